Context: an optimization exercise on an open-source flow, tuned for small area. The choices shown serve that exercise and are no tape-out recipe.
Where RTL was checked, it was by simulation tests only, not by an equivalence proof against the original.
Order is by start time. A run may have started before the one above it ended, and the first run may already hold edits.
Not every run is shown, and edits may drop behaviour that the tests do not exercise.
No functional check of the RTL was part of runs 1, 3, 11, 12, 14, 16, 20, 21, 24, 25, 28 to 33, 36 and 37.
The clock port is modelled as an ideal driver; clocking choices that lean on that would not hold on a real chip.
Power is estimated from default activity; no workload was simulated.

File: flow/design.v
`default_nettype none
package muldiv_pkg;
	typedef enum logic [1:0] {
		op_shl = 2'd0,
		op_mul = 2'd1,
		op_div = 2'd2,
		op_shr = 2'd3
	} md_op_e;
	typedef logic [16-1:0] md_word_t;
endpackage
`default_nettype wire
`default_nettype none
module operand_issue (
	input  logic                                   start,
	input  muldiv_pkg::md_op_e                     op,
	input  logic                                   signed_mode,
	input  logic [1:0]                             src1_sel,
	input  logic [1:0]                             src2_sel,
	input  muldiv_pkg::md_word_t [4-1:0]    src_regs,
	output logic                                   valid,
	output logic                                   is_div,
	output logic                                   cin,
	output logic                                   neg,
	output muldiv_pkg::md_word_t                   opa,
	output muldiv_pkg::md_word_t                   opq
);
	localparam int W = 16;
	muldiv_pkg::md_word_t x;
	muldiv_pkg::md_word_t y;
	muldiv_pkg::md_word_t pow2;
	muldiv_pkg::md_word_t xmag;
	logic sdiv;
	logic sx;
	logic sy;
	logic [W-1:0] low_nz;
	assign x = src_regs[src1_sel];
	assign y = src_regs[src2_sel];
	always_comb begin
		pow2 = '0;
		pow2[{1'b0, y[2:0]} + 4'd1] = 1'b1;
	end
	assign sdiv = signed_mode & (op == muldiv_pkg::op_div);
	assign sx = sdiv & x[W-1];
	assign sy = sdiv & y[W-1];
	assign low_nz[0] = 1'b0;
	for (genvar i = 1; i < W; i++) begin : g_nz
		assign low_nz[i] = |x[i-1:0];
	end
	assign xmag = sx ? (x ^ low_nz) : x;
	assign valid = start;
	assign is_div = op[1];
	assign cin = op[1] & ~sy;
	assign neg = sx ^ sy ? (y != '0) : 1'b0;
	always_comb begin
		case (op)
			muldiv_pkg::op_shl: begin
				opa = x;
				opq = pow2;
			end
			muldiv_pkg::op_mul: begin
				opa = x;
				opq = y;
			end
			muldiv_pkg::op_div: begin
				opa = sy ? y : ~y;
				opq = xmag;
			end
			default: begin
				opa = ~pow2;
				opq = x;
			end
		endcase
	end
endmodule
`default_nettype wire
`default_nettype none
module muldiv_step #(
	parameter int ROW = 0
) (
	input  logic                 is_div,
	input  logic                 cin,
	input  logic [ROW:0]         p_in,      
	input  muldiv_pkg::md_word_t opa,
	input  muldiv_pkg::md_word_t opq_in,
	output logic [ROW:0]         p_out,
	output muldiv_pkg::md_word_t opq_out
);
	localparam int W = 16;
	localparam int QB = W - 1 - ROW;
	logic t;
	logic [ROW:0] in1;
	logic [ROW:0] sum;
	logic [ROW+1:0] c;
	logic upper_ones;
	logic sel;
	assign t = opq_in[QB];
	if (ROW == 0) begin : g_in0
		assign in1 = is_div & t;
	end else begin : g_in
		assign in1 = {p_in[ROW:1], is_div & t};
	end
	if (ROW + 1 <= 4) begin : g_ripple
		assign c[0] = cin;
		for (genvar i = 0; i <= ROW; i++) begin : g_fa
			assign sum[i] = in1[i] ^ opa[i] ^ c[i];
			assign c[i+1] = (in1[i] & opa[i]) | (in1[i] & c[i]) | (opa[i] & c[i]);
		end
	end else begin : g_prefix
		localparam int N = ROW + 1;
		localparam int L = $clog2(N);
		logic [N-1:0] pp;
		logic [N-1:0] gg [0:L];
		logic [N-1:0] pr [0:L];
		assign pp = in1 ^ opa[ROW:0];
		always_comb begin
			gg[0] = in1 & opa[ROW:0];
			gg[0][0] = (in1[0] & opa[0]) | (pp[0] & cin);
			pr[0] = pp;
		end
		for (genvar l = 0; l < L; l++) begin : g_lvl
			for (genvar i = 0; i < N; i++) begin : g_node
				if (((i >> l) & 1) == 1) begin : g_comb
					localparam int K = ((i >> l) << l) - 1;
					assign gg[l+1][i] = gg[l][i] | (pr[l][i] & gg[l][K]);
					assign pr[l+1][i] = pr[l][i] & pr[l][K];
				end else begin : g_pass
					assign gg[l+1][i] = gg[l][i];
					assign pr[l+1][i] = pr[l][i];
				end
			end
		end
		assign c[0] = cin;
		assign c[N:1] = gg[L];
		assign sum = pp ^ c[ROW:0];
	end
	if (ROW == W - 1) begin : g_top
		assign upper_ones = 1'b1;
	end else begin : g_up
		assign upper_ones = &opa[W-1:ROW+1];
	end
	assign sel = is_div ? (c[ROW+1] & upper_ones) : t;
	assign p_out = sel ? sum : in1;
	always_comb begin
		opq_out = opq_in;
		opq_out[QB] = sel;
	end
endmodule
`default_nettype wire
`default_nettype none
module result_collect (
	input  logic                  clk,
	input  logic                  rst,
	input  logic                  valid,
	input  logic                  is_div,
	input  logic                  cin,
	input  logic                  neg,
	input  muldiv_pkg::md_word_t  opa,
	input  muldiv_pkg::md_word_t  prod,
	input  muldiv_pkg::md_word_t  quot,
	output muldiv_pkg::md_word_t  result,
	output logic                  done,
	output logic                  div_by_zero
);
	muldiv_pkg::md_word_t value_d;
	logic dbz;
	muldiv_pkg::md_word_t res_q;
	logic done_q;
	logic dbz_q;
	assign dbz = is_div & cin & (&opa);
	always_comb begin
		value_d = is_div ? quot : prod;
		if (neg) begin
			value_d = -value_d;
		end
	end
	always_ff @(posedge clk or posedge rst) begin
		if (rst) begin
			res_q <= '0;
			done_q <= 1'b0;
			dbz_q <= 1'b0;
		end else begin
			done_q <= valid;
			dbz_q <= valid & dbz;
			if (valid) begin
				res_q <= value_d;
			end
		end
	end
	assign result = res_q;
	assign done = done_q;
	assign div_by_zero = dbz_q;
endmodule
`default_nettype wire
`default_nettype none
module muldiv_unit (
	input  logic                                   clk,
	input  logic                                   rst,
	input  logic                                   start,
	input  muldiv_pkg::md_op_e                     op,
	input  logic                                   signed_mode,
	input  logic [1:0]                             src1_sel,
	input  logic [1:0]                             src2_sel,
	input  muldiv_pkg::md_word_t [4-1:0]    src_regs,
	output muldiv_pkg::md_word_t                   result,
	output logic                                   done,
	output logic                                   div_by_zero
);
	localparam int W = 16;
	localparam logic [W-1:0] CUT = 16'b0001001001001000;
	logic [W:0]   valid_s;
	logic [W:0]   is_div_s;
	logic [W:0]   cin_s;
	logic [W:0]   neg_s;
	muldiv_pkg::md_word_t p_s   [0:W];
	muldiv_pkg::md_word_t opa_s [0:W];
	muldiv_pkg::md_word_t opq_s [0:W];
	operand_issue i_operand_issue (
		.start       (start),
		.op          (op),
		.signed_mode (signed_mode),
		.src1_sel    (src1_sel),
		.src2_sel    (src2_sel),
		.src_regs    (src_regs),
		.valid       (valid_s[0]),
		.is_div      (is_div_s[0]),
		.cin         (cin_s[0]),
		.neg         (neg_s[0]),
		.opa         (opa_s[0]),
		.opq         (opq_s[0])
	);
	assign p_s[0] = '0;
	for (genvar j = 0; j < W; j++) begin : g_row
		logic [j:0] p_in;
		logic [j:0] p_out;
		muldiv_pkg::md_word_t p_d;
		muldiv_pkg::md_word_t opq_d;
		if (j == 0) begin : g_p0
			assign p_in = 1'b0;
		end else begin : g_p
			assign p_in = {p_s[j][j-1:0], 1'b0};
		end
		muldiv_step #(
			.ROW (j)
		) i_muldiv_step (
			.is_div  (is_div_s[j]),
			.cin     (cin_s[j]),
			.p_in    (p_in),
			.opa     (opa_s[j]),
			.opq_in  (opq_s[j]),
			.p_out   (p_out),
			.opq_out (opq_d)
		);
		always_comb begin
			p_d = '0;
			p_d[j:0] = p_out;
		end
		if (CUT[j]) begin : g_reg
			logic valid_q;
			logic is_div_q;
			logic cin_q;
			logic neg_q;
			logic [j:0] p_q;
			muldiv_pkg::md_word_t opa_q;
			muldiv_pkg::md_word_t opq_q;
			always_ff @(posedge clk or posedge rst) begin
				if (rst) begin
					valid_q <= 1'b0;
				end else begin
					valid_q <= valid_s[j];
				end
			end
			always_ff @(posedge clk) begin
				is_div_q <= is_div_s[j];
				cin_q <= cin_s[j];
				neg_q <= neg_s[j];
				p_q <= p_out;
				opa_q <= opa_s[j];
				opq_q <= opq_d;
			end
			assign valid_s[j+1] = valid_q;
			assign is_div_s[j+1] = is_div_q;
			assign cin_s[j+1] = cin_q;
			assign neg_s[j+1] = neg_q;
			always_comb begin
				p_s[j+1] = '0;
				p_s[j+1][j:0] = p_q;
			end
			assign opa_s[j+1] = opa_q;
			assign opq_s[j+1] = opq_q;
		end else begin : g_wire
			assign valid_s[j+1] = valid_s[j];
			assign is_div_s[j+1] = is_div_s[j];
			assign cin_s[j+1] = cin_s[j];
			assign neg_s[j+1] = neg_s[j];
			assign p_s[j+1] = p_d;
			assign opa_s[j+1] = opa_s[j];
			assign opq_s[j+1] = opq_d;
		end
	end
	result_collect i_result_collect (
		.clk         (clk),
		.rst         (rst),
		.valid       (valid_s[W]),
		.is_div      (is_div_s[W]),
		.cin         (cin_s[W]),
		.neg         (neg_s[W]),
		.opa         (opa_s[W]),
		.prod        (p_s[W]),
		.quot        (opq_s[W]),
		.result      (result),
		.done        (done),
		.div_by_zero (div_by_zero)
	);
endmodule
`default_nettype wire
File: flow/constraint.sdc
create_clock -name core_clock -period 8.0 [get_ports {clk}]
set_input_delay 1.6000 -clock core_clock [delete_from_list [all_inputs] [get_ports {clk}]]
set_output_delay 1.6000 -clock core_clock [all_outputs]
set_load 0.01 [all_outputs]
File: flow/config.mk
export PLATFORM = sky130hd
export DESIGN_NAME = muldiv_unit
export DESIGN_NICKNAME = muldiv_unit
export VERILOG_FILES = /design/flow/design.v
export SDC_FILE = /design/flow/constraint.sdc
export NUM_CORES = 4
export LEC_CHECK = 0
export ABC_AREA = 1
export CAP_MARGIN = 20
export CORE_MARGIN = 2
export CORE_UTILIZATION = 40
export SLEW_MARGIN = 20
File: flow/run.sh
#!/bin/bash
# synth_recipe.tcl (not shown) runs the flow's synth.tcl, then flattens the netlist and writes it again
# the make line also repeats each setting of config.mk as NAME=value (left out here)
make -C /OpenROAD-flow-scripts/flow DESIGN_CONFIG=/design/flow/config.mk WORK_HOME=/design/flow/orfs CLKGATE_MAP_FILE= SYNTH_SCRIPT=/design/flow/synth_recipe.tcl finish
==> impl_metrics.ini, run 1 <==
[status]
status = timing/DRC/antenna clean

[logic_synthesis]
syn-cell-area_sq_um = 14200
post-synth-top-area-cell = dfxtp_1
synth_seq_area_share_pct = 28.3
synthesis.instances = 1939
ys_ff_latch = 196
synth-main-ff-cell = dfxtp_1
yosysWarnings = 1023
yosys.area.top_type_share_pct = 24.5
syn_nets = 2183
avgSynthCellArea_sq_um = 7.34
synth.top_cells.by_area = dfxtp_1, nand2_1, ha_1
synth_cell_types = 66
synth_edf_count = 0
ys_async_sr_fraction_pct = 11.2

[layout]
fin_util_pct = 46.9
drive_gt1_share_pct = 10.1
final_nets = 2306
antenna_cells = 0
area_delta_synth_final_pct = 16.3
final_area_sq_um = 16600
fillers = 3545

[critical_path]
criticalPathCategory = input pin to register
path_common_cell = nand2_1
critPathLaunchType = input pin
ff2ff_path_depth = 48
rr_endpoint = i_result_collect.res_q[13]
crit_arrival_ps = 7810
r2r_slack_ps = 680
cp_slowest_stage_delay_ps = 500
r2r-start = g_row[12].g_reg.cin_q
critPathRequiredTime_ps = 8340
cp_max_fo = 34
crit_slowest_cell = clkdlybuf4s50_1
crit_path_end_kind = register

[min_path]
hold_depth = 0
hold_path_class = register to register
worstHoldStart = g_row[9].g_reg.opq_q[10]
min_to = g_row[12].g_reg.opq_q[10]

[place]
place_area_sq_um = 15800
io_buffers = 91
place_hpwl_mm = 32.4
gp_congestion = 0.938

[die]
core-area_sq_um = 35300
die_y_um = 193
std_cell_rows = 69
ios = 92
die_x_um = 193
start_util_pct = 40.3
dieArea_sq_um = 37100

[global_route]
grt_pass1_wl_mm = 62.7
antenna_found_initial = 0
grt.overflow.total = 0
track_usage_pct = 21.6
grt_start_max_net_pins = 35
grt_pass1_vias = 12600

[cts]
clk_path_buf_depth = 2
hold_buffers = 0
insertion_delay_ps = 440
cts_tree = done
h-tree-depth = 4
path_clk_slew_ps = 70
cts.sinks = 196
root_buffer = clkbuf_16
cts_buffers = 17

[timing]
final_hold_viol_count = 0
slew_violations = 0
skew_ps = 9.99
max_slew.worst_pin.slew_ps = 859
max_freq_mhz = 134
fin_crit_ps = 7480
fin_crit_sh_pct = 93.5
max-slew-margin-rel_pct = 42.7
setup_viol = 0
tns_ps = 0

[pwr]
power_per_cell_area_nw_per_um2 = 339
p_seq_share_pct = 23.5
clockPowerShare_pct = 14.9
p_sw_w = 0.00262
vdd_drop_max_mv = 0.233
p_int_w = 0.00300
p_comb_share_pct = 61.6
leakage_nw = 8.22
swShare_pct = 46.6

[routing]
drt-total-wl_mm = 39.3
routedWlPerCell_um = 15.5
drc = 0
first_pass_iters = 5
vias_per_cell = 5.06
ant_nets = 0
dr_total_vias = 12800
drt_iter0_markers = 703

[flow_run]
drv_cap = 0
-- critical path, delay by kind of cell --
kind | cells | cell delay (ps)
AO/OA/AOI/OAI | 5 | 730
AND/OR/NAND/NOR | 26 | 2160
adder cells (fa/ha/maj) | 6 | 1930
buffers and inverters | 10 | 1370
-- worst max path at each step --
stage          cells past startpoint  slack (ps)                      to               startpoint
2_1_floorplan                     42         640   g_row[3].g_reg.p_q[3]              src1_sel[0]
3_3_place_gp                      47          70   g_row[3].g_reg.p_q[3]              src2_sel[0]
3_5_place_dp                      47        -130   g_row[3].g_reg.p_q[3]              src1_sel[0]
4_1_cts                           53          20  g_row[12].g_reg.p_q[5]  g_row[9].g_reg.opq_q[5]
5_1_grt                           54         -30  g_row[12].g_reg.p_q[5]  g_row[9].g_reg.opq_q[5]
6_report                          47         520   g_row[3].g_reg.p_q[3]              src2_sel[0]
-- power by group through the flow --
stage / registers (W) / logic, W / clock network [W]
after global routing: 0.00135 / 0.00400 / 0.000899
final: 0.00132 / 0.00346 / 0.000837
after global placement: 0.00135 / 0.00333 / 0
after floorplan: 0.00130 / 0.00260 / 0
after CTS: 0.00133 / 0.00344 / 0.000859
after detailed placement: 0.00135 / 0.00342 / 0
-- cells by family (layout without fill, tap and decap cells) --
group / after synthesis / count (layout) / synth area share [%]
AND/OR/NAND/NOR: 936 / 936 / 28.8
buffers and inverters: 298 / 434 / 9.21
AO/OA/AOI/OAI: 268 / 268 / 11.0
flip-flops: 196 / 196 / 28.3
adder cells (fa/ha/maj): 170 / 170 / 18.3
XOR/XNOR: 68 / 68 / 4.18
multiplexers: 3 / 3 / 0.211
-- layout by cell type, fill, tap and decap left out, drive strengths merged, types with 3 or more instances in the layout --
master | netlist | layout
clkinv | 3 | 8
fa | 64 | 64
nand3b | 6 | 6
xor2 | 34 | 34
a21oi | 72 | 72
and2 | 10 | 10
inv | 236 | 244
clkbuf | 16 | 17
mux2i | 3 | 3
nor2 | 67 | 67
dfrtp | 22 | 22
a32o | 3 | 3
xnor2 | 34 | 34
nor3 | 4 | 4
o21bai | 6 | 6
a31oi | 6 | 6
a211oi | 6 | 6
nand4 | 15 | 15
a22oi | 6 | 6
buf | 43 | 71
or2 | 16 | 16
dfxtp | 174 | 174
a21o | 10 | 10
o211ai | 4 | 4
ha | 106 | 106
o21a | 4 | 4
nand2 | 619 | 619
o21ai | 133 | 133
clkdlybuf4s50 | 0 | 90
clkinvlp | 0 | 3
nand3 | 190 | 190
o221ai | 4 | 4
o22ai | 5 | 5
-- flip-flops by register name, indices dropped and copies added (netlist names) --
signal                   cells
g_row.g_reg.cin_q            4
g_row.g_reg.is_div_q         4
g_row.g_reg.neg_q            4
g_row.g_reg.opa_q           64
g_row.g_reg.opq_q           64
g_row.g_reg.p_q             34
g_row.g_reg.valid_q          4
i_result_collect.dbz_q       1
i_result_collect.done_q      1
i_result_collect.res_q      16
-- metal layers --
metal / wire, um / GRT usage [%] / vias up
met4: 1530 / 10.2 / 0
li1: - / - / 6499
met1: 16400 / 25.1 / 5922
met3: 1410 / 2.42 / 87
met2: 19900 / 39.4 / 327
met5: 0 / 0 / -
-- Yosys cell counts (all sizes together), types with 2 or more instances --
master  count
nand3b      6
a32o        3
o31ai       2
clkbuf     16
dfxtp     174
clkinv      3
nor3b       2
a21boi      2
buf        43
o21ai     133
xnor2      34
nand3     190
or3         2
dfrtp      22
o22ai       5
o211ai      4
nor4        2
a21oi      72
a21o       10
mux2i       3
o21bai      6
fa         64
ha        106
a31oi       6
o221ai      4
nand2     619
nor2       67
a211oi      6
xor2       34
o21a        4
a22oi       6
nor3        4
inv       236
nand4      15
or2        16
and2       10
-- cell type report --
cell class,instances,area (sq um),share of cell area (%)
flip-flops and latches,196,4030,24.4
repair buffers,162,1480,8.93
well taps,461,577,3.48
inverters,239,913,5.52
multi-input cells,1445,8960,54.1
clock inverters,15,163,0.982
repair inverters,1,7.51,0.0453
clock buffers,17,425,2.57
-- through the flow --
stage / total power (W) / instances / hold WS, ps / setup WS [ps]
6_report: 0.00562 / 2536 / 326 / 524
5_1_grt: 0.00625 / 2536 / 333 / -29.0
4_1_cts: 0.00562 / 2530 / 327 / 18.7
3_5_place_dp: 0.00477 / 2498 / 312 / -128
3_3_place_gp: 0.00468 / 2498 / 310 / 68.6
2_1_floorplan: 0.00390 / 1939 / 310 / 644
-- repair_timing --
action | in CTS | in global routing
setup buffers | 0 | 5
setup endpoints to repair | 0 | 35
hold endpoints to repair | 0 | 0
gates resized for setup | 0 | 29
==> run 2, diff against run 1 <==
--- a/flow/design.v
+++ b/flow/design.v
@@ -109,3 +109,3 @@
 		localparam int N = ROW + 1;
-		localparam int L = $clog2(N);
+		localparam int L = (N > 8) ? 4 : (N > 4) ? 3 : (N > 2) ? 2 : 1;
 		logic [N-1:0] pp;
==> impl_metrics.ini, run 2 <==
[status]
status = timing/DRC/antenna clean

[logic_synthesis]
yosysWarnings = 1023
synth_cell_types = 66
avgSynthCellArea_sq_um = 7.34
post-synth-top-area-cell = dfxtp_1
ys_async_sr_fraction_pct = 11.2
yosys.area.top_type_share_pct = 24.5
synth-main-ff-cell = dfxtp_1
synth_edf_count = 0
synth_seq_area_share_pct = 28.3
synth.most_common_cell = nand2_1
syn-cell-area_sq_um = 14200
synthesis.instances = 1939
ys_ff_latch = 196
synth.top_cells.by_area = dfxtp_1, nand2_1, ha_1
syn_nets = 2183
synthTopCellsByCount = nand2_1, inv_1, nand3_1

[critical_path]
cp_max_fo = 34
crit_arrival_ps = 7810
crit_start = src2_sel[0]
critPathRequiredTime_ps = 8340
path_delay_family = simple AND/OR/NAND/NOR gates
path_common_cell = nand2_1
path_buf_inv = 10
r2r-start = g_row[12].g_reg.cin_q
crit_slowest_cell = clkdlybuf4s50_1
cp_slowest_stage_delay_ps = 500
critPathLaunchType = input pin
criticalPathCategory = input pin to register
crit_path_end_kind = register

[place]
gp_congestion = 0.938
io_buffers = 91
place_hpwl_mm = 32.4

[global_route]
grt.overflow.total = 0
grt_start_max_net_pins = 35
antenna_found_initial = 0
grt_pass1_vias = 12600
track_usage_pct = 21.6
grt_pass1_wl_mm = 62.7

[cts]
cts.sinks = 196
clk_path_buf_depth = 2
h-tree-depth = 4
path_clk_slew_ps = 70
insertion_delay_ps = 440
root_buffer = clkbuf_16
cts_buffers = 17
hold_buffers = 0
cts_tree = done

[layout]
fin_util_pct = 46.9
antenna_cells = 0
mostFrequentLayoutCell = nand2_1
regArea_sq_um = 4030
drive_gt1_share_pct = 10.1
largest_registers = g_row.g_reg.opa_q: 64 flops, g_row.g_reg.opq_q: 64 flops, g_row.g_reg.p_q: 34 flops
final_nets = 2306
fillers = 3545
area_delta_synth_final_pct = 16.3
multi_input_area_sq_um = 8960
mostFrequentLayoutCells = nand2_1, inv_1, nand3_1, dfxtp_1, o21ai_0

[die]
dieArea_sq_um = 37100
die_x_um = 193
die_y_um = 193
ios = 92
std_cell_rows = 69
core-area_sq_um = 35300
start_util_pct = 40.3

[timing]
max_slew.worst_pin.slew_ps = 859
final_hold_viol_count = 0
slew_violations = 0
fin_crit_sh_pct = 93.5
skew_ps = 9.99
max_freq_mhz = 134
holdWs_ps = 326
setup_viol = 0
max-slew-margin-rel_pct = 42.7
fin_crit_ps = 7480

[pwr]
leakage_nw = 8.22
power_per_cell_area_nw_per_um2 = 339
vdd_drop_max_mv = 0.233

[min_path]
hold_path_class = register to register
worstHoldStart = g_row[9].g_reg.opq_q[10]

[flow_run]
drv_cap = 0

[routing]
first_pass_iters = 5
drc = 0
routedWlPerCell_um = 15.5
vias_per_cell = 5.06
drt-total-wl_mm = 39.3
drt_iter0_markers = 703
ant_nets = 0
dr_total_vias = 12800
run 2: cell counts after synthesis:
Identical to the previous run, type by type.
run 2: cell type report:
class                           count  area share, %
Tap cell                          461           3.48
Timing Repair inverter              1         0.0453
Timing Repair Buffer              162           8.93
Sequential cell                   196           24.4
Inverter                          239           5.52
Multi-Input combinational cell   1445           54.1
Clock inverter                     15          0.982
Clock buffer                       17           2.57
run 2: per-layer routing:
metal	up-vias	part of all wire (%)	GRT usage, %
met5	-	0	0
met4	0	3.9	10.2
met3	87	3.6	2.42
met2	327	51	39.4
met1	5922	42	25.1
li1	6499	-	-
run 2: where the power goes:
group | switching, W | leakage, nW | total [W] | internal [W]
combinational | 0.00204 | 6.21 | 0.00346 | 0.00142
clock | 0.000418 | 0.282 | 0.000837 | 0.000420
sequential | 0.000156 | 1.73 | 0.00132 | 0.00117
run 2: worst paths after layout:
check | endpoint | slack, ps | cells past startpoint
setup / recovery | g_row[3].g_reg.p_q[3] | 520 | 47
hold / removal | g_row[12].g_reg.opq_q[10] | 330 | 0
setup reg to reg | i_result_collect.res_q[13] | 680 | 48
hold reg to reg | g_row[12].g_reg.opq_q[10] | 330 | 0
max in group asynchronous | i_result_collect.res_q[15] | 5840 | 2
min in group asynchronous | i_result_collect.done_q | 1630 | 2
run 2: repair_timing:
item	in CTS	in global routing
gates resized for setup	0	29
setup buffers	0	5
endpoints found under the setup margin	0	35
run 2: cells by family (layout without fill, tap and decap cells):
group | after synthesis | after routing | synth area share, %
buffers and inverters | 298 | 434 | 9.21
AO/OA/AOI/OAI | 268 | 268 | 11.0
AND/OR/NAND/NOR | 936 | 936 | 28.8
flip-flops | 196 | 196 | 28.3
XOR/XNOR | 68 | 68 | 4.18
multiplexers | 3 | 3 | 0.211
adder cells (fa/ha/maj) | 170 | 170 | 18.3
run 2: stage by stage:
stage          TNS (ps)  instance area [sq um]  power (W)  setup slack [ps]  instances
6_report              0                  16600    0.00562               524       2536
5_1_grt           -86.8                  16600    0.00625             -29.0       2536
4_1_cts               0                  16400    0.00562              18.7       2530
3_5_place_dp       -332                  15800    0.00477              -128       2498
3_3_place_gp          0                  15800    0.00468              68.6       2498
2_1_floorplan         0                  14200    0.00390               644       1939
==> run 3, diff against run 2 <==
--- a/flow/design.v
+++ b/flow/design.v
@@ -168,9 +168,5 @@
 	logic dbz_q;
+	logic neg_q;
 	assign dbz = is_div & cin & (&opa);
-	always_comb begin
-		value_d = is_div ? quot : prod;
-		if (neg) begin
-			value_d = -value_d;
-		end
-	end
+	assign value_d = is_div ? quot : prod;
 	always_ff @(posedge clk or posedge rst) begin
@@ -178,2 +174,3 @@
 			res_q <= '0;
+			neg_q <= 1'b0;
 			done_q <= 1'b0;
@@ -185,2 +182,3 @@
 				res_q <= value_d;
+				neg_q <= neg;
 			end
@@ -188,3 +186,3 @@
 	end
-	assign result = res_q;
+	assign result = neg_q ? -res_q : res_q;
 	assign done = done_q;
@@ -208,3 +206,3 @@
 	localparam int W = 16;
-	localparam logic [W-1:0] CUT = 16'b0001001001001000;
+	localparam logic [W-1:0] CUT = 16'b0000100010001000;
 	logic [W:0]   valid_s;
==> impl_metrics.ini, run 3 <==
[critical_path]
path_delay_family = simple AND/OR/NAND/NOR gates
cp_max_fo = 7
cp_slowest_stage_delay_ps = 380
critPathLaunchType = register
critPathRequiredTime_ps = 8380
crit_slowest_cell = fa_2
criticalPathCategory = register to register
crit_path_end_kind = register
path_common_cell = nand2_2
crit_arrival_ps = 8100
path_buf_inv = 8

[logic_synthesis]
ys_async_sr_fraction_pct = 14.6
synth_seq_area_share_pct = 23.4
synth-main-ff-cell = dfxtp_1
synth_edf_count = 0
avgSynthCellArea_sq_um = 6.94
yosys.area.top_type_share_pct = 19.3
syn-cell-area_sq_um = 13400
synthesis.instances = 1925
synth.most_common_cell = nand2_1
ys_ff_latch = 151
yosysWarnings = 1025
post-synth-top-area-cell = dfxtp_1
synthTopCellsByCount = nand2_1, inv_1, nand3_1
syn_nets = 2170
synth_cell_types = 59
synth.top_cells.by_area = dfxtp_1, nand2_1, fa_1

[cts]
insertion_delay_ps = 440
cts_buffers = 17
cts.sinks = 151
h-tree-depth = 4
root_buffer = clkbuf_16
path_clk_slew_ps = 70
clk_path_buf_depth = 2
cts_tree = done
hold_buffers = 0

[die]
start_util_pct = 40.9
core-area_sq_um = 32700
ios = 92
die_y_um = 187
dieArea_sq_um = 34900
die_x_um = 187
std_cell_rows = 66

[pwr]
p_sw_w = 0.00324
p_comb_share_pct = 74.2
clockPowerShare_pct = 11.4
vdd_drop_max_mv = 0.252
leakage_nw = 9.86
p_seq_share_pct = 14.4
swShare_pct = 44.7
power_per_cell_area_nw_per_um2 = 377
p_int_w = 0.00401

[routing]
vias_per_cell = 5.01
drt_iter0_markers = 779
drc = 0
dr_total_vias = 14300
drt-total-wl_mm = 43.1
ant_nets = 0
first_pass_iters = 7
routedWlPerCell_um = 15.1

[place]
dp_cells = 2780
io_buffers = 91
place_hpwl_mm = 34.6
gp_congestion = 0.926

[layout]
drive_gt1_share_pct = 29.0
mostFrequentLayoutCells = nand2_1, buf_4, inv_1, nand3_1, dfxtp_1
final_nets = 2643
antenna_cells = 0
area_delta_synth_final_pct = 44.0
final_cell_count_no_fill = 2853
largest_registers = g_row.g_reg.opa_q: 48 flops, g_row.g_reg.opq_q: 48 flops, g_row.g_reg.p_q: 24 flops
mostFrequentLayoutCell = nand2_1

[global_route]
grt_pass1_vias = 14200
track_usage_pct = 23.9
grt_pass1_wl_mm = 68.2
grt.overflow.total = 0
grt_start_max_net_pins = 29
antenna_found_initial = 0

[timing]
skew_ps = 11.3
final_hold_viol_count = 0
max_freq_mhz = 130
tns_ps = 0
fin_crit_sh_pct = 96.5
max_slew.worst_pin.slew_ps = 808
holdWs_ps = 328
rsz0062_at_grt = yes
setup_viol = 0
max-slew-margin-rel_pct = 46.1
slew_violations = 0
fin_crit_ps = 7720

[status]
status = timing/DRC/antenna clean

[flow_run]
drv_cap = 0

[min_path]
hold_path_class = register to register
[run 3: cell types whose count changed after synthesis, sizes merged, moves of 5 or more]
cell / delta
nor2: +52
dfxtp: -45
o21ai: -41
nand2: -17
nand4: +11
nor3: +11
a21oi: +10
nand3: +8
a22oi: -6
xnor2: -6
xor2: +6
inv: -5
o2111ai: +5
[run 3: metal layers]
metal | vias to the layer above | GRT usage [%] | part of all wire [%]
met2 | 351 | 44.9 | 52
met4 | 0 | 9.31 | 3.4
met1 | 6687 | 27.7 | 41
met3 | 95 | 2.48 | 3.5
met5 | - | 0 | 0
li1 | 7173 | - | -
[run 3: power by group through the flow]
stage	registers [W]	clock network [W]	logic, W
6_report	0.00104	0.000825	0.00538
5_1_grt	0.00106	0.000870	0.00604
4_1_cts	0.00104	0.000842	0.00485
3_5_place_dp	0.00106	0	0.00474
3_3_place_gp	0.00106	0	0.00461
2_1_floorplan	0.00102	0	0.00285
[run 3: path summary, 6_finish.rpt]
kind                       slack [ps]                        end  cells past startpoint                 start
max                               280     g_row[11].g_reg.p_q[8]                     63  g_row[7].g_reg.cin_q
min                               330       g_row[7].g_reg.neg_q                      0  g_row[3].g_reg.neg_q
max reg2reg                       280     g_row[11].g_reg.p_q[8]                     63  g_row[7].g_reg.cin_q
min reg2reg                       330       g_row[7].g_reg.neg_q                      0  g_row[3].g_reg.neg_q
max in group asynchronous        5870  i_result_collect.res_q[9]                      2                   rst
min in group asynchronous        1620     g_row[3].g_reg.valid_q                      2                   rst
[run 3: repair_timing]
action / in CTS / in global routing
pin swaps: 7 / 108
endpoints found under the setup margin: 30 / 43
cloned: 0 / 7
resized for setup: 31 / 222
setup buffers: 4 / 31
endpoints found under the hold margin: 0 / 0
[run 3: cells by family (layout without fill, tap and decap cells)]
family / Yosys count / after routing / synth area share, %
buffers and inverters: 291 / 777 / 9.20
xor gates and xnor gates: 68 / 68 / 4.46
AOI/OAI and AO/OA: 234 / 234 / 10.2
and+or+nand+nor: 1009 / 1009 / 32.9
DFF: 151 / 151 / 23.4
muxes: 1 / 1 / 0.0749
adders and majority gates: 171 / 171 / 19.7
[run 3: stage by stage]
step | power, W | area (sq um) | worst slack, ps | util (%)
after floorplan | 0.00386 | 13400 | -6.92 | -
after global placement | 0.00567 | 17500 | -410 | 53.4
after detailed placement | 0.00580 | 17500 | -492 | 53.4
after CTS | 0.00673 | 18200 | 0.631 | 55.6
after global routing | 0.00797 | 19200 | -241 | 58.8
final | 0.00725 | 19200 | 281 | 58.8
[run 3: final cells by class]
cell class                      count  area (sq um)
Fill cell                        3002         13500
Timing Repair Buffer              509          4210
Clock buffer                       17           425
Clock inverter                     15           198
Sequential cell                   151          3140
Multi-Input combinational cell   1483          9810
Inverter                          236           902
Tap cell                          442           553
==> run 4, diff against run 3 <==
--- a/flow/design.v
+++ b/flow/design.v
@@ -168,5 +168,9 @@
 	logic dbz_q;
-	logic neg_q;
 	assign dbz = is_div & cin & (&opa);
-	assign value_d = is_div ? quot : prod;
+	always_comb begin
+		value_d = is_div ? quot : prod;
+		if (neg) begin
+			value_d = -value_d;
+		end
+	end
 	always_ff @(posedge clk or posedge rst) begin
@@ -174,3 +178,2 @@
 			res_q <= '0;
-			neg_q <= 1'b0;
 			done_q <= 1'b0;
@@ -182,3 +185,2 @@
 				res_q <= value_d;
-				neg_q <= neg;
 			end
@@ -186,3 +188,3 @@
 	end
-	assign result = neg_q ? -res_q : res_q;
+	assign result = res_q;
 	assign done = done_q;
@@ -206,3 +208,3 @@
 	localparam int W = 16;
-	localparam logic [W-1:0] CUT = 16'b0000100010001000;
+	localparam logic [W-1:0] CUT = 16'b0001001001001000;
 	logic [W:0]   valid_s;
--- a/flow/config.mk
+++ b/flow/config.mk
@@ -11,2 +11,3 @@
 export CORE_UTILIZATION = 40
+export CTS_BUF_LIST = sky130_fd_sc_hd__clkbuf_8
 export SLEW_MARGIN = 20
==> impl_metrics.ini, run 4 <==
[timing]
max_freq_mhz = 134
holdWs_ps = 329
rsz0062_at_grt = no
max-slew-margin-rel_pct = 42.8
final_hold_viol_count = 0
fin_crit_ps = 7440
slew_violations = 0
max_slew.worst_pin.slew_ps = 857
skew_ps = 18.0
fin_crit_sh_pct = 93.0
setup_viol = 0

[critical_path]
rr_endpoint = i_result_collect.res_q[13]
r2r_slack_ps = 650
critPathLaunchType = input pin
cp_slowest_stage_delay_ps = 500
criticalPathCategory = input pin to register
r2r-start = g_row[12].g_reg.cin_q
crit_cells = 47
path_buf_inv = 10
cp_max_fo = 34
critPathRequiredTime_ps = 8380
crit_slowest_cell = clkdlybuf4s50_1
path_common_cell = nand2_1
crit_path_end_kind = register
crit_arrival_ps = 7820
path_delay_family = simple AND/OR/NAND/NOR gates
ff2ff_path_depth = 46

[die]
core-area_sq_um = 35300
ios = 92
start_util_pct = 40.3
std_cell_rows = 69
die_y_um = 193
die_x_um = 193
dieArea_sq_um = 37100

[layout]
final_area_sq_um = 16300
drive_gt1_share_pct = 9.85
multi_input_area_sq_um = 8950
final_nets = 2303
mostFrequentLayoutCells = nand2_1, inv_1, nand3_1, dfxtp_1, o21ai_0
mostFrequentLayoutCell = nand2_1
regArea_sq_um = 4040
largest_registers = g_row.g_reg.opa_q: 64 flops, g_row.g_reg.opq_q: 64 flops, g_row.g_reg.p_q: 34 flops
fin_util_pct = 46.2
final_cell_count_no_fill = 2533
fillers = 3575
area_delta_synth_final_pct = 14.7
antenna_cells = 0

[routing]
ant_nets = 0
first_pass_iters = 5
dr_total_vias = 12800
drt-total-wl_mm = 39.1
drc = 0
routedWlPerCell_um = 15.4
drt_iter0_markers = 678
vias_per_cell = 5.05

[cts]
insertion_delay_ps = 480
clk_path_buf_depth = 2
cts.sinks = 196
root_buffer = clkbuf_8
cts_tree = done
cts_buffers = 17
hold_buffers = 0
path_clk_slew_ps = 100
h-tree-depth = 4

[logic_synthesis]
avgSynthCellArea_sq_um = 7.34
ys_async_sr_fraction_pct = 11.2
synth_cell_types = 66
synthTopCellsByCount = nand2_1, inv_1, nand3_1
yosysWarnings = 1023
yosys.area.top_type_share_pct = 24.5
synth-main-ff-cell = dfxtp_1
synth.most_common_cell = nand2_1
synth.top_cells.by_area = dfxtp_1, nand2_1, ha_1
synth_edf_count = 0
syn-cell-area_sq_um = 14200
ys_ff_latch = 196
syn_nets = 2183
synthesis.instances = 1939
synth_seq_area_share_pct = 28.3
post-synth-top-area-cell = dfxtp_1

[pwr]
vdd_drop_max_mv = 0.231
leakage_nw = 8.12
p_total_w = 0.00540
power_per_cell_area_nw_per_um2 = 330

[place]
dp_cells = 2498
place_hpwl_mm = 32.4
gp_congestion = 0.938
place_area_sq_um = 15800
io_buffers = 91

[flow_run]
drv_cap = 0

[min_path]
worstHoldStart = g_row[9].g_reg.opq_q[10]
hold_path_class = register to register
hold_depth = 0
min_to = g_row[12].g_reg.opq_q[10]

[global_route]
grt_start_max_net_pins = 35
grt_pass1_vias = 12600
track_usage_pct = 21.5
grt.overflow.total = 0
antenna_found_initial = 0
grt_pass1_wl_mm = 62.5

[status]
status = timing/DRC/antenna clean
run 4: changes by cell type after synthesis, moves of 7 or more:
| cell | delta |
|---|---|
| o21ai_0 | +33 |
| nand2_2 | +19 |
| a21oi_1 | -14 |
| dfxtp_1 | +45 |
| nand3_1 | -7 |
| nor2_1 | -55 |
| nor3_1 | -11 |
| o21ai_1 | +8 |
| nand4_1 | -11 |
run 4: layout make-up:
cell class | instances | share of cell area, %
clock buffer | 17 | 1.43
timing repair buffer | 160 | 8.94
sequential | 196 | 24.7
inverter | 239 | 5.59
multi-input combinational | 1445 | 54.8
tap | 461 | 3.53
clock inverter | 15 | 0.996
run 4: kinds of logic (layout without fill, tap and decap cells):
logic type	count (synthesis)	in the layout	share of synthesized area [%]
flip-flops	196	196	28.3
AND/OR/NAND/NOR	936	936	28.8
multiplexers	3	3	0.211
AO/OA/AOI/OAI	268	268	11.0
XOR/XNOR	68	68	4.18
adder cells (fa/ha/maj)	170	170	18.3
buffers and inverters	298	431	9.21
run 4: report_power, final:
part | switching (W) | leakage [nW] | internal (W)
sequential | 0.000155 | 1.73 | 0.00117
combinational | 0.00203 | 6.20 | 0.00141
clock | 0.000393 | 0.195 | 0.000236
run 4: layer usage:
layer  vias to the layer above  share of wire [%]  track usage [%]
li1                       6479                  -                -
met4                         0                4.2             10.6
met2                       321                 50             38.9
met5                         -                  0                0
met3                        95                3.8             2.51
met1                      5906                 42             25.1
run 4: what timing repair did:
item	4_1_cts	5_1_grt
gates resized for setup	0	24
setup buffers	0	3
setup endpoints to repair	0	37
run 4: worst max path at each step:
stage / start / to / slack (ps)
2_1_floorplan: src1_sel[0] / g_row[3].g_reg.p_q[3] / 640
3_3_place_gp: src2_sel[0] / g_row[3].g_reg.p_q[3] / 70
3_5_place_dp: src1_sel[0] / g_row[3].g_reg.p_q[3] / -130
4_1_cts: g_row[9].g_reg.opq_q[5] / g_row[12].g_reg.p_q[5] / 50
5_1_grt: g_row[12].g_reg.cin_q / i_result_collect.res_q[15] / 3
6_report: src2_sel[0] / g_row[3].g_reg.p_q[3] / 560
run 4: through the flow:
stage | worst slack, ps | TNS, ps
global placement | 68.6 | 0
CTS | 49.2 | 0
finish | 563 | 0
floorplan | 644 | 0
global route | 2.65 | 0
detailed placement | -128 | -332
==> run 5, diff against run 4 <==
--- a/flow/design.v
+++ b/flow/design.v
@@ -30,3 +30,2 @@
 	muldiv_pkg::md_word_t pow2;
-	muldiv_pkg::md_word_t xmag;
 	logic sdiv;
@@ -34,2 +33,4 @@
 	logic sy;
+	logic use_y;
+	logic inv;
 	logic [W-1:0] low_nz;
@@ -48,3 +49,2 @@
 	end
-	assign xmag = sx ? (x ^ low_nz) : x;
 	assign valid = start;
@@ -52,23 +52,7 @@
 	assign cin = op[1] & ~sy;
-	assign neg = sx ^ sy ? (y != '0) : 1'b0;
-	always_comb begin
-		case (op)
-			muldiv_pkg::op_shl: begin
-				opa = x;
-				opq = pow2;
-			end
-			muldiv_pkg::op_mul: begin
-				opa = x;
-				opq = y;
-			end
-			muldiv_pkg::op_div: begin
-				opa = sy ? y : ~y;
-				opq = xmag;
-			end
-			default: begin
-				opa = ~pow2;
-				opq = x;
-			end
-		endcase
-	end
+	assign neg = sx ^ sy;
+	assign use_y = op[0] ^ op[1];
+	assign inv = op[1] & ~sy;
+	assign opa = {W{inv}} ^ (use_y ? y : pow2);
+	assign opq = x ^ (low_nz & {W{sx}});
 endmodule
@@ -168,9 +152,5 @@
 	logic dbz_q;
+	logic neg_q;
 	assign dbz = is_div & cin & (&opa);
-	always_comb begin
-		value_d = is_div ? quot : prod;
-		if (neg) begin
-			value_d = -value_d;
-		end
-	end
+	assign value_d = is_div ? quot : prod;
 	always_ff @(posedge clk or posedge rst) begin
@@ -178,2 +158,3 @@
 			res_q <= '0;
+			neg_q <= 1'b0;
 			done_q <= 1'b0;
@@ -185,2 +166,3 @@
 				res_q <= value_d;
+				neg_q <= neg & ~dbz;
 			end
@@ -188,3 +170,3 @@
 	end
-	assign result = res_q;
+	assign result = neg_q ? -res_q : res_q;
 	assign done = done_q;
--- a/flow/config.mk
+++ b/flow/config.mk
@@ -11,3 +11,2 @@
 export CORE_UTILIZATION = 40
-export CTS_BUF_LIST = sky130_fd_sc_hd__clkbuf_8
 export SLEW_MARGIN = 20
==> impl_metrics.ini, run 5 <==
[status]
status = timing/DRC/antenna clean

[logic_synthesis]
synth_seq_area_share_pct = 29.5
synth.top_cells.by_area = dfxtp_1, nand2_1, ha_1
syn-cell-area_sq_um = 13800
ys_async_sr_fraction_pct = 11.7
ys_ff_latch = 197
synth_cell_types = 63
synth-main-ff-cell = dfxtp_1
avgSynthCellArea_sq_um = 7.46
synthesis.instances = 1845
synth.most_common_cell = nand2_1
yosys.area.top_type_share_pct = 25.3
syn_nets = 2083
synthTopCellsByCount = nand2_1, inv_1, dfxtp_1
post-synth-top-area-cell = dfxtp_1
yosysWarnings = 1023
synth_edf_count = 0

[timing]
holdWs_ps = 329
final_hold_viol_count = 0
max_freq_mhz = 137
rsz0062_at_grt = no
max-slew-margin-rel_pct = 39.8
tns_ps = 0
fin_crit_ps = 7310
fin_crit_sh_pct = 91.4
fin_ws_ps = 688
slew_violations = 0
max_slew.worst_pin.slew_ps = 902
setup_viol = 0
skew_ps = 20.7

[place]
io_buffers = 91
place_hpwl_mm = 29.7
gp_congestion = 0.897
dp_slack_ps = 77.4

[global_route]
antenna_found_initial = 1
grt.overflow.total = 0
grt_pass1_wl_mm = 59.4
grt_start_max_net_pins = 44
grt_pass1_vias = 11700
track_usage_pct = 20.8

[die]
dieArea_sq_um = 35900
core-area_sq_um = 33700
die_y_um = 189
ios = 92
std_cell_rows = 67
start_util_pct = 40.8
die_x_um = 189

[layout]
drive_gt1_share_pct = 7.52
multi_input_area_sq_um = 8540
largest_registers = g_row.g_reg.opa_q: 64 flops, g_row.g_reg.opq_q: 64 flops, g_row.g_reg.p_q: 34 flops
area_delta_synth_final_pct = 14.9
fillers = 3368
mostFrequentLayoutCell = nand2_1
regArea_sq_um = 4060
antenna_cells = 0
final_nets = 2179
mostFrequentLayoutCells = nand2_1, inv_1, dfxtp_1, nand3_1, ha_1

[critical_path]
rr_endpoint = g_row[9].g_reg.p_q[5]
path_delay_family = simple AND/OR/NAND/NOR gates
path_common_cell = nand2_1
r2r_slack_ps = 700
criticalPathCategory = input pin to register
r2r-start = g_row[6].g_reg.is_div_q
crit_arrival_ps = 7710
cp_slowest_stage_delay_ps = 500
crit_cells = 40
ff2ff_path_depth = 43
path_buf_inv = 7
critPathRequiredTime_ps = 8400
crit_slowest_cell = clkdlybuf4s50_1
endpoint = g_row[3].g_reg.p_q[3]
crit_path_end_kind = register
cp_max_fo = 43
critPathLaunchType = input pin
crit_start = src1_sel[0]

[cts]
cts_buffers = 17
h-tree-depth = 4
hold_buffers = 0
path_clk_slew_ps = 90
insertion_delay_ps = 450
cts_tree = done
root_buffer = clkbuf_16
cts.sinks = 197
clk_path_buf_depth = 2

[routing]
drc = 0
routedWlPerCell_um = 14.9
drt_iter0_markers = 559
routed.top_layer = met5
m1WireLength_mm = 15.8
wl_met2_mm = 18.0
first_pass_iters = 5
dr_wl_met3_mm = 1.13
dr_total_vias = 11800
vias_per_cell = 4.92
drt-total-wl_mm = 35.8
ant_nets = 0

[pwr]
clockPowerShare_pct = 16.8
power_per_cell_area_nw_per_um2 = 328
p_comb_share_pct = 56.6
p_int_w = 0.00289
p_seq_share_pct = 26.6
leakage_nw = 7.84
vdd_drop_max_mv = 0.173
p_sw_w = 0.00230
swShare_pct = 44.3

[min_path]
hold_path_class = register to register

[flow_run]
drv_cap = 0
==> run 5: worst min-delay path by stage <==
stage / start / to / slack [ps] / cells past startpoint
2_1_floorplan: g_row[9].g_reg.neg_q / g_row[12].g_reg.neg_q / 310 / 0
3_3_place_gp: g_row[3].g_reg.opq_q[1] / g_row[6].g_reg.opq_q[1] / 310 / 0
3_5_place_dp: g_row[3].g_reg.opq_q[7] / g_row[6].g_reg.opq_q[7] / 310 / 0
4_1_cts: g_row[9].g_reg.opq_q[9] / g_row[12].g_reg.opq_q[9] / 330 / 0
5_1_grt: g_row[9].g_reg.opq_q[11] / g_row[12].g_reg.opq_q[11] / 330 / 0
6_report: g_row[9].g_reg.opq_q[11] / g_row[12].g_reg.opq_q[11] / 330 / 0
==> run 5: metal layers <==
metal,up-vias,GRT usage [%]
met1,5422,25.1
li1,6119,-
met2,228,38.3
met3,52,2.74
met5,-,0
met4,2,6.02
==> run 5: through the flow <==
step	total power, W	area (sq um)	std cells	util, %
after floorplan	0.00355	13800	1845	-
after global placement	0.00427	15200	2370	45.1
after detailed placement	0.00434	15200	2370	45.1
after CTS	0.00523	15800	2402	46.9
after global routing	0.00573	15800	2402	46.9
final	0.00519	15800	2402	46.9
==> run 5: timing repair <==
action / CTS / global route
setup buffers: 0 / 0
hold endpoints to repair: 0 / 0
resized for setup: 0 / 6
endpoints found under the setup margin: 0 / 11
==> run 5: kinds of logic after synthesis <==
group / count (synthesis) / synth area share [%]
AND/OR/NAND/NOR: 895 / 28.3
buffers and inverters: 267 / 8.41
AO/OA/AOI/OAI: 233 / 9.81
flip-flops: 197 / 29.5
adder cells (fa/ha/maj): 164 / 18.2
XOR/XNOR: 85 / 5.41
multiplexers: 4 / 0.291
==> run 5: power by group through the flow <==
stage / clock, W / combinational [W] / sequential (W)
2_1_floorplan: 0 / 0.00224 / 0.00131
4_1_cts: 0.000895 / 0.00295 / 0.00138
5_1_grt: 0.000933 / 0.00339 / 0.00141
3_3_place_gp: 0 / 0.00286 / 0.00140
3_5_place_dp: 0 / 0.00293 / 0.00141
6_report: 0.000871 / 0.00294 / 0.00138
==> run 5: area by class of cell <==
| class | count | share of cell area (%) |
|---|---|---|
| Inverter | 217 | 5.21 |
| Multi-Input combinational cell | 1381 | 54.0 |
| Clock buffer | 17 | 2.69 |
| Sequential cell | 197 | 25.7 |
| Clock inverter | 15 | 1.20 |
| Timing Repair Buffer | 127 | 7.64 |
| Tap cell | 448 | 3.55 |
==> run 6, diff against run 5 <==
==> flow/flow/run.sh (new file) <==
#!/bin/bash
# Standard ORFS layout with smaller port buffers and a clock tree without dummy loads.
set -euo pipefail
cd "$(dirname "$0")/.."
export BUFFER_PORTS_ARGS="-buffer_cell sky130_fd_sc_hd__buf_1"
export CTS_ARGS="-sink_clustering_enable -repair_clock_nets -buf_list sky130_fd_sc_hd__clkbuf_8 -sink_clustering_size 12 -dont_use_dummy_load"
bash standard.sh synth > synth.log 2>&1
bash standard.sh > layout.log 2>&1
==> flow/standard.sh (new file) <==
#!/bin/bash
# synth_recipe.tcl (not shown) runs the flow's synth.tcl, then flattens the netlist and writes it again
# the make line also repeats each setting of config.mk as NAME=value (left out here)
make -C /OpenROAD-flow-scripts/flow DESIGN_CONFIG=/design/flow/config.mk WORK_HOME=/design/flow/orfs CLKGATE_MAP_FILE= SYNTH_SCRIPT=/design/flow/synth_recipe.tcl "${@:-finish}"
removed: flow/run.sh
==> impl_metrics.ini, run 6 <==
[layout]
antenna_cells = 0
largest_registers = g_row.g_reg.opa_q: 64 flops, g_row.g_reg.opq_q: 64 flops, g_row.g_reg.p_q: 34 flops
fillers = 3503
mostFrequentLayoutCell = nand2_1
area_delta_synth_final_pct = 7.49
mostFrequentLayoutCells = nand2_1, inv_1, dfxtp_1, nand3_1, ha_1
drive_gt1_share_pct = 6.59
final_nets = 2166

[timing]
rsz0062_at_grt = no
max_freq_mhz = 137
setup_viol = 0
max_slew.worst_pin.slew_ps = 880
fin_crit_ps = 7280
skew_ps = 40.7
final_hold_viol_count = 0
slew_violations = 0
tns_ps = 0
fin_crit_sh_pct = 91.1
max-slew-margin-rel_pct = 41.3
fin_ws_ps = 715

[pwr]
power_per_cell_area_nw_per_um2 = 319
leakage_nw = 7.34
vdd_drop_max_mv = 0.133

[critical_path]
path_common_cell = nand2_1
crit_path_end_kind = register
crit_arrival_ps = 7650
r2r_slack_ps = 720
rr_endpoint = g_row[9].g_reg.p_q[5]
r2r-start = g_row[6].g_reg.is_div_q
crit_cells = 44
path_delay_family = simple AND/OR/NAND/NOR gates
cp_max_fo = 12
criticalPathCategory = register to register
ff2ff_path_depth = 44
critPathLaunchType = register
path_buf_inv = 6
crit_slowest_cell = dfxtp_1
cp_slowest_stage_delay_ps = 520
critPathRequiredTime_ps = 8360

[logic_synthesis]
ys_async_sr_fraction_pct = 11.7
post-synth-top-area-cell = dfxtp_1
yosys.area.top_type_share_pct = 25.3
yosysWarnings = 1023
synth_edf_count = 0
synth.most_common_cell = nand2_1
synthesis.instances = 1845
synth_cell_types = 63
syn_nets = 2083
synth_seq_area_share_pct = 29.5
ys_ff_latch = 197
synthTopCellsByCount = nand2_1, inv_1, dfxtp_1
synth-main-ff-cell = dfxtp_1
synth.top_cells.by_area = dfxtp_1, nand2_1, ha_1
syn-cell-area_sq_um = 13800
avgSynthCellArea_sq_um = 7.46

[min_path]
worstHoldStart = g_row[9].g_reg.opq_q[14]
hold_depth = 0
min_to = g_row[12].g_reg.opq_q[14]
hold_path_class = register to register

[routing]
dr_total_vias = 11900
drt_iter0_markers = 649
first_pass_iters = 5
drt-total-wl_mm = 36.5
drc = 0
routedWlPerCell_um = 15.4
ant_nets = 0
vias_per_cell = 4.99

[die]
start_util_pct = 40.8
std_cell_rows = 67
core-area_sq_um = 33700
ios = 92
die_x_um = 189
die_y_um = 189
dieArea_sq_um = 35900

[cts]
root_buffer = clkbuf_8
clk_path_buf_depth = 2
cts_buffers = 17
h-tree-depth = 4
cts.sinks = 197
cts_tree = done
hold_buffers = 0
path_clk_slew_ps = 80
insertion_delay_ps = 470

[global_route]
grt_pass1_wl_mm = 59.4
track_usage_pct = 20.9
grt_pass1_vias = 11700
grt_start_max_net_pins = 33
grt.overflow.total = 0
antenna_found_initial = 0

[status]
status = timing/DRC/antenna clean

[place]
io_buffers = 91
place_hpwl_mm = 29.8
gp_congestion = 0.926
dp_slack_ps = 81.9

[flow_run]
drv_cap = 0
run 6: cell counts after synthesis:
Identical to the previous run, type by type.
run 6: kinds of logic (layout without fill, tap and decap cells):
logic type	after synthesis	in the layout	synth area share [%]
buffers and inverters	267	348	8.41
multiplexers	4	4	0.291
AND/OR/NAND/NOR	895	895	28.3
adder cells (fa/ha/maj)	164	164	18.2
XOR/XNOR	85	85	5.41
AO/OA/AOI/OAI	233	233	9.81
flip-flops	197	197	29.5
run 6: per-layer routing:
metal	track usage, %	up-vias	part of all wire (%)
met4	7.81	0	3.5
met1	25.6	5440	44
li1	-	6050	-
met5	0	-	0
met2	37.1	302	49
met3	2.74	63	4.4
run 6: layout make-up:
type | count | area (sq um) | share of cell area [%]
Multi-Input combinational cell | 1381 | 8580 | 58.0
Sequential cell | 197 | 4060 | 27.4
Inverter | 217 | 830 | 5.61
Tap cell | 448 | 561 | 3.79
Timing Repair Buffer | 114 | 527 | 3.56
Clock buffer | 17 | 234 | 1.58
run 6: worst max path at each step:
stage	from	to
6_report	g_row[6].g_reg.is_div_q	g_row[9].g_reg.p_q[5]
4_1_cts	g_row[9].g_reg.is_div_q	g_row[12].g_reg.p_q[0]
2_1_floorplan	op[0]	g_row[3].g_reg.p_q[3]
5_1_grt	g_row[9].g_reg.is_div_q	g_row[12].g_reg.p_q[9]
3_3_place_gp	g_row[9].g_reg.is_div_q	g_row[12].g_reg.p_q[8]
3_5_place_dp	g_row[9].g_reg.is_div_q	g_row[12].g_reg.p_q[0]
run 6: worst register-to-register path: cells and delay by family (launching register included):
kind	cells	cell delay, ps
simple gates	23	2190
compound gates	10	1890
flops	1	520
fa+ha+maj	5	1730
buf+inv	6	870
run 6: report_power, final:
part | internal [W] | switching [W] | leakage (nW)
Clock | 0.000188 | 0.000294 | 0.122
Sequential | 0.00118 | 0.000208 | 1.75
Combinational | 0.00117 | 0.00169 | 5.47
Total | 0.00253 | 0.00219 | 7.34
run 6: what timing repair did:
action	in CTS	in global routing
gates resized for setup	0	15
setup endpoints to repair	0	35
hold endpoints to repair	0	0
setup buffers	0	5
run 6: through the flow:
| step | area [sq um] | instances | utilization [%] | total power (W) | hold WS (ps) |
|---|---|---|---|---|---|
| 6_report | 14800 | 2374 | 43.9 | 0.00472 | 316 |
| 5_1_grt | 14800 | 2374 | 43.9 | 0.00525 | 313 |
| 4_1_cts | 14700 | 2369 | 43.6 | 0.00473 | 314 |
| 3_5_place_dp | 14500 | 2352 | 42.9 | 0.00424 | 312 |
| 3_3_place_gp | 14500 | 2352 | 42.9 | 0.00417 | 311 |
| 2_1_floorplan | 13800 | 1845 | - | 0.00355 | 310 |
==> run 7, diff against run 6 <==
==> flow/flow/run.sh (replaced) <==
#!/bin/bash
# Standard ORFS layout with smaller port buffers and a clock tree without dummy loads.
set -euo pipefail
cd "$(dirname "$0")/.."
export BUFFER_PORTS_ARGS="-buffer_cell sky130_fd_sc_hd__buf_1"
export CTS_ARGS="-sink_clustering_enable -repair_clock_nets -buf_list sky130_fd_sc_hd__clkbuf_8 -sink_clustering_size 12 -sink_clustering_max_diameter 50 -dont_use_dummy_load"
bash standard.sh synth > synth.log 2>&1
bash standard.sh > layout.log 2>&1
==> impl_metrics.ini, run 7 <==
[status]
status = timing/DRC/antenna clean

[cts]
root_buffer = clkbuf_8
cts_buffers = 17
insertion_delay_ps = 470
cts_tree = done
clk_path_buf_depth = 2
cts.sinks = 197
h-tree-depth = 4
path_clk_slew_ps = 80
hold_buffers = 0

[logic_synthesis]
synth_seq_area_share_pct = 29.5
synth_cell_types = 63
avgSynthCellArea_sq_um = 7.46
synth.most_common_cell = nand2_1
yosysWarnings = 1023
ys_async_sr_fraction_pct = 11.7
synthTopCellsByCount = nand2_1, inv_1, dfxtp_1
ys_ff_latch = 197
synth.top_cells.by_area = dfxtp_1, nand2_1, ha_1
synthesis.instances = 1845
synth-main-ff-cell = dfxtp_1
yosys.area.top_type_share_pct = 25.3
synth_edf_count = 0
post-synth-top-area-cell = dfxtp_1
syn_nets = 2083
syn-cell-area_sq_um = 13800

[pwr]
p_seq_share_pct = 29.4
swShare_pct = 46.4
p_int_w = 0.00253
power_per_cell_area_nw_per_um2 = 319
leakage_nw = 7.34
p_total_w = 0.00472
vdd_drop_max_mv = 0.133
p_comb_share_pct = 60.4
clockPowerShare_pct = 10.2
p_sw_w = 0.00219

[global_route]
grt_pass1_vias = 11700
grt_start_max_net_pins = 33
grt.overflow.total = 0
antenna_found_initial = 0
track_usage_pct = 20.9
grt_pass1_wl_mm = 59.4

[place]
dp_slack_ps = 81.9
place_hpwl_mm = 29.8
dp_cells = 2352
io_buffers = 91
gp_congestion = 0.926

[critical_path]
rr_endpoint = g_row[9].g_reg.p_q[5]
ff2ff_path_depth = 44
r2r_slack_ps = 720
r2r-start = g_row[6].g_reg.is_div_q
crit_slowest_cell = dfxtp_1
critPathRequiredTime_ps = 8360
cp_slowest_stage_delay_ps = 520
path_common_cell = nand2_1
crit_path_end_kind = register
cp_max_fo = 12
critPathLaunchType = register
crit_arrival_ps = 7650
criticalPathCategory = register to register

[layout]
antenna_cells = 0
mostFrequentLayoutCells = nand2_1, inv_1, dfxtp_1, nand3_1, ha_1
area_delta_synth_final_pct = 7.49
final_nets = 2166
largest_registers = g_row.g_reg.opa_q: 64 flops, g_row.g_reg.opq_q: 64 flops, g_row.g_reg.p_q: 34 flops
drive_gt1_share_pct = 6.59
final_cell_count_no_fill = 2374
mostFrequentLayoutCell = nand2_1
fin_util_pct = 43.9
fillers = 3503

[timing]
setup_viol = 0
max_freq_mhz = 137
tns_ps = 0
max_slew.worst_pin.slew_ps = 880
fin_crit_sh_pct = 91.1
fin_crit_ps = 7280
skew_ps = 40.7
final_hold_viol_count = 0
slew_violations = 0
max-slew-margin-rel_pct = 41.3
rsz0062_at_grt = no
fin_ws_ps = 715

[routing]
drc = 0
drt-total-wl_mm = 36.5
m1WireLength_mm = 15.9
dr_total_vias = 11900
vias_per_cell = 4.99
drt_iter0_markers = 649
routed.top_layer = met4
routedWlPerCell_um = 15.4
dr_wl_met3_mm = 1.59
ant_nets = 0
wl_met2_mm = 17.7
first_pass_iters = 5

[min_path]
worstHoldStart = g_row[9].g_reg.opq_q[14]
hold_path_class = register to register
hold_depth = 0
min_to = g_row[12].g_reg.opq_q[14]

[die]
core-area_sq_um = 33700
dieArea_sq_um = 35900
std_cell_rows = 67
start_util_pct = 40.8
die_y_um = 189
die_x_um = 189
ios = 92

[flow_run]
drv_cap = 0
-- run 7: cell counts after synthesis --
Identical to the previous run, type by type.
-- run 7: worst max-delay path by stage --
stage / startpoint / to / slack [ps] / cells past startpoint
global route: g_row[9].g_reg.is_div_q / g_row[12].g_reg.p_q[9] / 10 / 47
global placement: g_row[9].g_reg.is_div_q / g_row[12].g_reg.p_q[8] / 180 / 47
detailed placement: g_row[9].g_reg.is_div_q / g_row[12].g_reg.p_q[0] / 80 / 46
finish: g_row[6].g_reg.is_div_q / g_row[9].g_reg.p_q[5] / 720 / 44
floorplan: op[0] / g_row[3].g_reg.p_q[3] / 1200 / 39
CTS: g_row[9].g_reg.is_div_q / g_row[12].g_reg.p_q[0] / 60 / 46
-- run 7: logic make-up (layout without fill, tap and decap cells) --
kind of cell	Yosys count	after routing	share of synthesized area, %
fa+ha+maj	164	164	18.2
mux	4	4	0.291
compound gates	233	233	9.81
xor+xnor	85	85	5.41
simple gates	895	895	28.3
flops	197	197	29.5
buf+inv	267	348	8.41
-- run 7: what timing repair did --
action	CTS	global route
resized for setup	0	15
setup buffers	0	5
setup endpoints to repair	0	35
-- run 7: power by group through the flow --
stage	clock network, W	registers, W	logic [W]
4_1_cts	0.000501	0.00139	0.00284
3_3_place_gp	0	0.00141	0.00275
5_1_grt	0.000534	0.00141	0.00331
3_5_place_dp	0	0.00141	0.00282
6_report	0.000482	0.00139	0.00285
2_1_floorplan	0	0.00131	0.00224
-- run 7: metal layers --
metal / GRT usage (%) / vias to the layer above
met1: 25.6 / 5440
met5: 0 / -
met3: 2.74 / 63
met4: 7.81 / 0
li1: - / 6050
met2: 37.1 / 302
-- run 7: cell type report --
| class | instances | area, sq um | share of cell area, % |
|---|---|---|---|
| timing repair buffer | 114 | 527 | 3.56 |
| sequential | 197 | 4060 | 27.4 |
| multi-input combinational | 1381 | 8580 | 58.0 |
| inverter | 217 | 830 | 5.61 |
| tap | 448 | 561 | 3.79 |
| clock buffer | 17 | 234 | 1.58 |
-- run 7: worst max-delay path: cells and delay by family (launching register included) --
family,cells,cell delay [ps]
flops,1,520
buf+inv,6,870
fa+ha+maj,5,1730
simple gates,23,2190
compound gates,10,1890
-- run 7: stage by stage --
stage | cell area, sq um | hold WS, ps
global route | 14800 | 313
CTS | 14700 | 314
finish | 14800 | 316
floorplan | 13800 | 310
global placement | 14500 | 311
detailed placement | 14500 | 312
==> run 8, diff against run 7 <==
==> flow/flow/run.sh (replaced) <==
#!/bin/bash
# Standard ORFS layout with smaller port buffers and a clock tree without dummy loads.
set -euo pipefail
cd "$(dirname "$0")/.."
export BUFFER_PORTS_ARGS="-buffer_cell sky130_fd_sc_hd__buf_1"
export CTS_ARGS="-sink_clustering_enable -repair_clock_nets -buf_list sky130_fd_sc_hd__clkbuf_8 -sink_clustering_size 12 -sink_buffer_max_cap_derate 0.7 -dont_use_dummy_load"
bash standard.sh synth > synth.log 2>&1
bash standard.sh > layout.log 2>&1
==> impl_metrics.ini, run 8 <==
[logic_synthesis]
yosysWarnings = 1023
synth.top_cells.by_area = dfxtp_1, nand2_1, ha_1
synth_cell_types = 63
ys_async_sr_fraction_pct = 11.7
post-synth-top-area-cell = dfxtp_1
synthesis.instances = 1845
synthTopCellsByCount = nand2_1, inv_1, dfxtp_1
avgSynthCellArea_sq_um = 7.46
syn-cell-area_sq_um = 13800
synth-main-ff-cell = dfxtp_1
synth.most_common_cell = nand2_1
synth_seq_area_share_pct = 29.5
synth_edf_count = 0
yosys.area.top_type_share_pct = 25.3
syn_nets = 2083
ys_ff_latch = 197

[die]
start_util_pct = 40.8
die_x_um = 189
die_y_um = 189
dieArea_sq_um = 35900
std_cell_rows = 67
ios = 92
core-area_sq_um = 33700

[layout]
final_nets = 2166
regArea_sq_um = 4060
largest_registers = g_row.g_reg.opa_q: 64 flops, g_row.g_reg.opq_q: 64 flops, g_row.g_reg.p_q: 34 flops
final_cell_count_no_fill = 2374
fillers = 3503
antenna_cells = 0
mostFrequentLayoutCell = nand2_1
drive_gt1_share_pct = 6.59
mostFrequentLayoutCells = nand2_1, inv_1, dfxtp_1, nand3_1, ha_1
multi_input_area_sq_um = 8580
area_delta_synth_final_pct = 7.49

[cts]
clk_path_buf_depth = 2
insertion_delay_ps = 470
h-tree-depth = 4
root_buffer = clkbuf_8
path_clk_slew_ps = 80
cts_tree = done
cts_buffers = 17
cts.sinks = 197

[min_path]
hold_path_class = register to register
hold_depth = 0
worstHoldStart = g_row[9].g_reg.opq_q[14]

[routing]
dr_total_vias = 11900
vias_per_cell = 4.99
drt-total-wl_mm = 36.5
drc = 0
drt_iter0_markers = 649
first_pass_iters = 5
ant_nets = 0
routedWlPerCell_um = 15.4

[global_route]
grt_pass1_wl_mm = 59.4
grt_most_used_layer = met2
grt_start_max_net_pins = 33
antenna_found_initial = 0
met1_usage_pct = 25.6
grt.overflow.total = 0
grt_use_met2_pct = 37.1
grt_pass1_vias = 11700
track_usage_pct = 20.9
grt_use_met3_pct = 2.74

[place]
dp_cells = 2352
place_hpwl_mm = 29.8
gp_congestion = 0.926
io_buffers = 91
dp_slack_ps = 81.9

[status]
status = timing/DRC/antenna clean

[critical_path]
crit_slowest_cell = dfxtp_1
crit_arrival_ps = 7650
ff2ff_path_depth = 44
cp_slowest_stage_delay_ps = 520
path_common_cell = nand2_1
crit_path_end_kind = register
criticalPathCategory = register to register
critPathLaunchType = register
cp_max_fo = 12
r2r-start = g_row[6].g_reg.is_div_q
critPathRequiredTime_ps = 8360
crit_start = g_row[6].g_reg.is_div_q

[timing]
fin_crit_sh_pct = 91.1
slew_violations = 0
fin_crit_ps = 7280
max_freq_mhz = 137
final_hold_viol_count = 0
setup_viol = 0
skew_ps = 40.7
max-slew-margin-rel_pct = 41.3
rsz0062_at_grt = no
fin_ws_ps = 715
tns_ps = 0
holdWs_ps = 316
max_slew.worst_pin.slew_ps = 880

[pwr]
vdd_drop_max_mv = 0.133
power_per_cell_area_nw_per_um2 = 319
leakage_nw = 7.34

[flow_run]
drv_cap = 0
==> run 8: layer usage <==
layer	up-vias	wire [um]
met5	-	0
met4	0	1280
met3	63	1590
met2	302	17700
met1	5440	15900
li1	6050	-
==> run 8: critical path: cells and delay by family (launching register included) <==
family          cells  cell delay [ps]
simple gates       23             2190
flops               1              520
buf+inv             6              870
compound gates     10             1890
fa+ha+maj           5             1730
==> run 8: cell type report <==
cell class | instances | share of cell area, %
Tap cell | 448 | 3.79
Sequential cell | 197 | 27.4
Inverter | 217 | 5.61
Multi-Input combinational cell | 1381 | 58.0
Clock buffer | 17 | 1.58
Timing Repair Buffer | 114 | 3.56
==> run 8: worst paths after layout <==
check,endpoint,slack [ps]
max in group asynchronous,g_row[3].g_reg.valid_q,6150
max,g_row[9].g_reg.p_q[5],720
min reg2reg,g_row[12].g_reg.opq_q[14],320
min in group asynchronous,i_result_collect.done_q,1270
min,g_row[12].g_reg.opq_q[14],320
max reg2reg,g_row[9].g_reg.p_q[5],720
==> run 8: metrics by stage <==
| stage | area [sq um] | utilization, % | power (W) |
|---|---|---|---|
| floorplan | 13800 | - | 0.00355 |
| global placement | 14500 | 42.9 | 0.00417 |
| detailed placement | 14500 | 42.9 | 0.00424 |
| CTS | 14700 | 43.6 | 0.00473 |
| global route | 14800 | 43.9 | 0.00525 |
| finish | 14800 | 43.9 | 0.00472 |
==> run 8: cell families after synthesis <==
kind of cell	count (synthesis)	synth area share (%)
buf+inv	267	8.41
mux	4	0.291
flops	197	29.5
xor+xnor	85	5.41
fa+ha+maj	164	18.2
simple gates	895	28.3
compound gates	233	9.81
==> run 8: power by group <==
part,total [W],internal [W],switching [W],leakage (nW)
combinational,0.00285,0.00117,0.00169,5.47
sequential,0.00139,0.00118,0.000208,1.75
clock,0.000482,0.000188,0.000294,0.122
total,0.00472,0.00253,0.00219,7.34
==> run 8: what timing repair did <==
action,CTS,global route
setup buffers,0,5
hold buffers,0,0
endpoints found under the setup margin,0,35
resized for setup,0,15
==> run 9, diff against run 8 <==
==> flow/flow/run.sh (replaced) <==
#!/bin/bash
# Standard ORFS layout with smaller port buffers and a clock tree without dummy loads.
set -euo pipefail
cd "$(dirname "$0")/.."
export BUFFER_PORTS_ARGS="-buffer_cell sky130_fd_sc_hd__buf_1"
export RECOVER_POWER=100
export CTS_ARGS="-sink_clustering_enable -repair_clock_nets -buf_list sky130_fd_sc_hd__clkbuf_8 -sink_clustering_size 12 -dont_use_dummy_load"
bash standard.sh synth > synth.log 2>&1
bash standard.sh > layout.log 2>&1
==> impl_metrics.ini, run 9 <==
[layout]
mostFrequentLayoutCells = nand2_1, inv_1, dfxtp_1, nand3_1, ha_1
fin_util_pct = 43.7
area_delta_synth_final_pct = 7.11
antenna_cells = 0
largest_registers = g_row.g_reg.opa_q: 64 flops, g_row.g_reg.opq_q: 64 flops, g_row.g_reg.p_q: 34 flops
mostFrequentLayoutCell = nand2_1
final_nets = 2166
drive_gt1_share_pct = 6.07

[cts]
cts_buffers = 17
clk_path_buf_depth = 2
root_buffer = clkbuf_8
cts.sinks = 197
h-tree-depth = 4
path_clk_slew_ps = 80
hold_buffers = 0
insertion_delay_ps = 470
cts_tree = done

[pwr]
p_comb_share_pct = 60.4
p_int_w = 0.00253
power_per_cell_area_nw_per_um2 = 320
swShare_pct = 46.3
clockPowerShare_pct = 10.2
vdd_drop_max_mv = 0.132
p_total_w = 0.00471
p_sw_w = 0.00218
leakage_nw = 7.32
p_seq_share_pct = 29.4

[timing]
skew_ps = 41.2
slew_violations = 0
max-slew-margin-rel_pct = 36.2
rsz0062_at_grt = no
fin_crit_sh_pct = 93.4
tns_ps = 0
final_hold_viol_count = 0
max_freq_mhz = 134
fin_crit_ps = 7470
max_slew.worst_pin.slew_ps = 957
setup_viol = 0

[min_path]
hold_path_class = register to register

[global_route]
grt_pass1_vias = 11700
grt_pass1_wl_mm = 59.4
track_usage_pct = 20.9
grt.overflow.total = 0
antenna_found_initial = 0
grt_start_max_net_pins = 33

[critical_path]
r2r-start = g_row[9].g_reg.is_div_q
crit_path_end_kind = register
endpoint = g_row[3].g_reg.p_q[3]
cp_max_fo = 31
crit_slowest_cell = fa_1
path_common_cell = nand2_1
criticalPathCategory = input pin to register
crit_start = src2_sel[0]
ff2ff_path_depth = 45
cp_slowest_stage_delay_ps = 410
rr_endpoint = g_row[12].g_reg.p_q[3]
r2r_slack_ps = 700
crit_arrival_ps = 7870
critPathLaunchType = input pin
critPathRequiredTime_ps = 8400

[logic_synthesis]
synth_cell_types = 63
synth.most_common_cell = nand2_1
post-synth-top-area-cell = dfxtp_1
synthTopCellsByCount = nand2_1, inv_1, dfxtp_1
avgSynthCellArea_sq_um = 7.46
yosysWarnings = 1023
synth-main-ff-cell = dfxtp_1
synth_edf_count = 0
synthesis.instances = 1845
synth.top_cells.by_area = dfxtp_1, nand2_1, ha_1
ys_async_sr_fraction_pct = 11.7
syn-cell-area_sq_um = 13800
yosys.area.top_type_share_pct = 25.3
synth_seq_area_share_pct = 29.5
ys_ff_latch = 197
syn_nets = 2083

[die]
ios = 92
std_cell_rows = 67
start_util_pct = 40.8
die_x_um = 189
core-area_sq_um = 33700
die_y_um = 189
dieArea_sq_um = 35900

[routing]
drt-total-wl_mm = 36.5
dr_total_vias = 11900
first_pass_iters = 7
routedWlPerCell_um = 15.4
ant_nets = 0
vias_per_cell = 5.00
drt_iter0_markers = 650
drc = 0

[status]
status = timing/DRC/antenna clean

[place]
io_buffers = 91
gp_congestion = 0.926
place_hpwl_mm = 29.8

[flow_run]
drv_cap = 0
run 9: critical path: cells and delay by family:
family / cells / cell delay (ps)
AOI/OAI and AO/OA: 1 / 130
buffers and inverters: 6 / 850
and+or+nand+nor: 27 / 3440
adders and majority gates: 6 / 1830
run 9: routing by layer:
layer	track usage [%]	share of wire [%]
met1	25.6	43
met2	37.1	49
met3	2.74	4.3
met4	7.81	3.5
met5	0	0
run 9: per-stage QoR:
step | worst slack, ps | cells | hold WS (ps) | instance area (sq um)
after global routing | 10.4 | 2374 | 313 | 14700
final | 529 | 2374 | 316 | 14700
after CTS | 60.0 | 2369 | 314 | 14700
after detailed placement | 81.9 | 2352 | 312 | 14500
after floorplan | 1200 | 1845 | 310 | 13800
after global placement | 181 | 2352 | 311 | 14500
run 9: what timing repair did:
item                                    CTS  global route
setup buffers                             0             5
endpoints found under the setup margin    0            35
gates resized for setup                   0            15
run 9: kinds of logic (layout without fill, tap and decap cells):
group                    count (synthesis)  count (layout)  synth area share, %
buffers and inverters                  267             348                 8.41
flip-flops                             197             197                 29.5
adder cells (fa/ha/maj)                164             164                 18.2
XOR/XNOR                                85              85                 5.41
multiplexers                             4               4                0.291
AO/OA/AOI/OAI                          233             233                 9.81
AND/OR/NAND/NOR                        895             895                 28.3
run 9: worst min path at each step:
stage                             startpoint                        end  slack, ps  depth (start not counted)
floorplan               g_row[9].g_reg.neg_q      g_row[12].g_reg.neg_q        310                          0
global route        g_row[9].g_reg.opq_q[14]  g_row[12].g_reg.opq_q[14]        310                          0
finish              g_row[9].g_reg.opq_q[14]  g_row[12].g_reg.opq_q[14]        320                          0
detailed placement  g_row[9].g_reg.opq_q[10]  g_row[12].g_reg.opq_q[10]        310                          0
global placement    g_row[9].g_reg.opq_q[13]  g_row[12].g_reg.opq_q[13]        310                          0
CTS                 g_row[6].g_reg.opq_q[10]   g_row[9].g_reg.opq_q[10]        310                          0
run 9: cell type report:
cell class / instances / area [sq um]
Multi-Input combinational cell: 1381 / 8540
Timing Repair Buffer: 114 / 515
Sequential cell: 197 / 4060
Tap cell: 448 / 561
Fill cell: 3513 / 19000
Clock buffer: 17 / 234
Inverter: 217 / 830
run 9: power by group through the flow:
stage | combinational (W) | clock, W | sequential (W)
after global routing | 0.00330 | 0.000534 | 0.00141
final | 0.00285 | 0.000480 | 0.00139
after CTS | 0.00284 | 0.000501 | 0.00139
after global placement | 0.00275 | 0 | 0.00141
after detailed placement | 0.00282 | 0 | 0.00141
after floorplan | 0.00224 | 0 | 0.00131
==> run 10, diff against run 9 <==
--- a/flow/flow/run.sh
+++ b/flow/flow/run.sh
@@ -5,3 +5,2 @@
 export BUFFER_PORTS_ARGS="-buffer_cell sky130_fd_sc_hd__buf_1"
-export RECOVER_POWER=100
 export CTS_ARGS="-sink_clustering_enable -repair_clock_nets -buf_list sky130_fd_sc_hd__clkbuf_8 -sink_clustering_size 12 -dont_use_dummy_load"
--- a/flow/config.mk
+++ b/flow/config.mk
@@ -10,3 +10,3 @@
 export CORE_MARGIN = 2
-export CORE_UTILIZATION = 40
+export CORE_UTILIZATION = 65
 export SLEW_MARGIN = 20
==> impl_metrics.ini, run 10 <==
[cts]
cts_tree = done
root_buffer = clkbuf_8
clk_path_buf_depth = 2
cts.sinks = 197
h-tree-depth = 4
path_clk_slew_ps = 100
insertion_delay_ps = 450
cts_buffers = 17
hold_buffers = 0

[die]
ios = 92
die_x_um = 149
dieArea_sq_um = 22300
std_cell_rows = 53
core-area_sq_um = 20900
start_util_pct = 65.9
die_y_um = 149

[timing]
slew_violations = 0
fin_ws_ps = 671
fin_crit_ps = 7330
max-slew-margin-rel_pct = 43.6
rsz0062_at_grt = no
final_hold_viol_count = 0
holdWs_ps = 304
setup_viol = 0
max_freq_mhz = 136
skew_ps = 45.3
fin_crit_sh_pct = 91.6
max_slew.worst_pin.slew_ps = 845

[critical_path]
path_delay_family = simple AND/OR/NAND/NOR gates
critPathLaunchType = register
cp_slowest_stage_delay_ps = 410
crit_path_end_kind = register
critPathRequiredTime_ps = 8330
crit_slowest_cell = fa_1
path_buf_inv = 5
criticalPathCategory = register to register
cp_max_fo = 26
path_common_cell = nand2_1
crit_arrival_ps = 7660

[pwr]
p_int_w = 0.00252
swShare_pct = 46.0
clockPowerShare_pct = 10.0
p_sw_w = 0.00214
power_per_cell_area_nw_per_um2 = 321
p_seq_share_pct = 29.5
vdd_drop_max_mv = 0.129
leakage_nw = 7.30
p_total_w = 0.00466
p_comb_share_pct = 60.5

[routing]
first_pass_iters = 5
drt-total-wl_mm = 32.9
drt_iter0_markers = 560
dr_total_vias = 11900
vias_per_cell = 5.42
ant_nets = 0
drc = 0
routedWlPerCell_um = 15.0

[place]
gp_congestion = 0.931
place_area_sq_um = 14200
place_hpwl_mm = 27.1
io_buffers = 91
dp_slack_ps = -5.87

[layout]
mostFrequentLayoutCell = nand2_1
antenna_cells = 0
fin_util_pct = 69.5
largest_registers = g_row.g_reg.opa_q: 64 flops, g_row.g_reg.opq_q: 64 flops, g_row.g_reg.p_q: 34 flops
final_area_sq_um = 14500
drive_gt1_share_pct = 6.10
final_nets = 2158
fillers = 1805
mostFrequentLayoutCells = nand2_1, inv_1, dfxtp_1, nand3_1, ha_1
area_delta_synth_final_pct = 5.53

[logic_synthesis]
syn-cell-area_sq_um = 13800
synth_cell_types = 63
synthesis.instances = 1845
synthTopCellsByCount = nand2_1, inv_1, dfxtp_1
ys_async_sr_fraction_pct = 11.7
synth_edf_count = 0
synth-main-ff-cell = dfxtp_1
ys_ff_latch = 197
synth.most_common_cell = nand2_1
avgSynthCellArea_sq_um = 7.46
syn_nets = 2083
post-synth-top-area-cell = dfxtp_1
yosys.area.top_type_share_pct = 25.3
synth.top_cells.by_area = dfxtp_1, nand2_1, ha_1
yosysWarnings = 1023
synth_seq_area_share_pct = 29.5

[min_path]
hold_path_class = register to register

[status]
status = timing/DRC/antenna clean

[global_route]
grt_start_max_net_pins = 44
track_usage_pct = 30.5
met1_usage_pct = 35.6
antenna_found_initial = 0
grt_use_met3_pct = 4.09
grt.overflow.total = 0
grt_pass1_vias = 11300
grt_pass1_wl_mm = 53.7
grt_use_met2_pct = 54.7
grt_most_used_layer = met2

[flow_run]
drv_cap = 0
[run 10: cell counts after synthesis]
No cell type changed its count.
[run 10: worst paths after layout]
| path | start | to | slack [ps] | cells after the start |
|---|---|---|---|---|
| worst max-delay path | g_row[12].g_reg.is_div_q | i_result_collect.res_q[1] | 670 | 48 |
| worst min-delay path | g_row[6].g_reg.opq_q[15] | g_row[9].g_reg.opq_q[15] | 300 | 0 |
| worst max register to register | g_row[12].g_reg.is_div_q | i_result_collect.res_q[1] | 670 | 48 |
| worst min register to register | g_row[6].g_reg.opq_q[15] | g_row[9].g_reg.opq_q[15] | 300 | 0 |
| max in group asynchronous | rst | i_result_collect.res_q[7] | 6200 | 2 |
| min in group asynchronous | rst | g_row[6].g_reg.valid_q | 1270 | 2 |
[run 10: timing repair]
action,4_1_cts,5_1_grt
resized for setup,2,15
endpoints found under the setup margin,2,36
setup buffers,0,2
pin swaps,0,0
cloned,0,1
[run 10: routing by layer]
layer	vias to the layer above	part of all wire, %
li1	6039	-
met5	-	0
met1	5402	41
met2	355	50
met4	0	5.0
met3	88	4.6
[run 10: cells by family (layout without fill, tap and decap cells)]
family          count (synthesis)  count (layout)  synth area share, %
flops                         197             197                 29.5
fa+ha+maj                     164             164                 18.2
xor+xnor                       85              85                 5.41
compound gates                233             233                 9.81
mux                             4               4                0.291
buf+inv                       267             340                 8.41
simple gates                  895             895                 28.3
[run 10: power by group through the flow]
stage                     clock, W  combinational, W  sequential (W)
final                     0.000468           0.00282         0.00137
after detailed placement         0           0.00277         0.00140
after global routing      0.000522           0.00324         0.00140
after CTS                 0.000479           0.00280         0.00137
after global placement           0           0.00269         0.00139
after floorplan                  0           0.00224         0.00131
[run 10: layout make-up]
class	instances	area, sq um	area share [%]
multi-input combinational	1381	8580	59.1
sequential	197	4060	28.0
inverter	217	832	5.73
timing repair buffer	105	459	3.16
tap	275	344	2.37
clock buffer	17	234	1.61
timing repair inverter	1	5.00	0.0345
[run 10: per-stage QoR]
| stage | cells | TNS (ps) |
|---|---|---|
| after floorplan | 1845 | 0 |
| after global placement | 2173 | 0 |
| after detailed placement | 2173 | -8.37 |
| after CTS | 2190 | 0 |
| after global routing | 2193 | 0 |
| final | 2193 | 0 |
==> run 11, diff against run 10 <==
--- a/flow/design.v
+++ b/flow/design.v
@@ -85,3 +85,3 @@
 	end
-	if (ROW + 1 <= 4) begin : g_ripple
+	if (ROW + 1 <= 0) begin : g_ripple
 		assign c[0] = cin;
@@ -100,3 +100,2 @@
 			gg[0] = in1 & opa[ROW:0];
-			gg[0][0] = (in1[0] & opa[0]) | (pp[0] & cin);
 			pr[0] = pp;
@@ -116,3 +115,3 @@
 		assign c[0] = cin;
-		assign c[N:1] = gg[L];
+		assign c[N:1] = gg[L] | (pr[L] & {N{cin}});
 		assign sum = pp ^ c[ROW:0];
@@ -190,3 +189,3 @@
 	localparam int W = 16;
-	localparam logic [W-1:0] CUT = 16'b0001001001001000;
+	localparam logic [W-1:0] CUT = 16'b0000100010001000;
 	logic [W:0]   valid_s;
--- a/flow/config.mk
+++ b/flow/config.mk
@@ -10,3 +10,3 @@
 export CORE_MARGIN = 2
-export CORE_UTILIZATION = 65
+export CORE_UTILIZATION = 40
 export SLEW_MARGIN = 20
==> impl_metrics.ini, run 11 <==
[critical_path]
criticalPathCategory = register to register
critPathLaunchType = register
path_common_cell = nand2_1
ff2ff_path_depth = 58
r2r_slack_ps = 540
crit_slowest_cell = dfxtp_1
critPathRequiredTime_ps = 8390
crit_arrival_ps = 7850
path_delay_family = simple AND/OR/NAND/NOR gates
crit_path_end_kind = register
path_buf_inv = 11
rr_endpoint = i_result_collect.res_q[3]
cp_slowest_stage_delay_ps = 350
cp_max_fo = 8
r2r-start = g_row[11].g_reg.p_q[4]

[layout]
regArea_sq_um = 3150
area_delta_synth_final_pct = 17.1
mostFrequentLayoutCells = nand2_1, inv_1, nand3_1, dfxtp_1, ha_1
fillers = 3392
multi_input_area_sq_um = 9620
final_nets = 2392
fin_util_pct = 47.6
largest_registers = g_row.g_reg.opa_q: 48 flops, g_row.g_reg.opq_q: 48 flops, g_row.g_reg.p_q: 24 flops
drive_gt1_share_pct = 12.5
antenna_cells = 0
mostFrequentLayoutCell = nand2_1
final_cell_count_no_fill = 2609

[min_path]
worstHoldStart = g_row[3].g_reg.opq_q[7]
hold_path_class = register to register
hold_depth = 0
min_to = g_row[7].g_reg.opq_q[7]

[logic_synthesis]
avgSynthCellArea_sq_um = 6.55
post-synth-top-area-cell = dfxtp_1
ys_ff_latch = 151
yosys.area.top_type_share_pct = 19.5
yosysWarnings = 1067
synthesis.instances = 2020
synth-main-ff-cell = dfxtp_1
synth.top_cells.by_area = dfxtp_1, nand2_1, ha_1
synth_cell_types = 47
synth.most_common_cell = nand2_1
synth_seq_area_share_pct = 23.7
synth_edf_count = 0
ys_async_sr_fraction_pct = 14.6
syn-cell-area_sq_um = 13200
synthTopCellsByCount = nand2_1, inv_1, nand3_1
syn_nets = 2243

[pwr]
vdd_drop_max_mv = 0.165
clockPowerShare_pct = 7.6
p_comb_share_pct = 73.3
swShare_pct = 49.6
p_sw_w = 0.00282
p_seq_share_pct = 19.1
p_int_w = 0.00287
power_per_cell_area_nw_per_um2 = 367
leakage_nw = 7.83

[global_route]
antenna_found_initial = 0
track_usage_pct = 22.1
grt_pass1_vias = 12300
grt_pass1_wl_mm = 60.3
grt.overflow.total = 0
grt_start_max_net_pins = 36

[timing]
max-slew-margin-rel_pct = 44.1
final_hold_viol_count = 0
skew_ps = 33.8
setup_viol = 0
fin_crit_ps = 7460
fin_crit_sh_pct = 93.2
slew_violations = 0
tns_ps = 0
max_freq_mhz = 134
max_slew.worst_pin.slew_ps = 837

[place]
place_hpwl_mm = 30.3
io_buffers = 91
gp_congestion = 0.896
dp_cells = 2576

[routing]
drc = 0
routedWlPerCell_um = 14.5
ant_nets = 0
drt_iter0_markers = 672
first_pass_iters = 5
dr_total_vias = 13200
drt-total-wl_mm = 37.9
vias_per_cell = 5.05

[cts]
clk_path_buf_depth = 2
cts_tree = done
insertion_delay_ps = 460
root_buffer = clkbuf_8
path_clk_slew_ps = 80
cts.sinks = 151
h-tree-depth = 4
cts_buffers = 17
hold_buffers = 0

[die]
core-area_sq_um = 32500
ios = 92
std_cell_rows = 66
dieArea_sq_um = 34500
die_x_um = 186
die_y_um = 186
start_util_pct = 40.7

[flow_run]
drv_cap = 0

[status]
status = timing/DRC/antenna clean
-- run 11: changes by cell type in the layout (fill, tap and decap cells not counted), moves of 26 or more --
cell and delta:
buf_4 +67, nand3_1 +55, nand2_1 +53, dfxtp_1 -50, fa_1 -49, ha_4 +26
-- run 11: area by class of cell --
type                            count  area share, %
Inverter                          230           5.61
Multi-Input combinational cell   1586           62.2
Sequential cell                   151           20.3
Tap cell                          442           3.57
Timing Repair Buffer              180           6.68
Clock buffer                       17           1.51
Timing Repair inverter              3          0.145
-- run 11: worst reg2reg max path, delay by kind of cell (launching register included) --
family	cells	cell delay, ps
compound gates	9	1700
fa+ha+maj	4	1120
buf+inv	11	1170
flops	1	350
simple gates	34	3070
-- run 11: worst max-delay path by stage --
stage / from / endpoint / slack, ps / cells after the start
floorplan: g_row[11].g_reg.is_div_q / i_result_collect.res_q[6] / 730 / 55
global placement: g_row[7].g_reg.opa_q[1] / g_row[11].g_reg.p_q[4] / 20 / 46
detailed placement: g_row[7].g_reg.opa_q[1] / g_row[11].g_reg.p_q[4] / -310 / 44
CTS: g_row[7].g_reg.opa_q[3] / g_row[11].g_reg.p_q[10] / 30 / 47
global route: g_row[11].g_reg.p_q[4] / i_result_collect.res_q[7] / -90 / 55
finish: g_row[11].g_reg.p_q[4] / i_result_collect.res_q[3] / 540 / 58
-- run 11: routing by layer --
layer,routed length [um],GRT usage [%],vias up
met5,0,0,-
met3,1620,3.38,44
li1,-,-,6849
met1,17100,27.9,5969
met4,921,7.43,0
met2,18200,38.2,302
-- run 11: power by group through the flow --
stage | Combinational [W] | Clock (W) | Sequential, W
after floorplan | 0.00288 | 0 | 0.00103
after global placement | 0.00371 | 0 | 0.00109
after detailed placement | 0.00376 | 0 | 0.00109
after CTS | 0.00379 | 0.000447 | 0.00108
after global routing | 0.00473 | 0.000480 | 0.00111
final | 0.00417 | 0.000432 | 0.00109
-- run 11: per-stage QoR --
stage | total power [W] | hold slack [ps] | cell area, sq um | setup slack, ps
6_report | 0.00569 | 321 | 15500 | 542
4_1_cts | 0.00532 | 320 | 14700 | 31.2
3_3_place_gp | 0.00480 | 310 | 14400 | 17.0
5_1_grt | 0.00632 | 327 | 15500 | -88.1
3_5_place_dp | 0.00486 | 312 | 14400 | -307
2_1_floorplan | 0.00391 | 310 | 13200 | 731
-- run 11: cells by family (layout without fill, tap and decap cells) --
logic type | Yosys count | after routing | share of synthesized area [%]
adder cells (fa/ha/maj) | 149 | 149 | 14.8
buffers and inverters | 283 | 430 | 8.63
AO/OA/AOI/OAI | 272 | 272 | 11.3
XOR/XNOR | 118 | 118 | 7.93
AND/OR/NAND/NOR | 1047 | 1047 | 33.7
flip-flops | 151 | 151 | 23.7
-- run 11: what timing repair did --
item	4_1_cts	5_1_grt
pin swaps	1	27
setup buffers	2	9
cloned	3	2
gates resized for setup	9	150
setup endpoints to repair	12	38
==> run 12, diff against run 11 <==
--- a/flow/design.v
+++ b/flow/design.v
@@ -85,3 +85,3 @@
 	end
-	if (ROW + 1 <= 0) begin : g_ripple
+	if (ROW + 1 <= 4) begin : g_ripple
 		assign c[0] = cin;
==> impl_metrics.ini, run 12 <==
[status]
status = timing/DRC/antenna clean

[routing]
m1WireLength_mm = 18.4
dr_wl_met3_mm = 1.60
routedWlPerCell_um = 14.7
ant_nets = 0
routed.top_layer = met4
vias_per_cell = 5.05
wl_met2_mm = 19.5
drc = 0
dr_total_vias = 13800
drt_iter0_markers = 809
drt-total-wl_mm = 40.4
first_pass_iters = 5

[pwr]
p_sw_w = 0.00261
leakage_nw = 8.36
p_total_w = 0.00543
swShare_pct = 48.1
p_comb_share_pct = 72.4
power_per_cell_area_nw_per_um2 = 339
p_seq_share_pct = 19.7
clockPowerShare_pct = 7.9
vdd_drop_max_mv = 0.183
p_int_w = 0.00282

[timing]
fin_crit_ps = 7540
max-slew-margin-rel_pct = 44.8
max_slew.worst_pin.slew_ps = 827
skew_ps = 25.8
max_freq_mhz = 133
slew_violations = 0
fin_crit_sh_pct = 94.3
setup_viol = 0
final_hold_viol_count = 0
tns_ps = 0

[global_route]
grt_start_max_net_pins = 40
grt_pass1_vias = 12900
grt.overflow.total = 0
track_usage_pct = 22.6
grt_pass1_wl_mm = 64.7
antenna_found_initial = 0

[critical_path]
path_common_cell = nand2_1
crit_path_end_kind = register
criticalPathCategory = register to register
cp_slowest_stage_delay_ps = 370
cp_max_fo = 12
rr_endpoint = i_result_collect.res_q[7]
crit_arrival_ps = 7930
critPathLaunchType = register
critPathRequiredTime_ps = 8390
r2r-start = g_row[11].g_reg.p_q[2]
r2r_slack_ps = 460
crit_slowest_cell = nor4_2
ff2ff_path_depth = 52

[layout]
mostFrequentLayoutCell = nand2_1
area_delta_synth_final_pct = 17.9
mostFrequentLayoutCells = nand2_1, inv_1, nand3_1, buf_4, dfxtp_1
antenna_cells = 0
fillers = 3400
largest_registers = g_row.g_reg.opa_q: 48 flops, g_row.g_reg.opq_q: 48 flops, g_row.g_reg.p_q: 24 flops
drive_gt1_share_pct = 12.5
final_nets = 2514

[die]
core-area_sq_um = 33400
std_cell_rows = 67
ios = 92
die_x_um = 188
start_util_pct = 40.6
dieArea_sq_um = 35500
die_y_um = 188

[logic_synthesis]
avgSynthCellArea_sq_um = 6.47
synth-simple-area-share_pct = 35.9
synthesis.instances = 2099
yosysWarnings = 1025
synth-xor-area-share_pct = 6.19
synth_seq_area_share_pct = 23.1
synth_cell_types = 54
synth.top_cells.by_area = dfxtp_1, nand2_1, ha_1
synth.most_common_cell = nand2_1
ys_ff_latch = 151
yosys.area.top_type_share_pct = 19.0
synth_compound_area_share_pct = 11.0
synthAdderAreaFrac_pct = 14.4
syn_nets = 2319
synth_edf_count = 0
synth-main-ff-cell = dfxtp_1
syn-cell-area_sq_um = 13600
post-synth-top-area-cell = dfxtp_1
synth_comb_area_leader = simple AND/OR/NAND/NOR gates
synthTopCellsByCount = nand2_1, inv_1, nand3_1
ys_async_sr_fraction_pct = 14.6
synthMuxAreaShare_pct = 0

[cts]
root_buffer = clkbuf_8
path_clk_slew_ps = 80
hold_buffers = 0
cts_tree = done
clk_path_buf_depth = 2
cts.sinks = 151
cts_buffers = 17
insertion_delay_ps = 450
h-tree-depth = 4

[place]
place_hpwl_mm = 32.7
io_buffers = 91
gp_congestion = 0.932

[min_path]
hold_depth = 0
worstHoldStart = g_row[7].g_reg.opq_q[15]
min_to = g_row[11].g_reg.opq_q[15]
hold_path_class = register to register

[flow_run]
drv_cap = 0
## run 12: cell count changes in the layout (fill, tap and decap cells not counted), sizes merged, moves of 8 or more
cell,delta
and2,+23
buf,+44
ha,-9
inv,+42
nand2,+23
nand3,+30
o21ai,-30
xnor2,-14
xor2,-8
## run 12: layout make-up
type | instances | area, sq um | share of cell area [%]
multi-input cells | 1625 | 9630 | 60.2
flip-flops and latches | 151 | 3150 | 19.7
repair buffers | 225 | 1370 | 8.58
inverters | 273 | 1050 | 6.57
well taps | 448 | 561 | 3.50
clock buffers | 17 | 234 | 1.46
repair inverters | 1 | 7.51 | 0.0469
## run 12: cell families after synthesis
logic type,after synthesis
adder cells (fa/ha/maj),146
buffers and inverters,323
XOR/XNOR,96
AND/OR/NAND/NOR,1125
AO/OA/AOI/OAI,258
flip-flops,151
## run 12: worst max-delay path by stage
stage                                   startpoint                         to  cells past startpoint
final                       g_row[11].g_reg.p_q[2]  i_result_collect.res_q[7]                     52
after global routing        g_row[11].g_reg.p_q[4]  i_result_collect.res_q[7]                     53
after CTS                 g_row[11].g_reg.opa_q[7]  i_result_collect.res_q[8]                     55
after detailed placement   g_row[3].g_reg.is_div_q      g_row[7].g_reg.p_q[3]                     58
after global placement     g_row[3].g_reg.is_div_q      g_row[7].g_reg.p_q[3]                     58
after floorplan           g_row[11].g_reg.is_div_q  i_result_collect.res_q[5]                     53
## run 12: worst max-delay path: cells and delay by family, from the launching register on
kind / cells / cell delay (ps)
simple gates: 36 / 4400
fa+ha+maj: 4 / 1090
flops: 1 / 350
compound gates: 4 / 550
buf+inv: 8 / 1050
## run 12: power by group through the flow
stage                     registers [W]  clock network [W]  logic [W]
after global placement          0.00107                  0    0.00356
after detailed placement        0.00107                  0    0.00361
after CTS                       0.00106           0.000441    0.00364
after floorplan                 0.00101                  0    0.00261
after global routing            0.00109           0.000473    0.00444
final                           0.00107           0.000429    0.00393
## run 12: repair_timing
action / CTS / global route
gates resized for setup: 4 / 118
gates cloned: 0 / 4
setup buffers: 2 / 26
setup endpoints to repair: 12 / 38
pin swaps: 0 / 27
## run 12: through the flow
step	area [sq um]	std cells	hold slack (ps)	util, %	worst slack [ps]
after floorplan	13600	2099	310	-	509
after global placement	15000	2691	310	44.9	-56.0
after detailed placement	15000	2691	312	44.9	-122
after CTS	15300	2710	325	45.7	57.6
after global routing	16000	2740	328	47.9	-119
final	16000	2740	322	47.9	458
## run 12: per-layer routing
layer	global-route usage [%]	vias up
met1	29.5	6321
met3	2.40	48
li1	-	7169
met5	0	-
met2	39.1	304
met4	6.94	0
==> run 13, diff against run 12 <==
--- a/flow/design.v
+++ b/flow/design.v
@@ -100,2 +100,3 @@
 			gg[0] = in1 & opa[ROW:0];
+			gg[0][0] = (in1[0] & opa[0]) | (pp[0] & cin);
 			pr[0] = pp;
@@ -115,3 +116,3 @@
 		assign c[0] = cin;
-		assign c[N:1] = gg[L] | (pr[L] & {N{cin}});
+		assign c[N:1] = gg[L];
 		assign sum = pp ^ c[ROW:0];
@@ -189,3 +190,3 @@
 	localparam int W = 16;
-	localparam logic [W-1:0] CUT = 16'b0000100010001000;
+	localparam logic [W-1:0] CUT = 16'b0001001001001000;
 	logic [W:0]   valid_s;
--- a/flow/flow/run.sh
+++ b/flow/flow/run.sh
@@ -5,2 +5,3 @@
 export BUFFER_PORTS_ARGS="-buffer_cell sky130_fd_sc_hd__buf_1"
+export RECOVER_POWER=100
 export CTS_ARGS="-sink_clustering_enable -repair_clock_nets -buf_list sky130_fd_sc_hd__clkbuf_8 -sink_clustering_size 12 -dont_use_dummy_load"
--- a/flow/config.mk
+++ b/flow/config.mk
@@ -10,3 +10,3 @@
 export CORE_MARGIN = 2
-export CORE_UTILIZATION = 40
+export CORE_UTILIZATION = 65
 export SLEW_MARGIN = 20
==> impl_metrics.ini, run 13 <==
[status]
status = timing/DRC/antenna clean

[cts]
path_clk_slew_ps = 100
root_buffer = clkbuf_8
cts_buffers = 17
cts.sinks = 197
cts_tree = done
clk_path_buf_depth = 2
insertion_delay_ps = 460
hold_buffers = 0
h-tree-depth = 4

[pwr]
p_seq_share_pct = 29.5
power_per_cell_area_nw_per_um2 = 322
swShare_pct = 46.0
p_int_w = 0.00252
p_sw_w = 0.00214
leakage_nw = 7.28
clockPowerShare_pct = 10.1
vdd_drop_max_mv = 0.129
p_total_w = 0.00466
p_comb_share_pct = 60.4

[routing]
drt_iter0_markers = 629
routedWlPerCell_um = 15.0
vias_per_cell = 5.41
first_pass_iters = 5
dr_total_vias = 11900
ant_nets = 0
drc = 0
drt-total-wl_mm = 32.9

[timing]
rsz0062_at_grt = no
skew_ps = 44.2
slew_violations = 0
max_slew.worst_pin.slew_ps = 880
max_freq_mhz = 133
fin_ws_ps = 463
fin_crit_ps = 7540
setup_viol = 0
final_hold_viol_count = 0
max-slew-margin-rel_pct = 41.4
fin_crit_sh_pct = 94.2

[die]
die_y_um = 149
dieArea_sq_um = 22300
core-area_sq_um = 20900
start_util_pct = 65.9
std_cell_rows = 53
die_x_um = 149
ios = 92

[global_route]
antenna_found_initial = 0
grt.overflow.total = 0
grt_pass1_wl_mm = 53.7
track_usage_pct = 30.5
grt_pass1_vias = 11300
grt_start_max_net_pins = 44

[critical_path]
criticalPathCategory = input pin to register
cp_slowest_stage_delay_ps = 470
path_delay_family = simple AND/OR/NAND/NOR gates
critPathRequiredTime_ps = 8400
critPathLaunchType = input pin
path_buf_inv = 6
crit_path_end_kind = register
path_common_cell = nand2_1
crit_arrival_ps = 7930
cp_max_fo = 31
crit_slowest_cell = nand2_1

[logic_synthesis]
ys_ff_latch = 197
synth-main-ff-cell = dfxtp_1
syn-cell-area_sq_um = 13800
synthTopCellsByCount = nand2_1, inv_1, dfxtp_1
synth_cell_types = 63
syn_nets = 2083
yosys.area.top_type_share_pct = 25.3
post-synth-top-area-cell = dfxtp_1
synthesis.instances = 1845
synth_edf_count = 0
ys_async_sr_fraction_pct = 11.7
synth.most_common_cell = nand2_1
yosysWarnings = 1023
avgSynthCellArea_sq_um = 7.46
synth.top_cells.by_area = dfxtp_1, nand2_1, ha_1
synth_seq_area_share_pct = 29.5

[layout]
final_nets = 2158
fillers = 1816
largest_registers = g_row.g_reg.opa_q: 64 flops, g_row.g_reg.opq_q: 64 flops, g_row.g_reg.p_q: 34 flops
area_delta_synth_final_pct = 5.22
fin_util_pct = 69.3
mostFrequentLayoutCells = nand2_1, inv_1, dfxtp_1, nand3_1, ha_1
antenna_cells = 0
mostFrequentLayoutCell = nand2_1
drive_gt1_share_pct = 5.68

[place]
io_buffers = 91
gp_congestion = 0.931
place_hpwl_mm = 27.1
dp_slack_ps = -5.87

[min_path]
hold_path_class = register to register

[flow_run]
drv_cap = 0
[run 13: cell count changes in the layout (fill, tap and decap cells not counted), sizes merged, moves of 24 or more]
| cell | change |
|---|---|
| buf | -122 |
| nand3 | -93 |
| nand2 | -77 |
| inv | -58 |
| dfxtp | +45 |
| fa | +43 |
| a21oi | -31 |
| o21ai | +29 |
| ha | -25 |
| and2 | -24 |
[run 13: metrics by stage]
step | instance area (sq um) | setup TNS (ps) | cells | hold slack, ps
after floorplan | 13800 | 0 | 1845 | 310
after global placement | 14200 | 0 | 2173 | 310
after detailed placement | 14200 | -8.37 | 2173 | 312
after CTS | 14500 | 0 | 2190 | 306
after global routing | 14500 | 0 | 2193 | 305
final | 14500 | 0 | 2193 | 306
[run 13: cells by family after synthesis]
logic type,count (synthesis),share of synthesized area (%)
AOI/OAI and AO/OA,233,9.81
DFF,197,29.5
buffers and inverters,267,8.41
adders and majority gates,164,18.2
and+or+nand+nor,895,28.3
xor gates and xnor gates,85,5.41
muxes,4,0.291
[run 13: power by group through the flow]
stage / clock network [W] / logic [W] / registers (W)
2_1_floorplan: 0 / 0.00224 / 0.00131
3_3_place_gp: 0 / 0.00269 / 0.00139
3_5_place_dp: 0 / 0.00277 / 0.00140
4_1_cts: 0.000479 / 0.00280 / 0.00137
6_report: 0.000470 / 0.00281 / 0.00137
5_1_grt: 0.000522 / 0.00324 / 0.00140
[run 13: worst paths after layout]
path                       slack (ps)  depth (start not counted)                         to                startpoint
setup / recovery                  460                         40      g_row[3].g_reg.p_q[3]               src2_sel[0]
hold / removal                    310                          0   g_row[9].g_reg.opq_q[15]  g_row[6].g_reg.opq_q[15]
setup reg to reg                  660                         48  i_result_collect.res_q[1]  g_row[12].g_reg.is_div_q
hold reg to reg                   310                          0   g_row[9].g_reg.opq_q[15]  g_row[6].g_reg.opq_q[15]
max in group asynchronous        6200                          2  i_result_collect.res_q[7]                       rst
min in group asynchronous        1260                          2     g_row[6].g_reg.valid_q                       rst
[run 13: cell type report]
cell class              instances  area (sq um)  share of cell area, %
clock buffers                  17           234                   1.62
inverters                     217           832                   5.75
multi-input cells            1381          8550                   59.1
flip-flops and latches        197          4060                   28.0
well taps                     275           344                   2.38
repair buffers                105           452                   3.12
repair inverters                1          5.00                 0.0346
[run 13: metal layers]
metal  wire, um  up-vias  GRT usage, %
met3       1490       92          4.09
li1           -     6035             -
met1      13400     5399          35.6
met4       1660        0          15.9
met5          0        -             0
met2      16300      342          54.7
[run 13: what timing repair did]
| action | 4_1_cts | 5_1_grt |
|---|---|---|
| endpoints found under the setup margin | 2 | 36 |
| endpoints found under the hold margin | 0 | 0 |
| cloned | 0 | 1 |
| resized for setup | 2 | 15 |
| setup buffers | 0 | 2 |
==> run 14, diff against run 13 <==
--- a/flow/design.v
+++ b/flow/design.v
@@ -100,3 +100,2 @@
 			gg[0] = in1 & opa[ROW:0];
-			gg[0][0] = (in1[0] & opa[0]) | (pp[0] & cin);
 			pr[0] = pp;
@@ -116,3 +115,3 @@
 		assign c[0] = cin;
-		assign c[N:1] = gg[L];
+		assign c[N:1] = gg[L] | (pr[L] & {N{cin}});
 		assign sum = pp ^ c[ROW:0];
--- a/flow/flow/run.sh
+++ b/flow/flow/run.sh
@@ -5,3 +5,2 @@
 export BUFFER_PORTS_ARGS="-buffer_cell sky130_fd_sc_hd__buf_1"
-export RECOVER_POWER=100
 export CTS_ARGS="-sink_clustering_enable -repair_clock_nets -buf_list sky130_fd_sc_hd__clkbuf_8 -sink_clustering_size 12 -dont_use_dummy_load"
--- a/flow/config.mk
+++ b/flow/config.mk
@@ -7,6 +7,5 @@
 export LEC_CHECK = 0
-export ABC_AREA = 1
 export CAP_MARGIN = 20
 export CORE_MARGIN = 2
-export CORE_UTILIZATION = 65
+export CORE_UTILIZATION = 40
 export SLEW_MARGIN = 20
==> impl_metrics.ini, run 14 <==
[status]
status = timing/DRC/antenna clean

[global_route]
antenna_found_initial = 0
grt_pass1_wl_mm = 51.5
grt_start_max_net_pins = 33
track_usage_pct = 18.9
grt_pass1_vias = 10100
grt.overflow.total = 0

[die]
die_x_um = 186
die_y_um = 186
dieArea_sq_um = 34400
std_cell_rows = 66
core-area_sq_um = 32500
ios = 92
start_util_pct = 40.5

[cts]
cts_tree = done
path_clk_slew_ps = 80
hold_buffers = 0
cts.sinks = 197
h-tree-depth = 4
clk_path_buf_depth = 2
root_buffer = clkbuf_8
insertion_delay_ps = 470
cts_buffers = 17

[timing]
rsz0062_at_grt = no
max_slew.worst_pin.slew_ps = 863
max_freq_mhz = 131
setup_viol = 0
fin_crit_ps = 7640
skew_ps = 35.6
fin_crit_sh_pct = 95.4
tns_ps = 0
slew_violations = 0
fin_ws_ps = 364
final_hold_viol_count = 0
max-slew-margin-rel_pct = 42.0

[layout]
final_cell_count_no_fill = 1935
regArea_sq_um = 4060
largest_registers = g_row.g_reg.opa_q: 64 flops, g_row.g_reg.opq_q: 64 flops, g_row.g_reg.p_q: 34 flops
final_nets = 1715
mostFrequentLayoutCells = dfxtp_1, ha_1, xnor2_1, buf_1, mux2_2
fillers = 3172
drive_gt1_share_pct = 15.3
mostFrequentLayoutCell = dfxtp_1
area_delta_synth_final_pct = 11.5
final_area_sq_um = 14700
antenna_cells = 0
multi_input_area_sq_um = 8790

[place]
gp_congestion = 0.870
io_buffers = 91
place_area_sq_um = 14400
place_hpwl_mm = 26.0
dp_cells = 1916
dp_slack_ps = -385

[routing]
routedWlPerCell_um = 16.2
drt_iter0_markers = 461
drc = 0
dr_total_vias = 10300
drt-total-wl_mm = 31.3
ant_nets = 0
first_pass_iters = 5
vias_per_cell = 5.32

[logic_synthesis]
synthMuxAreaShare_pct = 13.3
synth_comb_area_leader = compound AO/OA/AOI/OAI gates
synth-xor-area-share_pct = 9.43
syn-cell-area_sq_um = 13200
ys_ff_latch = 197
avgSynthCellArea_sq_um = 9.69
synthTopCellsByCount = dfxtp_1, ha_1, xnor2_1
synth.most_common_cell = dfxtp_1
synthAdderAreaFrac_pct = 14.8
synth_seq_area_share_pct = 30.8
synth_cell_types = 76
post-synth-top-area-cell = dfxtp_1
yosysWarnings = 1023
synth.top_cells.by_area = dfxtp_1, ha_1, mux2_2
synth-main-ff-cell = dfxtp_1
ys_async_sr_fraction_pct = 11.7
syn_nets = 1580
synthesis.instances = 1360
yosys.area.top_type_share_pct = 26.4
synth-simple-area-share_pct = 13.3
synth_compound_area_share_pct = 15.3
synth_edf_count = 0

[critical_path]
critPathLaunchType = input pin
crit_arrival_ps = 7980
r2r-start = g_row[12].g_reg.opq_q[2]
ff2ff_path_depth = 32
cp_slowest_stage_delay_ps = 580
r2r_slack_ps = 560
crit_start = src1_sel[0]
endpoint = g_row[3].g_reg.p_q[3]
crit_slowest_cell = or4_4
rr_endpoint = i_result_collect.res_q[7]
path_common_cell = fa_1
cp_max_fo = 5
critPathRequiredTime_ps = 8340
crit_path_end_kind = register
criticalPathCategory = input pin to register

[pwr]
power_per_cell_area_nw_per_um2 = 399
p_total_w = 0.00586
vdd_drop_max_mv = 0.157
leakage_nw = 6.26

[flow_run]
drv_cap = 0

[min_path]
hold_path_class = register to register
-- run 14: cell types whose count changed after synthesis, sizes merged, moves of 39 or more --
cell / change
nand2: -500
inv: -148
o21ai: -39
fa: -44
xnor2: +45
nand3: -130
mux2: +82
-- run 14: kinds of logic (layout without fill, tap and decap cells) --
group | count (synthesis) | after routing
XOR/XNOR | 142 | 142
flip-flops | 197 | 197
AO/OA/AOI/OAI | 304 | 304
AND/OR/NAND/NOR | 346 | 346
adder cells (fa/ha/maj) | 146 | 146
buffers and inverters | 100 | 233
multiplexers | 125 | 125
-- run 14: through the flow --
step / hold slack [ps] / utilization, %
6_report: 328 / 45.2
2_1_floorplan: 310 / -
4_1_cts: 328 / 44.9
3_3_place_gp: 312 / 44.2
3_5_place_dp: 312 / 44.2
5_1_grt: 336 / 45.2
-- run 14: worst min path at each step --
stage	from	to	slack [ps]	cells past startpoint
2_1_floorplan	g_row[9].g_reg.neg_q	g_row[12].g_reg.neg_q	310	0
3_3_place_gp	g_row[3].g_reg.opq_q[3]	g_row[6].g_reg.opq_q[3]	310	0
3_5_place_dp	g_row[3].g_reg.opq_q[3]	g_row[6].g_reg.opq_q[3]	310	0
4_1_cts	g_row[6].g_reg.opq_q[5]	g_row[9].g_reg.opq_q[5]	330	0
5_1_grt	g_row[9].g_reg.opq_q[2]	g_row[12].g_reg.opq_q[2]	340	0
6_report	g_row[6].g_reg.opq_q[5]	g_row[9].g_reg.opq_q[5]	330	0
-- run 14: area by class of cell --
type / count / area share, %
Clock buffer: 17 / 1.59
Inverter: 65 / 1.66
Sequential cell: 197 / 27.6
Multi-Input combinational cell: 1063 / 59.8
Timing Repair Buffer: 151 / 5.58
Tap cell: 442 / 3.76
-- run 14: worst max-delay path: cells and delay by family --
| kind | cells | cell delay (ps) |
|---|---|---|
| AOI/OAI and AO/OA | 6 | 910 |
| adders and majority gates | 6 | 2010 |
| buffers and inverters | 4 | 430 |
| muxes | 2 | 620 |
| and+or+nand+nor | 9 | 2410 |
-- run 14: where the power goes --
part / leakage, nW / switching [W] / internal [W] / total (W)
clock: 0.122 / 0.000291 / 0.000188 / 0.000479
combinational: 4.40 / 0.00202 / 0.00193 / 0.00395
sequential: 1.74 / 0.000218 / 0.00122 / 0.00143
-- run 14: what timing repair did --
action / 4_1_cts / 5_1_grt
resized for setup: 0 / 18
endpoints found under the setup margin: 0 / 20
setup buffers: 0 / 2
-- run 14: metal layers --
layer	wire (um)	track usage (%)	part of all wire (%)
met1	14600	24.7	47
met2	14900	32.7	48
met3	1170	2.23	3.7
met4	654	5.73	2.1
met5	0	0	0
==> run 15, diff against run 14 <==
--- a/flow/design.v
+++ b/flow/design.v
@@ -189,3 +189,3 @@
 	localparam int W = 16;
-	localparam logic [W-1:0] CUT = 16'b0001001001001000;
+	localparam logic [W-1:0] CUT = 16'b0001001001000100;
 	logic [W:0]   valid_s;
==> impl_metrics.ini, run 15 <==
[status]
status = timing/DRC/antenna clean

[die]
std_cell_rows = 66
die_x_um = 184
core-area_sq_um = 32300
start_util_pct = 40.3
dieArea_sq_um = 34000
die_y_um = 184
ios = 92

[layout]
largest_registers = g_row.g_reg.opa_q: 64 flops, g_row.g_reg.opq_q: 64 flops, g_row.g_reg.p_q: 33 flops
antenna_cells = 0
mostFrequentLayoutCells = dfxtp_1, ha_1, xnor2_1, buf_1, inv_1
mostFrequentLayoutCell = dfxtp_1
fillers = 3154
drive_gt1_share_pct = 12.7
fin_util_pct = 44.3
multi_input_area_sq_um = 8580
area_delta_synth_final_pct = 9.98
final_nets = 1667
regArea_sq_um = 4040
final_cell_count_no_fill = 1886

[global_route]
grt.overflow.total = 0
antenna_found_initial = 0
grt_start_max_net_pins = 29
track_usage_pct = 18.6
grt_pass1_vias = 9908
grt_pass1_wl_mm = 50.4

[critical_path]
cp_max_fo = 17
critPathLaunchType = register
criticalPathCategory = register to register
crit_arrival_ps = 7820
critPathRequiredTime_ps = 8300
crit_path_end_kind = register
r2r_slack_ps = 480

[routing]
routed.top_layer = met4
wl_met2_mm = 14.8
dr_total_vias = 10000
drc = 0
m1WireLength_mm = 14.5
drt_iter0_markers = 429
vias_per_cell = 5.30
first_pass_iters = 5
dr_wl_met3_um = 984
ant_nets = 0
drt-total-wl_mm = 30.8
routedWlPerCell_um = 16.3

[logic_synthesis]
syn_nets = 1559
ys_async_sr_fraction_pct = 11.7
ys_ff_latch = 196
yosys.area.top_type_share_pct = 26.6
yosysWarnings = 1025
post-synth-top-area-cell = dfxtp_1
synth.most_common_cell = dfxtp_1
synthTopCellsByCount = dfxtp_1, ha_1, xnor2_1
synth.top_cells.by_area = dfxtp_1, ha_1, xnor2_1
avgSynthCellArea_sq_um = 9.72
synth-main-ff-cell = dfxtp_1
synthesis.instances = 1338
synth_edf_count = 0
syn-cell-area_sq_um = 13000
synth_seq_area_share_pct = 31.1
synth_cell_types = 79

[timing]
setup_viol = 0
holdWs_ps = 314
fin_crit_sh_pct = 93.9
max_slew.worst_pin.slew_ps = 869
final_hold_viol_count = 0
slew_violations = 0
fin_ws_ps = 485
fin_crit_ps = 7520
skew_ps = 36.2
max-slew-margin-rel_pct = 42.0
max_freq_mhz = 133

[cts]
h-tree-depth = 4
cts_buffers = 17
cts_tree = done
cts.sinks = 196
clk_path_buf_depth = 2
path_clk_slew_ps = 110
root_buffer = clkbuf_8
insertion_delay_ps = 460
hold_buffers = 0

[place]
place_hpwl_mm = 25.5
dp_slack_ps = 104
io_buffers = 91
dp_cells = 1868
gp_congestion = 0.861

[min_path]
hold_path_class = register to register

[flow_run]
drv_cap = 0

[pwr]
leakage_nw = 6.15
power_per_cell_area_nw_per_um2 = 408
vdd_drop_max_mv = 0.166
[run 15: cell count changes after synthesis, sizes merged, moves of 6 or more]
| cell | change |
|---|---|
| a211oi | -7 |
| a21oi | +14 |
| and2 | -6 |
| and3 | +7 |
| inv | +23 |
| mux2 | -15 |
| nand2 | +6 |
| nand3 | -13 |
| nor2b | -11 |
| nor3 | -14 |
| o21a | -6 |
| o21bai | +7 |
| xnor2 | +7 |
[run 15: cells by family (layout without fill, tap and decap cells)]
| logic type | Yosys count | after routing | share of synthesized area, % |
|---|---|---|---|
| flops | 196 | 196 | 31.1 |
| mux | 115 | 115 | 12.6 |
| fa+ha+maj | 147 | 147 | 15.2 |
| compound gates | 311 | 311 | 15.9 |
| simple gates | 306 | 306 | 11.7 |
| buf+inv | 119 | 225 | 3.65 |
| xor+xnor | 144 | 144 | 9.76 |
[run 15: worst paths after layout]
kind,startpoint,end,cells after the start
max in group asynchronous,rst,i_result_collect.done_q,2
worst max register to register,g_row[12].g_reg.opq_q[2],i_result_collect.res_q[4],27
min in group asynchronous,rst,i_result_collect.res_q[9],2
worst min-delay path,g_row[2].g_reg.opq_q[13],g_row[6].g_reg.opq_q[13],0
worst min register to register,g_row[2].g_reg.opq_q[13],g_row[6].g_reg.opq_q[13],0
worst max-delay path,g_row[12].g_reg.opq_q[2],i_result_collect.res_q[4],27
[run 15: what timing repair did]
item / CTS / global route
resized for setup: 0 / 20
setup buffers: 0 / 1
endpoints found under the setup margin: 0 / 37
[run 15: metrics by stage]
step / TNS (ps) / power (W) / instance area, sq um
after global routing: -14.4 / 0.00642 / 14300
after global placement: 0 / 0.00523 / 14000
after floorplan: 0 / 0.00447 / 13000
final: 0 / 0.00584 / 14300
after CTS: 0 / 0.00581 / 14200
after detailed placement: 0 / 0.00530 / 14000
[run 15: routing by layer]
metal / GRT usage [%] / vias up
met5: 0 / -
met4: 4.29 / 0
met3: 2.63 / 32
met2: 32.3 / 170
met1: 24.3 / 4749
li1: - / 5049
[run 15: area by class of cell]
class | count | share of cell area, %
multi-input combinational | 1023 | 60.0
sequential | 196 | 28.2
timing repair buffer | 122 | 4.02
tap | 442 | 3.87
inverter | 86 | 2.26
clock buffer | 17 | 1.64
[run 15: report_power, final]
part | internal (W) | switching [W]
clock network | 0.000189 | 0.000291
registers | 0.00121 | 0.000225
logic | 0.00188 | 0.00204
[run 15: worst max-delay path, cell delays in order, from the launching register on]
cell      delay [ps]
dfxtp_1          380
inv_1             70
nor2_1           190
ha_1             290
a211oi_2         330
nor4_1           150
o31a_1           380
a31o_2           310
a31oi_2          330
mux2_2           410
ha_1             370
a21o_1           230
a21o_1           210
a221oi_1         240
o21ai_1          170
a31oi_1          380
buf_4            310
mux2_2           400
ha_1             320
a21o_1           200
a21o_1           170
a22o_1           290
a221oi_2         340
o21bai_1         170
a41oi_1          230
buf_4            180
mux2i_1          200
a21oi_1           80
==> run 16, diff against run 15 <==
--- a/flow/design.v
+++ b/flow/design.v
@@ -85,3 +85,3 @@
 	end
-	if (ROW + 1 <= 4) begin : g_ripple
+	if (ROW + 1 <= 0) begin : g_ripple
 		assign c[0] = cin;
==> impl_metrics.ini, run 16 <==
[status]
status = timing/DRC/antenna clean

[timing]
max_slew.worst_pin.slew_ps = 942
final_hold_viol_count = 0
tns_ps = 0
max-slew-margin-rel_pct = 36.7
fin_crit_ps = 7480
fin_ws_ps = 516
setup_viol = 0
rsz0062_at_grt = no
max_freq_mhz = 134
fin_crit_sh_pct = 93.5
skew_ps = 56.5
slew_violations = 0

[critical_path]
r2r_slack_ps = 520
cp_slowest_stage_delay_ps = 430
critPathLaunchType = register
crit_path_end_kind = register
critPathRequiredTime_ps = 8320
cp_max_fo = 9
r2r-start = g_row[2].g_reg.is_div_q
rr_endpoint = g_row[6].g_reg.p_q[6]
crit_slowest_cell = dfxtp_2
path_common_cell = a21oi_1
ff2ff_path_depth = 32
crit_arrival_ps = 7800
criticalPathCategory = register to register

[logic_synthesis]
ys_async_sr_fraction_pct = 11.7
synthesis.instances = 1351
synth_cell_types = 81
post-synth-top-area-cell = dfxtp_1
ys_ff_latch = 196
avgSynthCellArea_sq_um = 9.76
synth.most_common_cell = dfxtp_1
yosys.area.top_type_share_pct = 26.3
synthTopCellsByCount = dfxtp_1, ha_1, xnor2_1
syn_nets = 1575
syn-cell-area_sq_um = 13200
synth_edf_count = 0
synth_seq_area_share_pct = 30.6
synth-main-ff-cell = dfxtp_1
synth.top_cells.by_area = dfxtp_1, ha_1, xnor2_1
yosysWarnings = 1067

[routing]
first_pass_iters = 7
routedWlPerCell_um = 17.2
vias_per_cell = 5.43
drt_iter0_markers = 567
dr_total_vias = 10300
ant_nets = 0
drc = 0
drt-total-wl_mm = 32.5

[cts]
h-tree-depth = 4
root_buffer = clkbuf_8
insertion_delay_ps = 480
cts_tree = done
path_clk_slew_ps = 130
clk_path_buf_depth = 2
cts_buffers = 17
post-cts-setup-buffer-count = 0
cts.sinks = 196

[global_route]
grt.overflow.total = 0
antenna_found_initial = 0
grt_start_max_net_pins = 26
grt_pass1_wl_mm = 51.8
grt_pass1_vias = 10000
track_usage_pct = 19.1

[layout]
fillers = 3201
final_nets = 1675
drive_gt1_share_pct = 11.9
antenna_cells = 0
area_delta_synth_final_pct = 8.67
fin_util_pct = 44.0
mostFrequentLayoutCells = dfxtp_1, ha_1, xnor2_1, buf_1, a21oi_1
mostFrequentLayoutCell = dfxtp_1
largest_registers = g_row.g_reg.opa_q: 64 flops, g_row.g_reg.opq_q: 64 flops, g_row.g_reg.p_q: 33 flops
final_cell_count_no_fill = 1891

[pwr]
leakage_nw = 6.10
clockPowerShare_pct = 8.2
swShare_pct = 43.7
power_per_cell_area_nw_per_um2 = 406
p_sw_w = 0.00254
vdd_drop_max_mv = 0.187
p_comb_share_pct = 67.1
p_int_w = 0.00327
p_seq_share_pct = 24.7

[place]
dp_slack_ps = 155
dp_cells = 1874
place_hpwl_mm = 26.7
gp_congestion = 0.896
io_buffers = 91

[die]
dieArea_sq_um = 34400
die_x_um = 186
start_util_pct = 40.5
die_y_um = 186
std_cell_rows = 66
core-area_sq_um = 32500
ios = 92

[min_path]
min_to = g_row[6].g_reg.opq_q[2]
hold_depth = 0
hold_path_class = register to register
worstHoldStart = g_row[2].g_reg.opq_q[2]

[flow_run]
drv_cap = 0
## run 16: worst max-delay path by stage
stage / start / end / depth (start not counted) / slack, ps
floorplan: g_row[2].g_reg.is_div_q / g_row[6].g_reg.p_q[1] / 32 / 810
global placement: g_row[9].g_reg.is_div_q / g_row[12].g_reg.p_q[5] / 26 / 390
detailed placement: g_row[2].g_reg.is_div_q / g_row[6].g_reg.p_q[6] / 32 / 150
CTS: g_row[2].g_reg.is_div_q / g_row[6].g_reg.p_q[1] / 32 / 150
global route: g_row[9].g_reg.is_div_q / g_row[12].g_reg.p_q[6] / 26 / 20
finish: g_row[2].g_reg.is_div_q / g_row[6].g_reg.p_q[6] / 32 / 520
## run 16: repair_timing
item                       4_1_cts  5_1_grt
resized for setup                0        7
hold buffers                     0        0
setup endpoints to repair        0       19
## run 16: critical path: cells and delay by family, from the launching register on
| family | cells | cell delay, ps |
|---|---|---|
| buffers and inverters | 3 | 380 |
| AO/OA/AOI/OAI | 19 | 3630 |
| AND/OR/NAND/NOR | 2 | 310 |
| adder cells (fa/ha/maj) | 4 | 1160 |
| flip-flops | 1 | 430 |
| multiplexers | 4 | 1420 |
## run 16: cell families (layout without fill, tap and decap cells)
kind of cell | count (synthesis) | count (layout) | synth area share (%)
AO/OA/AOI/OAI | 339 | 339 | 17.1
XOR/XNOR | 145 | 145 | 9.69
multiplexers | 117 | 117 | 12.7
flip-flops | 196 | 196 | 30.6
AND/OR/NAND/NOR | 298 | 298 | 11.5
adder cells (fa/ha/maj) | 150 | 150 | 15.0
buffers and inverters | 106 | 204 | 3.37
## run 16: cell type report
| cell class | count | area, sq um | area share [%] |
|---|---|---|---|
| Multi-Input combinational cell | 1049 | 8720 | 60.8 |
| Sequential cell | 196 | 4040 | 28.2 |
| Tap cell | 442 | 553 | 3.86 |
| Timing Repair Buffer | 111 | 492 | 3.43 |
| Inverter | 76 | 290 | 2.03 |
| Clock buffer | 17 | 234 | 1.63 |
## run 16: layer usage
layer,global-route usage [%],vias to the layer above,routed length (um)
li1,-,5120,-
met1,24.8,4905,15000
met2,33.2,200,15900
met3,2.82,42,1040
met4,4.88,0,650
met5,0,-,0
## run 16: power by group through the flow
stage               combinational (W)  clock [W]  sequential, W
floorplan                     0.00312          0        0.00135
global placement              0.00379          0        0.00146
detailed placement            0.00385          0        0.00146
CTS                           0.00389   0.000497        0.00144
global route                  0.00439   0.000533        0.00147
finish                        0.00390   0.000477        0.00143
## run 16: stage by stage
step	total power, W	hold WS [ps]	area (sq um)
after floorplan	0.00447	310	13200
after global placement	0.00524	310	14100
after detailed placement	0.00531	312	14100
after CTS	0.00582	320	14300
after global routing	0.00638	322	14300
final	0.00582	318	14300
==> run 17, diff against run 16 <==
--- a/flow/design.v
+++ b/flow/design.v
@@ -85,3 +85,3 @@
 	end
-	if (ROW + 1 <= 0) begin : g_ripple
+	if (ROW + 1 <= 4) begin : g_ripple
 		assign c[0] = cin;
--- a/flow/flow/run.sh
+++ b/flow/flow/run.sh
@@ -5,2 +5,3 @@
 export BUFFER_PORTS_ARGS="-buffer_cell sky130_fd_sc_hd__buf_1"
+export RECOVER_POWER=100
 export CTS_ARGS="-sink_clustering_enable -repair_clock_nets -buf_list sky130_fd_sc_hd__clkbuf_8 -sink_clustering_size 12 -dont_use_dummy_load"
--- a/flow/config.mk
+++ b/flow/config.mk
@@ -9,3 +9,3 @@
 export CORE_MARGIN = 2
-export CORE_UTILIZATION = 40
+export CORE_UTILIZATION = 65
 export SLEW_MARGIN = 20
==> impl_metrics.ini, run 17 <==
[routing]
drt-total-wl_mm = 30.4
routedWlPerCell_um = 17.8
dr_total_vias = 10200
drc = 0
drt_iter0_markers = 547
vias_per_cell = 5.95
first_pass_iters = 6
ant_nets = 0

[pwr]
p_int_w = 0.00327
p_sw_w = 0.00257
power_per_cell_area_nw_per_um2 = 417
clockPowerShare_pct = 8.1
leakage_nw = 6.10
vdd_drop_max_mv = 0.235
p_seq_share_pct = 24.7
p_comb_share_pct = 67.2
swShare_pct = 44.0
p_total_w = 0.00584

[layout]
area_delta_synth_final_pct = 7.57
regArea_sq_um = 4040
largest_registers = g_row.g_reg.opa_q: 64 flops, g_row.g_reg.opq_q: 64 flops, g_row.g_reg.p_q: 33 flops
fillers = 1587
mostFrequentLayoutCells = dfxtp_1, ha_1, xnor2_1, buf_1, inv_1
mostFrequentLayoutCell = dfxtp_1
drive_gt1_share_pct = 11.6
final_nets = 1667
antenna_cells = 0
multi_input_area_sq_um = 8510

[die]
start_util_pct = 66.6
ios = 92
dieArea_sq_um = 21200
core-area_sq_um = 19500
die_y_um = 145
die_x_um = 145
std_cell_rows = 51

[timing]
max-slew-margin-rel_pct = 42.4
fin_crit_sh_pct = 94.0
max_slew.worst_pin.slew_ps = 864
setup_viol = 0
max_freq_mhz = 133
fin_crit_ps = 7520
holdWs_ps = 328
skew_ps = 34.0
slew_violations = 0
final_hold_viol_count = 0

[logic_synthesis]
synth-main-ff-cell = dfxtp_1
synth_compound_area_share_pct = 15.9
post-synth-top-area-cell = dfxtp_1
syn_nets = 1559
synth-simple-area-share_pct = 11.7
synth.most_common_cell = dfxtp_1
avgSynthCellArea_sq_um = 9.72
synth_comb_area_leader = compound AO/OA/AOI/OAI gates
synthesis.instances = 1338
ys_ff_latch = 196
synth_seq_area_share_pct = 31.1
synth_edf_count = 0
yosysWarnings = 1025
synth_cell_types = 79
synth-xor-area-share_pct = 9.76
synthTopCellsByCount = dfxtp_1, ha_1, xnor2_1
ys_async_sr_fraction_pct = 11.7
yosys.area.top_type_share_pct = 26.6
synthAdderAreaFrac_pct = 15.2
synth.top_cells.by_area = dfxtp_1, ha_1, xnor2_1
syn-cell-area_sq_um = 13000
synthMuxAreaShare_pct = 12.6

[min_path]
hold_depth = 0
hold_path_class = register to register
min_to = g_row[6].g_reg.opq_q[6]
worstHoldStart = g_row[2].g_reg.opq_q[6]

[critical_path]
critPathLaunchType = register
crit_arrival_ps = 7840
r2r-start = g_row[12].g_reg.opa_q[0]
ff2ff_path_depth = 25
cp_max_fo = 10
r2r_slack_ps = 480
critPathRequiredTime_ps = 8320
crit_path_end_kind = register
rr_endpoint = i_result_collect.res_q[4]
criticalPathCategory = register to register
crit_start = g_row[12].g_reg.opa_q[0]

[cts]
cts_tree = done
root_buffer = clkbuf_8
cts.sinks = 196
path_clk_slew_ps = 70
insertion_delay_ps = 470
clk_path_buf_depth = 2
h-tree-depth = 4
cts_buffers = 17

[place]
gp_congestion = 0.928
place_hpwl_mm = 25.0
io_buffers = 91

[global_route]
antenna_found_initial = 0
grt_start_max_net_pins = 29
grt_pass1_vias = 9963
track_usage_pct = 29.0
grt_pass1_wl_mm = 49.6
grt.overflow.total = 0

[status]
status = timing/DRC/antenna clean

[flow_run]
drv_cap = 0
[run 17: through the flow]
step	TNS (ps)	std cells	utilization (%)	setup slack [ps]	instance area, sq um
detailed placement	-165	1689	70.4	-59.9	13700
global route	-0.0648	1709	71.6	-0.0648	14000
finish	0	1709	71.6	476	14000
global placement	0	1689	70.4	227	13700
floorplan	0	1338	-	247	13000
CTS	0	1706	71.6	22.3	14000
[run 17: how the worst max path moves through the flow]
| stage | end | slack [ps] | cells past startpoint |
|---|---|---|---|
| after detailed placement | g_row[6].g_reg.p_q[4] | -60 | 33 |
| after global routing | g_row[6].g_reg.p_q[3] | -0.06 | 35 |
| after CTS | g_row[6].g_reg.p_q[4] | 20 | 33 |
| after global placement | g_row[6].g_reg.p_q[4] | 230 | 33 |
| final | i_result_collect.res_q[4] | 480 | 25 |
| after floorplan | i_result_collect.res_q[2] | 250 | 27 |
[run 17: metal layers]
layer | share of wire, % | global-route usage, % | up-vias
met5 | 0 | 0 | -
met4 | 3.5 | 11.8 | 0
met3 | 3.7 | 3.86 | 64
met2 | 49 | 51.0 | 270
met1 | 44 | 36.2 | 4808
li1 | - | - | 5032
[run 17: worst max-delay path, stage by stage, from the launching register on]
cell and delay (ps):
dfxtp_1 540, ha_1 310, a211oi_1 310, nor4_1 150, o31a_1 380, a31o_2 300, a31oi_2 290, buf_4 240
o21ai_0 150, ha_1 320, o21ai_0 130, o21ai_0 410, nand3_1 110, o21ai_0 590, a31oi_1 260, mux2_2 350
ha_1 330, and3_1 190, a2111o_1 470, a22o_1 300, a221oi_2 350, o21bai_1 180, a41oi_1 250, buf_4 190
mux2i_1 210, a21oi_1 90
[run 17: what timing repair did]
action,4_1_cts,5_1_grt
hold endpoints to repair,0,0
pin swaps,0,1
gates resized for setup,2,13
setup buffers,0,3
hold buffers,0,0
endpoints found under the setup margin,6,29
[run 17: cell families after synthesis]
family                   after synthesis
AO/OA/AOI/OAI                        311
buffers and inverters                119
multiplexers                         115
adder cells (fa/ha/maj)              147
XOR/XNOR                             144
flip-flops                           196
AND/OR/NAND/NOR                      306
[run 17: cell type report]
type,count,area share (%)
sequential,196,28.9
timing repair buffer,122,3.94
inverter,86,2.31
multi-input combinational,1023,60.8
clock buffer,17,1.67
tap,265,2.37
[run 17: power groups by stage]
| stage | registers (W) | clock network, W | logic (W) |
|---|---|---|---|
| final | 0.00144 | 0.000475 | 0.00392 |
| after global routing | 0.00147 | 0.000523 | 0.00437 |
| after CTS | 0.00144 | 0.000482 | 0.00386 |
| after detailed placement | 0.00146 | 0 | 0.00383 |
| after global placement | 0.00146 | 0 | 0.00373 |
| after floorplan | 0.00135 | 0 | 0.00312 |
==> run 18, diff against run 17 <==
--- a/flow/design.v
+++ b/flow/design.v
@@ -85,3 +85,3 @@
 	end
-	if (ROW + 1 <= 4) begin : g_ripple
+	if (ROW + 1 <= 0) begin : g_ripple
 		assign c[0] = cin;
@@ -124,3 +124,7 @@
 	assign sel = is_div ? (c[ROW+1] & upper_ones) : t;
-	assign p_out = sel ? sum : in1;
+	if (ROW == W - 1) begin : g_last
+		assign p_out = t ? sum : in1;
+	end else begin : g_mid
+		assign p_out = sel ? sum : in1;
+	end
 	always_comb begin
==> flow/flow/run.sh (replaced) <==
#!/bin/bash
# Standard ORFS layout with smaller port buffers and a clock tree without dummy loads.
set -euo pipefail
cd "$(dirname "$0")/.."
export BUFFER_PORTS_ARGS="-buffer_cell sky130_fd_sc_hd__buf_1"
export CTS_ARGS="-sink_clustering_enable -repair_clock_nets -buf_list {sky130_fd_sc_hd__clkbuf_8 sky130_fd_sc_hd__clkbuf_16} -sink_clustering_size 12 -dont_use_dummy_load"
bash standard.sh synth > synth.log 2>&1
bash standard.sh > layout.log 2>&1
--- a/flow/config.mk
+++ b/flow/config.mk
@@ -9,3 +9,3 @@
 export CORE_MARGIN = 2
-export CORE_UTILIZATION = 65
+export CORE_UTILIZATION = 40
 export SLEW_MARGIN = 20
==> impl_metrics.ini, run 18 <==
[logic_synthesis]
syn-cell-area_sq_um = 13100
post-synth-top-area-cell = dfxtp_1
syn_nets = 1561
yosys.area.top_type_share_pct = 26.5
synthTopCellsByCount = dfxtp_1, ha_1, xnor2_1
synth_edf_count = 0
ys_async_sr_fraction_pct = 11.7
avgSynthCellArea_sq_um = 9.79
synth-main-ff-cell = dfxtp_1
synth_seq_area_share_pct = 30.9
synth.most_common_cell = dfxtp_1
synth.top_cells.by_area = dfxtp_1, ha_1, xnor2_1
synthesis.instances = 1337
ys_ff_latch = 196
synth_cell_types = 77
yosysWarnings = 1067

[routing]
vias_per_cell = 5.43
drt-total-wl_mm = 31.4
first_pass_iters = 4
ant_nets = 0
drc = 0
routedWlPerCell_um = 16.8
drt_iter0_markers = 570
dr_total_vias = 10200

[min_path]
worstHoldStart = g_row[9].g_reg.opq_q[12]
hold_path_class = register to register

[status]
status = timing/DRC/antenna clean

[cts]
h-tree-depth = 4
cts_tree = done
clk_path_buf_depth = 2
path_clk_slew_ps = 90
insertion_delay_ps = 440
hold_buffers = 0
cts_buffers = 17
cts.sinks = 196
root_buffer = clkbuf_16

[timing]
max_freq_mhz = 136
rsz0062_at_grt = no
setup_viol = 0
fin_crit_sh_pct = 92.2
tns_ps = 0
max-slew-margin-rel_pct = 35.4
skew_ps = 36.7
fin_crit_ps = 7380
holdWs_ps = 295
slew_violations = 0
final_hold_viol_count = 0
max_slew.worst_pin.slew_ps = 962

[critical_path]
cp_max_fo = 7
criticalPathCategory = register to register
crit_slowest_cell = mux2_2
critPathLaunchType = register
r2r-start = g_row[2].g_reg.is_div_q
critPathRequiredTime_ps = 8290
crit_arrival_ps = 7670
crit_path_end_kind = register
cp_slowest_stage_delay_ps = 390
crit_start = g_row[2].g_reg.is_div_q

[pwr]
power_per_cell_area_nw_per_um2 = 419
leakage_nw = 6.12
vdd_drop_max_mv = 0.170

[layout]
antenna_cells = 0
drive_gt1_share_pct = 11.9
final_nets = 1658
fillers = 3178
mostFrequentLayoutCell = dfxtp_1
area_delta_synth_final_pct = 10.4
fin_util_pct = 44.6
mostFrequentLayoutCells = dfxtp_1, ha_1, xnor2_1, buf_1, nor2_1
largest_registers = g_row.g_reg.opa_q: 64 flops, g_row.g_reg.opq_q: 64 flops, g_row.g_reg.p_q: 33 flops

[die]
ios = 92
die_y_um = 185
std_cell_rows = 66
start_util_pct = 40.4
dieArea_sq_um = 34200
die_x_um = 185
core-area_sq_um = 32400

[place]
place_hpwl_mm = 25.7
gp_congestion = 0.893
io_buffers = 91

[flow_run]
drv_cap = 0

[global_route]
grt_pass1_wl_mm = 51.0
antenna_found_initial = 0
grt_pass1_vias = 10100
grt.overflow.total = 0
grt_start_max_net_pins = 28
track_usage_pct = 18.8
==> run 18: cell count changes after synthesis, sizes merged, moves of 8 or more <==
| cell | delta |
|---|---|
| o21ai | -8 |
| mux2 | +20 |
| nand2 | -24 |
| inv | -10 |
| mux2i | -10 |
| nor3 | +8 |
| ha | +9 |
==> run 18: worst max-delay path: cells and delay by family, from the launching register on <==
kind	cells	cell delay [ps]
AO/OA/AOI/OAI	19	3690
AND/OR/NAND/NOR	2	310
flip-flops	1	320
multiplexers	4	1430
buffers and inverters	3	320
adder cells (fa/ha/maj)	4	1170
==> run 18: layout make-up <==
| cell class | instances | area (sq um) | area share (%) |
|---|---|---|---|
| Tap cell | 442 | 553 | 3.83 |
| Inverter | 76 | 285 | 1.98 |
| Clock buffer | 17 | 425 | 2.95 |
| Timing Repair Buffer | 111 | 504 | 3.49 |
| Multi-Input combinational cell | 1032 | 8640 | 59.8 |
| Sequential cell | 196 | 4040 | 28.0 |
==> run 18: final timing paths <==
check	cells past startpoint	to	slack (ps)
worst max-delay path	32	g_row[6].g_reg.p_q[6]	620
worst min-delay path	0	g_row[12].g_reg.opq_q[12]	300
worst max register to register	32	g_row[6].g_reg.p_q[6]	620
worst min register to register	0	g_row[12].g_reg.opq_q[12]	300
max in group asynchronous	2	i_result_collect.res_q[2]	6150
min in group asynchronous	2	i_result_collect.res_q[12]	1300
==> run 18: metrics by stage <==
| stage | area (sq um) | std cells | setup WS (ps) | total power (W) |
|---|---|---|---|---|
| after floorplan | 13100 | 1337 | 611 | 0.00451 |
| after global placement | 14000 | 1857 | 678 | 0.00526 |
| after detailed placement | 14000 | 1857 | 486 | 0.00534 |
| after CTS | 14400 | 1874 | 422 | 0.00606 |
| after global routing | 14400 | 1874 | 93.8 | 0.00665 |
| final | 14400 | 1874 | 622 | 0.00606 |
==> run 18: what timing repair did <==
action,CTS,global route
endpoints found under the hold margin,0,0
resized for setup,0,6
endpoints found under the setup margin,0,6
setup buffers,0,0
==> run 18: where the power goes <==
part	internal (W)	switching (W)
combinational	0.00188	0.00205
sequential	0.00121	0.000220
clock	0.000370	0.000322
==> run 18: kinds of logic (layout without fill, tap and decap cells) <==
group	count (synthesis)	after routing	synth area share, %
compound gates	313	313	15.8
xor+xnor	150	150	10.1
fa+ha+maj	150	150	15.1
buf+inv	109	204	3.34
flops	196	196	30.9
mux	125	125	13.5
simple gates	294	294	11.3
==> run 18: per-layer routing <==
| layer | share of wire, % | global-route usage, % | vias to the layer above | wire length (um) |
|---|---|---|---|---|
| li1 | - | - | 5059 | - |
| met1 | 46 | 23.9 | 4880 | 14400 |
| met2 | 49 | 33.3 | 198 | 15500 |
| met3 | 2.9 | 2.50 | 40 | 916 |
| met4 | 2.0 | 4.86 | 0 | 627 |
| met5 | 0 | 0 | - | 0 |
==> run 19, diff against run 18 <==
==> flow/flow/run.sh (replaced) <==
#!/bin/bash
# Standard ORFS layout with smaller port buffers, a clock tree of clkbuf_8
# without dummy loads (heavily loaded clock buffers upsized after CTS), and
# power recovery on non-critical gates.
set -euo pipefail
cd "$(dirname "$0")/.."
W=$(pwd)
export BUFFER_PORTS_ARGS="-buffer_cell sky130_fd_sc_hd__buf_1"
export CTS_ARGS="-sink_clustering_enable -repair_clock_nets -buf_list sky130_fd_sc_hd__clkbuf_8 -dont_use_dummy_load"
export POST_CTS_TCL="$W/flow/post_cts.tcl"
export RECOVER_POWER=100
bash standard.sh synth > synth.log 2>&1
bash standard.sh > layout.log 2>&1
==> flow/flow/post_cts.tcl (new file) <==
# Upsize clock buffers that drive many flip-flops, to keep the clock slew low.
set n_up 0
foreach inst [[ord::get_db_block] getInsts] {
  set master [[$inst getMaster] getName]
  if { $master eq "sky130_fd_sc_hd__clkbuf_8" } {
    set net [[$inst findITerm X] getNet]
    if { $net ne "NULL" } {
      set loads [expr { [llength [$net getITerms]] - 1 }]
      if { $loads > 14 } {
        replace_cell [$inst getName] sky130_fd_sc_hd__clkbuf_16
        incr n_up
      }
    }
  }
}
puts "post_cts: upsized $n_up clock buffers"
if { $n_up > 0 } {
  detailed_placement
  check_placement -verbose
  estimate_parasitics -placement
}
--- a/flow/config.mk
+++ b/flow/config.mk
@@ -9,3 +9,3 @@
 export CORE_MARGIN = 2
-export CORE_UTILIZATION = 40
+export CORE_UTILIZATION = 65
 export SLEW_MARGIN = 20
==> impl_metrics.ini, run 19 <==
[min_path]
worstHoldStart = g_row[6].g_reg.opq_q[14]
hold_depth = 0
hold_path_class = register to register
min_to = g_row[9].g_reg.opq_q[14]

[logic_synthesis]
synth_edf_count = 0
synthesis.instances = 1337
ys_async_sr_fraction_pct = 11.7
synth.top_cells.by_area = dfxtp_1, ha_1, xnor2_1
ys_ff_latch = 196
syn_nets = 1561
yosysWarnings = 1067
avgSynthCellArea_sq_um = 9.79
synthTopCellsByCount = dfxtp_1, ha_1, xnor2_1
synth-main-ff-cell = dfxtp_1
yosys.area.top_type_share_pct = 26.5
synth_cell_types = 77
synth.most_common_cell = dfxtp_1
syn-cell-area_sq_um = 13100
synth_seq_area_share_pct = 30.9
post-synth-top-area-cell = dfxtp_1

[die]
ios = 92
die_x_um = 146
start_util_pct = 66.8
dieArea_sq_um = 21300
std_cell_rows = 51
core-area_sq_um = 19600
die_y_um = 146

[pwr]
p_sw_w = 0.00257
swShare_pct = 43.6
power_per_cell_area_nw_per_um2 = 421
p_comb_share_pct = 66.1
p_seq_share_pct = 24.4
leakage_nw = 6.00
p_int_w = 0.00332
vdd_drop_max_mv = 0.249
clockPowerShare_pct = 9.5

[critical_path]
crit_slowest_cell = mux2_2
ff2ff_path_depth = 33
cp_max_fo = 7
rr_endpoint = g_row[6].g_reg.p_q[5]
crit_arrival_ps = 7730
path_buf_inv = 3
r2r_slack_ps = 540
critPathRequiredTime_ps = 8280
criticalPathCategory = register to register
crit_cells = 33
critPathLaunchType = register
r2r-start = g_row[2].g_reg.is_div_q
cp_slowest_stage_delay_ps = 400
path_delay_family = compound AO/OA/AOI/OAI gates
crit_path_end_kind = register

[layout]
area_delta_synth_final_pct = 6.76
final_nets = 1651
mostFrequentLayoutCell = dfxtp_1
antenna_cells = 0
drive_gt1_share_pct = 10.2
fin_util_pct = 71.3
multi_input_area_sq_um = 8600
regArea_sq_um = 4040
mostFrequentLayoutCells = dfxtp_1, ha_1, xnor2_1, buf_1, nor2_1
fillers = 1567
largest_registers = g_row.g_reg.opa_q: 64 flops, g_row.g_reg.opq_q: 64 flops, g_row.g_reg.p_q: 33 flops

[global_route]
grt_start_max_net_pins = 28
grt_pass1_vias = 10200
track_usage_pct = 29.1
grt.overflow.total = 0
grt_pass1_wl_mm = 50.4
antenna_found_initial = 0

[flow_run]
drv_cap = 0

[place]
place_hpwl_mm = 24.8
gp_congestion = 0.956
io_buffers = 91

[routing]
vias_per_cell = 6.03
routed.top_layer = met4
dr_total_vias = 10200
dr_wl_met3_mm = 1.28
drc = 0
routedWlPerCell_um = 17.9
ant_nets = 0
drt-total-wl_mm = 30.3
m1WireLength_mm = 13.1
drt_iter0_markers = 595
first_pass_iters = 5
wl_met2_mm = 15.3

[cts]
path_clk_slew_ps = 70
insertion_delay_ps = 400
cts_tree = done
cts.sinks = 196

[timing]
max_freq_mhz = 134
max-slew-margin-rel_pct = 38.6
max_slew.worst_pin.slew_ps = 917
final_hold_viol_count = 0
setup_viol = 0
fin_crit_ps = 7460
rsz0062_at_grt = no
slew_violations = 0
fin_crit_sh_pct = 93.2
tns_ps = 0
skew_ps = 23.9

[status]
status = timing/DRC/antenna clean
## run 19: through the flow
stage | cells | cell area [sq um] | setup WS (ps) | total power [W] | hold slack [ps]
detailed placement | 1673 | 13700 | 369 | 0.00530 | 312
global placement | 1673 | 13700 | 586 | 0.00521 | 310
global route | 1690 | 14000 | 46.1 | 0.00644 | 330
floorplan | 1337 | 13100 | 611 | 0.00451 | 310
finish | 1690 | 14000 | 543 | 0.00589 | 324
## run 19: how the worst max path moves through the flow
stage                                 start               endpoint  slack, ps
floorplan           g_row[2].g_reg.is_div_q  g_row[6].g_reg.p_q[1]        610
detailed placement  g_row[2].g_reg.opa_q[0]  g_row[6].g_reg.p_q[5]        370
finish              g_row[2].g_reg.is_div_q  g_row[6].g_reg.p_q[5]        540
global placement    g_row[2].g_reg.opa_q[0]  g_row[6].g_reg.p_q[3]        590
global route        g_row[6].g_reg.opa_q[0]  g_row[9].g_reg.p_q[5]         50
## run 19: cell families after synthesis
family,count (synthesis),synth area share [%]
fa+ha+maj,150,15.1
buf+inv,109,3.34
mux,125,13.5
flops,196,30.9
simple gates,294,11.3
compound gates,313,15.8
xor+xnor,150,10.1
## run 19: power groups by stage
stage	clock network (W)	logic, W	registers [W]
after global routing	0.000602	0.00438	0.00146
after global placement	0	0.00376	0.00145
after detailed placement	0	0.00385	0.00146
final	0.000558	0.00389	0.00143
after floorplan	0	0.00316	0.00135
## run 19: layout make-up
cell class / count / area share (%)
multi-input cells: 1032 / 61.5
flip-flops and latches: 196 / 28.9
inverters: 76 / 2.04
well taps: 265 / 2.37
clock buffers: 17 / 2.16
repair buffers: 104 / 2.98
## run 19: routing by layer
layer	vias to the layer above	track usage, %
li1	5044	-
met1	4843	36.6
met2	264	52.3
met3	40	4.45
met4	0	7.40
met5	-	0
## run 19: worst register-to-register path: cells and delay by family, from the launching register on
kind | cells | cell delay, ps
AND/OR/NAND/NOR | 2 | 240
AO/OA/AOI/OAI | 21 | 4240
multiplexers | 3 | 1040
buffers and inverters | 3 | 400
flip-flops | 1 | 310
adder cells (fa/ha/maj) | 4 | 1150
==> run 20, diff against run 19 <==
--- a/flow/design.v
+++ b/flow/design.v
@@ -19,3 +19,2 @@
 	input  muldiv_pkg::md_word_t [4-1:0]    src_regs,
-	output logic                                   valid,
 	output logic                                   is_div,
@@ -49,5 +48,4 @@
 	end
-	assign valid = start;
-	assign is_div = op[1];
-	assign cin = op[1] & ~sy;
+	assign is_div = start & op[1];
+	assign cin = ~start | (op[1] & ~sy);
 	assign neg = sx ^ sy;
@@ -194,3 +192,3 @@
 	localparam logic [W-1:0] CUT = 16'b0001001001000100;
-	logic [W:0]   valid_s;
+	logic         valid;
 	logic [W:0]   is_div_s;
@@ -208,3 +206,2 @@
 		.src_regs    (src_regs),
-		.valid       (valid_s[0]),
 		.is_div      (is_div_s[0]),
@@ -242,3 +239,2 @@
 		if (CUT[j]) begin : g_reg
-			logic valid_q;
 			logic is_div_q;
@@ -251,5 +247,7 @@
 				if (rst) begin
-					valid_q <= 1'b0;
+					is_div_q <= 1'b0;
+					cin_q <= 1'b1;
 				end else begin
-					valid_q <= valid_s[j];
+					is_div_q <= is_div_s[j];
+					cin_q <= cin_s[j];
 				end
@@ -257,4 +255,2 @@
 			always_ff @(posedge clk) begin
-				is_div_q <= is_div_s[j];
-				cin_q <= cin_s[j];
 				neg_q <= neg_s[j];
@@ -264,3 +260,2 @@
 			end
-			assign valid_s[j+1] = valid_q;
 			assign is_div_s[j+1] = is_div_q;
@@ -275,3 +270,2 @@
 		end else begin : g_wire
-			assign valid_s[j+1] = valid_s[j];
 			assign is_div_s[j+1] = is_div_s[j];
@@ -284,2 +278,3 @@
 	end
+	assign valid = is_div_s[W] | ~cin_s[W];
 	result_collect i_result_collect (
@@ -287,3 +282,3 @@
 		.rst         (rst),
-		.valid       (valid_s[W]),
+		.valid       (valid),
 		.is_div      (is_div_s[W]),
==> impl_metrics.ini, run 20 <==
[timing]
fin_crit_sh_pct = 93.6
max_freq_mhz = 134
holdWs_ps = 322
setup_viol = 0
slew_violations = 28
max-slew-margin-rel_pct = -8.23
max_slew.worst_pin.slew_ps = 1620
final_hold_viol_count = 0
fin_crit_ps = 7490
skew_ps = 18.9

[cts]
path_clk_slew_ps = 80
cts.sinks = 192
insertion_delay_ps = 380
cts_tree = done

[critical_path]
r2r-start = g_row[6].g_reg.is_div_q
crit_arrival_ps = 7750
crit_path_end_kind = register
critPathLaunchType = register
ff2ff_path_depth = 27
cp_max_fo = 10
crit_start = g_row[6].g_reg.is_div_q
critPathRequiredTime_ps = 8260
rr_endpoint = g_row[9].g_reg.p_q[6]
r2r_slack_ps = 510
criticalPathCategory = register to register

[place]
io_buffers = 91
place_hpwl_mm = 25.5
place_area_sq_um = 13800
gp_congestion = 0.933

[logic_synthesis]
avgSynthCellArea_sq_um = 9.48
synth.top_cells.by_area = dfxtp_1, ha_1, xnor2_1
synth_comb_area_leader = compound AO/OA/AOI/OAI gates
synthTopCellsByCount = dfxtp_1, ha_1, nand2_1
synthMuxAreaShare_pct = 11.8
ys_async_sr_fraction_pct = 14.1
ys_ff_latch = 192
synth_edf_count = 0
synth-xor-area-share_pct = 9.58
synth-simple-area-share_pct = 12.6
post-synth-top-area-cell = dfxtp_1
yosysWarnings = 1067
yosys.area.top_type_share_pct = 25.3
synth.most_common_cell = dfxtp_1
syn_nets = 1606
synth-main-ff-cell = dfxtp_1
syn-cell-area_sq_um = 13100
synthesis.instances = 1379
synthAdderAreaFrac_pct = 15.6
synth_cell_types = 75
synth_compound_area_share_pct = 16.7
synth_seq_area_share_pct = 30.5

[status]
status = complete, but fails checks
violatedChecks = capacitance limit, slew limit

[min_path]
min_to = g_row[12].g_reg.opq_q[1]
worstHoldStart = g_row[9].g_reg.opq_q[1]
hold_depth = 0
hold_path_class = register to register

[global_route]
grt_start_max_net_pins = 28
track_usage_pct = 29.8
antenna_found_initial = 0
grt_pass1_wl_mm = 51.4
grt_pass1_vias = 10300
grt.overflow.total = 0

[layout]
final_area_sq_um = 14000
mostFrequentLayoutCells = dfxtp_1, ha_1, nand2_1, a21oi_1
antenna_cells = 0
final_nets = 1709
multi_input_area_sq_um = 8680
regArea_sq_um = 3980
fin_util_pct = 71.7
largest_registers = g_row.g_reg.opa_q: 64 flops, g_row.g_reg.opq_q: 64 flops, g_row.g_reg.p_q: 33 flops
drive_gt1_share_pct = 10.2
fillers = 1560
area_delta_synth_final_pct = 7.53
mostFrequentLayoutCell = dfxtp_1

[pwr]
leakage_nw = 6.05
vdd_drop_max_mv = 0.229
power_per_cell_area_nw_per_um2 = 436
p_total_w = 0.00613

[routing]
drt_iter0_markers = 638
ant_nets = 0
drt-total-wl_mm = 31.2
routedWlPerCell_um = 17.9
dr_total_vias = 10500
drc = 0
first_pass_iters = 5
vias_per_cell = 6.00

[flow_run]
drv_cap = 1

[die]
die_x_um = 146
ios = 92
die_y_um = 146
start_util_pct = 66.7
core-area_sq_um = 19600
std_cell_rows = 51
dieArea_sq_um = 21300
run 20: how the worst max path moves through the flow:
stage / end / slack (ps)
final: g_row[9].g_reg.p_q[6] / 510
after global placement: g_row[6].g_reg.p_q[6] / 410
after floorplan: i_result_collect.res_q[15] / 890
after detailed placement: g_row[6].g_reg.p_q[6] / 350
after global routing: g_row[9].g_reg.p_q[6] / -10
run 20: metal layers:
layer	global-route usage, %	vias up	wire, um
met1	38.2	4953	13900
met5	0	-	0
met4	9.12	0	864
li1	-	5201	-
met3	4.11	64	1210
met2	52.2	257	15300
run 20: metrics by stage:
step,instances,setup slack [ps],TNS (ps)
after floorplan,1379,890,0
after global routing,1745,-11.9,-12.2
final,1745,511,0
after global placement,1728,409,0
after detailed placement,1728,354,0
run 20: cell families after synthesis:
kind of cell	Yosys count
simple gates	348
buf+inv	101
fa+ha+maj	153
xor+xnor	142
mux	103
flops	192
compound gates	340
run 20: worst max-delay path: stages (launching register included):
cell	delay, ps
dfrtp_1	350
inv_1	70
nor2_1	160
ha_1	260
a21o_1	170
a21oi_1	310
o21a_1	200
nor3_1	90
o31ai_1	400
o21ai_1	410
mux2_2	420
ha_1	320
inv_1	60
o21a_1	200
nor3_1	360
nor4_1	90
or3_1	420
o21ai_2	250
mux2_2	430
ha_1	300
a21oi_1	260
o21ai_0	230
a41oi_1	360
a21oi_1	130
o21ai_0	290
a21boi_0	240
buf_4	230
mux2_2	360
run 20: area by class of cell:
class                   count  area share (%)
flip-flops and latches    192            28.4
multi-input cells        1086            61.8
clock buffers              17            1.99
well taps                 265            2.36
inverters                  68            1.82
repair buffers            117            3.70
run 20: where the power goes:
part | leakage, nW | total [W] | switching [W] | internal, W
combinational | 4.20 | 0.00417 | 0.00220 | 0.00197
sequential | 1.71 | 0.00143 | 0.000233 | 0.00120
clock | 0.143 | 0.000527 | 0.000293 | 0.000234
total | 6.05 | 0.00613 | 0.00273 | 0.00340
==> run 21, diff against run 20 <==
--- a/flow/flow/run.sh
+++ b/flow/flow/run.sh
@@ -2,4 +2,3 @@
 # Standard ORFS layout with smaller port buffers, a clock tree of clkbuf_8
-# without dummy loads (heavily loaded clock buffers upsized after CTS), and
-# power recovery on non-critical gates.
+# without dummy loads (heavily loaded clock buffers upsized after CTS).
 set -euo pipefail
@@ -10,3 +9,2 @@
 export POST_CTS_TCL="$W/flow/post_cts.tcl"
-export RECOVER_POWER=100
 bash standard.sh synth > synth.log 2>&1
==> impl_metrics.ini, run 21 <==
[status]
status = timing/DRC/antenna clean

[global_route]
grt_pass1_vias = 10300
grt.overflow.total = 0
antenna_found_initial = 0
track_usage_pct = 29.8
grt_pass1_wl_mm = 51.4
grt_start_max_net_pins = 28

[timing]
max-slew-margin-rel_pct = 41.2
max_freq_mhz = 134
slew_violations = 0
final_hold_viol_count = 0
skew_ps = 19.8
max_slew.worst_pin.slew_ps = 875
fin_crit_ps = 7480
fin_crit_sh_pct = 93.5
setup_viol = 0
holdWs_ps = 322
fin_ws_ps = 522

[critical_path]
critPathRequiredTime_ps = 8260
r2r_slack_ps = 520
r2r-start = g_row[6].g_reg.is_div_q
crit_path_end_kind = register
critPathLaunchType = register
criticalPathCategory = register to register
cp_max_fo = 10
crit_start = g_row[6].g_reg.is_div_q
crit_arrival_ps = 7740

[place]
io_buffers = 91
gp_congestion = 0.933
dp_slack_ps = 354
place_hpwl_mm = 25.5

[routing]
drc = 0
drt_iter0_markers = 620
drt-total-wl_mm = 31.2
ant_nets = 0
routedWlPerCell_um = 17.9
dr_total_vias = 10500
first_pass_iters = 5
vias_per_cell = 6.01

[die]
die_y_um = 146
ios = 92
core-area_sq_um = 19600
std_cell_rows = 51
dieArea_sq_um = 21300
start_util_pct = 66.7
die_x_um = 146

[logic_synthesis]
synth.top_cells.by_area = dfxtp_1, ha_1, xnor2_1
syn-cell-area_sq_um = 13100
yosys.area.top_type_share_pct = 25.3
avgSynthCellArea_sq_um = 9.48
synth_edf_count = 0
syn_nets = 1606
synth-main-ff-cell = dfxtp_1
synth_seq_area_share_pct = 30.5
yosysWarnings = 1067
synthTopCellsByCount = dfxtp_1, ha_1, nand2_1
synth_cell_types = 75
ys_ff_latch = 192
post-synth-top-area-cell = dfxtp_1
ys_async_sr_fraction_pct = 14.1
synthesis.instances = 1379
synth.most_common_cell = dfxtp_1

[pwr]
p_sw_w = 0.00273
swShare_pct = 44.5
p_seq_share_pct = 23.4
p_int_w = 0.00341
power_per_cell_area_nw_per_um2 = 435
p_comb_share_pct = 68.0
leakage_nw = 6.09
clockPowerShare_pct = 8.6
vdd_drop_max_mv = 0.229

[layout]
mostFrequentLayoutCells = dfxtp_1, ha_1, nand2_1, a21oi_1
final_nets = 1709
area_delta_synth_final_pct = 7.80
mostFrequentLayoutCell = dfxtp_1
drive_gt1_share_pct = 11.0
largest_registers = g_row.g_reg.opa_q: 64 flops, g_row.g_reg.opq_q: 64 flops, g_row.g_reg.p_q: 33 flops
antenna_cells = 0

[flow_run]
drv_cap = 0

[cts]
path_clk_slew_ps = 80
insertion_delay_ps = 380
cts_tree = done
cts.sinks = 192

[min_path]
hold_path_class = register to register
worstHoldStart = g_row[9].g_reg.opq_q[1]
==> run 21: layer usage <==
layer	wire length (um)	part of all wire, %	global-route usage (%)	vias to the layer above
met4	882	2.8	9.12	0
li1	-	-	-	5196
met2	15300	49	52.2	276
met3	1270	4.1	4.11	66
met1	13800	44	38.2	4946
met5	0	0	0	-
==> run 21: path summary, 6_finish.rpt <==
| kind | endpoint | cells past startpoint |
|---|---|---|
| hold / removal | g_row[12].g_reg.opq_q[1] | 0 |
| max in group asynchronous | g_row[2].g_reg.cin_q | 3 |
| min in group asynchronous | i_result_collect.neg_q | 3 |
| setup / recovery | g_row[9].g_reg.p_q[6] | 27 |
| hold reg to reg | g_row[12].g_reg.opq_q[1] | 0 |
| setup reg to reg | g_row[9].g_reg.p_q[6] | 27 |
==> run 21: critical path: stages, from the launching register on <==
cell and delay [ps]:
dfrtp_1 360, inv_1 70, nor2_1 160, ha_1 260, a21o_1 170, a21oi_1 310, o21a_1 200, nor3_1 90
o31ai_1 400, o21ai_1 410, mux2_2 420, ha_1 320, inv_1 60, o21a_1 200, nor3_1 360, nor4_1 90
or3_1 410, o21ai_2 240, mux2_2 430, ha_1 300, a21oi_1 260, o21ai_0 230, a41oi_1 360, a21oi_1 130
o21ai_0 290, a21boi_0 240, buf_4 230, mux2_2 360
==> run 21: cell families after synthesis <==
group	Yosys count	synth area share [%]
buffers and inverters	101	3.29
multiplexers	103	11.8
AO/OA/AOI/OAI	340	16.7
adder cells (fa/ha/maj)	153	15.6
XOR/XNOR	142	9.58
flip-flops	192	30.5
AND/OR/NAND/NOR	348	12.6
==> run 21: cell type report <==
class / count / area [sq um]
clock buffer: 17 / 279
multi-input combinational: 1086 / 8690
timing repair buffer: 117 / 549
inverter: 68 / 255
sequential: 192 / 3980
fill: 1553 / 5500
tap: 265 / 332
==> run 21: per-stage QoR <==
stage          power [W]  area (sq um)  util (%)  setup TNS (ps)  instances
2_1_floorplan    0.00468         13100         -               0       1379
3_3_place_gp     0.00542         13800      70.3               0       1728
3_5_place_dp     0.00553         13800      70.3               0       1728
5_1_grt          0.00671         14100      71.9           -17.0       1745
6_report         0.00613         14100      71.9               0       1745
==> run 21: power groups by stage <==
stage,combinational (W),clock [W],sequential (W)
final,0.00417,0.000526,0.00143
after floorplan,0.00334,0,0.00134
after detailed placement,0.00407,0,0.00145
after global placement,0.00397,0,0.00145
after global routing,0.00468,0.000574,0.00146
==> run 22, diff against run 21 <==
--- a/flow/design.v
+++ b/flow/design.v
@@ -19,2 +19,3 @@
 	input  muldiv_pkg::md_word_t [4-1:0]    src_regs,
+	output logic                                   valid,
 	output logic                                   is_div,
@@ -48,4 +49,5 @@
 	end
-	assign is_div = start & op[1];
-	assign cin = ~start | (op[1] & ~sy);
+	assign valid = start;
+	assign is_div = op[1];
+	assign cin = op[1] & ~sy;
 	assign neg = sx ^ sy;
@@ -192,3 +194,3 @@
 	localparam logic [W-1:0] CUT = 16'b0001001001000100;
-	logic         valid;
+	logic [W:0]   valid_s;
 	logic [W:0]   is_div_s;
@@ -206,2 +208,3 @@
 		.src_regs    (src_regs),
+		.valid       (valid_s[0]),
 		.is_div      (is_div_s[0]),
@@ -239,2 +242,3 @@
 		if (CUT[j]) begin : g_reg
+			logic valid_q;
 			logic is_div_q;
@@ -247,7 +251,5 @@
 				if (rst) begin
-					is_div_q <= 1'b0;
-					cin_q <= 1'b1;
+					valid_q <= 1'b0;
 				end else begin
-					is_div_q <= is_div_s[j];
-					cin_q <= cin_s[j];
+					valid_q <= valid_s[j];
 				end
@@ -255,2 +257,4 @@
 			always_ff @(posedge clk) begin
+				is_div_q <= is_div_s[j];
+				cin_q <= cin_s[j];
 				neg_q <= neg_s[j];
@@ -260,2 +264,3 @@
 			end
+			assign valid_s[j+1] = valid_q;
 			assign is_div_s[j+1] = is_div_q;
@@ -270,2 +275,3 @@
 		end else begin : g_wire
+			assign valid_s[j+1] = valid_s[j];
 			assign is_div_s[j+1] = is_div_s[j];
@@ -278,3 +284,2 @@
 	end
-	assign valid = is_div_s[W] | ~cin_s[W];
 	result_collect i_result_collect (
@@ -282,3 +287,3 @@
 		.rst         (rst),
-		.valid       (valid),
+		.valid       (valid_s[W]),
 		.is_div      (is_div_s[W]),
==> impl_metrics.ini, run 22 <==
[global_route]
grt_pass1_wl_mm = 50.4
antenna_found_initial = 0
grt_pass1_vias = 10200
track_usage_pct = 29.1
grt_start_max_net_pins = 28
grt.overflow.total = 0

[cts]
cts_tree = done
path_clk_slew_ps = 70
cts.sinks = 196
insertion_delay_ps = 400

[place]
place_area_sq_um = 13700
io_buffers = 91
gp_congestion = 0.956
place_hpwl_mm = 24.8

[logic_synthesis]
synth_edf_count = 0
yosys.area.top_type_share_pct = 26.5
ys_ff_latch = 196
synth-main-ff-cell = dfxtp_1
synth_cell_types = 77
synth.top_cells.by_area = dfxtp_1, ha_1, xnor2_1
synth_seq_area_share_pct = 30.9
ys_async_sr_fraction_pct = 11.7
synthesis.instances = 1337
yosysWarnings = 1067
synthTopCellsByCount = dfxtp_1, ha_1, xnor2_1
syn_nets = 1561
post-synth-top-area-cell = dfxtp_1
synth.most_common_cell = dfxtp_1
avgSynthCellArea_sq_um = 9.79
syn-cell-area_sq_um = 13100

[critical_path]
criticalPathCategory = register to register
endpoint = g_row[6].g_reg.p_q[5]
rr_endpoint = g_row[6].g_reg.p_q[5]
r2r-start = g_row[2].g_reg.is_div_q
crit_arrival_ps = 7730
critPathLaunchType = register
cp_max_fo = 7
crit_path_end_kind = register
crit_slowest_cell = mux2_2
crit_start = g_row[2].g_reg.is_div_q
critPathRequiredTime_ps = 8280
cp_slowest_stage_delay_ps = 400
r2r_slack_ps = 550
ff2ff_path_depth = 33

[die]
dieArea_sq_um = 21300
die_y_um = 146
start_util_pct = 66.8
core-area_sq_um = 19600
die_x_um = 146
ios = 92
std_cell_rows = 51

[routing]
first_pass_iters = 5
drt_iter0_markers = 612
m1WireLength_mm = 13.3
drt-total-wl_mm = 30.4
routedWlPerCell_um = 18.0
wl_met2_mm = 15.3
dr_wl_met3_mm = 1.08
ant_nets = 0
drc = 0
dr_total_vias = 10100
routed.top_layer = met4
vias_per_cell = 5.98

[layout]
final_nets = 1651
mostFrequentLayoutCells = dfxtp_1, ha_1, xnor2_1, buf_1, nor2_1
largest_registers = g_row.g_reg.opa_q: 64 flops, g_row.g_reg.opq_q: 64 flops, g_row.g_reg.p_q: 33 flops
final_area_sq_um = 14000
mostFrequentLayoutCell = dfxtp_1
area_delta_synth_final_pct = 7.12
antenna_cells = 0
drive_gt1_share_pct = 11.3

[timing]
setup_viol = 0
max-slew-margin-rel_pct = 39.3
fin_crit_sh_pct = 93.2
skew_ps = 22.6
slew_violations = 0
rsz0062_at_grt = no
tns_ps = 0
max_freq_mhz = 134
final_hold_viol_count = 0
fin_crit_ps = 7450
max_slew.worst_pin.slew_ps = 906

[flow_run]
drv_cap = 0

[status]
status = timing/DRC/antenna clean

[min_path]
hold_path_class = register to register

[pwr]
vdd_drop_max_mv = 0.251
leakage_nw = 6.03
power_per_cell_area_nw_per_um2 = 421
-- run 22: cell count changes after synthesis, moves of 10 or more --
cell | previous run | this run
nor2_1 | 94 | 81
a21oi_1 | 98 | 73
mux2_2 | 65 | 80
nand2b_1 | 11 | 22
nand2_1 | 102 | 59
o21ai_0 | 73 | 49
o22ai_1 | 5 | 19
xnor2_1 | 94 | 104
-- run 22: cells by family after synthesis --
family | synth area share (%)
multiplexers | 13.5
flip-flops | 30.9
AND/OR/NAND/NOR | 11.3
buffers and inverters | 3.34
adder cells (fa/ha/maj) | 15.1
XOR/XNOR | 10.1
AO/OA/AOI/OAI | 15.8
-- run 22: critical path: cells and delay by family (launching register included) --
family	cells	cell delay (ps)
flops	1	310
fa+ha+maj	4	1150
mux	3	1030
simple gates	2	230
buf+inv	3	400
compound gates	21	4240
-- run 22: area by class of cell --
type	count	area [sq um]
fill	1553	5570
clock buffer	17	302
inverter	76	285
multi-input combinational	1032	8620
timing repair buffer	104	439
sequential	196	4040
tap	265	332
-- run 22: per-layer routing --
metal,GRT usage (%),up-vias
met5,0,-
met4,7.40,0
met3,4.45,43
met2,52.3,219
met1,36.6,4812
li1,-,5036
-- run 22: how the worst min path moves through the flow --
stage | startpoint | slack (ps) | depth (start not counted) | to
after floorplan | g_row[9].g_reg.neg_q | 310 | 0 | g_row[12].g_reg.neg_q
final | g_row[6].g_reg.opq_q[14] | 320 | 0 | g_row[9].g_reg.opq_q[14]
after global routing | g_row[2].g_reg.opq_q[3] | 330 | 0 | g_row[6].g_reg.opq_q[3]
after global placement | g_row[2].g_reg.opq_q[1] | 310 | 0 | g_row[6].g_reg.opq_q[1]
after detailed placement | g_row[2].g_reg.opq_q[0] | 310 | 0 | g_row[6].g_reg.opq_q[0]
-- run 22: per-stage QoR --
stage / total power [W] / setup slack [ps] / hold slack (ps) / utilization, % / instances
after floorplan: 0.00451 / 611 / 310 / - / 1337
final: 0.00590 / 546 / 324 / 71.6 / 1690
after global placement: 0.00521 / 586 / 310 / 70.0 / 1673
after global routing: 0.00646 / 71.9 / 330 / 71.6 / 1690
after detailed placement: 0.00530 / 369 / 312 / 70.0 / 1673
-- run 22: power by group --
group          total, W  internal, W  switching (W)  leakage (nW)
Clock          0.000560     0.000255       0.000304         0.153
Combinational   0.00390      0.00187        0.00204          4.14
Sequential      0.00144      0.00121       0.000224          1.73
==> run 23, diff against run 22 <==
--- a/flow/config.mk
+++ b/flow/config.mk
@@ -9,3 +9,3 @@
 export CORE_MARGIN = 2
-export CORE_UTILIZATION = 65
+export CORE_UTILIZATION = 80
 export SLEW_MARGIN = 20
==> impl_metrics.ini, run 23 <==
[status]
status = timing/DRC/antenna clean

[place]
place_hpwl_mm = 25.9
io_buffers = 91
dp_slack_ps = 121
dp_cells = 1624
place_area_sq_um = 13600
gp_congestion = 0.977

[logic_synthesis]
post-synth-top-area-cell = dfxtp_1
synth_cell_types = 77
yosysWarnings = 1067
synth-main-ff-cell = dfxtp_1
synth-simple-area-share_pct = 11.3
avgSynthCellArea_sq_um = 9.79
synth_seq_area_share_pct = 30.9
synth.top_cells.by_area = dfxtp_1, ha_1, xnor2_1
synth_edf_count = 0
synth_comb_area_leader = compound AO/OA/AOI/OAI gates
synthesis.instances = 1337
synth-xor-area-share_pct = 10.1
synthMuxAreaShare_pct = 13.5
ys_async_sr_fraction_pct = 11.7
synth.most_common_cell = dfxtp_1
ys_ff_latch = 196
synth_compound_area_share_pct = 15.8
syn_nets = 1561
syn-cell-area_sq_um = 13100
synthTopCellsByCount = dfxtp_1, ha_1, xnor2_1
synthAdderAreaFrac_pct = 15.1
yosys.area.top_type_share_pct = 26.5

[critical_path]
path_buf_inv = 2
critPathRequiredTime_ps = 8260
crit_arrival_ps = 8030
crit_path_end_kind = register
criticalPathCategory = register to register
path_delay_family = compound AO/OA/AOI/OAI gates
cp_slowest_stage_delay_ps = 590
cp_max_fo = 8
critPathLaunchType = register
crit_slowest_cell = dfxtp_1

[global_route]
track_usage_pct = 38.6
antenna_found_initial = 0
grt_pass1_wl_mm = 54.1
grt.overflow.total = 0
grt_pass1_vias = 11200
grt_start_max_net_pins = 28

[layout]
drive_gt1_share_pct = 11.9
mostFrequentLayoutCells = dfxtp_1, ha_1, xnor2_1, buf_1, nor2_1
final_cell_count_no_fill = 1641
fillers = 830
area_delta_synth_final_pct = 6.88
final_nets = 1651
final_area_sq_um = 14000
antenna_cells = 0
largest_registers = g_row.g_reg.opa_q: 64 flops, g_row.g_reg.opq_q: 64 flops, g_row.g_reg.p_q: 33 flops
mostFrequentLayoutCell = dfxtp_1

[cts]
cts.sinks = 196
cts_tree = done
insertion_delay_ps = 400
path_clk_slew_ps = 90

[routing]
drt_iter0_markers = 881
first_pass_iters = 7
drc = 0
dr_total_vias = 11000
ant_nets = 0
drt-total-wl_mm = 34.1
routedWlPerCell_um = 20.8
vias_per_cell = 6.72

[pwr]
vdd_drop_max_mv = 0.299
leakage_nw = 6.03
power_per_cell_area_nw_per_um2 = 433

[die]
start_util_pct = 82.1
die_y_um = 132
std_cell_rows = 46
dieArea_sq_um = 17400
die_x_um = 132
core-area_sq_um = 15900
ios = 92

[timing]
fin_crit_ps = 7760
skew_ps = 34.2
setup_viol = 0
max_slew.worst_pin.slew_ps = 968
fin_ws_ps = 235
slew_violations = 0
fin_crit_sh_pct = 97.1
holdWs_ps = 312
max-slew-margin-rel_pct = 35.0
max_freq_mhz = 129
final_hold_viol_count = 0

[min_path]
hold_path_class = register to register

[flow_run]
drv_cap = 0
-- run 23: path summary, 6_finish.rpt --
check	to	cells after the start	slack, ps	from
max in group asynchronous	i_result_collect.res_q[0]	2	6120	rst
min	g_row[12].g_reg.opq_q[1]	0	310	g_row[9].g_reg.opq_q[1]
min reg2reg	g_row[12].g_reg.opq_q[1]	0	310	g_row[9].g_reg.opq_q[1]
max reg2reg	g_row[6].g_reg.p_q[4]	30	240	g_row[2].g_reg.opa_q[0]
min in group asynchronous	i_result_collect.done_q	2	1340	rst
max	g_row[6].g_reg.p_q[4]	30	240	g_row[2].g_reg.opa_q[0]
-- run 23: logic make-up (layout without fill, tap and decap cells) --
family                     Yosys count  count (layout)
adders and majority gates          150             150
xor gates and xnor gates           150             150
muxes                              125             125
AOI/OAI and AO/OA                  313             313
buffers and inverters              109             197
and+or+nand+nor                    294             294
DFF                                196             196
-- run 23: cell type report --
cell class              count  area, sq um  share of cell area (%)
flip-flops and latches    196         4040                    28.9
repair buffers            104          439                    3.14
inverters                  76          285                    2.04
well taps                 216          270                    1.93
multi-input cells        1032         8670                    61.9
clock buffers              17          290                    2.07
-- run 23: layer usage --
layer | vias up | GRT usage, % | wire length, um
met5 | - | 0 | 0
met4 | 0 | 19.9 | 1860
met3 | 160 | 6.96 | 2310
met2 | 559 | 69.1 | 17200
met1 | 5258 | 44.1 | 12700
li1 | 5043 | - | -
-- run 23: report_power, final --
part / internal (W) / switching, W / leakage, nW
Combinational: 0.00188 / 0.00217 / 4.15
Sequential: 0.00121 / 0.000230 / 1.73
Clock: 0.000245 / 0.000312 / 0.148
-- run 23: through the flow --
| stage | TNS [ps] | total power, W | utilization, % |
|---|---|---|---|
| after floorplan | 0 | 0.00451 | - |
| after global placement | 0 | 0.00513 | 85.6 |
| after detailed placement | 0 | 0.00534 | 85.6 |
| after global routing | -736 | 0.00649 | 87.7 |
| final | 0 | 0.00605 | 87.7 |
==> run 24, diff against run 23 <==
--- a/flow/design.v
+++ b/flow/design.v
@@ -19,3 +19,2 @@
 	input  muldiv_pkg::md_word_t [4-1:0]    src_regs,
-	output logic                                   valid,
 	output logic                                   is_div,
@@ -49,5 +48,4 @@
 	end
-	assign valid = start;
-	assign is_div = op[1];
-	assign cin = op[1] & ~sy;
+	assign is_div = start & op[1];
+	assign cin = ~start | (op[1] & ~sy);
 	assign neg = sx ^ sy;
@@ -194,3 +192,3 @@
 	localparam logic [W-1:0] CUT = 16'b0001001001000100;
-	logic [W:0]   valid_s;
+	logic         valid;
 	logic [W:0]   is_div_s;
@@ -208,3 +206,2 @@
 		.src_regs    (src_regs),
-		.valid       (valid_s[0]),
 		.is_div      (is_div_s[0]),
@@ -242,3 +239,2 @@
 		if (CUT[j]) begin : g_reg
-			logic valid_q;
 			logic is_div_q;
@@ -251,5 +247,7 @@
 				if (rst) begin
-					valid_q <= 1'b0;
+					is_div_q <= 1'b0;
+					cin_q <= 1'b1;
 				end else begin
-					valid_q <= valid_s[j];
+					is_div_q <= is_div_s[j];
+					cin_q <= cin_s[j];
 				end
@@ -257,4 +255,2 @@
 			always_ff @(posedge clk) begin
-				is_div_q <= is_div_s[j];
-				cin_q <= cin_s[j];
 				neg_q <= neg_s[j];
@@ -264,3 +260,2 @@
 			end
-			assign valid_s[j+1] = valid_q;
 			assign is_div_s[j+1] = is_div_q;
@@ -275,3 +270,2 @@
 		end else begin : g_wire
-			assign valid_s[j+1] = valid_s[j];
 			assign is_div_s[j+1] = is_div_s[j];
@@ -284,2 +278,3 @@
 	end
+	assign valid = is_div_s[W] | ~cin_s[W];
 	result_collect i_result_collect (
@@ -287,3 +282,3 @@
 		.rst         (rst),
-		.valid       (valid_s[W]),
+		.valid       (valid),
 		.is_div      (is_div_s[W]),
--- a/flow/flow/run.sh
+++ b/flow/flow/run.sh
@@ -9,2 +9,3 @@
 export POST_CTS_TCL="$W/flow/post_cts.tcl"
+export RECOVER_POWER=100
 bash standard.sh synth > synth.log 2>&1
--- a/flow/config.mk
+++ b/flow/config.mk
@@ -9,3 +9,3 @@
 export CORE_MARGIN = 2
-export CORE_UTILIZATION = 80
+export CORE_UTILIZATION = 65
 export SLEW_MARGIN = 20
==> impl_metrics.ini, run 24 <==
[status]
status = complete, but fails checks
violatedChecks = capacitance limit, slew limit

[logic_synthesis]
yosysWarnings = 1067
ys_async_sr_fraction_pct = 14.1
synth.top_cells.by_area = dfxtp_1, ha_1, xnor2_1
syn-cell-area_sq_um = 13100
synthesis.instances = 1379
synth.most_common_cell = dfxtp_1
syn_nets = 1606
ys_ff_latch = 192
yosys.area.top_type_share_pct = 25.3
synth_edf_count = 0
synth-main-ff-cell = dfxtp_1
avgSynthCellArea_sq_um = 9.48
synthTopCellsByCount = dfxtp_1, ha_1, nand2_1
post-synth-top-area-cell = dfxtp_1
synth_seq_area_share_pct = 30.5
synth_cell_types = 75

[routing]
vias_per_cell = 6.00
first_pass_iters = 5
drt_iter0_markers = 638
drt-total-wl_mm = 31.2
dr_total_vias = 10500
routedWlPerCell_um = 17.9
ant_nets = 0
drc = 0

[pwr]
p_int_w = 0.00340
swShare_pct = 44.5
clockPowerShare_pct = 8.6
power_per_cell_area_nw_per_um2 = 436
p_sw_w = 0.00273
p_comb_share_pct = 68.0
vdd_drop_max_mv = 0.229
p_seq_share_pct = 23.4
p_total_w = 0.00613
leakage_nw = 6.05

[layout]
regArea_sq_um = 3980
fillers = 1560
final_nets = 1709
antenna_cells = 0
fin_util_pct = 71.7
multi_input_area_sq_um = 8680
mostFrequentLayoutCells = dfxtp_1, ha_1, nand2_1, a21oi_1
mostFrequentLayoutCell = dfxtp_1
largest_registers = g_row.g_reg.opa_q: 64 flops, g_row.g_reg.opq_q: 64 flops, g_row.g_reg.p_q: 33 flops
area_delta_synth_final_pct = 7.53
drive_gt1_share_pct = 10.2

[timing]
fin_ws_ps = 511
setup_viol = 0
fin_crit_sh_pct = 93.6
fin_crit_ps = 7490
skew_ps = 18.9
max_slew.worst_pin.slew_ps = 1620
final_hold_viol_count = 0
holdWs_ps = 322
max_freq_mhz = 134
slew_violations = 28
max-slew-margin-rel_pct = -8.23

[critical_path]
r2r-start = g_row[6].g_reg.is_div_q
cp_max_fo = 10
crit_arrival_ps = 7750
crit_start = g_row[6].g_reg.is_div_q
crit_path_end_kind = register
criticalPathCategory = register to register
critPathLaunchType = register
critPathRequiredTime_ps = 8260

[place]
place_hpwl_mm = 25.5
io_buffers = 91
gp_congestion = 0.933
dp_slack_ps = 354

[cts]
insertion_delay_ps = 380
cts.sinks = 192
path_clk_slew_ps = 80
cts_tree = done

[die]
dieArea_sq_um = 21300
ios = 92
start_util_pct = 66.7
die_x_um = 146
std_cell_rows = 51
core-area_sq_um = 19600
die_y_um = 146

[global_route]
grt_pass1_wl_mm = 51.4
track_usage_pct = 29.8
grt.overflow.total = 0
grt_start_max_net_pins = 28
antenna_found_initial = 0
grt_pass1_vias = 10300

[flow_run]
drv_cap = 1

[min_path]
hold_path_class = register to register
worstHoldStart = g_row[9].g_reg.opq_q[1]
## run 24: changes by cell type after synthesis, moves of 8 or more
cell / previous run / this run
nand2_1: 59 / 102
a21oi_1: 73 / 98
o21bai_1: 19 / 11
o21ai_0: 49 / 73
nor2_1: 81 / 94
xnor2_1: 104 / 94
mux2_2: 80 / 65
dfxtp_1: 173 / 165
o22ai_1: 19 / 5
or3_1: 9 / 17
inv_1: 74 / 66
nand2b_1: 22 / 11
## run 24: routing by layer
layer  part of all wire [%]  track usage, %
met5                      0               0
met4                    2.8            9.12
met3                    3.9            4.11
met1                     44            38.2
met2                     49            52.2
## run 24: power groups by stage
| stage | Clock (W) | Combinational, W | Sequential, W |
|---|---|---|---|
| floorplan | 0 | 0.00334 | 0.00134 |
| global placement | 0 | 0.00397 | 0.00145 |
| detailed placement | 0 | 0.00407 | 0.00145 |
| global route | 0.000574 | 0.00467 | 0.00145 |
| finish | 0.000527 | 0.00417 | 0.00143 |
## run 24: cell families after synthesis
logic type | share of synthesized area, %
DFF | 30.5
buffers and inverters | 3.29
adders and majority gates | 15.6
muxes | 11.8
and+or+nand+nor | 12.6
xor gates and xnor gates | 9.58
AOI/OAI and AO/OA | 16.7
## run 24: area by class of cell
cell class / count / share of cell area [%]
multi-input combinational: 1086 / 61.8
sequential: 192 / 28.4
timing repair buffer: 117 / 3.70
tap: 265 / 2.36
clock buffer: 17 / 1.99
inverter: 68 / 1.82
## run 24: path summary, 6_finish.rpt
| kind | endpoint | slack [ps] | cells past startpoint |
|---|---|---|---|
| min in group asynchronous | i_result_collect.neg_q | 1740 | 3 |
| setup reg to reg | g_row[9].g_reg.p_q[6] | 510 | 27 |
| setup / recovery | g_row[9].g_reg.p_q[6] | 510 | 27 |
| hold reg to reg | g_row[12].g_reg.opq_q[1] | 320 | 0 |
| hold / removal | g_row[12].g_reg.opq_q[1] | 320 | 0 |
| max in group asynchronous | i_result_collect.res_q[12] | 5310 | 3 |
## run 24: per-stage QoR
stage                     cells  setup TNS [ps]  area (sq um)
after detailed placement   1728               0         13800
after global placement     1728               0         13800
after floorplan            1379               0         13100
final                      1745               0         14000
after global routing       1745           -12.2         14000
## run 24: critical path, cell delays in order, from the launching register on
cell,delay [ps]
dfrtp_1,350
inv_1,70
nor2_1,160
ha_1,260
a21o_1,170
a21oi_1,310
o21a_1,200
nor3_1,90
o31ai_1,400
o21ai_1,410
mux2_2,420
ha_1,320
inv_1,60
o21a_1,200
nor3_1,360
nor4_1,90
or3_1,420
o21ai_2,250
mux2_2,430
ha_1,300
a21oi_1,260
o21ai_0,230
a41oi_1,360
a21oi_1,130
o21ai_0,290
a21boi_0,240
buf_4,230
mux2_2,360
==> run 25, diff against run 24 <==
--- a/flow/design.v
+++ b/flow/design.v
@@ -19,2 +19,3 @@
 	input  muldiv_pkg::md_word_t [4-1:0]    src_regs,
+	output logic                                   valid,
 	output logic                                   is_div,
@@ -48,4 +49,5 @@
 	end
-	assign is_div = start & op[1];
-	assign cin = ~start | (op[1] & ~sy);
+	assign valid = start;
+	assign is_div = op[1];
+	assign cin = op[1] & ~sy;
 	assign neg = sx ^ sy;
@@ -83,3 +85,3 @@
 	end
-	if (ROW + 1 <= 0) begin : g_ripple
+	if (ROW + 1 <= 4) begin : g_ripple
 		assign c[0] = cin;
@@ -192,3 +194,3 @@
 	localparam logic [W-1:0] CUT = 16'b0001001001000100;
-	logic         valid;
+	logic [W:0]   valid_s;
 	logic [W:0]   is_div_s;
@@ -206,2 +208,3 @@
 		.src_regs    (src_regs),
+		.valid       (valid_s[0]),
 		.is_div      (is_div_s[0]),
@@ -239,2 +242,3 @@
 		if (CUT[j]) begin : g_reg
+			logic valid_q;
 			logic is_div_q;
@@ -247,7 +251,5 @@
 				if (rst) begin
-					is_div_q <= 1'b0;
-					cin_q <= 1'b1;
+					valid_q <= 1'b0;
 				end else begin
-					is_div_q <= is_div_s[j];
-					cin_q <= cin_s[j];
+					valid_q <= valid_s[j];
 				end
@@ -255,2 +257,4 @@
 			always_ff @(posedge clk) begin
+				is_div_q <= is_div_s[j];
+				cin_q <= cin_s[j];
 				neg_q <= neg_s[j];
@@ -260,2 +264,3 @@
 			end
+			assign valid_s[j+1] = valid_q;
 			assign is_div_s[j+1] = is_div_q;
@@ -270,2 +275,3 @@
 		end else begin : g_wire
+			assign valid_s[j+1] = valid_s[j];
 			assign is_div_s[j+1] = is_div_s[j];
@@ -278,3 +284,2 @@
 	end
-	assign valid = is_div_s[W] | ~cin_s[W];
 	result_collect i_result_collect (
@@ -282,3 +287,3 @@
 		.rst         (rst),
-		.valid       (valid),
+		.valid       (valid_s[W]),
 		.is_div      (is_div_s[W]),
==> impl_metrics.ini, run 25 <==
[status]
status = timing/DRC/antenna clean

[logic_synthesis]
post-synth-top-area-cell = dfxtp_1
synthesis.instances = 1335
yosys.area.top_type_share_pct = 26.2
ys_ff_latch = 196
synth.most_common_cell = dfxtp_1
synth_edf_count = 0
synth_seq_area_share_pct = 30.6
avgSynthCellArea_sq_um = 9.89
synth.top_cells.by_area = dfxtp_1, ha_1, mux2_2
syn-cell-area_sq_um = 13200
synth_cell_types = 93
synth-main-ff-cell = dfxtp_1
ys_async_sr_fraction_pct = 11.7
yosysWarnings = 1025
syn_nets = 1556
synthTopCellsByCount = dfxtp_1, ha_1, a21oi_1, xnor2_1, nor2_1

[die]
std_cell_rows = 52
start_util_pct = 65.7
ios = 92
die_y_um = 147
die_x_um = 147
core-area_sq_um = 20100
dieArea_sq_um = 21500

[critical_path]
crit_arrival_ps = 7770
crit_slowest_cell = dfxtp_1
rr_endpoint = i_result_collect.res_q[0]
r2r-start = g_row[12].g_reg.opa_q[0]
ff2ff_path_depth = 27
crit_path_end_kind = register
critPathRequiredTime_ps = 8230
r2r_slack_ps = 460
critPathLaunchType = register
endpoint = i_result_collect.res_q[0]
cp_slowest_stage_delay_ps = 550
crit_start = g_row[12].g_reg.opa_q[0]
cp_max_fo = 12
criticalPathCategory = register to register
path_common_cell = ha_1

[layout]
final_nets = 1663
antenna_cells = 0
final_cell_count_no_fill = 1710
fillers = 1598
mostFrequentLayoutCell = dfxtp_1
largest_registers = g_row.g_reg.opa_q: 64 flops, g_row.g_reg.opq_q: 64 flops, g_row.g_reg.p_q: 33 flops
fin_util_pct = 70.7
area_delta_synth_final_pct = 7.72
mostFrequentLayoutCells = dfxtp_1, ha_1, buf_1, xnor2_1, a21oi_1
drive_gt1_share_pct = 12.1

[timing]
fin_crit_ps = 7540
setup_viol = 0
max_freq_mhz = 133
max_slew.worst_pin.slew_ps = 1130
skew_ps = 27.8
slew_violations = 0
final_hold_viol_count = 0
fin_crit_sh_pct = 94.2
max-slew-margin-rel_pct = 24.5
holdWs_ps = 328

[routing]
dr_total_vias = 10200
vias_per_cell = 5.99
routedWlPerCell_um = 18.0
drt_iter0_markers = 491
first_pass_iters = 5
ant_nets = 0
drt-total-wl_mm = 30.8
drc = 0

[pwr]
power_per_cell_area_nw_per_um2 = 416
vdd_drop_max_mv = 0.238
p_total_w = 0.00591
leakage_nw = 6.14

[global_route]
antenna_found_initial = 0
grt_pass1_wl_mm = 49.0
grt_start_max_net_pins = 27
grt_pass1_vias = 9880
grt.overflow.total = 0
track_usage_pct = 28.7

[place]
dp_cells = 1684
io_buffers = 91
place_hpwl_mm = 25.1
gp_congestion = 0.941

[cts]
path_clk_slew_ps = 80
cts_tree = done
cts.sinks = 196
insertion_delay_ps = 400

[flow_run]
drv_cap = 0

[min_path]
hold_path_class = register to register
run 25: cell families (layout without fill, tap and decap cells):
| kind of cell | after synthesis | count (layout) | share of synthesized area [%] |
|---|---|---|---|
| XOR/XNOR | 135 | 135 | 9.01 |
| multiplexers | 135 | 135 | 14.2 |
| adder cells (fa/ha/maj) | 147 | 147 | 15.0 |
| AND/OR/NAND/NOR | 303 | 303 | 11.8 |
| AO/OA/AOI/OAI | 316 | 316 | 16.0 |
| flip-flops | 196 | 196 | 30.6 |
| buffers and inverters | 103 | 208 | 3.46 |
run 25: cell type report:
cell class | instances | area [sq um] | share of cell area (%)
clock buffer | 17 | 290 | 2.04
inverter | 72 | 270 | 1.90
timing repair buffer | 119 | 518 | 3.64
tap | 270 | 338 | 2.38
sequential | 196 | 4040 | 28.4
multi-input combinational | 1036 | 8770 | 61.6
run 25: stage by stage:
stage / worst slack, ps / TNS (ps) / instance area (sq um)
floorplan: 528 / 0 / 13200
detailed placement: 31.5 / 0 / 13800
finish: 461 / 0 / 14200
global placement: 110 / 0 / 13800
global route: -80.1 / -189 / 14200
run 25: where the power goes:
group / switching (W) / total [W] / leakage, nW / internal [W]
clock: 0.000292 / 0.000536 / 0.148 / 0.000244
combinational: 0.00205 / 0.00395 / 4.26 / 0.00190
sequential: 0.000224 / 0.00143 / 1.73 / 0.00121
run 25: metal layers:
metal / global-route usage, % / part of all wire [%]
met4: 9.27 / 2.7
met5: 0 / 0
met2: 51.5 / 51
met3: 4.44 / 3.7
met1: 35.3 / 43
run 25: how the worst min path moves through the flow:
stage	start	endpoint	slack, ps	cells past startpoint
finish	g_row[6].g_reg.opq_q[12]	g_row[9].g_reg.opq_q[12]	330	0
global route	g_row[6].g_reg.opq_q[12]	g_row[9].g_reg.opq_q[12]	330	0
floorplan	g_row[9].g_reg.neg_q	g_row[12].g_reg.neg_q	310	0
detailed placement	g_row[9].g_reg.opq_q[13]	g_row[12].g_reg.opq_q[13]	310	0
global placement	g_row[9].g_reg.opq_q[1]	g_row[12].g_reg.opq_q[1]	310	0
run 25: critical path, delay by kind of cell, from the launching register on:
kind | cells | cell delay, ps
AO/OA/AOI/OAI | 15 | 3990
adder cells (fa/ha/maj) | 3 | 970
multiplexers | 2 | 710
AND/OR/NAND/NOR | 5 | 680
flip-flops | 1 | 550
buffers and inverters | 2 | 490
==> run 26, diff against run 25 <==
--- a/flow/design.v
+++ b/flow/design.v
@@ -85,3 +85,3 @@
 	end
-	if (ROW + 1 <= 4) begin : g_ripple
+	if (ROW + 1 <= 0) begin : g_ripple
 		assign c[0] = cin;
--- a/flow/flow/run.sh
+++ b/flow/flow/run.sh
@@ -2,3 +2,4 @@
 # Standard ORFS layout with smaller port buffers, a clock tree of clkbuf_8
-# without dummy loads (heavily loaded clock buffers upsized after CTS).
+# without dummy loads (heavily loaded clock buffers upsized after CTS), and
+# power recovery on non-critical gates.
 set -euo pipefail
--- a/flow/config.mk
+++ b/flow/config.mk
@@ -11 +11,2 @@
 export SLEW_MARGIN = 20
+export TNS_END_PERCENT = 0
==> impl_metrics.ini, run 26 <==
[pwr]
p_int_w = 0.00332
p_comb_share_pct = 66.1
p_seq_share_pct = 24.4
clockPowerShare_pct = 9.5
power_per_cell_area_nw_per_um2 = 421
swShare_pct = 43.6
leakage_nw = 6.00
p_sw_w = 0.00257
vdd_drop_max_mv = 0.249

[layout]
fillers = 1567
drive_gt1_share_pct = 10.2
mostFrequentLayoutCells = dfxtp_1, ha_1, xnor2_1, buf_1, nor2_1
fin_util_pct = 71.3
largest_registers = g_row.g_reg.opa_q: 64 flops, g_row.g_reg.opq_q: 64 flops, g_row.g_reg.p_q: 33 flops
mostFrequentLayoutCell = dfxtp_1
area_delta_synth_final_pct = 6.76
antenna_cells = 0
final_nets = 1651

[logic_synthesis]
synthesis.instances = 1337
synth_seq_area_share_pct = 30.9
synthTopCellsByCount = dfxtp_1, ha_1, xnor2_1
synth.most_common_cell = dfxtp_1
synth_edf_count = 0
ys_ff_latch = 196
synth-main-ff-cell = dfxtp_1
post-synth-top-area-cell = dfxtp_1
syn-cell-area_sq_um = 13100
syn_nets = 1561
yosysWarnings = 1067
synth_cell_types = 77
avgSynthCellArea_sq_um = 9.79
synth.top_cells.by_area = dfxtp_1, ha_1, xnor2_1
ys_async_sr_fraction_pct = 11.7
yosys.area.top_type_share_pct = 26.5

[die]
dieArea_sq_um = 21300
die_x_um = 146
start_util_pct = 66.8
ios = 92
core-area_sq_um = 19600
die_y_um = 146
std_cell_rows = 51

[place]
gp_congestion = 0.956
place_hpwl_mm = 24.8
io_buffers = 91

[timing]
max_freq_mhz = 134
max-slew-margin-rel_pct = 38.6
fin_crit_sh_pct = 93.2
final_hold_viol_count = 0
slew_violations = 0
rsz0062_at_grt = no
skew_ps = 23.9
setup_viol = 0
tns_ps = 0
fin_crit_ps = 7460
max_slew.worst_pin.slew_ps = 917

[critical_path]
crit_arrival_ps = 7730
criticalPathCategory = register to register
crit_slowest_cell = mux2_2
cp_slowest_stage_delay_ps = 400
critPathRequiredTime_ps = 8280
critPathLaunchType = register
cp_max_fo = 7
ff2ff_path_depth = 33
crit_path_end_kind = register

[routing]
drt-total-wl_mm = 30.3
routedWlPerCell_um = 17.9
first_pass_iters = 5
drt_iter0_markers = 595
ant_nets = 0
vias_per_cell = 6.03
drc = 0
dr_total_vias = 10200

[cts]
path_clk_slew_ps = 70
insertion_delay_ps = 400
cts_tree = done
cts.sinks = 196

[min_path]
hold_depth = 0
hold_path_class = register to register

[global_route]
track_usage_pct = 29.1
grt.overflow.total = 0
grt_pass1_vias = 10200
grt_pass1_wl_mm = 50.4
grt_start_max_net_pins = 28
antenna_found_initial = 0

[status]
status = timing/DRC/antenna clean

[flow_run]
drv_cap = 0
run 26: cell families (layout without fill, tap and decap cells):
| group | count (synthesis) | after routing | synth area share [%] |
|---|---|---|---|
| AOI/OAI and AO/OA | 313 | 313 | 15.8 |
| buffers and inverters | 109 | 197 | 3.34 |
| and+or+nand+nor | 294 | 294 | 11.3 |
| muxes | 125 | 125 | 13.5 |
| DFF | 196 | 196 | 30.9 |
| adders and majority gates | 150 | 150 | 15.1 |
| xor gates and xnor gates | 150 | 150 | 10.1 |
run 26: worst max-delay path: cells and delay by family (launching register included):
kind	cells	cell delay, ps
AO/OA/AOI/OAI	21	4240
adder cells (fa/ha/maj)	4	1150
multiplexers	3	1030
buffers and inverters	3	400
flip-flops	1	310
AND/OR/NAND/NOR	2	230
run 26: worst paths after layout:
kind                                     startpoint                         to  slack (ps)
hold reg to reg            g_row[6].g_reg.opq_q[14]   g_row[9].g_reg.opq_q[14]         320
hold / removal             g_row[6].g_reg.opq_q[14]   g_row[9].g_reg.opq_q[14]         320
setup / recovery            g_row[2].g_reg.is_div_q      g_row[6].g_reg.p_q[5]         540
setup reg to reg            g_row[2].g_reg.is_div_q      g_row[6].g_reg.p_q[5]         540
max in group asynchronous                       rst  i_result_collect.res_q[6]        6120
min in group asynchronous                       rst     g_row[6].g_reg.valid_q        1330
run 26: power groups by stage:
stage	logic, W	clock network [W]	registers, W
2_1_floorplan	0.00316	0	0.00135
3_3_place_gp	0.00376	0	0.00145
3_5_place_dp	0.00385	0	0.00146
5_1_grt	0.00438	0.000602	0.00146
6_report	0.00389	0.000558	0.00143
run 26: stage by stage:
step	setup slack [ps]	cells	hold slack (ps)	total power (W)	cell area [sq um]
final	543	1690	324	0.00589	14000
after global routing	46.1	1690	330	0.00644	14000
after detailed placement	369	1673	312	0.00530	13700
after floorplan	611	1337	310	0.00451	13100
after global placement	586	1673	310	0.00521	13700
run 26: per-layer routing:
metal / routed length [um] / GRT usage, % / part of all wire (%)
met5: 0 / 0 / 0
met4: 599 / 7.40 / 2.0
met3: 1280 / 4.45 / 4.2
met2: 15300 / 52.3 / 50
met1: 13100 / 36.6 / 43
run 26: final cells by class:
class | instances | area, sq um | share of cell area, %
tap | 265 | 332 | 2.37
multi-input combinational | 1032 | 8600 | 61.5
timing repair buffer | 104 | 417 | 2.98
clock buffer | 17 | 302 | 2.16
inverter | 76 | 285 | 2.04
sequential | 196 | 4040 | 28.9
==> run 27, diff against run 26 <==
--- a/flow/config.mk
+++ b/flow/config.mk
@@ -10,3 +10,3 @@
 export CORE_UTILIZATION = 65
+export GPL_TIMING_DRIVEN = 0
 export SLEW_MARGIN = 20
-export TNS_END_PERCENT = 0
==> impl_metrics.ini, run 27 <==
[status]
status = timing/DRC/antenna clean

[logic_synthesis]
yosys.area.top_type_share_pct = 26.5
post-synth-top-area-cell = dfxtp_1
avgSynthCellArea_sq_um = 9.79
synth-simple-area-share_pct = 11.3
synthTopCellsByCount = dfxtp_1, ha_1, xnor2_1
synth_compound_area_share_pct = 15.8
synth_cell_types = 77
ys_async_sr_fraction_pct = 11.7
synth-xor-area-share_pct = 10.1
synth_seq_area_share_pct = 30.9
synth.top_cells.by_area = dfxtp_1, ha_1, xnor2_1
ys_ff_latch = 196
syn_nets = 1561
synth-main-ff-cell = dfxtp_1
syn-cell-area_sq_um = 13100
synth.most_common_cell = dfxtp_1
synth_comb_area_leader = compound AO/OA/AOI/OAI gates
yosysWarnings = 1067
synthAdderAreaFrac_pct = 15.1
synthesis.instances = 1337
synth_edf_count = 0
synthMuxAreaShare_pct = 13.5

[critical_path]
cp_max_fo = 10
critPathLaunchType = register
cp_slowest_stage_delay_ps = 440
criticalPathCategory = register to register
path_buf_inv = 4
crit_arrival_ps = 7850
crit_slowest_cell = o41a_1
path_delay_family = compound AO/OA/AOI/OAI gates
r2r_slack_ps = 410
critPathRequiredTime_ps = 8250
crit_path_end_kind = register

[layout]
multi_input_area_sq_um = 8760
antenna_cells = 0
final_cell_count_no_fill = 1709
final_nets = 1670
largest_registers = g_row.g_reg.opa_q: 64 flops, g_row.g_reg.opq_q: 64 flops, g_row.g_reg.p_q: 33 flops
mostFrequentLayoutCells = dfxtp_1, ha_1, xnor2_1, buf_1, nor2_1
mostFrequentLayoutCell = dfxtp_1
drive_gt1_share_pct = 13.0
final_area_sq_um = 14200
area_delta_synth_final_pct = 8.60
regArea_sq_um = 4040
fillers = 1542

[pwr]
leakage_nw = 6.09
vdd_drop_max_mv = 0.250
power_per_cell_area_nw_per_um2 = 420

[timing]
max_slew.worst_pin.slew_ps = 981
holdWs_ps = 300
tns_ps = 0
skew_ps = 32.2
fin_crit_ps = 7590
final_hold_viol_count = 0
fin_crit_sh_pct = 94.9
max-slew-margin-rel_pct = 34.3
slew_violations = 0
max_freq_mhz = 132
setup_viol = 0

[place]
gp_congestion = 0.979
place_hpwl_mm = 25.0
dp_cells = 1689
io_buffers = 87
place_area_sq_um = 13700

[die]
start_util_pct = 66.8
ios = 92
std_cell_rows = 51
die_y_um = 146
core-area_sq_um = 19600
dieArea_sq_um = 21300
die_x_um = 146

[global_route]
track_usage_pct = 29.1
antenna_found_initial = 0
grt_pass1_wl_mm = 50.3
grt_pass1_vias = 10500
grt.overflow.total = 0
grt_start_max_net_pins = 24

[routing]
dr_total_vias = 10400
drt_iter0_markers = 496
ant_nets = 0
first_pass_iters = 5
routedWlPerCell_um = 17.9
drt-total-wl_mm = 30.6
drc = 0
vias_per_cell = 6.10

[cts]
cts_tree = done
insertion_delay_ps = 390
cts.sinks = 196
path_clk_slew_ps = 70

[flow_run]
drv_cap = 0

[min_path]
hold_path_class = register to register
## run 27: cell counts after synthesis
No cell type changed its count.
## run 27: area by class of cell
cell class | instances | area share, %
sequential | 196 | 28.4
buffer | 31 | 1.06
inverter | 76 | 2.01
tap | 265 | 2.33
multi-input combinational | 1032 | 61.6
timing repair buffer | 92 | 2.56
clock buffer | 17 | 1.96
## run 27: cell families after synthesis
group	after synthesis
compound gates	313
xor+xnor	150
mux	125
simple gates	294
fa+ha+maj	150
flops	196
buf+inv	109
## run 27: metrics by stage
stage               power [W]  util, %  setup WS (ps)
floorplan             0.00451        -            611
global placement      0.00519     70.2           -692
detailed placement    0.00530     70.2           -776
global route          0.00651     72.6          -52.5
finish                0.00597     72.6            406
## run 27: worst paths after layout
| check | cells after the start | end | startpoint |
|---|---|---|---|
| hold reg to reg | 0 | g_row[12].g_reg.opq_q[6] | g_row[9].g_reg.opq_q[6] |
| setup / recovery | 30 | i_result_collect.res_q[15] | g_row[12].g_reg.is_div_q |
| max in group asynchronous | 2 | i_result_collect.res_q[1] | rst |
| min in group asynchronous | 2 | i_result_collect.done_q | rst |
| setup reg to reg | 30 | i_result_collect.res_q[15] | g_row[12].g_reg.is_div_q |
| hold / removal | 0 | g_row[12].g_reg.opq_q[6] | g_row[9].g_reg.opq_q[6] |
## run 27: worst reg2reg max path, delay by kind of cell, from the launching register on
family,cells,cell delay [ps]
buffers and inverters,4,840
DFF,1,370
adders and majority gates,3,990
xor gates and xnor gates,1,150
and+or+nand+nor,4,890
AOI/OAI and AO/OA,18,4240
## run 27: where the power goes
| part | total [W] | switching (W) | internal (W) | leakage [nW] |
|---|---|---|---|---|
| combinational | 0.00403 | 0.00212 | 0.00191 | 4.22 |
| clock | 0.000517 | 0.000284 | 0.000233 | 0.143 |
| sequential | 0.00142 | 0.000211 | 0.00121 | 1.73 |
## run 27: layer usage
layer | wire length, um | share of wire (%) | track usage [%] | vias to the layer above
li1 | - | - | - | 5065
met1 | 13200 | 43 | 36.4 | 5000
met2 | 15300 | 50 | 51.0 | 284
met3 | 1250 | 4.1 | 3.92 | 72
met4 | 950 | 3.1 | 11.3 | 0
met5 | 0 | 0 | 0 | -
==> run 28, diff against run 27 <==
--- a/flow/design.v
+++ b/flow/design.v
@@ -19,3 +19,2 @@
 	input  muldiv_pkg::md_word_t [4-1:0]    src_regs,
-	output logic                                   valid,
 	output logic                                   is_div,
@@ -49,5 +48,4 @@
 	end
-	assign valid = start;
-	assign is_div = op[1];
-	assign cin = op[1] & ~sy;
+	assign is_div = start & op[1];
+	assign cin = ~start | (op[1] & ~sy);
 	assign neg = sx ^ sy;
@@ -85,3 +83,3 @@
 	end
-	if (ROW + 1 <= 0) begin : g_ripple
+	if (ROW + 1 <= 2) begin : g_ripple
 		assign c[0] = cin;
@@ -194,3 +192,3 @@
 	localparam logic [W-1:0] CUT = 16'b0001001001000100;
-	logic [W:0]   valid_s;
+	logic         valid;
 	logic [W:0]   is_div_s;
@@ -208,3 +206,2 @@
 		.src_regs    (src_regs),
-		.valid       (valid_s[0]),
 		.is_div      (is_div_s[0]),
@@ -242,3 +239,2 @@
 		if (CUT[j]) begin : g_reg
-			logic valid_q;
 			logic is_div_q;
@@ -251,5 +247,7 @@
 				if (rst) begin
-					valid_q <= 1'b0;
+					is_div_q <= 1'b0;
+					cin_q <= 1'b1;
 				end else begin
-					valid_q <= valid_s[j];
+					is_div_q <= is_div_s[j];
+					cin_q <= cin_s[j];
 				end
@@ -257,4 +255,2 @@
 			always_ff @(posedge clk) begin
-				is_div_q <= is_div_s[j];
-				cin_q <= cin_s[j];
 				neg_q <= neg_s[j];
@@ -264,3 +260,2 @@
 			end
-			assign valid_s[j+1] = valid_q;
 			assign is_div_s[j+1] = is_div_q;
@@ -275,3 +270,2 @@
 		end else begin : g_wire
-			assign valid_s[j+1] = valid_s[j];
 			assign is_div_s[j+1] = is_div_s[j];
@@ -284,2 +278,3 @@
 	end
+	assign valid = is_div_s[W] | ~cin_s[W];
 	result_collect i_result_collect (
@@ -287,3 +282,3 @@
 		.rst         (rst),
-		.valid       (valid_s[W]),
+		.valid       (valid),
 		.is_div      (is_div_s[W]),
--- a/flow/config.mk
+++ b/flow/config.mk
@@ -10,3 +10,2 @@
 export CORE_UTILIZATION = 65
-export GPL_TIMING_DRIVEN = 0
 export SLEW_MARGIN = 20
==> impl_metrics.ini, run 28 <==
[logic_synthesis]
synthesis.instances = 1379
synth_cell_types = 82
syn-cell-area_sq_um = 13300
synthTopCellsByCount = dfxtp_1, ha_1, xnor2_1
synth_edf_count = 0
ys_async_sr_fraction_pct = 14.1
yosysWarnings = 1057
syn_nets = 1605
ys_ff_latch = 192
yosys.area.top_type_share_pct = 24.9
post-synth-top-area-cell = dfxtp_1
synth-main-ff-cell = dfxtp_1
synth_seq_area_share_pct = 30.0
avgSynthCellArea_sq_um = 9.63
synth.top_cells.by_area = dfxtp_1, ha_1, xnor2_1
synth.most_common_cell = dfxtp_1

[die]
start_util_pct = 65.8
std_cell_rows = 52
ios = 92
die_x_um = 147
core-area_sq_um = 20200
die_y_um = 147
dieArea_sq_um = 21600

[pwr]
power_per_cell_area_nw_per_um2 = 439
p_total_w = 0.00625
vdd_drop_max_mv = 0.270
leakage_nw = 6.13

[timing]
skew_ps = 29.1
max_freq_mhz = 133
fin_crit_sh_pct = 93.7
setup_viol = 0
final_hold_viol_count = 0
max-slew-margin-rel_pct = -10.7
fin_crit_ps = 7500
max_slew.worst_pin.slew_ps = 1660
slew_violations = 28

[critical_path]
crit_arrival_ps = 7780
cp_slowest_stage_delay_ps = 390
cp_max_fo = 6
criticalPathCategory = register to register
ff2ff_path_depth = 32
critPathLaunchType = register
r2r-start = g_row[2].g_reg.is_div_q
rr_endpoint = g_row[6].g_reg.p_q[4]
critPathRequiredTime_ps = 8290
crit_slowest_cell = mux2_2
r2r_slack_ps = 500
crit_path_end_kind = register

[layout]
fillers = 1585
multi_input_area_sq_um = 8840
mostFrequentLayoutCells = dfxtp_1, ha_1, xnor2_1, buf_1, nand2_1
antenna_cells = 0
mostFrequentLayoutCell = dfxtp_1
final_cell_count_no_fill = 1746
largest_registers = g_row.g_reg.opa_q: 64 flops, g_row.g_reg.opq_q: 64 flops, g_row.g_reg.p_q: 33 flops
final_nets = 1704
drive_gt1_share_pct = 9.08
fin_util_pct = 70.6
area_delta_synth_final_pct = 7.24
regArea_sq_um = 3980

[global_route]
grt_pass1_wl_mm = 51.4
antenna_found_initial = 0
grt_pass1_vias = 10000
grt.overflow.total = 0
track_usage_pct = 30.1
grt_start_max_net_pins = 28

[min_path]
hold_path_class = register to register
worstHoldStart = g_row[2].g_reg.opq_q[3]
min_to = g_row[6].g_reg.opq_q[3]
hold_depth = 0

[routing]
routedWlPerCell_um = 18.3
drt_iter0_markers = 719
drc = 0
first_pass_iters = 5
drt-total-wl_mm = 32.0
ant_nets = 0
vias_per_cell = 6.01
dr_total_vias = 10500

[place]
place_hpwl_mm = 26.0
dp_cells = 1729
gp_congestion = 0.918
io_buffers = 91

[flow_run]
drv_cap = 1

[cts]
cts_tree = done
path_clk_slew_ps = 90
insertion_delay_ps = 400
cts.sinks = 192

[status]
status = complete, but fails checks
violatedChecks = capacitance limit, slew limit
-- run 28: power by group --
group | leakage [nW] | switching, W | internal, W
clock network | 0.148 | 0.000296 | 0.000244
registers | 1.71 | 0.000233 | 0.00120
logic | 4.27 | 0.00224 | 0.00203
-- run 28: area by class of cell --
cell class | instances | share of cell area, %
clock buffers | 17 | 2.04
inverters | 82 | 2.16
multi-input cells | 1073 | 62.1
flip-flops and latches | 192 | 28.0
repair buffers | 112 | 3.35
well taps | 270 | 2.37
-- run 28: how the worst max path moves through the flow --
stage                                  from                    end  slack (ps)  cells past startpoint
detailed placement  g_row[2].g_reg.is_div_q  g_row[6].g_reg.p_q[5]         320                     32
finish              g_row[2].g_reg.is_div_q  g_row[6].g_reg.p_q[4]         500                     32
floorplan           g_row[2].g_reg.is_div_q  g_row[6].g_reg.p_q[1]         680                     33
global placement    g_row[2].g_reg.is_div_q  g_row[6].g_reg.p_q[3]         570                     32
global route        g_row[2].g_reg.is_div_q  g_row[6].g_reg.p_q[5]         -40                     33
-- run 28: logic make-up after synthesis --
| group | share of synthesized area (%) |
|---|---|
| fa+ha+maj | 15.3 |
| mux | 12.5 |
| compound gates | 17.4 |
| simple gates | 11.7 |
| xor+xnor | 9.49 |
| buf+inv | 3.59 |
| flops | 30.0 |
-- run 28: per-stage QoR --
step	TNS, ps	worst slack [ps]	hold WS, ps	instance area, sq um
finish	0	503	319	14200
global route	-168	-42.6	321	14200
detailed placement	0	320	312	13900
global placement	0	574	310	13900
floorplan	0	679	310	13300
-- run 28: worst max-delay path, delay by kind of cell (launching register included) --
| family | cells | cell delay [ps] |
|---|---|---|
| fa+ha+maj | 4 | 1210 |
| flops | 1 | 380 |
| buf+inv | 3 | 380 |
| mux | 4 | 1430 |
| simple gates | 2 | 260 |
| compound gates | 19 | 3730 |
-- run 28: routing by layer --
metal  routed length [um]  vias to the layer above  track usage (%)  share of wire (%)
li1                     -                     5203                -                  -
met1                14100                     4952             39.2                 44
met2                15400                      295             51.4                 48
met3                 1400                       51             4.47                4.4
met4                  994                        0             10.8                3.1
met5                    0                        -                0                  0
==> run 29, diff against run 28 <==
--- a/flow/design.v
+++ b/flow/design.v
@@ -19,2 +19,3 @@
 	input  muldiv_pkg::md_word_t [4-1:0]    src_regs,
+	output logic                                   valid,
 	output logic                                   is_div,
@@ -48,4 +49,5 @@
 	end
-	assign is_div = start & op[1];
-	assign cin = ~start | (op[1] & ~sy);
+	assign valid = start;
+	assign is_div = op[1];
+	assign cin = op[1] & ~sy;
 	assign neg = sx ^ sy;
@@ -83,3 +85,3 @@
 	end
-	if (ROW + 1 <= 2) begin : g_ripple
+	if (ROW + 1 <= 4) begin : g_ripple
 		assign c[0] = cin;
@@ -191,4 +193,4 @@
 	localparam int W = 16;
-	localparam logic [W-1:0] CUT = 16'b0001001001000100;
-	logic         valid;
+	localparam logic [W-1:0] CUT = 16'b0001001001001000;
+	logic [W:0]   valid_s;
 	logic [W:0]   is_div_s;
@@ -206,2 +208,3 @@
 		.src_regs    (src_regs),
+		.valid       (valid_s[0]),
 		.is_div      (is_div_s[0]),
@@ -239,2 +242,3 @@
 		if (CUT[j]) begin : g_reg
+			logic valid_q;
 			logic is_div_q;
@@ -247,7 +251,5 @@
 				if (rst) begin
-					is_div_q <= 1'b0;
-					cin_q <= 1'b1;
+					valid_q <= 1'b0;
 				end else begin
-					is_div_q <= is_div_s[j];
-					cin_q <= cin_s[j];
+					valid_q <= valid_s[j];
 				end
@@ -255,2 +257,4 @@
 			always_ff @(posedge clk) begin
+				is_div_q <= is_div_s[j];
+				cin_q <= cin_s[j];
 				neg_q <= neg_s[j];
@@ -260,2 +264,3 @@
 			end
+			assign valid_s[j+1] = valid_q;
 			assign is_div_s[j+1] = is_div_q;
@@ -270,2 +275,3 @@
 		end else begin : g_wire
+			assign valid_s[j+1] = valid_s[j];
 			assign is_div_s[j+1] = is_div_s[j];
@@ -278,3 +284,2 @@
 	end
-	assign valid = is_div_s[W] | ~cin_s[W];
 	result_collect i_result_collect (
@@ -282,3 +287,3 @@
 		.rst         (rst),
-		.valid       (valid),
+		.valid       (valid_s[W]),
 		.is_div      (is_div_s[W]),
==> impl_metrics.ini, run 29 <==
[status]
status = timing/DRC/antenna clean

[global_route]
grt.overflow.total = 0
grt_pass1_wl_mm = 50.6
grt_use_met3_pct = 4.13
grt_pass1_vias = 10300
grt_start_max_net_pins = 28
met1_usage_pct = 37.5
grt_use_met2_pct = 50.8
grt_most_used_layer = met2
track_usage_pct = 29.1
antenna_found_initial = 0

[cts]
cts_tree = done
insertion_delay_ps = 390
cts.sinks = 197
path_clk_slew_ps = 80

[critical_path]
crit_arrival_ps = 7810
criticalPathCategory = input pin to register
cp_max_fo = 10
critPathRequiredTime_ps = 8250
critPathLaunchType = input pin
cp_slowest_stage_delay_ps = 600
crit_slowest_cell = or4_1
path_common_cell = fa_1
crit_path_end_kind = register

[logic_synthesis]
post-synth-top-area-cell = dfxtp_1
ys_ff_latch = 197
synth.most_common_cell = dfxtp_1
synth_cell_types = 78
synth-main-ff-cell = dfxtp_1
synthTopCellsByCount = dfxtp_1, ha_1, xnor2_1
synth_seq_area_share_pct = 30.7
syn-cell-area_sq_um = 13200
ys_async_sr_fraction_pct = 11.7
synth.top_cells.by_area = dfxtp_1, ha_1, mux2_2
yosys.area.top_type_share_pct = 26.4
syn_nets = 1569
synth_edf_count = 0
yosysWarnings = 1023
avgSynthCellArea_sq_um = 9.79
synthesis.instances = 1349

[place]
place_area_sq_um = 14100
place_hpwl_mm = 24.8
gp_congestion = 0.946
io_buffers = 91

[routing]
drt_iter0_markers = 438
routedWlPerCell_um = 17.4
vias_per_cell = 5.90
ant_nets = 0
drc = 0
first_pass_iters = 5
drt-total-wl_mm = 30.4
dr_total_vias = 10300

[layout]
final_nets = 1695
mostFrequentLayoutCells = dfxtp_1, ha_1, xnor2_1, nor2_1, buf_1
fillers = 1591
mostFrequentLayoutCell = dfxtp_1
area_delta_synth_final_pct = 9.31
drive_gt1_share_pct = 14.1
antenna_cells = 0
final_area_sq_um = 14400
largest_registers = g_row.g_reg.opa_q: 64 flops, g_row.g_reg.opq_q: 64 flops, g_row.g_reg.p_q: 34 flops

[timing]
slew_violations = 0
final_hold_viol_count = 0
fin_crit_ps = 7570
skew_ps = 34.3
max_slew.worst_pin.slew_ps = 1080
fin_crit_sh_pct = 94.6
max_freq_mhz = 132
tns_ps = 0
max-slew-margin-rel_pct = 27.4
setup_viol = 0
holdWs_ps = 314

[pwr]
p_int_w = 0.00349
clockPowerShare_pct = 8.6
swShare_pct = 43.0
p_sw_w = 0.00264
leakage_nw = 6.20
power_per_cell_area_nw_per_um2 = 425
p_comb_share_pct = 67.9
p_seq_share_pct = 23.5
vdd_drop_max_mv = 0.234

[die]
start_util_pct = 65.7
die_y_um = 147
core-area_sq_um = 20100
ios = 92
die_x_um = 147
dieArea_sq_um = 21500
std_cell_rows = 52

[min_path]
hold_path_class = register to register

[flow_run]
drv_cap = 0
## run 29: cell type report
| cell class | count | area [sq um] | share of cell area, % |
|---|---|---|---|
| inverter | 79 | 297 | 2.05 |
| sequential | 197 | 4060 | 28.1 |
| multi-input combinational | 1040 | 8740 | 60.5 |
| timing repair buffer | 140 | 724 | 5.02 |
| clock buffer | 17 | 279 | 1.93 |
| tap | 270 | 338 | 2.34 |
## run 29: worst max-delay path: cells and delay by family
family | cells | cell delay (ps)
AOI/OAI and AO/OA | 6 | 1000
xor gates and xnor gates | 1 | 190
adders and majority gates | 6 | 1830
buffers and inverters | 3 | 340
muxes | 2 | 860
and+or+nand+nor | 9 | 1990
## run 29: logic make-up after synthesis
family / Yosys count / share of synthesized area [%]
adders and majority gates: 146 / 14.8
DFF: 197 / 30.7
xor gates and xnor gates: 145 / 9.67
buffers and inverters: 112 / 3.43
muxes: 137 / 14.4
AOI/OAI and AO/OA: 297 / 15.3
and+or+nand+nor: 315 / 11.7
## run 29: metal layers
layer	wire (um)	vias to the layer above	part of all wire, %
li1	-	5128	-
met1	13700	4853	45
met2	14800	245	49
met3	1110	52	3.7
met4	839	0	2.8
met5	0	-	0
## run 29: power groups by stage
stage                     combinational (W)  sequential (W)  clock, W
after global placement              0.00398         0.00146         0
final                               0.00416         0.00144  0.000528
after detailed placement            0.00408         0.00146         0
after floorplan                     0.00332         0.00136         0
after global routing                0.00468         0.00147  0.000579
## run 29: worst paths after layout
| check | from | end | slack (ps) | cells past startpoint |
|---|---|---|---|---|
| setup / recovery | src1_sel[0] | g_row[3].g_reg.p_q[2] | 430 | 27 |
| hold / removal | g_row[3].g_reg.opq_q[13] | g_row[6].g_reg.opq_q[13] | 310 | 0 |
| setup reg to reg | g_row[12].g_reg.opq_q[2] | i_result_collect.res_q[0] | 570 | 29 |
| hold reg to reg | g_row[3].g_reg.opq_q[13] | g_row[6].g_reg.opq_q[13] | 310 | 0 |
| max in group asynchronous | rst | i_result_collect.res_q[12] | 6050 | 2 |
| min in group asynchronous | rst | i_result_collect.done_q | 1370 | 2 |
## run 29: through the flow
step | setup slack, ps | instances | utilization [%] | total power (W)
finish | 435 | 1743 | 71.8 | 0.00613
global route | -30.8 | 1743 | 71.8 | 0.00673
detailed placement | -143 | 1724 | 70.2 | 0.00554
global placement | 0.462 | 1724 | 70.2 | 0.00544
floorplan | 58.3 | 1349 | - | 0.00467
==> run 30, diff against run 29 <==
--- a/flow/design.v
+++ b/flow/design.v
@@ -19,3 +19,2 @@
 	input  muldiv_pkg::md_word_t [4-1:0]    src_regs,
-	output logic                                   valid,
 	output logic                                   is_div,
@@ -49,5 +48,4 @@
 	end
-	assign valid = start;
-	assign is_div = op[1];
-	assign cin = op[1] & ~sy;
+	assign is_div = start & op[1];
+	assign cin = ~start | (op[1] & ~sy);
 	assign neg = sx ^ sy;
@@ -85,3 +83,3 @@
 	end
-	if (ROW + 1 <= 4) begin : g_ripple
+	if (ROW + 1 <= 0) begin : g_ripple
 		assign c[0] = cin;
@@ -193,4 +191,4 @@
 	localparam int W = 16;
-	localparam logic [W-1:0] CUT = 16'b0001001001001000;
-	logic [W:0]   valid_s;
+	localparam logic [W-1:0] CUT = 16'b0001000100100100;
+	logic         valid;
 	logic [W:0]   is_div_s;
@@ -208,3 +206,2 @@
 		.src_regs    (src_regs),
-		.valid       (valid_s[0]),
 		.is_div      (is_div_s[0]),
@@ -242,3 +239,2 @@
 		if (CUT[j]) begin : g_reg
-			logic valid_q;
 			logic is_div_q;
@@ -251,5 +247,7 @@
 				if (rst) begin
-					valid_q <= 1'b0;
+					is_div_q <= 1'b0;
+					cin_q <= 1'b1;
 				end else begin
-					valid_q <= valid_s[j];
+					is_div_q <= is_div_s[j];
+					cin_q <= cin_s[j];
 				end
@@ -257,4 +255,2 @@
 			always_ff @(posedge clk) begin
-				is_div_q <= is_div_s[j];
-				cin_q <= cin_s[j];
 				neg_q <= neg_s[j];
@@ -264,3 +260,2 @@
 			end
-			assign valid_s[j+1] = valid_q;
 			assign is_div_s[j+1] = is_div_q;
@@ -275,3 +270,2 @@
 		end else begin : g_wire
-			assign valid_s[j+1] = valid_s[j];
 			assign is_div_s[j+1] = is_div_s[j];
@@ -284,2 +278,3 @@
 	end
+	assign valid = is_div_s[W] | ~cin_s[W];
 	result_collect i_result_collect (
@@ -287,3 +282,3 @@
 		.rst         (rst),
-		.valid       (valid_s[W]),
+		.valid       (valid),
 		.is_div      (is_div_s[W]),
==> impl_metrics.ini, run 30 <==
[routing]
routedWlPerCell_um = 17.5
ant_nets = 0
drc = 0
drt_iter0_markers = 529
drt-total-wl_mm = 30.7
first_pass_iters = 5
dr_total_vias = 10500
vias_per_cell = 5.94

[logic_synthesis]
yosysWarnings = 1067
syn_nets = 1593
synthTopCellsByCount = dfxtp_1, ha_1, nor2_1
synth.most_common_cell = dfxtp_1
synth_cell_types = 87
synth-main-ff-cell = dfxtp_1
synth.top_cells.by_area = dfxtp_1, ha_1, xnor2_1
post-synth-top-area-cell = dfxtp_1
syn-cell-area_sq_um = 13200
synth_seq_area_share_pct = 29.9
synthesis.instances = 1366
ys_ff_latch = 190
yosys.area.top_type_share_pct = 24.8
ys_async_sr_fraction_pct = 14.2
synth_edf_count = 0
avgSynthCellArea_sq_um = 9.65

[critical_path]
path_common_cell = ha_1
critPathLaunchType = register
crit_slowest_cell = or3_1
r2r-start = g_row[8].g_reg.is_div_q
crit_arrival_ps = 7890
crit_start = g_row[8].g_reg.is_div_q
r2r_slack_ps = 390
criticalPathCategory = register to register
cp_slowest_stage_delay_ps = 400
cp_max_fo = 8
crit_path_end_kind = register
critPathRequiredTime_ps = 8280

[cts]
path_clk_slew_ps = 90
cts_tree = done
insertion_delay_ps = 380
cts.sinks = 190

[status]
violatedChecks = capacitance limit, slew limit
status = complete, but fails checks

[die]
start_util_pct = 65.8
ios = 92
die_x_um = 146
core-area_sq_um = 20000
std_cell_rows = 52
dieArea_sq_um = 21400
die_y_um = 146

[min_path]
hold_path_class = register to register
worstHoldStart = g_row[5].g_reg.opq_q[10]

[layout]
final_nets = 1720
mostFrequentLayoutCell = dfxtp_1
area_delta_synth_final_pct = 9.18
mostFrequentLayoutCells = dfxtp_1, ha_1, nor2_1, xnor2_1, nand2_1
fillers = 1610
final_cell_count_no_fill = 1761
drive_gt1_share_pct = 10.8
largest_registers = g_row.g_reg.opa_q: 64 flops, g_row.g_reg.opq_q: 64 flops, g_row.g_reg.p_q: 31 flops
antenna_cells = 0

[global_route]
antenna_found_initial = 0
grt_most_used_layer = met2
grt_use_met2_pct = 51.3
grt_start_max_net_pins = 41
track_usage_pct = 28.5
grt_use_met3_pct = 4.22
grt_pass1_vias = 10000
grt_pass1_wl_mm = 49.1
met1_usage_pct = 35.3
grt.overflow.total = 0

[timing]
fin_crit_sh_pct = 95.1
max-slew-margin-rel_pct = -3.36
max_freq_mhz = 131
final_hold_viol_count = 0
slew_violations = 28
setup_viol = 0
fin_crit_ps = 7610
skew_ps = 30.0
max_slew.worst_pin.slew_ps = 1550
tns_ps = 0
holdWs_ps = 324

[pwr]
power_per_cell_area_nw_per_um2 = 472
vdd_drop_max_mv = 0.258
p_total_w = 0.00679
leakage_nw = 6.28

[place]
io_buffers = 91
dp_cells = 1734
gp_congestion = 0.935
place_hpwl_mm = 25.0

[flow_run]
drv_cap = 1
-- run 30: report_power, final --
group	internal (W)	switching (W)	leakage (nW)
Clock	0.000234	0.000285	0.143
Combinational	0.00232	0.00256	4.43
Sequential	0.00119	0.000205	1.70
-- run 30: cell families after synthesis --
family	synth area share [%]
muxes	13.3
DFF	29.9
xor gates and xnor gates	9.56
and+or+nand+nor	12.8
AOI/OAI and AO/OA	15.6
adders and majority gates	15.4
buffers and inverters	3.30
-- run 30: final timing paths --
path | endpoint | cells past startpoint
min | g_row[8].g_reg.opq_q[10] | 0
max | g_row[12].g_reg.p_q[4] | 34
min in group asynchronous | i_result_collect.done_q | 3
min reg2reg | g_row[8].g_reg.opq_q[10] | 0
max reg2reg | g_row[12].g_reg.p_q[4] | 34
max in group asynchronous | g_row[12].g_reg.is_div_q | 3
-- run 30: final cells by class --
type                    instances  area [sq um]  area share [%]
flip-flops and latches        190          3940            27.4
inverters                      72           270            1.88
clock buffers                  17           279            1.94
repair buffers                140           662            4.60
well taps                     270           338            2.35
multi-input cells            1072          8900            61.8
-- run 30: critical path, delay by kind of cell, from the launching register on --
family | cells | cell delay, ps
fa+ha+maj | 4 | 1160
simple gates | 4 | 860
mux | 4 | 1420
buf+inv | 6 | 830
flops | 1 | 370
compound gates | 16 | 2850
-- run 30: layer usage --
layer	up-vias	wire [um]
met5	-	0
met4	0	784
met3	46	1190
met2	224	15800
met1	5001	13000
li1	5197	-
-- run 30: metrics by stage --
step | cell area (sq um) | setup slack, ps | util (%)
after global placement | 14000 | -20.2 | 69.9
final | 14400 | 392 | 71.8
after detailed placement | 14000 | -280 | 69.9
after global routing | 14400 | -12.9 | 71.8
after floorplan | 13200 | 13.3 | -
==> run 31, diff against run 30 <==
--- a/flow/design.v
+++ b/flow/design.v
@@ -19,2 +19,3 @@
 	input  muldiv_pkg::md_word_t [4-1:0]    src_regs,
+	output logic                                   valid,
 	output logic                                   is_div,
@@ -48,4 +49,5 @@
 	end
-	assign is_div = start & op[1];
-	assign cin = ~start | (op[1] & ~sy);
+	assign valid = start;
+	assign is_div = op[1];
+	assign cin = op[1] & ~sy;
 	assign neg = sx ^ sy;
@@ -122,7 +124,3 @@
 	assign sel = is_div ? (c[ROW+1] & upper_ones) : t;
-	if (ROW == W - 1) begin : g_last
-		assign p_out = t ? sum : in1;
-	end else begin : g_mid
-		assign p_out = sel ? sum : in1;
-	end
+	assign p_out = sel ? sum : in1;
 	always_comb begin
@@ -191,4 +189,4 @@
 	localparam int W = 16;
-	localparam logic [W-1:0] CUT = 16'b0001000100100100;
-	logic         valid;
+	localparam logic [W-1:0] CUT = 16'b0001001001000100;
+	logic [W:0]   valid_s;
 	logic [W:0]   is_div_s;
@@ -206,2 +204,3 @@
 		.src_regs    (src_regs),
+		.valid       (valid_s[0]),
 		.is_div      (is_div_s[0]),
@@ -239,2 +238,3 @@
 		if (CUT[j]) begin : g_reg
+			logic valid_q;
 			logic is_div_q;
@@ -247,7 +247,5 @@
 				if (rst) begin
-					is_div_q <= 1'b0;
-					cin_q <= 1'b1;
+					valid_q <= 1'b0;
 				end else begin
-					is_div_q <= is_div_s[j];
-					cin_q <= cin_s[j];
+					valid_q <= valid_s[j];
 				end
@@ -255,2 +253,4 @@
 			always_ff @(posedge clk) begin
+				is_div_q <= is_div_s[j];
+				cin_q <= cin_s[j];
 				neg_q <= neg_s[j];
@@ -260,2 +260,3 @@
 			end
+			assign valid_s[j+1] = valid_q;
 			assign is_div_s[j+1] = is_div_q;
@@ -270,2 +271,3 @@
 		end else begin : g_wire
+			assign valid_s[j+1] = valid_s[j];
 			assign is_div_s[j+1] = is_div_s[j];
@@ -278,3 +280,2 @@
 	end
-	assign valid = is_div_s[W] | ~cin_s[W];
 	result_collect i_result_collect (
@@ -282,3 +283,3 @@
 		.rst         (rst),
-		.valid       (valid),
+		.valid       (valid_s[W]),
 		.is_div      (is_div_s[W]),
==> impl_metrics.ini, run 31 <==
[critical_path]
path_delay_family = compound AO/OA/AOI/OAI gates
critPathLaunchType = register
cp_slowest_stage_delay_ps = 430
rr_endpoint = g_row[6].g_reg.p_q[1]
r2r_slack_ps = 530
crit_arrival_ps = 7750
crit_start = g_row[2].g_reg.is_div_q
critPathRequiredTime_ps = 8270
r2r-start = g_row[2].g_reg.is_div_q
crit_path_end_kind = register
ff2ff_path_depth = 33
cp_max_fo = 9
path_buf_inv = 4
criticalPathCategory = register to register
crit_slowest_cell = dfxtp_2

[logic_synthesis]
synthTopCellsByCount = dfxtp_1, ha_1, xnor2_1
synth-main-ff-cell = dfxtp_1
synth_edf_count = 0
yosys.area.top_type_share_pct = 26.3
avgSynthCellArea_sq_um = 9.76
synth_cell_types = 81
synth.top_cells.by_area = dfxtp_1, ha_1, xnor2_1
syn-cell-area_sq_um = 13200
post-synth-top-area-cell = dfxtp_1
ys_async_sr_fraction_pct = 11.7
syn_nets = 1575
yosysWarnings = 1067
synth_seq_area_share_pct = 30.6
ys_ff_latch = 196
synth.most_common_cell = dfxtp_1
synthesis.instances = 1351

[timing]
skew_ps = 22.1
rsz0062_at_grt = no
fin_crit_ps = 7470
tns_ps = 0
fin_crit_sh_pct = 93.4
max_slew.worst_pin.slew_ps = 874
slew_violations = 0
max-slew-margin-rel_pct = 41.7
max_freq_mhz = 134
final_hold_viol_count = 0
setup_viol = 0

[layout]
drive_gt1_share_pct = 11.2
antenna_cells = 0
area_delta_synth_final_pct = 7.01
final_area_sq_um = 14100
final_nets = 1674
regArea_sq_um = 4040
mostFrequentLayoutCell = dfxtp_1
fillers = 1623
largest_registers = g_row.g_reg.opa_q: 64 flops, g_row.g_reg.opq_q: 64 flops, g_row.g_reg.p_q: 33 flops
multi_input_area_sq_um = 8690
mostFrequentLayoutCells = dfxtp_1, ha_1, xnor2_1, buf_1, a21oi_1

[routing]
drt_iter0_markers = 616
drc = 0
dr_total_vias = 10200
drt-total-wl_mm = 30.7
ant_nets = 0
first_pass_iters = 5
routedWlPerCell_um = 17.9
vias_per_cell = 5.96

[global_route]
grt_pass1_wl_mm = 50.2
grt_pass1_vias = 10000
grt.overflow.total = 0
track_usage_pct = 29.2
antenna_found_initial = 0
grt_start_max_net_pins = 25

[min_path]
worstHoldStart = g_row[9].g_reg.opq_q[11]
min_to = g_row[12].g_reg.opq_q[11]
hold_path_class = register to register
hold_depth = 0

[die]
std_cell_rows = 52
die_y_um = 146
ios = 92
die_x_um = 146
core-area_sq_um = 20000
dieArea_sq_um = 21400
start_util_pct = 65.8

[pwr]
leakage_nw = 6.11
power_per_cell_area_nw_per_um2 = 413
vdd_drop_max_mv = 0.237

[cts]
cts.sinks = 196
path_clk_slew_ps = 80
insertion_delay_ps = 390
cts_tree = done

[flow_run]
drv_cap = 0

[place]
place_area_sq_um = 13900
gp_congestion = 0.874
place_hpwl_mm = 25.2
io_buffers = 91

[status]
status = timing/DRC/antenna clean
==> run 31: cell families (layout without fill, tap and decap cells) <==
group / Yosys count / in the layout / share of synthesized area [%]
compound gates: 339 / 339 / 17.1
xor+xnor: 145 / 145 / 9.69
fa+ha+maj: 150 / 150 / 15.0
buf+inv: 106 / 203 / 3.37
flops: 196 / 196 / 30.6
mux: 117 / 117 / 12.7
simple gates: 298 / 298 / 11.5
==> run 31: how the worst max path moves through the flow <==
stage,slack (ps),to,depth (start not counted)
after floorplan,810,g_row[6].g_reg.p_q[1],32
after global placement,220,g_row[6].g_reg.p_q[1],33
after detailed placement,160,g_row[6].g_reg.p_q[1],33
after global routing,8,g_row[6].g_reg.p_q[4],33
final,530,g_row[6].g_reg.p_q[1],33
==> run 31: through the flow <==
stage	total power (W)	setup slack, ps	cells	hold slack (ps)	util [%]
6_report	0.00583	527	1718	312	70.4
3_3_place_gp	0.00518	221	1701	310	69.1
5_1_grt	0.00637	8.34	1718	327	70.4
3_5_place_dp	0.00527	160	1701	312	69.1
2_1_floorplan	0.00447	805	1351	310	-
==> run 31: cell type report <==
class                      instances  share of cell area [%]
multi-input combinational       1049                    61.6
timing repair buffer             110                    3.33
sequential                       196                    28.6
inverter                          76                    2.06
clock buffer                      17                    1.98
tap                              270                    2.39
==> run 31: where the power goes <==
group	leakage (nW)	internal, W	switching [W]
clock	0.143	0.000234	0.000287
sequential	1.73	0.00121	0.000240
combinational	4.23	0.00187	0.00199
==> run 31: metal layers <==
layer	vias up	share of wire (%)	track usage, %
met5	-	0	0
met4	0	1.8	7.38
met1	4860	44	37.8
met3	40	3.7	3.72
met2	239	50	51.9
li1	5107	-	-
==> run 31: worst register-to-register path, delay by kind of cell, from the launching register on <==
kind	cells	cell delay [ps]
compound gates	19	3540
mux	4	1360
fa+ha+maj	4	1180
buf+inv	4	560
flops	1	430
simple gates	2	310
==> run 32, diff against run 31 <==
--- a/flow/design.v
+++ b/flow/design.v
@@ -100,2 +100,3 @@
 			gg[0] = in1 & opa[ROW:0];
+			gg[0][0] = (in1[0] & opa[0]) | (pp[0] & cin);
 			pr[0] = pp;
@@ -115,3 +116,3 @@
 		assign c[0] = cin;
-		assign c[N:1] = gg[L] | (pr[L] & {N{cin}});
+		assign c[N:1] = gg[L];
 		assign sum = pp ^ c[ROW:0];
@@ -124,3 +125,7 @@
 	assign sel = is_div ? (c[ROW+1] & upper_ones) : t;
-	assign p_out = sel ? sum : in1;
+	if (ROW == W - 1) begin : g_last
+		assign p_out = t ? sum : in1;
+	end else begin : g_mid
+		assign p_out = sel ? sum : in1;
+	end
 	always_comb begin
==> impl_metrics.ini, run 32 <==
[status]
status = timing/DRC/antenna clean

[logic_synthesis]
synthTopCellsByCount = dfxtp_1, ha_1, inv_1
syn-cell-area_sq_um = 13000
synth.most_common_cell = dfxtp_1
synth_seq_area_share_pct = 31.1
yosysWarnings = 1067
yosys.area.top_type_share_pct = 26.6
ys_ff_latch = 196
synth_cell_types = 77
synth_edf_count = 0
avgSynthCellArea_sq_um = 10.1
synth-main-ff-cell = dfxtp_1
syn_nets = 1529
synth.top_cells.by_area = dfxtp_1, ha_1, fa_1
synthesis.instances = 1289
post-synth-top-area-cell = dfxtp_1
ys_async_sr_fraction_pct = 11.7

[layout]
antenna_cells = 0
mostFrequentLayoutCells = dfxtp_1, ha_1, inv_1, buf_1, nand2_1
mostFrequentLayoutCell = dfxtp_1
drive_gt1_share_pct = 11.2
final_nets = 1635
final_area_sq_um = 14100
area_delta_synth_final_pct = 8.32
largest_registers = g_row.g_reg.opa_q: 64 flops, g_row.g_reg.opq_q: 64 flops, g_row.g_reg.p_q: 33 flops

[die]
start_util_pct = 66.6
dieArea_sq_um = 21100
core-area_sq_um = 19500
die_y_um = 145
ios = 92
std_cell_rows = 51
die_x_um = 145

[critical_path]
cp_max_fo = 10
criticalPathCategory = register to register
crit_path_end_kind = register
crit_slowest_cell = dfxtp_1
crit_arrival_ps = 7890
critPathLaunchType = register
critPathRequiredTime_ps = 8270
cp_slowest_stage_delay_ps = 420
path_common_cell = a21o_1

[routing]
drt-total-wl_mm = 29.1
first_pass_iters = 7
drt_iter0_markers = 564
routedWlPerCell_um = 17.6
vias_per_cell = 5.90
ant_nets = 0
drc = 0
dr_total_vias = 9785

[timing]
fin_crit_ps = 7620
tns_ps = 0
max_freq_mhz = 131
max-slew-margin-rel_pct = 43.1
setup_viol = 0
final_hold_viol_count = 0
slew_violations = 0
fin_crit_sh_pct = 95.2
skew_ps = 30.4
holdWs_ps = 325
max_slew.worst_pin.slew_ps = 854

[pwr]
vdd_drop_max_mv = 0.208
leakage_nw = 6.14
power_per_cell_area_nw_per_um2 = 378

[place]
io_buffers = 91
gp_congestion = 0.934
place_area_sq_um = 13700
place_hpwl_mm = 24.1

[cts]
insertion_delay_ps = 390
path_clk_slew_ps = 70
cts_tree = done
cts.sinks = 196

[global_route]
grt_start_max_net_pins = 28
grt.overflow.total = 0
grt_pass1_wl_mm = 47.9
antenna_found_initial = 0
track_usage_pct = 28.0
grt_pass1_vias = 9726

[flow_run]
drv_cap = 0

[min_path]
hold_path_class = register to register
[run 32: worst max-delay path, delay by kind of cell, from the launching register on]
| kind | cells | cell delay, ps |
|---|---|---|
| AND/OR/NAND/NOR | 5 | 540 |
| adder cells (fa/ha/maj) | 6 | 1780 |
| buffers and inverters | 2 | 250 |
| multiplexers | 4 | 1500 |
| flip-flops | 1 | 420 |
| AO/OA/AOI/OAI | 16 | 3030 |
[run 32: routing by layer]
layer / routed length (um) / up-vias / global-route usage [%]
met5: 0 / - / 0
li1: - / 4792 / -
met1: 12800 / 4705 / 36.2
met4: 691 / 0 / 7.79
met2: 14500 / 238 / 49.6
met3: 1100 / 50 / 3.86
[run 32: per-stage QoR]
stage	setup WS, ps	total power (W)	instances	utilization (%)
6_report	383	0.00532	1658	72.1
5_1_grt	-11.4	0.00585	1658	72.1
3_5_place_dp	-159	0.00477	1632	70.1
3_3_place_gp	-61.0	0.00469	1632	70.1
2_1_floorplan	315	0.00401	1289	-
[run 32: worst paths after layout]
kind	start	endpoint	slack, ps	cells after the start
max	g_row[2].g_reg.is_div_q	g_row[6].g_reg.p_q[3]	380	33
min	g_row[6].g_reg.opq_q[12]	g_row[9].g_reg.opq_q[12]	330	0
max reg2reg	g_row[2].g_reg.is_div_q	g_row[6].g_reg.p_q[3]	380	33
min reg2reg	g_row[6].g_reg.opq_q[12]	g_row[9].g_reg.opq_q[12]	330	0
max in group asynchronous	rst	i_result_collect.res_q[1]	6110	2
min in group asynchronous	rst	i_result_collect.res_q[9]	1340	2
[run 32: logic make-up after synthesis]
| group | after synthesis | synth area share, % |
|---|---|---|
| AOI/OAI and AO/OA | 284 | 14.8 |
| xor gates and xnor gates | 101 | 6.92 |
| adders and majority gates | 166 | 19.6 |
| buffers and inverters | 140 | 4.38 |
| DFF | 196 | 31.1 |
| muxes | 101 | 11.6 |
| and+or+nand+nor | 301 | 11.7 |
[run 32: power by group]
group,switching [W],leakage [nW],internal [W]
clock network,0.000281,0.143,0.000233
registers,0.000242,1.73,0.00120
logic,0.00176,4.27,0.00160
total,0.00228,6.14,0.00304
[run 32: cell type report]
cell class                      count  area (sq um)
Sequential cell                   196          4040
Inverter                          101           379
Tap cell                          265           332
Multi-Input combinational cell    953          8450
Timing Repair Buffer              126           593
Fill cell                        1542          5450
Clock buffer                       17           279
==> run 33, diff against run 32 <==
--- a/flow/design.v
+++ b/flow/design.v
@@ -85,3 +85,3 @@
 	end
-	if (ROW + 1 <= 0) begin : g_ripple
+	if (ROW + 1 <= 4) begin : g_ripple
 		assign c[0] = cin;
==> impl_metrics.ini, run 33 <==
[critical_path]
ff2ff_path_depth = 33
critPathLaunchType = register
cp_max_fo = 7
criticalPathCategory = register to register
rr_endpoint = g_row[6].g_reg.p_q[2]
path_delay_family = adder cells
crit_slowest_cell = fa_1
path_common_cell = a21o_1
r2r_slack_ps = 400
critPathRequiredTime_ps = 8290
path_buf_inv = 3
cp_slowest_stage_delay_ps = 440
r2r-start = g_row[2].g_reg.cin_q
crit_arrival_ps = 7880
crit_path_end_kind = register

[place]
gp_congestion = 0.886
dp_slack_ps = -159
dp_cells = 1653
io_buffers = 91
place_area_sq_um = 13700
place_hpwl_mm = 23.6

[logic_synthesis]
ys_async_sr_fraction_pct = 11.7
synth-xor-area-share_pct = 7.46
syn_nets = 1517
synth_comb_area_leader = adder cells
synthAdderAreaFrac_pct = 19.8
synth_edf_count = 0
synth_compound_area_share_pct = 12.7
yosys.area.top_type_share_pct = 27.1
synthMuxAreaShare_pct = 13.2
synthTopCellsByCount = dfxtp_1, ha_1, nand2_1
yosysWarnings = 1025
ys_ff_latch = 196
avgSynthCellArea_sq_um = 10.0
synth-main-ff-cell = dfxtp_1
synth_cell_types = 71
synth.most_common_cell = dfxtp_1
synthesis.instances = 1278
syn-cell-area_sq_um = 12800
synth_seq_area_share_pct = 31.6
synth-simple-area-share_pct = 11.4
post-synth-top-area-cell = dfxtp_1
synth.top_cells.by_area = dfxtp_1, ha_1, fa_1

[cts]
insertion_delay_ps = 410
cts.sinks = 196
cts_tree = done
path_clk_slew_ps = 80

[global_route]
antenna_found_initial = 0
grt.overflow.total = 0
grt_pass1_wl_mm = 46.4
track_usage_pct = 28.8
grt_start_max_net_pins = 33
grt_pass1_vias = 9440

[pwr]
leakage_nw = 6.12
power_per_cell_area_nw_per_um2 = 398
vdd_drop_max_mv = 0.233

[min_path]
hold_depth = 0
worstHoldStart = g_row[9].g_reg.opq_q[12]
min_to = g_row[12].g_reg.opq_q[12]
hold_path_class = register to register

[layout]
area_delta_synth_final_pct = 10.0
final_nets = 1649
mostFrequentLayoutCell = dfxtp_1
drive_gt1_share_pct = 12.6
antenna_cells = 0
largest_registers = g_row.g_reg.opa_q: 64 flops, g_row.g_reg.opq_q: 64 flops, g_row.g_reg.p_q: 33 flops
mostFrequentLayoutCells = dfxtp_1, ha_1, nand2_1, inv_1, buf_1
final_cell_count_no_fill = 1673
fin_util_pct = 72.6
final_area_sq_um = 14100

[timing]
slew_violations = 0
tns_ps = 0
max-slew-margin-rel_pct = 14.4
fin_crit_sh_pct = 95.0
fin_ws_ps = 404
max_freq_mhz = 132
skew_ps = 41.7
fin_crit_ps = 7600
max_slew.worst_pin.slew_ps = 1280
setup_viol = 0
final_hold_viol_count = 0

[die]
start_util_pct = 66.0
ios = 92
die_y_um = 144
core-area_sq_um = 19400
dieArea_sq_um = 20800
die_x_um = 144
std_cell_rows = 51

[routing]
dr_total_vias = 9717
first_pass_iters = 5
vias_per_cell = 5.81
drt_iter0_markers = 545
routedWlPerCell_um = 17.4
ant_nets = 0
drc = 0
drt-total-wl_mm = 29.1

[flow_run]
drv_cap = 0

[status]
status = timing/DRC/antenna clean
-- run 33: cell families (layout without fill, tap and decap cells) --
logic type / after synthesis / in the layout
muxes: 122 / 122
DFF: 196 / 196
buffers and inverters: 125 / 255
adders and majority gates: 165 / 165
xor gates and xnor gates: 109 / 109
AOI/OAI and AO/OA: 258 / 258
and+or+nand+nor: 303 / 303
-- run 33: final cells by class --
cell class              count  area, sq um
clock buffers              17          290
inverters                  94          353
repair buffers            144          718
well taps                 265          332
fillers                  1544         5320
flip-flops and latches    196         4040
multi-input cells         957         8350
-- run 33: power by group --
group / total (W) / leakage [nW] / switching [W] / internal (W)
Clock: 0.000546 / 0.148 / 0.000301 / 0.000244
Combinational: 0.00363 / 4.24 / 0.00187 / 0.00176
Sequential: 0.00143 / 1.73 / 0.000220 / 0.00121
Total: 0.00560 / 6.12 / 0.00239 / 0.00322
-- run 33: worst max-delay path by stage --
stage | from | end | slack [ps] | cells past startpoint
after detailed placement | g_row[2].g_reg.cin_q | g_row[6].g_reg.p_q[2] | -160 | 33
final | g_row[2].g_reg.cin_q | g_row[6].g_reg.p_q[2] | 400 | 33
after global placement | g_row[2].g_reg.cin_q | g_row[6].g_reg.p_q[5] | 130 | 33
after global routing | g_row[2].g_reg.cin_q | g_row[6].g_reg.p_q[6] | -20 | 33
after floorplan | g_row[2].g_reg.is_div_q | g_row[6].g_reg.p_q[2] | 20 | 35
-- run 33: stage by stage --
stage                     hold WS (ps)  total power [W]
after detailed placement           312          0.00502
after global routing               333          0.00617
after floorplan                    310          0.00412
final                              324          0.00560
after global placement             310          0.00491
-- run 33: routing by layer --
| metal | wire length (um) | track usage (%) |
|---|---|---|
| met1 | 12500 | 36.2 |
| met2 | 14700 | 50.4 |
| met3 | 1010 | 4.17 |
| met4 | 855 | 10.7 |
| met5 | 0 | 0 |
==> run 34, diff against run 33 <==
--- a/flow/design.v
+++ b/flow/design.v
@@ -85,3 +85,3 @@
 	end
-	if (ROW + 1 <= 4) begin : g_ripple
+	if (ROW + 1 <= 0) begin : g_ripple
 		assign c[0] = cin;
@@ -100,3 +100,2 @@
 			gg[0] = in1 & opa[ROW:0];
-			gg[0][0] = (in1[0] & opa[0]) | (pp[0] & cin);
 			pr[0] = pp;
@@ -116,3 +115,3 @@
 		assign c[0] = cin;
-		assign c[N:1] = gg[L];
+		assign c[N:1] = gg[L] | (pr[L] & {N{cin}});
 		assign sum = pp ^ c[ROW:0];
--- a/flow/config.mk
+++ b/flow/config.mk
@@ -7,5 +7,5 @@
 export LEC_CHECK = 0
-export CAP_MARGIN = 20
+export CAP_MARGIN = 5
 export CORE_MARGIN = 2
 export CORE_UTILIZATION = 65
-export SLEW_MARGIN = 20
+export SLEW_MARGIN = 5
==> impl_metrics.ini, run 34 <==
[status]
status = timing/DRC/antenna clean

[layout]
area_delta_synth_final_pct = 6.76
drive_gt1_share_pct = 10.2
largest_registers = g_row.g_reg.opa_q: 64 flops, g_row.g_reg.opq_q: 64 flops, g_row.g_reg.p_q: 33 flops
fin_util_pct = 71.3
antenna_cells = 0
mostFrequentLayoutCell = dfxtp_1
final_nets = 1651
mostFrequentLayoutCells = dfxtp_1, ha_1, xnor2_1, buf_1, nor2_1
final_area_sq_um = 14000

[timing]
max_freq_mhz = 134
setup_viol = 0
final_hold_viol_count = 0
tns_ps = 0
fin_crit_ps = 7460
slew_violations = 0
max-slew-margin-rel_pct = 38.6
fin_crit_sh_pct = 93.2
rsz0062_at_grt = no
max_slew.worst_pin.slew_ps = 917
skew_ps = 23.9

[routing]
drc = 0
routed.top_layer = met4
wl_met2_mm = 15.3
dr_wl_met3_mm = 1.28
dr_total_vias = 10200
vias_per_cell = 6.03
m1WireLength_mm = 13.1
first_pass_iters = 5
drt_iter0_markers = 595
ant_nets = 0
routedWlPerCell_um = 17.9
drt-total-wl_mm = 30.3

[place]
io_buffers = 91
gp_congestion = 0.956
place_hpwl_mm = 24.8
place_area_sq_um = 13700

[pwr]
p_seq_share_pct = 24.4
p_comb_share_pct = 66.1
p_total_w = 0.00589
leakage_nw = 6.00
p_sw_w = 0.00257
vdd_drop_max_mv = 0.249
clockPowerShare_pct = 9.5
p_int_w = 0.00332
power_per_cell_area_nw_per_um2 = 421
swShare_pct = 43.6

[logic_synthesis]
synth_seq_area_share_pct = 30.9
synth-main-ff-cell = dfxtp_1
ys_async_sr_fraction_pct = 11.7
ys_ff_latch = 196
synth_edf_count = 0
synth.most_common_cell = dfxtp_1
synthTopCellsByCount = dfxtp_1, ha_1, xnor2_1
synth.top_cells.by_area = dfxtp_1, ha_1, xnor2_1
post-synth-top-area-cell = dfxtp_1
yosysWarnings = 1067
synth_cell_types = 77
syn_nets = 1561
synthesis.instances = 1337
yosys.area.top_type_share_pct = 26.5
avgSynthCellArea_sq_um = 9.79
syn-cell-area_sq_um = 13100

[critical_path]
crit_slowest_cell = mux2_2
cp_slowest_stage_delay_ps = 400
crit_arrival_ps = 7730
crit_start = g_row[2].g_reg.is_div_q
r2r-start = g_row[2].g_reg.is_div_q
criticalPathCategory = register to register
cp_max_fo = 7
critPathRequiredTime_ps = 8280
critPathLaunchType = register
crit_path_end_kind = register

[die]
ios = 92
start_util_pct = 66.8
dieArea_sq_um = 21300
die_x_um = 146
std_cell_rows = 51
die_y_um = 146
core-area_sq_um = 19600

[cts]
path_clk_slew_ps = 70
insertion_delay_ps = 400
cts.sinks = 196
cts_tree = done

[global_route]
track_usage_pct = 29.1
antenna_found_initial = 0
grt_pass1_vias = 10200
grt_start_max_net_pins = 28
grt_pass1_wl_mm = 50.4
grt.overflow.total = 0

[flow_run]
drv_cap = 0

[min_path]
worstHoldStart = g_row[6].g_reg.opq_q[14]
hold_path_class = register to register
run 34: cell count changes after synthesis, sizes merged, moves of 26 or more:
cell,delta
xnor2,+31
mux2i,-26
fa,-50
mux2,+28
ha,+35
nand2,-34
run 34: worst paths after layout:
kind                                             endpoint  slack, ps  cells after the start
min in group asynchronous          g_row[6].g_reg.valid_q       1330                      2
worst min register to register   g_row[9].g_reg.opq_q[14]        320                      0
worst min-delay path             g_row[9].g_reg.opq_q[14]        320                      0
worst max register to register      g_row[6].g_reg.p_q[5]        540                     33
max in group asynchronous       i_result_collect.res_q[6]       6120                      2
worst max-delay path                g_row[6].g_reg.p_q[5]        540                     33
run 34: area by class of cell:
class	count	area [sq um]
inverters	76	285
fillers	1567	5620
clock buffers	17	302
well taps	265	332
flip-flops and latches	196	4040
multi-input cells	1032	8600
repair buffers	104	417
run 34: power groups by stage:
stage | clock (W) | combinational (W) | sequential, W
3_5_place_dp | 0 | 0.00385 | 0.00146
3_3_place_gp | 0 | 0.00376 | 0.00145
6_report | 0.000558 | 0.00389 | 0.00143
5_1_grt | 0.000602 | 0.00438 | 0.00146
2_1_floorplan | 0 | 0.00316 | 0.00135
run 34: critical path: cells and delay by family, from the launching register on:
kind            cells  cell delay [ps]
compound gates     21             4240
buf+inv             3              400
fa+ha+maj           4             1150
simple gates        2              230
mux                 3             1030
flops               1              310
run 34: cell families after synthesis:
logic type                 count (synthesis)  synth area share, %
AOI/OAI and AO/OA                        313                 15.8
and+or+nand+nor                          294                 11.3
DFF                                      196                 30.9
adders and majority gates                150                 15.1
muxes                                    125                 13.5
buffers and inverters                    109                 3.34
xor gates and xnor gates                 150                 10.1
run 34: metrics by stage:
stage	setup slack (ps)	std cells	hold slack (ps)
floorplan	611	1337	310
global placement	586	1673	310
finish	543	1690	324
detailed placement	369	1673	312
global route	46.1	1690	330
run 34: per-layer routing:
| metal | GRT usage, % | up-vias |
|---|---|---|
| li1 | - | 5044 |
| met1 | 36.6 | 4843 |
| met2 | 52.3 | 264 |
| met3 | 4.45 | 40 |
| met4 | 7.40 | 0 |
| met5 | 0 | - |
==> run 35, diff against run 34 <==
--- a/flow/config.mk
+++ b/flow/config.mk
@@ -7,5 +7,5 @@
 export LEC_CHECK = 0
-export CAP_MARGIN = 5
+export CAP_MARGIN = 20
 export CORE_MARGIN = 2
-export CORE_UTILIZATION = 65
-export SLEW_MARGIN = 5
+export CORE_UTILIZATION = 55
+export SLEW_MARGIN = 20
==> impl_metrics.ini, run 35 <==
[status]
status = timing/DRC/antenna clean

[place]
dp_cells = 1729
place_hpwl_mm = 25.6
dp_slack_ps = 465
io_buffers = 91
gp_congestion = 0.875

[critical_path]
critPathRequiredTime_ps = 8280
cp_slowest_stage_delay_ps = 340
crit_path_end_kind = register
path_delay_family = compound AO/OA/AOI/OAI gates
crit_arrival_ps = 7660
cp_max_fo = 7
crit_slowest_cell = dfxtp_1
path_buf_inv = 2
path_common_cell = a21oi_1
criticalPathCategory = register to register
critPathLaunchType = register

[global_route]
antenna_found_initial = 0
grt_use_met3_pct = 3.65
met1_usage_pct = 32.6
grt_pass1_wl_mm = 49.0
grt_start_max_net_pins = 28
grt_most_used_layer = met2
grt_use_met2_pct = 44.2
grt.overflow.total = 0
track_usage_pct = 25.2
grt_pass1_vias = 9623

[die]
start_util_pct = 55.9
die_x_um = 158
die_y_um = 158
ios = 92
std_cell_rows = 56
dieArea_sq_um = 25000
core-area_sq_um = 23400

[layout]
final_nets = 1653
final_cell_count_no_fill = 1746
mostFrequentLayoutCell = dfxtp_1
antenna_cells = 0
fillers = 2143
drive_gt1_share_pct = 9.95
area_delta_synth_final_pct = 7.35
largest_registers = g_row.g_reg.opa_q: 64 flops, g_row.g_reg.opq_q: 64 flops, g_row.g_reg.p_q: 33 flops
mostFrequentLayoutCells = dfxtp_1, ha_1, xnor2_1, buf_1, nor2_1

[pwr]
p_sw_w = 0.00256
vdd_drop_max_mv = 0.206
p_total_w = 0.00587
p_comb_share_pct = 66.2
power_per_cell_area_nw_per_um2 = 418
swShare_pct = 43.7
clockPowerShare_pct = 9.2
leakage_nw = 6.00
p_int_w = 0.00331
p_seq_share_pct = 24.5

[routing]
ant_nets = 0
drt_iter0_markers = 658
dr_total_vias = 10100
drt-total-wl_mm = 31.2
routedWlPerCell_um = 17.9
first_pass_iters = 5
drc = 0
vias_per_cell = 5.77

[timing]
tns_ps = 0
max_slew.worst_pin.slew_ps = 992
rsz0062_at_grt = no
final_hold_viol_count = 0
fin_crit_sh_pct = 92.3
max-slew-margin-rel_pct = 33.5
skew_ps = 27.7
fin_crit_ps = 7380
fin_ws_ps = 620
max_freq_mhz = 135
slew_violations = 0
setup_viol = 0

[logic_synthesis]
synth_cell_types = 77
syn_nets = 1561
synth-main-ff-cell = dfxtp_1
yosys.area.top_type_share_pct = 26.5
post-synth-top-area-cell = dfxtp_1
avgSynthCellArea_sq_um = 9.79
ys_async_sr_fraction_pct = 11.7
synthesis.instances = 1337
ys_ff_latch = 196
synthTopCellsByCount = dfxtp_1, ha_1, xnor2_1
synth_edf_count = 0
syn-cell-area_sq_um = 13100
synth.top_cells.by_area = dfxtp_1, ha_1, xnor2_1
synth.most_common_cell = dfxtp_1
yosysWarnings = 1067
synth_seq_area_share_pct = 30.9

[flow_run]
drv_cap = 0

[cts]
cts_tree = done
cts.sinks = 196
insertion_delay_ps = 390
path_clk_slew_ps = 80

[min_path]
hold_path_class = register to register
## run 35: worst paths after layout
path | startpoint | to | slack, ps | depth (start not counted)
hold reg to reg | g_row[6].g_reg.opq_q[13] | g_row[9].g_reg.opq_q[13] | 320 | 0
max in group asynchronous | rst | i_result_collect.res_q[3] | 6120 | 2
setup / recovery | g_row[2].g_reg.is_div_q | g_row[6].g_reg.p_q[6] | 620 | 33
setup reg to reg | g_row[2].g_reg.is_div_q | g_row[6].g_reg.p_q[6] | 620 | 33
hold / removal | g_row[6].g_reg.opq_q[13] | g_row[9].g_reg.opq_q[13] | 320 | 0
min in group asynchronous | rst | i_result_collect.done_q | 1350 | 2
## run 35: cell type report
class | count | area, sq um | share of cell area [%]
well taps | 319 | 399 | 2.84
clock buffers | 17 | 290 | 2.07
multi-input cells | 1032 | 8610 | 61.2
inverters | 76 | 285 | 2.03
flip-flops and latches | 196 | 4040 | 28.7
repair buffers | 106 | 432 | 3.07
## run 35: per-stage QoR
step	cell area, sq um	util (%)	hold WS (ps)
6_report	14100	60.0	319
5_1_grt	14100	60.0	319
3_3_place_gp	13800	58.9	310
3_5_place_dp	13800	58.9	312
2_1_floorplan	13100	-	310
## run 35: metal layers
layer | share of wire (%) | wire length (um)
met5 | 0 | 0
met4 | 1.9 | 586
met3 | 3.1 | 983
met2 | 49 | 15400
met1 | 46 | 14300
## run 35: worst register-to-register path: cells and delay by family, from the launching register on
kind	cells	cell delay, ps
compound gates	23	4550
fa+ha+maj	4	1160
mux	2	660
simple gates	2	290
flops	1	340
buf+inv	2	280
## run 35: power by group through the flow
stage                     Combinational, W  Sequential [W]  Clock [W]
after floorplan                    0.00316         0.00135          0
after global routing               0.00435         0.00147   0.000594
after global placement             0.00381         0.00146          0
final                              0.00389         0.00144   0.000542
after detailed placement           0.00385         0.00147          0
## run 35: kinds of logic (layout without fill, tap and decap cells)
family / after synthesis / after routing / share of synthesized area [%]
multiplexers: 125 / 125 / 13.5
flip-flops: 196 / 196 / 30.9
adder cells (fa/ha/maj): 150 / 150 / 15.1
AO/OA/AOI/OAI: 313 / 313 / 15.8
buffers and inverters: 109 / 199 / 3.34
AND/OR/NAND/NOR: 294 / 294 / 11.3
XOR/XNOR: 150 / 150 / 10.1
==> run 36, diff against run 35 <==
--- a/flow/design.v
+++ b/flow/design.v
@@ -85,3 +85,3 @@
 	end
-	if (ROW + 1 <= 0) begin : g_ripple
+	if (ROW + 1 <= 1) begin : g_ripple
 		assign c[0] = cin;
--- a/flow/config.mk
+++ b/flow/config.mk
@@ -9,3 +9,3 @@
 export CORE_MARGIN = 2
-export CORE_UTILIZATION = 55
+export CORE_UTILIZATION = 65
 export SLEW_MARGIN = 20
==> impl_metrics.ini, run 36 <==
[critical_path]
ff2ff_path_depth = 32
critPathRequiredTime_ps = 8280
r2r_slack_ps = 580
critPathLaunchType = register
r2r-start = g_row[2].g_reg.is_div_q
crit_arrival_ps = 7710
criticalPathCategory = register to register
cp_max_fo = 7
rr_endpoint = g_row[6].g_reg.p_q[6]
crit_slowest_cell = mux2_2
cp_slowest_stage_delay_ps = 390
crit_path_end_kind = register

[logic_synthesis]
yosysWarnings = 1063
syn_nets = 1596
ys_ff_latch = 196
synth_cell_types = 77
synth.top_cells.by_area = dfxtp_1, ha_1, mux2_2
synthesis.instances = 1372
synth.most_common_cell = dfxtp_1
synth-main-ff-cell = dfxtp_1
ys_async_sr_fraction_pct = 11.7
syn-cell-area_sq_um = 13100
yosys.area.top_type_share_pct = 26.4
synthTopCellsByCount = dfxtp_1, ha_1, xnor2_1
synth_seq_area_share_pct = 30.7
synth_edf_count = 0
avgSynthCellArea_sq_um = 9.58
post-synth-top-area-cell = dfxtp_1

[layout]
antenna_cells = 0
mostFrequentLayoutCells = dfxtp_1, ha_1, xnor2_1, buf_1, mux2_2
drive_gt1_share_pct = 11.0
largest_registers = g_row.g_reg.opa_q: 64 flops, g_row.g_reg.opq_q: 64 flops, g_row.g_reg.p_q: 33 flops
final_nets = 1694
mostFrequentLayoutCell = dfxtp_1
fillers = 1640
area_delta_synth_final_pct = 7.37
regArea_sq_um = 4040
multi_input_area_sq_um = 8680
final_area_sq_um = 14100

[routing]
drt-total-wl_mm = 30.3
dr_total_vias = 10400
first_pass_iters = 5
drt_iter0_markers = 495
drc = 0
routedWlPerCell_um = 17.4
ant_nets = 0
vias_per_cell = 5.99

[timing]
final_hold_viol_count = 0
skew_ps = 22.3
setup_viol = 0
max-slew-margin-rel_pct = 32.3
slew_violations = 0
fin_crit_ps = 7420
max_freq_mhz = 135
rsz0062_at_grt = no
max_slew.worst_pin.slew_ps = 1010
fin_crit_sh_pct = 92.8
tns_ps = 0

[die]
die_x_um = 146
std_cell_rows = 52
ios = 92
start_util_pct = 65.6
core-area_sq_um = 20000
die_y_um = 146
dieArea_sq_um = 21400

[min_path]
worstHoldStart = g_row[6].g_reg.opq_q[4]
hold_path_class = register to register
hold_depth = 0
min_to = g_row[9].g_reg.opq_q[4]

[cts]
cts.sinks = 196
insertion_delay_ps = 390
path_clk_slew_ps = 80
cts_tree = done

[global_route]
grt.overflow.total = 0
grt_start_max_net_pins = 24
track_usage_pct = 29.0
grt_pass1_vias = 10200
antenna_found_initial = 0
grt_pass1_wl_mm = 50.0

[pwr]
vdd_drop_max_mv = 0.250
leakage_nw = 5.98
power_per_cell_area_nw_per_um2 = 415

[place]
place_area_sq_um = 13800
place_hpwl_mm = 25.0
gp_congestion = 0.914
io_buffers = 91

[flow_run]
drv_cap = 0

[status]
status = timing/DRC/antenna clean
==> run 36: cell types whose count changed in the layout (fill, tap and decap cells not counted), moves of 7 or more <==
cell     change
a21o_1      -10
mux2_1      -17
mux2_2       +9
nand2_1     +16
nor3_1       +7
o21a_1       +9
o21ai_0     +26
==> run 36: logic make-up (layout without fill, tap and decap cells) <==
logic type / after synthesis / after routing / share of synthesized area [%]
buf+inv: 109 / 205 / 3.29
mux: 123 / 123 / 13.2
xor+xnor: 140 / 140 / 9.33
flops: 196 / 196 / 30.7
simple gates: 329 / 329 / 12.5
compound gates: 325 / 325 / 16.0
fa+ha+maj: 150 / 150 / 15.0
==> run 36: area by class of cell <==
cell class	count	area share [%]
multi-input cells	1067	61.5
flip-flops and latches	196	28.6
well taps	270	2.39
inverters	77	2.05
repair buffers	111	3.44
clock buffers	17	1.98
==> run 36: worst max path at each step <==
| stage | slack [ps] | depth (start not counted) | to | from |
|---|---|---|---|---|
| 2_1_floorplan | 610 | 33 | g_row[6].g_reg.p_q[1] | g_row[2].g_reg.is_div_q |
| 3_3_place_gp | 640 | 30 | g_row[6].g_reg.p_q[3] | g_row[2].g_reg.opa_q[0] |
| 3_5_place_dp | 400 | 30 | g_row[6].g_reg.p_q[6] | g_row[2].g_reg.opa_q[0] |
| 5_1_grt | 3 | 32 | g_row[6].g_reg.p_q[6] | g_row[2].g_reg.is_div_q |
| 6_report | 580 | 32 | g_row[6].g_reg.p_q[6] | g_row[2].g_reg.is_div_q |
==> run 36: metrics by stage <==
stage / instances / hold WS (ps) / total power (W) / worst slack [ps] / utilization [%]
after floorplan: 1372 / 310 / 0.00447 / 609 / -
after global placement: 1721 / 311 / 0.00519 / 636 / 69.1
after detailed placement: 1721 / 312 / 0.00529 / 402 / 69.1
after global routing: 1738 / 334 / 0.00641 / 3.40 / 70.4
final: 1738 / 318 / 0.00585 / 576 / 70.4
==> run 36: report_power, final <==
group / internal, W / total (W) / leakage [nW] / switching (W)
logic: 0.00186 / 0.00391 / 4.10 / 0.00205
clock network: 0.000233 / 0.000516 / 0.143 / 0.000283
registers: 0.00121 / 0.00143 / 1.73 / 0.000218
==> run 36: per-layer routing <==
metal | vias up | routed length, um | part of all wire, % | global-route usage (%)
li1 | 5183 | - | - | -
met5 | - | 0 | 0 | 0
met1 | 4938 | 13400 | 44 | 36.9
met4 | 0 | 1060 | 3.5 | 11.0
met3 | 64 | 1000 | 3.3 | 3.81
met2 | 230 | 14800 | 49 | 50.5
==> run 36: worst max-delay path, delay by kind of cell, from the launching register on <==
kind / cells / cell delay [ps]
AO/OA/AOI/OAI: 19 / 3790
multiplexers: 4 / 1440
adder cells (fa/ha/maj): 4 / 1160
flip-flops: 1 / 330
buffers and inverters: 3 / 330
AND/OR/NAND/NOR: 2 / 300
==> run 37, diff against run 36 <==
--- a/flow/design.v
+++ b/flow/design.v
@@ -85,3 +85,3 @@
 	end
-	if (ROW + 1 <= 1) begin : g_ripple
+	if (ROW + 1 <= 0) begin : g_ripple
 		assign c[0] = cin;
@@ -193,3 +193,3 @@
 	localparam int W = 16;
-	localparam logic [W-1:0] CUT = 16'b0001001001000100;
+	localparam logic [W-1:0] CUT = 16'b0001001001001000;
 	logic [W:0]   valid_s;
==> impl_metrics.ini, run 37 <==
[timing]
max_freq_mhz = 133
slew_violations = 0
fin_crit_sh_pct = 94.0
final_hold_viol_count = 0
skew_ps = 38.0
max_slew.worst_pin.slew_ps = 1350
fin_crit_ps = 7520
setup_viol = 0
rsz0062_at_grt = no
tns_ps = 0
fin_ws_ps = 483
max-slew-margin-rel_pct = 8.90

[layout]
final_nets = 1670
regArea_sq_um = 4060
largest_registers = g_row.g_reg.opa_q: 64 flops, g_row.g_reg.opq_q: 64 flops, g_row.g_reg.p_q: 34 flops
multi_input_area_sq_um = 8720
final_cell_count_no_fill = 1715
mostFrequentLayoutCells = dfxtp_1, ha_1, xnor2_1, buf_1, mux2_2
drive_gt1_share_pct = 12.7
fillers = 1598
mostFrequentLayoutCell = dfxtp_1
area_delta_synth_final_pct = 7.82
antenna_cells = 0

[critical_path]
criticalPathCategory = input pin to register
rr_endpoint = g_row[12].g_reg.p_q[1]
critPathRequiredTime_ps = 8270
crit_slowest_cell = mux4_2
r2r-start = g_row[9].g_reg.is_div_q
crit_path_end_kind = register
cp_slowest_stage_delay_ps = 580
crit_arrival_ps = 7780
r2r_slack_ps = 490
critPathLaunchType = input pin
ff2ff_path_depth = 26
path_common_cell = o21a_1
cp_max_fo = 7

[flow_run]
drv_cap = 0

[place]
dp_slack_ps = 12.5
io_buffers = 91
gp_congestion = 0.901
dp_cells = 1698
place_hpwl_mm = 24.5

[global_route]
track_usage_pct = 28.4
grt_most_used_layer = met2
grt_pass1_wl_mm = 49.1
grt.overflow.total = 0
grt_use_met2_pct = 50.4
met1_usage_pct = 36.6
grt_pass1_vias = 9933
grt_use_met3_pct = 3.62
antenna_found_initial = 1
grt_start_max_net_pins = 31

[pwr]
leakage_nw = 6.01
p_int_w = 0.00337
p_sw_w = 0.00253
power_per_cell_area_nw_per_um2 = 414
vdd_drop_max_mv = 0.228
p_seq_share_pct = 24.3
p_total_w = 0.00589
p_comb_share_pct = 66.6
swShare_pct = 42.9
clockPowerShare_pct = 9.1

[routing]
drt-total-wl_mm = 30.1
first_pass_iters = 6
drc = 0
ant_nets = 0
drt_iter0_markers = 638
vias_per_cell = 6.01
routedWlPerCell_um = 17.5
dr_total_vias = 10300

[logic_synthesis]
ys_async_sr_fraction_pct = 11.7
synth.most_common_cell = dfxtp_1
syn_nets = 1568
yosysWarnings = 1065
synthesis.instances = 1345
syn-cell-area_sq_um = 13200
synth_cell_types = 81
synth-main-ff-cell = dfxtp_1
ys_ff_latch = 197
synth_seq_area_share_pct = 30.8
synthTopCellsByCount = dfxtp_1, ha_1, xnor2_1
post-synth-top-area-cell = dfxtp_1
synth_edf_count = 0
synth.top_cells.by_area = dfxtp_1, ha_1, mux2_2
yosys.area.top_type_share_pct = 26.4
avgSynthCellArea_sq_um = 9.81

[die]
core-area_sq_um = 20100
std_cell_rows = 52
die_x_um = 146
start_util_pct = 65.6
ios = 92
die_y_um = 146
dieArea_sq_um = 21400

[min_path]
min_to = g_row[6].g_reg.opq_q[13]
hold_path_class = register to register
hold_depth = 0
worstHoldStart = g_row[3].g_reg.opq_q[13]

[cts]
path_clk_slew_ps = 80
cts.sinks = 197
insertion_delay_ps = 400
cts_tree = done

[status]
status = timing/DRC/antenna clean
run 37: cell types whose count changed after synthesis, sizes merged, moves of 7 or more:
cell | previous run | this run
o21a | 25 | 32
nor4 | 15 | 5
inv | 73 | 65
mux2 | 79 | 91
nand2b | 18 | 9
a21oi | 69 | 62
run 37: cells by family after synthesis:
logic type / after synthesis / synth area share, %
AOI/OAI and AO/OA: 314 / 15.9
xor gates and xnor gates: 143 / 9.55
adders and majority gates: 149 / 14.8
buffers and inverters: 101 / 3.17
DFF: 197 / 30.8
muxes: 133 / 14.1
and+or+nand+nor: 308 / 11.8
run 37: stage by stage:
stage	cell area, sq um	util (%)	hold WS [ps]
2_1_floorplan	13200	-	310
3_3_place_gp	13900	69.3	310
3_5_place_dp	13900	69.3	312
5_1_grt	14200	70.7	306
6_report	14200	70.7	293
run 37: power groups by stage:
stage               registers [W]  logic, W  clock network, W
finish                    0.00143   0.00393          0.000536
global route              0.00146   0.00441          0.000584
detailed placement        0.00145   0.00386                 0
global placement          0.00145   0.00376                 0
floorplan                 0.00136   0.00316                 0
run 37: critical path, delay by kind of cell:
kind / cells / cell delay, ps
compound gates: 13 / 2390
simple gates: 9 / 1470
fa+ha+maj: 3 / 1020
mux: 2 / 940
buf+inv: 2 / 340
run 37: routing by layer:
metal	share of wire, %	wire [um]	vias up
met3	3.4	1020	51
met1	45	13400	4901
met5	0.023	7	-
li1	-	-	5102
met4	2.2	660	2
met2	50	15000	244
run 37: worst max path at each step:
| stage | startpoint | end | slack (ps) | cells past startpoint |
|---|---|---|---|---|
| detailed placement | src2_sel[0] | g_row[3].g_reg.p_q[1] | 10 | 29 |
| global route | g_row[12].g_reg.opq_q[2] | i_result_collect.res_q[0] | 9 | 30 |
| floorplan | src1_sel[1] | g_row[3].g_reg.p_q[1] | 510 | 27 |
| global placement | src2_sel[0] | g_row[3].g_reg.p_q[3] | 220 | 29 |
| finish | src2_sel[0] | g_row[3].g_reg.p_q[1] | 480 | 29 |
run 37: final cells by class:
| class | count | share of cell area, % |
|---|---|---|
| multi-input combinational | 1047 | 61.3 |
| tap | 270 | 2.38 |
| inverter | 65 | 1.72 |
| clock buffer | 17 | 2.04 |
| timing repair buffer | 119 | 3.98 |
| sequential | 197 | 28.5 |

separate check: timing with driven ports:
In the flow no input, the clock included, has a driving cell. The finished layouts below were timed again as built, in two steps. Step 1 (the two cells are an assumption about what drives the block):
set clk [get_ports {clk}]
set_driving_cell -lib_cell sky130_fd_sc_hd__clkbuf_16 $clk
set_driving_cell -lib_cell sky130_fd_sc_hd__buf_2 [delete_from_list [all_inputs] $clk]
Step 2, shift: input delay + t, output delay - t, t = (earliest + latest rising clock arrival at the registers) / 2. This alone moves slack from input paths to output paths. Three values: ideal, step 1, step 2; two values: the first two.
run	t (ns)	setup slack, ns	clock arrival spread, ns	worst register clock-pin slew, ns
run 1	0.482	0.524 / 0.547 / 0.065	0.011 / 0.010	0.08 / 0.08
run 2	0.482	0.524 / 0.547 / 0.065	0.011 / 0.010	0.08 / 0.08
run 3	0.477	0.281 / 0.281 / 0.037	0.011 / 0.012	0.07 / 0.07
run 4	0.519	0.563 / 0.586 / 0.067	0.018 / 0.018	0.12 / 0.12
run 5	0.492	0.688 / 0.702 / 0.219	0.021 / 0.020	0.09 / 0.09
run 6	0.492	0.715 / 0.715 / 0.312	0.049 / 0.049	0.11 / 0.11
run 7	0.492	0.715 / 0.715 / 0.312	0.049 / 0.049	0.11 / 0.11
run 8	0.492	0.715 / 0.715 / 0.312	0.049 / 0.049	0.11 / 0.11
run 9	0.490	0.529 / 0.548 / 0.058	0.048 / 0.047	0.11 / 0.11
run 10	0.478	0.671 / 0.671 / 0.443	0.046 / 0.045	0.11 / 0.11
run 11	0.492	0.542 / 0.542 / 0.208	0.034 / 0.034	0.09 / 0.09
run 12	0.484	0.458 / 0.458 / 0.124	0.026 / 0.026	0.08 / 0.08
run 13	0.480	0.463 / 0.487 / 0.007	0.045 / 0.045	0.11 / 0.11
run 14	0.498	0.364 / 0.388 / -0.110	0.042 / 0.042	0.11 / 0.11
run 15	0.475	0.485 / 0.485 / 0.485	0.040 / 0.040	0.11 / 0.11
run 16	0.487	0.516 / 0.516 / 0.516	0.057 / 0.057	0.13 / 0.13
run 17	0.492	0.476 / 0.476 / 0.462	0.036 / 0.036	0.11 / 0.11
run 18	0.463	0.622 / 0.622 / 0.622	0.037 / 0.037	0.09 / 0.09
run 19	0.432	0.543 / 0.543 / 0.395	0.024 / 0.024	0.09 / 0.09
run 20	0.413	0.511 / 0.511 / 0.193	0.019 / 0.020	0.08 / 0.08
run 21	0.412	0.522 / 0.522 / 0.522	0.020 / 0.020	0.08 / 0.08
run 22	0.434	0.546 / 0.546 / 0.546	0.024 / 0.024	0.09 / 0.09
run 23	0.431	0.235 / 0.235 / 0.235	0.036 / 0.035	0.10 / 0.10
run 24	0.413	0.511 / 0.511 / 0.193	0.019 / 0.020	0.08 / 0.08
run 25	0.430	0.461 / 0.461 / 0.461	0.028 / 0.029	0.09 / 0.09
run 26	0.432	0.543 / 0.543 / 0.395	0.024 / 0.024	0.09 / 0.09
run 27	0.419	0.406 / 0.406 / 0.406	0.032 / 0.033	0.08 / 0.08
run 28	0.430	0.503 / 0.503 / 0.499	0.033 / 0.033	0.09 / 0.09
run 29	0.407	0.435 / 0.446 / 0.039	0.035 / 0.034	0.09 / 0.09
run 30	0.409	0.392 / 0.392 / 0.148	0.034 / 0.034	0.09 / 0.09
run 31	0.420	0.527 / 0.527 / 0.166	0.023 / 0.023	0.09 / 0.09
run 32	0.409	0.383 / 0.383 / 0.383	0.031 / 0.030	0.09 / 0.09
run 33	0.435	0.404 / 0.404 / 0.404	0.043 / 0.043	0.11 / 0.11
run 34	0.432	0.543 / 0.543 / 0.395	0.024 / 0.024	0.09 / 0.09
run 35	0.422	0.620 / 0.620 / 0.260	0.028 / 0.027	0.08 / 0.08
run 36	0.419	0.576 / 0.576 / 0.405	0.022 / 0.022	0.09 / 0.09
run 37	0.412	0.483 / 0.485 / 0.080	0.038 / 0.038	0.09 / 0.09
Met with ideal ports but missed after step 2: setup timing in run 14. For run 4, which loses most, drivers alone change the setup slack by +0.023 ns; drivers and shift together by -0.496 ns.
